What follows belongs to an exercise in optimizing a design on an open flow for small area, a short achievable clock period and few clock cycles per item; a production flow would make more cautious choices. RTL that was checked went through simulation tests only; none was proved equivalent to the original. The runs stand in the order in which they began. Some may have run side by side, so a run need not build on the results above it, and the first need not be the original design. Some runs may be left out. An edit can pass the tests and still lose a function that they never use. The RTL of run 3 was laid out without a check of its function. Power and IR drop assume default switching activity.

===== design/flow/config.mk =====
export PLATFORM = sky130hd
export DESIGN_NAME = seq_ack_window_tracker
export DESIGN_NICKNAME = seq_ack_window_tracker
export VERILOG_FILES = /design/flow/design.v
export SDC_FILE = /design/flow/constraint.sdc
export NUM_CORES = 4
export LEC_CHECK = 0
export CAP_MARGIN = 20
export CORE_MARGIN = 2
export CORE_UTILIZATION = 40
export SLEW_MARGIN = 20

===== design/flow/constraint.sdc =====
create_clock -name core_clock -period 7.0 [get_ports {clk}]
set_input_delay 1.4000 -clock core_clock [delete_from_list [all_inputs] [get_ports {clk}]]
set_output_delay 1.4000 -clock core_clock [all_outputs]
set_load 0.01 [all_outputs]

===== design/flow/design.v =====
`default_nettype none
package sawt_pkg;
  localparam int SEQ_W  = 24;
  localparam int SESS_W = 8;
  localparam int MASK_W = 64;
  localparam int STS_W  = 3;
  typedef enum logic [1:0] {
    OP_INCOMING = 2'd0,
    OP_OUTGOING = 2'd1,
    OP_NOACK    = 2'd2,
    OP_CLEAR    = 2'd3
  } op_t;
  typedef enum logic [STS_W-1:0] {
    STS_OK          = 3'd0,
    STS_BAD_SESSION = 3'd1,
    STS_BAD_SEQ     = 3'd2,
    STS_FATAL_GAP   = 3'd3,
    STS_NOT_CONN    = 3'd4,
    STS_TABLE_FULL  = 3'd5
  } sts_t;
  localparam logic KIND_STATUS = 1'b0;
  localparam logic KIND_NOTE   = 1'b1;
  typedef enum logic [2:0] {
    S_IDLE,
    S_SCAN,
    S_CMP,
    S_NOTE,
    S_STATUS
  } state_t;
  typedef struct packed {
    logic             seq_ok;
    logic             any;
    logic [SEQ_W-1:0] last;
  } rxw_stat_t;
endpackage
`default_nettype wire
`default_nettype none
module sawt_ram #(
  parameter int WIDTH = 24,
  parameter int DEPTH = 32
) (
  input  wire logic                     clk,
  input  wire logic                     we,
  input  wire logic [$clog2(DEPTH)-1:0] waddr,
  input  wire logic [WIDTH-1:0]         wdata,
  input  wire logic [$clog2(DEPTH)-1:0] raddr,
  output logic      [WIDTH-1:0]         rdata
);
  logic [WIDTH-1:0] mem_r [DEPTH];
  always_ff @(posedge clk) begin
    if (we) begin
      mem_r[waddr] <= wdata;
    end
    rdata <= mem_r[raddr];
  end
endmodule
`default_nettype wire
`default_nettype none
module sawt_rxwin #(
  parameter int ACK_WIDTH = 64,
  parameter int RX_WINDOW = 128
) (
  input  wire logic                    clk,
  input  wire logic                    rst_n,
  input  wire logic [sawt_pkg::SEQ_W-1:0] hdr_seq,
  input  wire logic                    upd,
  input  wire logic                    clr,
  output sawt_pkg::rxw_stat_t          stat,
  output logic      [ACK_WIDTH-1:0]    bits
);
  localparam int SH_W = $clog2(ACK_WIDTH);
  logic [sawt_pkg::SEQ_W-1:0]     last_r, last_nxt;
  logic                 any_r, any_nxt;
  logic [ACK_WIDTH-1:0] bits_r, bits_nxt;
  logic [sawt_pkg::SEQ_W:0]       last_x;
  logic [sawt_pkg::SEQ_W:0]       sh;
  logic                 ok;
  always_comb begin
    last_x = any_r ? {1'b0, last_r} : {(sawt_pkg::SEQ_W+1){1'b1}};
    sh     = {1'b0, hdr_seq} - last_x;
    ok     = (!any_r || (hdr_seq > last_r)) && (sh <= (sawt_pkg::SEQ_W+1)'(RX_WINDOW));
  end
  always_comb begin
    last_nxt = last_r;
    any_nxt  = any_r;
    bits_nxt = bits_r;
    if (clr) begin
      last_nxt = '0;
      any_nxt  = 1'b0;
      bits_nxt = '1;
    end else if (upd) begin
      if (sh >= (sawt_pkg::SEQ_W+1)'(ACK_WIDTH)) begin
        bits_nxt = '0;
      end else begin
        bits_nxt = bits_r << sh[SH_W-1:0];
      end
      bits_nxt[0] = 1'b1;
      last_nxt    = hdr_seq;
      any_nxt     = 1'b1;
    end
  end
  always_ff @(posedge clk) begin
    if (!rst_n) begin
      last_r <= '0;
      any_r  <= 1'b0;
      bits_r <= '1;
    end else begin
      last_r <= last_nxt;
      any_r  <= any_nxt;
      bits_r <= bits_nxt;
    end
  end
  assign stat.seq_ok = ok;
  assign stat.any    = any_r;
  assign stat.last   = last_r;
  assign bits        = bits_r;
endmodule
`default_nettype wire
`default_nettype none
module seq_ack_window_tracker #(
  parameter int ACK_WIDTH    = 64,
  parameter int FLIGHT_DEPTH = 32,
  parameter int RX_WINDOW    = 128
) (
  input  wire logic                          clk,
  input  wire logic                          rst_n,
  input  wire logic                          cfg_wr_en,
  input  wire logic [sawt_pkg::SESS_W-1:0]   cfg_wr_data,
  input  wire logic                          in_valid,
  output logic                               in_stall,
  input  wire logic [1:0]                    in_operation,
  input  wire logic [sawt_pkg::SESS_W-1:0]   in_hdr_session,
  input  wire logic [sawt_pkg::SEQ_W-1:0]    in_hdr_seq,
  input  wire logic                          in_hdr_ack_valid,
  input  wire logic [sawt_pkg::SEQ_W-1:0]    in_hdr_highest_ack,
  input  wire logic [sawt_pkg::MASK_W-1:0]   in_hdr_ack_mask,
  output logic                               out_valid,
  input  wire logic                          out_stall,
  output logic                               out_kind,
  output logic [sawt_pkg::STS_W-1:0]         out_status,
  output logic [sawt_pkg::SEQ_W-1:0]         out_seq,
  output logic                               out_acked,
  output logic                               out_rx_seq_valid,
  output logic [sawt_pkg::SEQ_W-1:0]         out_rx_seq,
  output logic [sawt_pkg::MASK_W-1:0]        out_rx_bitmap,
  output logic                               out_connected,
  output logic                               out_last
);
  localparam int PW     = $clog2(FLIGHT_DEPTH);
  localparam int AIDX_W = $clog2(ACK_WIDTH);
  localparam int CNT_W  = (AIDX_W > PW) ? AIDX_W : PW;
  sawt_pkg::state_t               state_r;
  sawt_pkg::state_t               state_nxt;
  logic [sawt_pkg::SESS_W-1:0]    session_r;
  logic [sawt_pkg::SEQ_W-1:0]     tx_last_r, tx_last_nxt;
  logic                 tx_any_r, tx_any_nxt;
  logic [sawt_pkg::SEQ_W-1:0]     peer_upto_r, peer_upto_nxt;
  logic                 peer_any_r, peer_any_nxt;
  logic                 link_up_r, link_up_nxt;
  logic [FLIGHT_DEPTH-1:0] used_r, used_nxt;
  logic [FLIGHT_DEPTH-1:0] noack_r, noack_nxt;
  logic [sawt_pkg::SEQ_W-1:0]     cur_r, cur_nxt;
  logic [CNT_W-1:0]     cnt_r, cnt_nxt;
  logic [PW-1:0]        p_r, p_nxt;
  logic                 full_r, full_nxt;
  logic [ACK_WIDTH-1:0] mask_r, mask_nxt;
  sawt_pkg::sts_t                 res_sts_r;
  sawt_pkg::sts_t                 res_sts_nxt;
  logic [sawt_pkg::SEQ_W-1:0]     res_seq_r, res_seq_nxt;
  logic                 res_rx_r, res_rx_nxt;
  logic                 out_valid_r, out_valid_nxt;
  logic                 out_kind_r, out_kind_nxt;
  logic [sawt_pkg::STS_W-1:0]     out_status_r, out_status_nxt;
  logic [sawt_pkg::SEQ_W-1:0]     out_seq_r, out_seq_nxt;
  logic                 out_acked_r, out_acked_nxt;
  logic                 out_rxv_r, out_rxv_nxt;
  logic [sawt_pkg::SEQ_W-1:0]     out_rxs_r, out_rxs_nxt;
  logic [sawt_pkg::MASK_W-1:0]    out_rxb_r, out_rxb_nxt;
  logic                 out_conn_r, out_conn_nxt;
  logic                 out_last_r, out_last_nxt;
  sawt_pkg::rxw_stat_t            rx_stat;
  logic [ACK_WIDTH-1:0] rx_bits;
  logic                 rx_upd, rx_clr;
  logic                 ram_we;
  logic [PW-1:0]        ram_waddr;
  logic [sawt_pkg::SEQ_W-1:0]     ram_wdata;
  logic [sawt_pkg::SEQ_W-1:0]     ram_rdata;
  logic                 in_acc;
  logic                 out_free;
  logic                 last_slot, last_seq;
  logic                 free_found;
  logic [PW-1:0]        free_slot;
  logic [sawt_pkg::SEQ_W:0]       start_x, high_x, span;
  logic                 span_ok, fatal;
  logic [sawt_pkg::SEQ_W-1:0]     full_start;
  assign in_stall = (state_r != sawt_pkg::S_IDLE);
  assign in_acc   = in_valid && !in_stall;
  assign out_free = !out_valid_r || !out_stall;
  assign last_slot = (p_r == PW'(FLIGHT_DEPTH - 1));
  assign last_seq  = (cnt_r == '0);
  sawt_rxwin #(.ACK_WIDTH(ACK_WIDTH), .RX_WINDOW(RX_WINDOW)) u_rxwin (
    .clk    (clk),
    .rst_n  (rst_n),
    .hdr_seq(in_hdr_seq),
    .upd    (rx_upd),
    .clr    (rx_clr),
    .stat   (rx_stat),
    .bits   (rx_bits)
  );
  sawt_ram #(.WIDTH(sawt_pkg::SEQ_W), .DEPTH(FLIGHT_DEPTH)) u_flight (
    .clk  (clk),
    .we   (ram_we),
    .waddr(ram_waddr),
    .wdata(ram_wdata),
    .raddr(p_r),
    .rdata(ram_rdata)
  );
  always_comb begin
    free_found = 1'b0;
    free_slot  = '0;
    for (int i = FLIGHT_DEPTH - 1; i >= 0; i--) begin
      if (!used_r[i]) begin
        free_found = 1'b1;
        free_slot  = PW'(i);
      end
    end
  end
  always_comb begin
    start_x    = peer_any_r ? ({1'b0, peer_upto_r} + (sawt_pkg::SEQ_W+1)'(1)) : '0;
    high_x     = {1'b0, in_hdr_highest_ack};
    span       = high_x - start_x;
    span_ok    = (start_x <= high_x);
    fatal      = span_ok && (span >= (sawt_pkg::SEQ_W+1)'(ACK_WIDTH));
    full_start = peer_any_r ? (peer_upto_r + sawt_pkg::SEQ_W'(1)) : '0;
  end
  always_comb begin
    state_nxt     = state_r;
    tx_last_nxt   = tx_last_r;
    tx_any_nxt    = tx_any_r;
    peer_upto_nxt = peer_upto_r;
    peer_any_nxt  = peer_any_r;
    link_up_nxt   = link_up_r;
    used_nxt      = used_r;
    noack_nxt     = noack_r;
    cur_nxt       = cur_r;
    cnt_nxt       = cnt_r;
    p_nxt         = p_r;
    full_nxt      = full_r;
    mask_nxt      = mask_r;
    res_sts_nxt   = res_sts_r;
    res_seq_nxt   = res_seq_r;
    res_rx_nxt    = res_rx_r;
    rx_upd        = 1'b0;
    rx_clr        = 1'b0;
    ram_we        = 1'b0;
    ram_waddr     = free_slot;
    ram_wdata     = tx_any_r ? (tx_last_r + sawt_pkg::SEQ_W'(1)) : '0;
    out_valid_nxt  = out_valid_r && out_stall;
    out_kind_nxt   = out_kind_r;
    out_status_nxt = out_status_r;
    out_seq_nxt    = out_seq_r;
    out_acked_nxt  = out_acked_r;
    out_rxv_nxt    = out_rxv_r;
    out_rxs_nxt    = out_rxs_r;
    out_rxb_nxt    = out_rxb_r;
    out_conn_nxt   = out_conn_r;
    out_last_nxt   = out_last_r;
    case (state_r)
      sawt_pkg::S_IDLE: begin
        if (in_acc) begin
          res_sts_nxt = sawt_pkg::STS_OK;
          res_seq_nxt = '0;
          res_rx_nxt  = 1'b0;
          state_nxt   = sawt_pkg::S_STATUS;
          case (in_operation)
            sawt_pkg::OP_INCOMING: begin
              if (in_hdr_session != session_r) begin
                res_sts_nxt = sawt_pkg::STS_BAD_SESSION;
              end else if (!rx_stat.seq_ok) begin
                res_sts_nxt = sawt_pkg::STS_BAD_SEQ;
              end else begin
                rx_upd = 1'b1;
                if (in_hdr_ack_valid) begin
                  if (fatal) begin
                    link_up_nxt = 1'b0;
                    res_sts_nxt = sawt_pkg::STS_FATAL_GAP;
                  end else begin
                    peer_upto_nxt = in_hdr_highest_ack;
                    peer_any_nxt  = 1'b1;
                    if (span_ok) begin
                      cur_nxt   = start_x[sawt_pkg::SEQ_W-1:0];
                      cnt_nxt   = span[CNT_W-1:0];
                      p_nxt     = '0;
                      full_nxt  = 1'b0;
                      mask_nxt  = in_hdr_ack_mask[ACK_WIDTH-1:0];
                      state_nxt = sawt_pkg::S_SCAN;
                    end
                  end
                end
              end
            end
            sawt_pkg::OP_OUTGOING: begin
              if (!link_up_r) begin
                res_sts_nxt = sawt_pkg::STS_NOT_CONN;
              end else if (free_found) begin
                ram_we               = 1'b1;
                tx_last_nxt          = ram_wdata;
                tx_any_nxt           = 1'b1;
                used_nxt[free_slot]  = 1'b1;
                noack_nxt[free_slot] = 1'b0;
                res_seq_nxt          = ram_wdata;
                res_rx_nxt           = 1'b1;
              end else begin
                cur_nxt       = full_start;
                cnt_nxt       = CNT_W'(FLIGHT_DEPTH - 1);
                p_nxt         = '0;
                full_nxt      = 1'b1;
                peer_upto_nxt = full_start + sawt_pkg::SEQ_W'(FLIGHT_DEPTH - 1);
                peer_any_nxt  = 1'b1;
                link_up_nxt   = 1'b0;
                res_sts_nxt   = sawt_pkg::STS_TABLE_FULL;
                state_nxt     = sawt_pkg::S_SCAN;
              end
            end
            sawt_pkg::OP_NOACK: begin
              noack_nxt = noack_r | used_r;
            end
            sawt_pkg::OP_CLEAR: begin
              rx_clr        = 1'b1;
              tx_last_nxt   = '0;
              tx_any_nxt    = 1'b0;
              peer_upto_nxt = '0;
              peer_any_nxt  = 1'b0;
              link_up_nxt   = 1'b1;
              used_nxt      = '0;
              noack_nxt     = '0;
            end
            default: begin
              res_sts_nxt = sawt_pkg::STS_OK;
            end
          endcase
        end
      end
      sawt_pkg::S_SCAN: begin
        if (used_r[p_r]) begin
          state_nxt = sawt_pkg::S_CMP;
        end else if (!last_slot) begin
          p_nxt = p_r + PW'(1);
        end else if (last_seq) begin
          state_nxt = sawt_pkg::S_STATUS;
        end else begin
          cur_nxt = cur_r + sawt_pkg::SEQ_W'(1);
          cnt_nxt = cnt_r - CNT_W'(1);
          p_nxt   = '0;
        end
      end
      sawt_pkg::S_CMP: begin
        if (ram_rdata == cur_r) begin
          if (!noack_r[p_r]) begin
            state_nxt = sawt_pkg::S_NOTE;
          end else if (last_seq) begin
            state_nxt = sawt_pkg::S_STATUS;
          end else begin
            cur_nxt   = cur_r + sawt_pkg::SEQ_W'(1);
            cnt_nxt   = cnt_r - CNT_W'(1);
            p_nxt     = '0;
            state_nxt = sawt_pkg::S_SCAN;
          end
        end else if (!last_slot) begin
          p_nxt     = p_r + PW'(1);
          state_nxt = sawt_pkg::S_SCAN;
        end else if (last_seq) begin
          state_nxt = sawt_pkg::S_STATUS;
        end else begin
          cur_nxt   = cur_r + sawt_pkg::SEQ_W'(1);
          cnt_nxt   = cnt_r - CNT_W'(1);
          p_nxt     = '0;
          state_nxt = sawt_pkg::S_SCAN;
        end
      end
      sawt_pkg::S_NOTE: begin
        if (out_free) begin
          out_valid_nxt  = 1'b1;
          out_kind_nxt   = sawt_pkg::KIND_NOTE;
          out_status_nxt = sawt_pkg::STS_OK;
          out_seq_nxt    = cur_r;
          out_acked_nxt  = !full_r && mask_r[cnt_r[AIDX_W-1:0]];
          out_rxv_nxt    = 1'b0;
          out_rxs_nxt    = '0;
          out_rxb_nxt    = '0;
          out_conn_nxt   = link_up_r;
          out_last_nxt   = 1'b0;
          used_nxt[p_r]  = 1'b0;
          if (last_seq) begin
            state_nxt = sawt_pkg::S_STATUS;
          end else begin
            cur_nxt   = cur_r + sawt_pkg::SEQ_W'(1);
            cnt_nxt   = cnt_r - CNT_W'(1);
            p_nxt     = '0;
            state_nxt = sawt_pkg::S_SCAN;
          end
        end
      end
      sawt_pkg::S_STATUS: begin
        if (out_free) begin
          out_valid_nxt  = 1'b1;
          out_kind_nxt   = sawt_pkg::KIND_STATUS;
          out_status_nxt = res_sts_r;
          out_seq_nxt    = res_seq_r;
          out_acked_nxt  = 1'b0;
          out_rxv_nxt    = res_rx_r && rx_stat.any;
          out_rxs_nxt    = (res_rx_r && rx_stat.any) ? rx_stat.last : '0;
          out_rxb_nxt    = res_rx_r ? sawt_pkg::MASK_W'(rx_bits) : '0;
          out_conn_nxt   = link_up_r;
          out_last_nxt   = 1'b1;
          state_nxt      = sawt_pkg::S_IDLE;
        end
      end
      default: begin
        state_nxt = sawt_pkg::S_IDLE;
      end
    endcase
  end
  always_ff @(posedge clk) begin
    if (!rst_n) begin
      state_r     <= sawt_pkg::S_IDLE;
      session_r   <= '0;
      tx_last_r   <= '0;
      tx_any_r    <= 1'b0;
      peer_upto_r <= '0;
      peer_any_r  <= 1'b0;
      link_up_r   <= 1'b1;
      used_r      <= '0;
      noack_r     <= '0;
      out_valid_r <= 1'b0;
    end else begin
      state_r     <= state_nxt;
      if (cfg_wr_en) begin
        session_r <= cfg_wr_data;
      end
      tx_last_r   <= tx_last_nxt;
      tx_any_r    <= tx_any_nxt;
      peer_upto_r <= peer_upto_nxt;
      peer_any_r  <= peer_any_nxt;
      link_up_r   <= link_up_nxt;
      used_r      <= used_nxt;
      noack_r     <= noack_nxt;
      out_valid_r <= out_valid_nxt;
    end
  end
  always_ff @(posedge clk) begin
    cur_r        <= cur_nxt;
    cnt_r        <= cnt_nxt;
    p_r          <= p_nxt;
    full_r       <= full_nxt;
    mask_r       <= mask_nxt;
    res_sts_r    <= res_sts_nxt;
    res_seq_r    <= res_seq_nxt;
    res_rx_r     <= res_rx_nxt;
    out_kind_r   <= out_kind_nxt;
    out_status_r <= out_status_nxt;
    out_seq_r    <= out_seq_nxt;
    out_acked_r  <= out_acked_nxt;
    out_rxv_r    <= out_rxv_nxt;
    out_rxs_r    <= out_rxs_nxt;
    out_rxb_r    <= out_rxb_nxt;
    out_conn_r   <= out_conn_nxt;
    out_last_r   <= out_last_nxt;
  end
  assign out_valid        = out_valid_r;
  assign out_kind         = out_kind_r;
  assign out_status       = out_status_r;
  assign out_seq          = out_seq_r;
  assign out_acked        = out_acked_r;
  assign out_rx_seq_valid = out_rxv_r;
  assign out_rx_seq       = out_rxs_r;
  assign out_rx_bitmap    = out_rxb_r;
  assign out_connected    = out_conn_r;
  assign out_last         = out_last_r;
endmodule
`default_nettype wire

===== design/flow/run.sh =====
#!/bin/bash
# synth_recipe.tcl (not shown) runs the flow's synth.tcl, then flattens the netlist and writes it again
# the make line also repeats each setting of config.mk as NAME=value (left out here)
make -C /OpenROAD-flow-scripts/flow DESIGN_CONFIG=/design/flow/config.mk WORK_HOME=/design/flow/orfs CLKGATE_MAP_FILE= SYNTH_SCRIPT=/design/flow/synth_recipe.tcl finish

==> results of run 1 <==
[stage by stage]
stage / instances / setup slack [ns] / total power (W) / hold WS (ns)
after floorplan: 4437 / 0.372 / 0.00874 / 0.455
after detailed placement: 6459 / 0.773 / 0.00910 / 0.483
after global placement: 6458 / 0.837 / 0.00910 / 0.468
after CTS: 6710 / 1.09 / 0.0164 / 0.490
after global routing: 6710 / 0.688 / 0.0168 / 0.520
final: 6711 / 0.913 / 0.0163 / 0.486
[sequential cells by signal (all words and copies together) (netlist names), 6 cells and up]
name / cells
mask_r: 64
used_r: 32
cnt_r: 6
tx_last_r: 24
res_seq_r: 24
u_rxwin.bits_r: 63
out_rxb_r: 64
session_r: 8
peer_upto_r: 24
out_rxs_r: 24
out_seq_r: 24
cur_r: 24
u_rxwin.last_r: 24
u_flight.rdata: 24
u_flight.mem_r: 768
noack_r: 32
[worst paths after layout]
| path | cells after the start | endpoint | slack [ns] | start |
|---|---|---|---|---|
| worst max-delay path | 16 | mask_r[43] | 0.91 | peer_upto_r[0] |
| worst min register to register | 2 | peer_upto_r[1] | 0.49 | peer_upto_r[1] |
| worst max register to register | 16 | mask_r[43] | 0.91 | peer_upto_r[0] |
| worst min-delay path | 2 | peer_upto_r[1] | 0.49 | peer_upto_r[1] |
[logic make-up after synthesis]
kind of cell	synth area share [%]
buffers and inverters	2.51
AO/OA/AOI/OAI	9.61
multiplexers	14.5
AND/OR/NAND/NOR	10.4
adder cells (fa/ha/maj)	1.92
XOR/XNOR	1.62
flip-flops	59.4
[routing by layer]
metal / wire length (um) / vias up / global-route usage (%)
met5: 13 / - / 0
met4: 4730 / 2 / 6.87
li1: - / 17700 / -
met2: 79300 / 1495 / 34.7
met1: 71900 / 20000 / 30.7
met3: 11300 / 246 / 3.14
[power by group]
part	leakage [nW]	switching (W)	internal, W	total, W
clock network	2.22	0.00308	0.00424	0.00732
registers	12.9	0.0000340	0.00804	0.00807
logic	9.42	0.000542	0.000341	0.000883
total	24.5	0.00365	0.0126	0.0163
[worst register-to-register path: stages, from the launching register on]
cell and delay [ns]:
dfxtp_1 0.37, ha_1 0.28, nand4_1 0.36, or3_1 0.50
o21a_1 0.20, o21ai_1 0.71, ha_1 0.46, and2_1 0.23
nand4_1 0.25, o21a_1 0.15, a21oi_1 0.10, or3_1 0.41
a2111oi_0 0.47, and3_1 0.29, and4_1 0.39, nor2b_4 0.23
buf_12 0.31
[cell usage in the layout (no fill, tap or decap), drive strengths merged, types with 25 or more instances in the layout]
cell           netlist  layout
a21oi              213     213
nor2b               25      25
a211oi              69      69
buf                 61     117
inv                 91     100
clkdlybuf4s50        0     256
clkinv               3      51
nand2              457     457
ha                  88      88
xnor2               45      45
nand2b              37      37
edfxtp            1016    1016
mux2                35      35
clkbuf             220     176
and3                52      52
nand3               93      93
and2               108     108
o31ai               34      34
xor2                64      64
nor3                59      59
a31oi               41      41
o211ai              70      70
nor2               303     303
mux2i               89      89
dfxtp              239     239
nand4               44      44
mux4               327     327
o21ai              194     194
nor4                39      39
a22oi               29      29
a21o                25      25
o21a                28      28
[final cells by class]
type / instances / share of cell area [%]
multi-input cells: 2807 / 33.4
clock buffers: 176 / 5.29
flip-flops and latches: 1255 / 50.9
repair buffers: 373 / 5.03
inverters: 94 / 0.509
clock inverters: 75 / 1.33
well taps: 1930 / 3.48
diodes: 1 / 0.00361
==> results.txt, run 1 <==
Distinct cells, synth=104; Routability Congestion=0.926; clock slew at reported path FFs=0.06 ns; vias per cell=5.88; WL/cell=24.9 um; area of the mapped netlist=0.0595 mm2; IO Pins=258; die area=0.152 mm2; RSZ-0062 raised after global routing=no; CP top delay family=simple AND/OR/NAND/NOR gates; Slew HR=16.6%; CTS hold repair buffers=0; Area Overhead vs Synth=16.5%; grt ovf=0; Buf+Inv Stages, Crit Path=1; I/O Buffers=257; drt first pass iters=6; number of synthesis warnings=3; clk sink count=1255; CP required=7.43 ns; dpl hpwl=108000 um; cell taking the most area after synthesis=edfxtp_1; FF+latch count, synth=1255; period utilization=87.0%; design area=0.0693 mm2; Worst Hold Class=flop to flop; final net count=4893; GRT Util Overall=21.7%; DIE WIDTH=390 um; core area=0.148 mm2; FF/Latch Area=0.0353 mm2; Max Clk Rate=0.164 GHz; CP max-delay cell=o21ai_1; CTS Root Cell=clkbuf_16; most frequent cell after synthesis=edfxtp_1; CTS buffer count=136; cell area power density=235 mW/mm2; Setup Buffers After CTS=0; Clk Latency, worst-skew pair=0.78 ns; drt drc=0; share of cells above drive strength 1=16.6%; DR iter-0 viols=4565; via count=39500; Setup CP Type=flop to flop; Initial Util=40.3%; Post-Syn Nets=4663; Worst Max-Slew Pin Slew=1.24 ns; CTS resizes=0; status=complete, no violations; largest net degree at the start of global routing=107; die height=390 um; CTS H-tree depth=4; Area contributors post-synth=edfxtp_1 (51%), mux4_2 (12%), dfxtp_1 (8.0%); share of flip-flops with an asynchronous set or reset=0%; Synth Instances=4437; CP arrival=6.52 ns; sequential fraction of the synthesis area=59.4%; clock buffer depth=3; Post-Route WL=167000 um; Worst setup EP type=flop; number of core rows=141; Post-synth EDFFs=1016; worst vdd ir=0.223 mV; DRT antenna net count=0; Cell Area, Placed=0.0647 mm2; CP peak stage delay=0.71 ns; Final Hold Viols=0; Top FF cell, synth=edfxtp_1; Pleak=24.5 nW; initial antenna violation count=7; most frequent cells after synthesis=edfxtp_1 (1016), nand2_1 (457), mux4_2 (327); CP Cell Sequence=ha_1 > nand4_1 > or3_1 > o21a_1 > o21ai_1 > ha_1 > and2_1 > nand4_1 > o21a_1 > a21oi_1 > or3_1 > a2111oi_0 > and3_1 > and4_1 > nor2b_4 > buf_12; Synth top area share=51.3%; number of global-route vias before repair=38200; Clock Skew=0.0442 ns; Avg Cell Area, Syn=13.4 um2; startpoint types=flop; TNS Setup=0 ns; Final Util=46.9%; Critical Path Fanout Max=64; min cycle time layout=6.09 ns; Multi-input gate area=0.0232 mm2; Slew Limit Fails=0; max-cap viol count=0; Filler Cell Count=12900; first-pass GRT wire length=248000 um; # setup viols final=0; CTS tree=built
Testbench counts, summed over its fixed seeds: cycles 37,433, items 8,000.
==> run 2: changes to the inputs <==
==> design/flow/design.v (replaced) <==
`default_nettype none
package sawt_pkg;
  localparam int SEQ_W  = 24;
  localparam int SESS_W = 8;
  localparam int MASK_W = 64;
  localparam int STS_W  = 3;
  typedef enum logic [1:0] {
    OP_INCOMING = 2'd0,
    OP_OUTGOING = 2'd1,
    OP_NOACK    = 2'd2,
    OP_CLEAR    = 2'd3
  } op_t;
  typedef enum logic [STS_W-1:0] {
    STS_OK          = 3'd0,
    STS_BAD_SESSION = 3'd1,
    STS_BAD_SEQ     = 3'd2,
    STS_FATAL_GAP   = 3'd3,
    STS_NOT_CONN    = 3'd4,
    STS_TABLE_FULL  = 3'd5
  } sts_t;
  localparam logic KIND_STATUS = 1'b0;
  localparam logic KIND_NOTE   = 1'b1;
  typedef enum logic [2:0] {
    S_IDLE,
    S_SCAN,
    S_CMP,
    S_NOTE,
    S_STATUS
  } state_t;
  typedef struct packed {
    logic             seq_ok;
    logic             any;
    logic [SEQ_W-1:0] last;
  } rxw_stat_t;
endpackage
`default_nettype wire
`default_nettype none
module sawt_ram #(
  parameter int WIDTH = 24,
  parameter int DEPTH = 32
) (
  input  wire logic                     clk,
  input  wire logic                     we,
  input  wire logic [DEPTH-1:0]         wsel,
  input  wire logic [WIDTH-1:0]         wdata,
  input  wire logic [WIDTH-1:0]         key,
  output logic      [DEPTH-1:0]         match
);
  logic [WIDTH-1:0] mem_r [DEPTH];
  always_ff @(posedge clk) begin
    for (int i = 0; i < DEPTH; i++) begin
      if (we && wsel[i]) begin
        mem_r[i] <= wdata;
      end
    end
  end
  always_comb begin
    for (int i = 0; i < DEPTH; i++) begin
      match[i] = (mem_r[i] == key);
    end
  end
endmodule
`default_nettype wire
`default_nettype none
module sawt_add25 (
  input  wire logic [24:0] a,
  input  wire logic [24:0] b,
  input  wire logic        cin,
  output logic      [24:0] sum,
  output logic             cout
);
  logic [24:0] g, p;
  logic [24:0] gl [6];
  logic [24:0] pl [6];
  always_comb begin
    g = a & b;
    p = a ^ b;
    gl[0] = g;
    pl[0] = p;
    gl[0][0] = g[0] | (p[0] & cin);
    for (int l = 0; l < 5; l++) begin
      for (int i = 0; i < 25; i++) begin
        if (i >= (1 << l)) begin
          gl[l+1][i] = gl[l][i] | (pl[l][i] & gl[l][i - (1 << l)]);
          pl[l+1][i] = pl[l][i] & pl[l][i - (1 << l)];
        end else begin
          gl[l+1][i] = gl[l][i];
          pl[l+1][i] = pl[l][i];
        end
      end
    end
    sum[0] = p[0] ^ cin;
    for (int i = 1; i < 25; i++) begin
      sum[i] = p[i] ^ gl[5][i-1];
    end
    cout = gl[5][24];
  end
endmodule
`default_nettype wire
`default_nettype none
module seq_ack_window_tracker #(
  parameter int ACK_WIDTH    = 64,
  parameter int FLIGHT_DEPTH = 32,
  parameter int RX_WINDOW    = 128
) (
  input  wire logic                          clk,
  input  wire logic                          rst_n,
  input  wire logic                          cfg_wr_en,
  input  wire logic [sawt_pkg::SESS_W-1:0]   cfg_wr_data,
  input  wire logic                          in_valid,
  output logic                               in_stall,
  input  wire logic [1:0]                    in_operation,
  input  wire logic [sawt_pkg::SESS_W-1:0]   in_hdr_session,
  input  wire logic [sawt_pkg::SEQ_W-1:0]    in_hdr_seq,
  input  wire logic                          in_hdr_ack_valid,
  input  wire logic [sawt_pkg::SEQ_W-1:0]    in_hdr_highest_ack,
  input  wire logic [sawt_pkg::MASK_W-1:0]   in_hdr_ack_mask,
  output logic                               out_valid,
  input  wire logic                          out_stall,
  output logic                               out_kind,
  output logic [sawt_pkg::STS_W-1:0]         out_status,
  output logic [sawt_pkg::SEQ_W-1:0]         out_seq,
  output logic                               out_acked,
  output logic                               out_rx_seq_valid,
  output logic [sawt_pkg::SEQ_W-1:0]         out_rx_seq,
  output logic [sawt_pkg::MASK_W-1:0]        out_rx_bitmap,
  output logic                               out_connected,
  output logic                               out_last
);
  localparam int SW = sawt_pkg::SEQ_W;
  localparam int ND = FLIGHT_DEPTH;
  localparam int AW = $clog2(ACK_WIDTH);
  logic [sawt_pkg::SESS_W-1:0] session_r;
  logic            inq_v;
  logic [1:0]      inq_op;
  logic            inq_sok;
  logic [SW-1:0]   inq_seq;
  logic            inq_ackv;
  logic [SW-1:0]   inq_high;
  logic [ACK_WIDTH-1:0] inq_mask;
  logic [SW-1:0]   last_r;
  logic            any_r;
  logic [ACK_WIDTH-1:0] bits_r;
  logic [SW-1:0]   txn_r;        
  logic [SW:0]     pstart_r;     
  logic            link_r;
  logic [ND-1:0]   used_r;
  logic [ND-1:0]   noack_r;
  logic            p2_v;
  logic            p2_walk;
  logic [2:0]      p2_sts;
  logic            p2_rx;
  logic            p2_full;
  logic [SW-1:0]   p2_cur;
  logic [AW-1:0]   p2_cnt;
  logic [ACK_WIDTH-1:0] p2_mask;
  logic            p2_bupd;
  logic            p2_bclr;
  logic            p2_shz;
  logic [AW-1:0]   p2_sh;
  logic [ND-1:0]   m_r;
  logic            out_valid_r;
  logic            out_kind_r;
  logic [2:0]      out_status_r;
  logic [SW-1:0]   out_seq_r;
  logic            out_acked_r;
  logic            out_rxv_r;
  logic [SW-1:0]   out_rxs_r;
  logic            out_rxb_r;
  logic            out_conn_r;
  logic [SW:0]     sh;
  logic [SW:0]     span;
  logic            span_nb;
  logic            rx_ok, span_ok, fatal;
  logic            dummy_c;
  sawt_add25 u_sh (
    .a   ({1'b0, inq_seq}),
    .b   (any_r ? {1'b1, ~last_r} : {(SW+1){1'b0}}),
    .cin (1'b1),
    .sum (sh),
    .cout(dummy_c)
  );
  sawt_add25 u_span (
    .a   ({1'b0, inq_high}),
    .b   (~pstart_r),
    .cin (1'b1),
    .sum (span),
    .cout(span_nb)
  );
  always_comb begin
    rx_ok   = (sh != '0) && (sh <= (SW+1)'(RX_WINDOW));
    span_ok = span_nb;
    fatal   = span_ok && (span[SW:AW] != '0);
  end
  logic          free_found;
  logic [ND-1:0] free_oh;
  always_comb begin
    logic seen;
    seen = 1'b0;
    for (int i = 0; i < ND; i++) begin
      free_oh[i] = !used_r[i] && !seen;
      seen       = seen || !used_r[i];
    end
    free_found = seen;
  end
  logic          out_free;
  logic          p2_step;
  logic [ND-1:0] hit;
  logic [ND-1:0] hit_oh;
  logic          hit_any, hit_nack;
  always_comb begin
    logic seen;
    hit  = m_r & used_r;
    seen = 1'b0;
    for (int i = 0; i < ND; i++) begin
      hit_oh[i] = hit[i] && !seen;
      seen      = seen || hit[i];
    end
    hit_any  = seen;
    hit_nack = |(hit_oh & noack_r);
  end
  assign out_free = !out_valid_r || !out_stall;
  assign p2_step  = p2_v && out_free;
  logic p1_go;
  assign p1_go    = inq_v && (!p2_v || (p2_step && !p2_walk));
  assign in_stall = inq_v && !p1_go;
  logic [SW-1:0] key;
  logic [ND-1:0] match;
  logic          tbl_we;
  assign key = p2_walk ? (p2_cur + SW'(1)) : pstart_r[SW-1:0];
  sawt_ram #(.WIDTH(SW), .DEPTH(ND)) u_flight (
    .clk  (clk),
    .we   (tbl_we),
    .wsel (free_oh),
    .wdata(txn_r),
    .key  (key),
    .match(match)
  );
  always_comb begin
    tbl_we = p1_go && (inq_op == sawt_pkg::OP_OUTGOING) && link_r && free_found;
  end
  always_ff @(posedge clk) begin
    if (!rst_n) begin
      session_r   <= '0;
      inq_v       <= 1'b0;
      last_r      <= '0;
      any_r       <= 1'b0;
      bits_r      <= '1;
      txn_r       <= '0;
      pstart_r    <= '0;
      link_r      <= 1'b1;
      used_r      <= '0;
      noack_r     <= '0;
      p2_v        <= 1'b0;
      p2_walk     <= 1'b0;
      p2_bupd     <= 1'b0;
      p2_bclr     <= 1'b0;
      out_valid_r <= 1'b0;
    end else begin
      if (cfg_wr_en) begin
        session_r <= cfg_wr_data;
      end
      if (!in_stall) begin
        inq_v <= in_valid;
      end
      if (out_free) begin
        out_valid_r <= 1'b0;
      end
      if (p2_step) begin
        if (p2_bupd) begin
          p2_bupd <= 1'b0;
          if (p2_bclr) begin
            bits_r <= '1;
          end else begin
            bits_r    <= p2_shz ? '0 : (bits_r << p2_sh);
            bits_r[0] <= 1'b1;
          end
        end
        if (p2_walk) begin
          if (hit_any && !hit_nack) begin
            out_valid_r <= 1'b1;
            used_r      <= used_r & ~hit_oh;
          end
          if (p2_cnt == '0) begin
            p2_walk <= 1'b0;
          end
        end else begin
          out_valid_r <= 1'b1;
          p2_v        <= 1'b0;
        end
      end
      if (p1_go) begin
        p2_v    <= 1'b1;
        p2_walk <= 1'b0;
        p2_bupd <= 1'b0;
        p2_bclr <= 1'b0;
        case (inq_op)
          sawt_pkg::OP_INCOMING: begin
            if (inq_sok && rx_ok) begin
              last_r  <= inq_seq;
              any_r   <= 1'b1;
              p2_bupd <= 1'b1;
              if (inq_ackv) begin
                if (fatal) begin
                  link_r <= 1'b0;
                end else begin
                  pstart_r <= {1'b0, inq_high} + (SW+1)'(1);
                  if (span_ok) begin
                    p2_walk <= 1'b1;
                  end
                end
              end
            end
          end
          sawt_pkg::OP_OUTGOING: begin
            if (link_r) begin
              if (free_found) begin
                txn_r   <= txn_r + SW'(1);
                used_r  <= used_r | free_oh;
                noack_r <= noack_r & ~free_oh;
              end else begin
                p2_walk  <= 1'b1;
                link_r   <= 1'b0;
                pstart_r <= {1'b0, pstart_r[SW-1:0] + SW'(ND - 1)} + (SW+1)'(1);
              end
            end
          end
          sawt_pkg::OP_NOACK: begin
            noack_r <= noack_r | used_r;
          end
          default: begin
            last_r   <= '0;
            any_r    <= 1'b0;
            p2_bupd  <= 1'b1;
            p2_bclr  <= 1'b1;
            txn_r    <= '0;
            pstart_r <= '0;
            link_r   <= 1'b1;
            used_r   <= '0;
            noack_r  <= '0;
          end
        endcase
      end
      if (!in_stall) begin
        inq_sok <= (in_hdr_session == session_r);
      end
    end
  end
  always_ff @(posedge clk) begin
    if (!in_stall) begin
      inq_op   <= in_operation;
      inq_seq  <= in_hdr_seq;
      inq_ackv <= in_hdr_ack_valid;
      inq_high <= in_hdr_highest_ack;
      inq_mask <= in_hdr_ack_mask;
    end
    if (p1_go) begin
      p2_sts  <= sawt_pkg::STS_OK;
      p2_rx   <= 1'b0;
      p2_full <= 1'b0;
      p2_cur  <= pstart_r[SW-1:0];
      p2_cnt  <= span[AW-1:0];
      p2_mask <= inq_mask;
      p2_shz  <= (sh[SW:AW] != '0);
      p2_sh   <= sh[AW-1:0];
      m_r     <= match;
      case (inq_op)
        sawt_pkg::OP_INCOMING: begin
          if (!inq_sok) begin
            p2_sts <= sawt_pkg::STS_BAD_SESSION;
          end else if (!rx_ok) begin
            p2_sts <= sawt_pkg::STS_BAD_SEQ;
          end else if (inq_ackv && fatal) begin
            p2_sts <= sawt_pkg::STS_FATAL_GAP;
          end
        end
        sawt_pkg::OP_OUTGOING: begin
          if (!link_r) begin
            p2_sts <= sawt_pkg::STS_NOT_CONN;
          end else if (free_found) begin
            p2_rx  <= 1'b1;
            p2_cur <= txn_r;
          end else begin
            p2_sts  <= sawt_pkg::STS_TABLE_FULL;
            p2_full <= 1'b1;
            p2_cnt  <= AW'(ND - 1);
          end
        end
        default: begin
        end
      endcase
    end else if (p2_step && p2_walk) begin
      p2_cur <= p2_cur + SW'(1);
      p2_cnt <= p2_cnt - AW'(1);
      m_r    <= match;
    end
    if (p2_step) begin
      out_kind_r   <= p2_walk;
      out_status_r <= p2_walk ? sawt_pkg::STS_OK : p2_sts;
      out_seq_r    <= (p2_walk || p2_rx) ? p2_cur : '0;
      out_acked_r  <= p2_walk && !p2_full && p2_mask[p2_cnt];
      out_rxv_r    <= !p2_walk && p2_rx && any_r;
      out_rxs_r    <= (!p2_walk && p2_rx && any_r) ? last_r : '0;
      out_rxb_r    <= !p2_walk && p2_rx;
      out_conn_r   <= link_r;
    end
  end
  assign out_valid        = out_valid_r;
  assign out_kind         = out_kind_r;
  assign out_status       = out_status_r;
  assign out_seq          = out_seq_r;
  assign out_acked        = out_acked_r;
  assign out_rx_seq_valid = out_rxv_r;
  assign out_rx_seq       = out_rxs_r;
  assign out_rx_bitmap    = out_rxb_r ? bits_r : '0;
  assign out_connected    = out_conn_r;
  assign out_last         = !out_kind_r;
endmodule
`default_nettype wire
==> results.txt, run 2 <==
status=complete, no violations; IO Pins=258; CTS hold repair buffers=0; Buf+Inv Stages, Crit Path=4; drt first pass iters=6; die height=397 um; most frequent cells in the layout=edfxtp_1 (1078), xnor2_1 (568), nand2_1 (320); grt ovf=0; Slew Limit Fails=0; Critical R2R Capture=pstart_r[8]; share of flip-flops with an asynchronous set or reset=0%; CP peak stage delay=0.68 ns; Setup Buffers After CTS=0; via count=41800; max FFs per register=768; die area=0.157 mm2; CTS tree=built; WL/cell=24.5 um; sequential fraction of the synthesis area=59.5%; Filler Cell Count=13700; clock slew at reported path FFs=0.06 ns; Max Clk Rate=0.191 GHz; CTS resizes=0; worst setup path start=p2_walk; DRT antenna net count=0; number of global-route vias before repair=40600; Pleak=25.1 nW; cell depth of the worst setup path=6; CTS Root Cell=clkbuf_16; first-pass GRT wire length=269000 um; RR Startpoint=any_r; DR iter-0 viols=4268; cell area power density=241 mW/mm2; number of core rows=144; CTS buffer count=143; drt drc=0; Avg Cell Area, Syn=12.3 um2; core area=0.154 mm2; Distinct cells, synth=97; Setup CP Type=flop to output port; final net count=5468; I/O Buffers=257; # setup viols final=0; Worst Hold Class=flop to flop; Worst setup EP type=output port; Area contributors post-synth=edfxtp_1 (52%), xnor2_1 (8.1%), dfxtp_1 (7.0%); biggest regs=u_flight.mem_r x768, inq_mask x64, p2_mask x64; Clk Latency, worst-skew pair=0.80 ns; RSZ-0062 raised after global routing=no; Clock Skew=0.0371 ns; Post-synth EDFFs=1078; Top FF cell, synth=edfxtp_1; worst vdd ir=0.210 mV; Worst Max-Slew Pin Slew=1.17 ns; CP required=5.60 ns; CP arrival=3.85 ns; startpoint types=flop; worst r2r path cells=15; Worst R2R Setup Slack=1.90 ns; FF+latch count, synth=1294; Largest Register=u_flight.mem_r; most frequent cell after synthesis=edfxtp_1; largest net degree at the start of global routing=86; Setup crit end=in_stall; Post-Syn Nets=5213; Slew HR=22.1%; Total Power=0.0174 W; area of the mapped netlist=0.0617 mm2; CP top delay family=buffers and inverters; TNS Setup=0 ns; vias per cell=5.63; cell taking the most area after synthesis=edfxtp_1; CTS H-tree depth=4; most frequent cells after synthesis=edfxtp_1 (1078), xnor2_1 (568), nand2_1 (323); clk sink count=1294; Final Hold Viols=0; max-cap viol count=0; Synth Instances=5016; Initial Util=40.2%; min cycle time layout=5.25 ns; CP max-delay cell=clkinv_1; commonest non-fill, non-tap cell in the layout=edfxtp_1; clock buffer depth=3; Area Overhead vs Synth=16.7%; DIE WIDTH=397 um; initial antenna violation count=2; period utilization=75.0%; number of synthesis warnings=6; CP Cell Sequence=clkinv_1 > buf_4 > a21boi_0 > nand2_4 > inv_1 > clkdlybuf4s50_1; share of cells above drive strength 1=10.6%; Routability Congestion=0.901; Post-Route WL=182000 um; dpl hpwl=116000 um; Critical Path Fanout Max=15; GRT Util Overall=22.8%; Synth top area share=52.5%
==> run 2: logic make-up (layout without fill, tap and decap cells) <==
group	after synthesis	after routing	share of synthesized area, %
other	0	1	0
buffers and inverters	373	744	2.34
AND/OR/NAND/NOR	1419	1419	11.8
adder cells (fa/ha/maj)	61	61	1.26
AO/OA/AOI/OAI	826	826	8.55
flip-flops	1294	1294	59.5
XOR/XNOR	871	871	12.4
multiplexers	172	172	4.26
==> run 2: area by class of cell <==
class / instances / area [um2] / area share [%]
repair buffers: 402 / 3730 / 5.19
well taps: 2044 / 2560 / 3.55
diodes: 1 / 2.50 / 0.00348
flip-flops and latches: 1294 / 36700 / 51.0
multi-input cells: 3349 / 24100 / 33.4
clock inverters: 76 / 790 / 1.10
inverters: 81 / 305 / 0.424
clock buffers: 185 / 3830 / 5.32
==> run 2: per-layer routing <==
metal / global-route usage (%) / wire length, um
met2: 36.9 / 85500
met1: 31.8 / 80300
met4: 6.66 / 4730
met5: 0 / 0
met3: 3.21 / 11700
==> run 2: worst min-delay path by stage <==
stage	cells past startpoint	startpoint	slack, ns	endpoint
floorplan	0	inq_mask[0]	0.40	p2_mask[0]
global placement	0	inq_mask[22]	0.40	p2_mask[22]
detailed placement	0	inq_mask[22]	0.40	p2_mask[22]
CTS	0	inq_mask[58]	0.41	p2_mask[58]
global route	0	inq_mask[58]	0.42	p2_mask[58]
finish	0	inq_mask[22]	0.42	p2_mask[22]
==> run 2: where the power goes <==
| group | internal, W | switching [W] | leakage [nW] |
|---|---|---|---|
| logic | 0.000602 | 0.000889 | 9.73 |
| registers | 0.00838 | 0.0000912 | 13.1 |
| clock network | 0.00424 | 0.00318 | 2.25 |
==> run 2: through the flow <==
| step | hold slack, ns | util [%] | instances | instance area (um2) | setup slack [ns] |
|---|---|---|---|---|---|
| detailed placement | 0.405 | 43.8 | 7168 | 67300 | 1.77 |
| CTS | 0.410 | 46.8 | 7429 | 71900 | 1.72 |
| floorplan | 0.400 | - | 5016 | 61700 | 1.09 |
| global placement | 0.400 | 43.8 | 7167 | 67300 | 1.99 |
| global route | 0.420 | 46.8 | 7431 | 72000 | 1.47 |
| finish | 0.416 | 46.8 | 7432 | 72000 | 1.75 |
Testbench counts for the RTL of run 2, summed over its fixed seeds: cycles 11,803, items 8,000.
==> run 3: changes to the inputs <==
--- a/design/flow/design.v
+++ b/design/flow/design.v
@@ -32,6 +32,23 @@
     logic             any;
     logic [SEQ_W-1:0] last;
   } rxw_stat_t;
+  function automatic logic [SEQ_W:0] inc25(input logic [SEQ_W:0] a);
+    logic [SEQ_W:0] c;
+    logic [SEQ_W:0] t;
+    c = a;
+    for (int l = 0; l < 5; l++) begin
+      t = c;
+      for (int i = 0; i <= SEQ_W; i++) begin
+        if (i >= (1 << l)) begin
+          c[i] = t[i] & t[i - (1 << l)];
+        end
+      end
+    end
+    inc25[0] = !a[0];
+    for (int i = 1; i <= SEQ_W; i++) begin
+      inc25[i] = a[i] ^ c[i-1];
+    end
+  endfunction
 endpackage
 `default_nettype wire
 `default_nettype none
@@ -225,9 +242,17 @@
   assign p1_go    = inq_v && (!p2_v || (p2_step && !p2_walk));
   assign in_stall = inq_v && !p1_go;
   logic [SW-1:0] key;
+  logic [SW-1:0] p2_inc;
+  logic [SW:0]   high_inc;
+  logic [SW:0]   txn_inc;
+  logic [SW:0]   full_inc;
+  assign p2_inc   = SW'(sawt_pkg::inc25({1'b0, p2_cur}));
+  assign high_inc = sawt_pkg::inc25({1'b0, inq_high});
+  assign txn_inc  = sawt_pkg::inc25({1'b0, txn_r});
+  assign full_inc = sawt_pkg::inc25({6'b0, pstart_r[SW-1:5]});
   logic [ND-1:0] match;
   logic          tbl_we;
-  assign key = p2_walk ? (p2_cur + SW'(1)) : pstart_r[SW-1:0];
+  assign key = p2_walk ? p2_inc : pstart_r[SW-1:0];
   sawt_ram #(.WIDTH(SW), .DEPTH(ND)) u_flight (
     .clk  (clk),
     .we   (tbl_we),
@@ -304,7 +329,7 @@
                 if (fatal) begin
                   link_r <= 1'b0;
                 end else begin
-                  pstart_r <= {1'b0, inq_high} + (SW+1)'(1);
+                  pstart_r <= high_inc;
                   if (span_ok) begin
                     p2_walk <= 1'b1;
                   end
@@ -315,13 +340,14 @@
           sawt_pkg::OP_OUTGOING: begin
             if (link_r) begin
               if (free_found) begin
-                txn_r   <= txn_r + SW'(1);
+                txn_r   <= txn_inc[SW-1:0];
                 used_r  <= used_r | free_oh;
                 noack_r <= noack_r & ~free_oh;
               end else begin
                 p2_walk  <= 1'b1;
                 link_r   <= 1'b0;
-                pstart_r <= {1'b0, pstart_r[SW-1:0] + SW'(ND - 1)} + (SW+1)'(1);
+                pstart_r <= (pstart_r[SW-1:0] == 24'hFFFFE0) ? {1'b1, 24'h0} :
+                            {1'b0, full_inc[SW-6:0], pstart_r[4:0]};
               end
             end
           end
@@ -390,7 +416,7 @@
         end
       endcase
     end else if (p2_step && p2_walk) begin
-      p2_cur <= p2_cur + SW'(1);
+      p2_cur <= p2_inc;
       p2_cnt <= p2_cnt - AW'(1);
       m_r    <= match;
     end
--- a/design/flow/config.mk
+++ b/design/flow/config.mk
@@ -8,4 +8,5 @@
 export CAP_MARGIN = 20
 export CORE_MARGIN = 2
 export CORE_UTILIZATION = 40
+export SETUP_SLACK_MARGIN = 4.0
 export SLEW_MARGIN = 20
==> results.txt, run 3 <==
status=complete, no violations; CTS Root Cell=clkbuf_16; IO Pins=258; number of core rows=143; max-cap viol count=0; die height=396 um; CP arrival=4.57 ns; Final Hold Viols=0; Largest Register=u_flight.mem_r; final net count=5718; Critical R2R Capture=pstart_r[12]; worst r2r path cells=17; Worst R2R Setup Slack=3.12 ns; design area=0.0776 mm2; cell area power density=219 mW/mm2; DR iter-0 viols=4891; RR Startpoint=inq_seq[0]; FF+latch count, synth=1294; Critical Path Fanout Max=6; CTS H-tree depth=4; worst setup path start=inq_seq[0]; clk sink count=1294; GR peak layer=met2; Post-Route WL=203000 um; die area=0.157 mm2; Area contributors post-synth=edfxtp_1 (53%), dfxtp_1 (7.0%), xnor2_1 (6.7%); CTS tree=built; Synth Instances=4971; dpl hpwl=112000 um; startpoint types=flop; hold_sp=inq_mask[58]; Worst Hold Class=flop to flop; RSZ-0062 raised after global routing=yes; most frequent cell after synthesis=edfxtp_1; sequential fraction of the synthesis area=59.8%; DIE WIDTH=396 um; Routability Congestion=0.912; Clock Skew=0.0309 ns; met3 usage=4.22%; worst vdd ir=0.251 mV; most frequent cells after synthesis=edfxtp_1 (1078), xnor2_1 (469), nand2_1 (360), xor2_1 (360), nor2_1 (293); CTS hold repair buffers=0; commonest non-fill, non-tap cell in the layout=edfxtp_1; Multi-input gate area=0.0262 mm2; Setup CP Type=flop to flop; Distinct cells, synth=98; Cell Area, Placed=0.0671 mm2; Filler Cell Count=13000; via count=44400; number of global-route vias before repair=42100; drt drc=0; DRT antenna net count=0; number of synthesis warnings=6; Top FF cell, synth=edfxtp_1; Slew Limit Fails=0; Clk Latency, worst-skew pair=0.80 ns; # setup viols final=0; Hold Path Stages=0; cell taking the most area after synthesis=edfxtp_1; Avg Cell Area, Syn=12.3 um2; clock buffer depth=3; grt ovf=0; clock slew at reported path FFs=0.06 ns; Initial Util=40.3%; I/O Buffers=257; share of flip-flops with an asynchronous set or reset=0%; TNS Setup=0 ns; FF/Latch Area=0.0368 mm2; CP required=7.69 ns; Pleak=29.0 nW; Worst Max-Slew Pin Slew=1.14 ns; period utilization=55.4%; Post-synth EDFFs=1078; core area=0.152 mm2; Synth top area share=52.8%; Post-Syn Nets=5168; WL/cell=26.5 um; GRT Util Overall=25.0%; first-pass GRT wire length=290000 um; Worst setup EP type=flop; drt first pass iters=5; share of cells above drive strength 1=21.8%; CTS buffer count=144; GR Util met1=34.3%; Slew HR=23.6%; vias per cell=5.80; biggest regs=u_flight.mem_r x768, inq_mask x64, p2_mask x64; Area Overhead vs Synth=26.5%; met2 usage=40.5%; Hold Crit Endpoint=p2_mask[58]; initial antenna violation count=9; min cycle time layout=3.88 ns; largest net degree at the start of global routing=117; most frequent cells in the layout=edfxtp_1 (1078), xnor2_1 (466), xor2_1 (357); area of the mapped netlist=0.0614 mm2; max FFs per register=768; Total Power=0.0170 W; Max Clk Rate=0.258 GHz
==> run 3: cell count changes after synthesis, moves of 26 or more <==
cell,before,now
clkbuf_1,256,228
o22ai_1,44,17
nor3_1,95,60
a21oi_1,246,207
xnor2_1,568,469
nand2_1,323,360
a221oi_1,4,30
a22o_1,30,0
o211ai_1,20,59
mux2i_1,67,98
xor2_1,303,360
==> run 3: area by class of cell <==
type / instances / share of cell area, %
repair inverters: 4 / 0.0371
diodes: 2 / 0.00645
repair buffers: 651 / 9.22
flip-flops and latches: 1294 / 47.4
multi-input cells: 3341 / 33.8
well taps: 2030 / 3.27
inverters: 85 / 0.463
clock inverters: 77 / 0.906
clock buffers: 182 / 4.92
==> run 3: worst max path at each step <==
| stage | endpoint | slack (ns) | cells after the start |
|---|---|---|---|
| after CTS | last_r[0] | 3.17 | 17 |
| final | pstart_r[12] | 3.12 | 17 |
| after global routing | pstart_r[23] | 2.97 | 17 |
| after detailed placement | u_flight.mem_r[28][4] | 1.85 | 9 |
| after floorplan | last_r[10] | 3.29 | 17 |
| after global placement | u_flight.mem_r[28][11] | 1.89 | 9 |
==> run 3: cell families (layout without fill, tap and decap cells) <==
family,Yosys count,after routing,synth area share (%)
AOI/OAI and AO/OA,816,816,8.79
xor gates and xnor gates,829,829,11.8
adders and majority gates,61,61,1.27
buffers and inverters,369,999,2.40
DFF,1294,1294,59.8
muxes,176,176,4.26
other,0,2,0
and+or+nand+nor,1426,1459,11.6
==> run 3: through the flow <==
stage               setup slack [ns]  std cells  hold slack, ns  util [%]
floorplan                       3.29       4971           0.400         -
global placement                1.89       7082           0.401      44.1
detailed placement              1.85       7084           0.405      44.1
CTS                             3.17       7587           0.386      49.7
global route                    2.97       7666           0.400      51.0
finish                          3.12       7666           0.397      51.0
==> run 3: per-layer routing <==
layer  wire length, um  vias up
met1             84400    22400
met2             96400     2101
li1                  -    19600
met3             16400      354
met4              6230        2
met5                13        -
==> run 3: timing repair <==
action | CTS | global route
endpoints found under the setup margin | 1180 | 800
setup buffers | 194 | 71
cloned | 50 | 6
pin swaps | 117 | 80
gates resized for setup | 738 | 250
==> run 3: power by group <==
group	switching [W]	internal, W	total [W]
logic	0.000701	0.000544	0.00124
registers	0.0000879	0.00837	0.00846
clock network	0.00322	0.00409	0.00731
total	0.00401	0.0130	0.0170
==> run 3: worst max-delay path, cell delays in order (launching register included) <==
cell      delay [ns]
edfxtp_1        0.40
inv_1           0.08
ha_2            0.18
inv_2           0.04
fa_2            0.38
a21o_1          0.22
a21oi_2         0.18
xnor2_2         0.08
or4_1           0.43
or4_4           0.49
nor4_4          0.17
a21oi_2         0.04
and3_4          0.22
a41o_4          0.25
buf_12          0.14
buf_16          0.13
and3_4          0.14
o32ai_2         0.19
==> run 4: changes to the inputs <==
--- a/design/flow/design.v
+++ b/design/flow/design.v
@@ -155,6 +155,12 @@
   logic            inq_ackv;
   logic [SW-1:0]   inq_high;
   logic [ACK_WIDTH-1:0] inq_mask;
+  logic            q_rx_ok;      
+  logic            q_shz;        
+  logic [AW-1:0]   q_sh;         
+  logic            q_span_ok;    
+  logic            q_fatal;
+  logic [AW-1:0]   q_cnt;        
   logic [SW-1:0]   last_r;
   logic            any_r;
   logic [ACK_WIDTH-1:0] bits_r;
@@ -169,6 +175,7 @@
   logic            p2_rx;
   logic            p2_full;
   logic [SW-1:0]   p2_cur;
+  logic [SW-1:0]   p2_nxt;
   logic [AW-1:0]   p2_cnt;
   logic [ACK_WIDTH-1:0] p2_mask;
   logic            p2_bupd;
@@ -185,30 +192,62 @@
   logic [SW-1:0]   out_rxs_r;
   logic            out_rxb_r;
   logic            out_conn_r;
-  logic [SW:0]     sh;
-  logic [SW:0]     span;
-  logic            span_nb;
-  logic            rx_ok, span_ok, fatal;
-  logic            dummy_c;
-  sawt_add25 u_sh (
-    .a   ({1'b0, inq_seq}),
+  logic            st_a_r;       
+  logic            st_b_r;       
+  logic [SW:0] a_sh, b_sh;
+  logic        a_co, b_co;
+  logic        a_ok, b_ok, c_ok;
+  logic [AW-1:0] c_sh;
+  logic        c_shz;
+  sawt_add25 u_ash (
+    .a   ({1'b0, in_hdr_seq}),
     .b   (any_r ? {1'b1, ~last_r} : {(SW+1){1'b0}}),
     .cin (1'b1),
-    .sum (sh),
-    .cout(dummy_c)
+    .sum (a_sh),
+    .cout(a_co)
   );
-  sawt_add25 u_span (
-    .a   ({1'b0, inq_high}),
-    .b   (~pstart_r),
+  sawt_add25 u_bsh (
+    .a   ({1'b0, in_hdr_seq}),
+    .b   ({1'b1, ~inq_seq}),
     .cin (1'b1),
-    .sum (span),
-    .cout(span_nb)
+    .sum (b_sh),
+    .cout(b_co)
   );
   always_comb begin
-    rx_ok   = (sh != '0) && (sh <= (SW+1)'(RX_WINDOW));
-    span_ok = span_nb;
-    fatal   = span_ok && (span[SW:AW] != '0);
+    a_ok  = (a_sh != '0) && (a_sh <= (SW+1)'(RX_WINDOW));
+    b_ok  = (b_sh != '0) && (b_sh <= (SW+1)'(RX_WINDOW));
+    c_ok  = (in_hdr_seq < SW'(RX_WINDOW));
+    c_sh  = in_hdr_seq[AW-1:0] + AW'(1);
+    c_shz = (in_hdr_seq >= SW'(ACK_WIDTH - 1));
   end
+  logic [SW:0] pfull;
+  logic [SW:0] full_inc;
+  logic [SW:0] sa, sb, sd;
+  logic        sa_ok, sb_ok, sd_ok;
+  assign full_inc = sawt_pkg::inc25({6'b0, pstart_r[SW-1:5]});
+  assign pfull    = (pstart_r[SW-1:0] == 24'hFFFFE0) ? {1'b1, 24'h0} :
+                    {1'b0, full_inc[SW-6:0], pstart_r[4:0]};
+  sawt_add25 u_sa (
+    .a   ({1'b0, in_hdr_highest_ack}),
+    .b   (~pstart_r),
+    .cin (1'b1),
+    .sum (sa),
+    .cout(sa_ok)
+  );
+  sawt_add25 u_sb (
+    .a   ({1'b0, in_hdr_highest_ack}),
+    .b   ({1'b1, ~inq_high}),
+    .cin (1'b0),
+    .sum (sb),
+    .cout(sb_ok)
+  );
+  sawt_add25 u_sd (
+    .a   ({1'b0, in_hdr_highest_ack}),
+    .b   (~pfull),
+    .cin (1'b1),
+    .sum (sd),
+    .cout(sd_ok)
+  );
   logic          free_found;
   logic [ND-1:0] free_oh;
   always_comb begin
@@ -220,11 +259,22 @@
     end
     free_found = seen;
   end
+  logic d_upd, d_ackset, d_fatal, d_walk, d_alloc, d_full, d_clr, d_noack;
+  always_comb begin
+    d_upd    = (inq_op == sawt_pkg::OP_INCOMING) && inq_sok && q_rx_ok;
+    d_ackset = d_upd && inq_ackv && !q_fatal;
+    d_fatal  = d_upd && inq_ackv && q_fatal;
+    d_walk   = d_ackset && q_span_ok;
+    d_alloc  = (inq_op == sawt_pkg::OP_OUTGOING) && link_r && free_found;
+    d_full   = (inq_op == sawt_pkg::OP_OUTGOING) && link_r && !free_found;
+    d_clr    = (inq_op == sawt_pkg::OP_CLEAR);
+    d_noack  = (inq_op == sawt_pkg::OP_NOACK);
+  end
   logic          out_free;
   logic          p2_step;
   logic [ND-1:0] hit;
   logic [ND-1:0] hit_oh;
-  logic          hit_any, hit_nack;
+  logic          hit_any, hit_nack, emit_note;
   always_comb begin
     logic seen;
     hit  = m_r & used_r;
@@ -233,26 +283,21 @@
       hit_oh[i] = hit[i] && !seen;
       seen      = seen || hit[i];
     end
-    hit_any  = seen;
-    hit_nack = |(hit_oh & noack_r);
+    hit_any   = seen;
+    hit_nack  = |(hit_oh & noack_r);
+    emit_note = hit_any && !hit_nack;
   end
   assign out_free = !out_valid_r || !out_stall;
   assign p2_step  = p2_v && out_free;
-  logic p1_go;
+  logic p1_go, acc;
   assign p1_go    = inq_v && (!p2_v || (p2_step && !p2_walk));
-  assign in_stall = inq_v && !p1_go;
+  assign in_stall = st_a_r || (st_b_r && out_stall);
+  assign acc      = !in_stall;
   logic [SW-1:0] key;
-  logic [SW-1:0] p2_inc;
-  logic [SW:0]   high_inc;
-  logic [SW:0]   txn_inc;
-  logic [SW:0]   full_inc;
-  assign p2_inc   = SW'(sawt_pkg::inc25({1'b0, p2_cur}));
-  assign high_inc = sawt_pkg::inc25({1'b0, inq_high});
-  assign txn_inc  = sawt_pkg::inc25({1'b0, txn_r});
-  assign full_inc = sawt_pkg::inc25({6'b0, pstart_r[SW-1:5]});
   logic [ND-1:0] match;
   logic          tbl_we;
-  assign key = p2_walk ? p2_inc : pstart_r[SW-1:0];
+  assign key    = p2_walk ? p2_nxt : pstart_r[SW-1:0];
+  assign tbl_we = p1_go && d_alloc;
   sawt_ram #(.WIDTH(SW), .DEPTH(ND)) u_flight (
     .clk  (clk),
     .we   (tbl_we),
@@ -261,8 +306,31 @@
     .key  (key),
     .match(match)
   );
+  logic [SW:0] high_inc, txn_inc, nxt_inc, pst_inc;
+  assign high_inc = sawt_pkg::inc25({1'b0, inq_high});
+  assign txn_inc  = sawt_pkg::inc25({1'b0, txn_r});
+  assign nxt_inc  = sawt_pkg::inc25({1'b0, p2_nxt});
+  assign pst_inc  = sawt_pkg::inc25({1'b0, pstart_r[SW-1:0]});
+  logic inq_v_nxt, p2_v_nxt, p2_walk_nxt, out_valid_nxt;
   always_comb begin
-    tbl_we = p1_go && (inq_op == sawt_pkg::OP_OUTGOING) && link_r && free_found;
+    inq_v_nxt = acc ? in_valid : inq_v;
+    p2_v_nxt    = p2_v;
+    p2_walk_nxt = p2_walk;
+    if (p2_step) begin
+      if (!p2_walk) begin
+        p2_v_nxt = 1'b0;
+      end else if (p2_cnt == '0) begin
+        p2_walk_nxt = 1'b0;
+      end
+    end
+    if (p1_go) begin
+      p2_v_nxt    = 1'b1;
+      p2_walk_nxt = d_walk || d_full;
+    end
+    out_valid_nxt = out_valid_r && !out_free;
+    if (p2_step && (!p2_walk || emit_note)) begin
+      out_valid_nxt = 1'b1;
+    end
   end
   always_ff @(posedge clk) begin
     if (!rst_n) begin
@@ -279,18 +347,19 @@
       p2_v        <= 1'b0;
       p2_walk     <= 1'b0;
       p2_bupd     <= 1'b0;
-      p2_bclr     <= 1'b0;
       out_valid_r <= 1'b0;
+      st_a_r      <= 1'b0;
+      st_b_r      <= 1'b0;
     end else begin
       if (cfg_wr_en) begin
         session_r <= cfg_wr_data;
       end
-      if (!in_stall) begin
-        inq_v <= in_valid;
-      end
-      if (out_free) begin
-        out_valid_r <= 1'b0;
-      end
+      inq_v       <= inq_v_nxt;
+      p2_v        <= p2_v_nxt;
+      p2_walk     <= p2_walk_nxt;
+      out_valid_r <= out_valid_nxt;
+      st_a_r      <= inq_v_nxt && p2_v_nxt && p2_walk_nxt;
+      st_b_r      <= inq_v_nxt && p2_v_nxt && !p2_walk_nxt && out_valid_nxt;
       if (p2_step) begin
         if (p2_bupd) begin
           p2_bupd <= 1'b0;
@@ -301,122 +370,119 @@
             bits_r[0] <= 1'b1;
           end
         end
-        if (p2_walk) begin
-          if (hit_any && !hit_nack) begin
-            out_valid_r <= 1'b1;
-            used_r      <= used_r & ~hit_oh;
-          end
-          if (p2_cnt == '0) begin
-            p2_walk <= 1'b0;
-          end
-        end else begin
-          out_valid_r <= 1'b1;
-          p2_v        <= 1'b0;
+        if (p2_walk && emit_note) begin
+          used_r <= used_r & ~hit_oh;
         end
       end
       if (p1_go) begin
-        p2_v    <= 1'b1;
-        p2_walk <= 1'b0;
-        p2_bupd <= 1'b0;
-        p2_bclr <= 1'b0;
-        case (inq_op)
-          sawt_pkg::OP_INCOMING: begin
-            if (inq_sok && rx_ok) begin
-              last_r  <= inq_seq;
-              any_r   <= 1'b1;
-              p2_bupd <= 1'b1;
-              if (inq_ackv) begin
-                if (fatal) begin
-                  link_r <= 1'b0;
-                end else begin
-                  pstart_r <= high_inc;
-                  if (span_ok) begin
-                    p2_walk <= 1'b1;
-                  end
-                end
-              end
-            end
-          end
-          sawt_pkg::OP_OUTGOING: begin
-            if (link_r) begin
-              if (free_found) begin
-                txn_r   <= txn_inc[SW-1:0];
-                used_r  <= used_r | free_oh;
-                noack_r <= noack_r & ~free_oh;
-              end else begin
-                p2_walk  <= 1'b1;
-                link_r   <= 1'b0;
-                pstart_r <= (pstart_r[SW-1:0] == 24'hFFFFE0) ? {1'b1, 24'h0} :
-                            {1'b0, full_inc[SW-6:0], pstart_r[4:0]};
-              end
-            end
-          end
-          sawt_pkg::OP_NOACK: begin
-            noack_r <= noack_r | used_r;
-          end
-          default: begin
-            last_r   <= '0;
-            any_r    <= 1'b0;
-            p2_bupd  <= 1'b1;
-            p2_bclr  <= 1'b1;
-            txn_r    <= '0;
-            pstart_r <= '0;
-            link_r   <= 1'b1;
-            used_r   <= '0;
-            noack_r  <= '0;
-          end
-        endcase
-      end
-      if (!in_stall) begin
-        inq_sok <= (in_hdr_session == session_r);
+        p2_bupd <= d_upd || d_clr;
+        if (d_upd) begin
+          last_r <= inq_seq;
+          any_r  <= 1'b1;
+        end
+        if (d_ackset) begin
+          pstart_r <= high_inc;
+        end
+        if (d_fatal || d_full) begin
+          link_r <= 1'b0;
+        end
+        if (d_full) begin
+          pstart_r <= pfull;
+        end
+        if (d_alloc) begin
+          txn_r   <= txn_inc[SW-1:0];
+          used_r  <= used_r | free_oh;
+          noack_r <= noack_r & ~free_oh;
+        end
+        if (d_noack) begin
+          noack_r <= noack_r | used_r;
+        end
+        if (d_clr) begin
+          last_r   <= '0;
+          any_r    <= 1'b0;
+          txn_r    <= '0;
+          pstart_r <= '0;
+          link_r   <= 1'b1;
+          used_r   <= '0;
+          noack_r  <= '0;
+        end
       end
     end
   end
   always_ff @(posedge clk) begin
-    if (!in_stall) begin
+    if (acc) begin
       inq_op   <= in_operation;
       inq_seq  <= in_hdr_seq;
       inq_ackv <= in_hdr_ack_valid;
       inq_high <= in_hdr_highest_ack;
       inq_mask <= in_hdr_ack_mask;
+      inq_sok  <= (in_hdr_session == session_r);
+      if (p1_go && d_upd) begin
+        q_rx_ok <= b_ok;
+        q_shz   <= (b_sh[SW:AW] != '0);
+        q_sh    <= b_sh[AW-1:0];
+      end else if (p1_go && d_clr) begin
+        q_rx_ok <= c_ok;
+        q_shz   <= c_shz;
+        q_sh    <= c_sh;
+      end else begin
+        q_rx_ok <= a_ok;
+        q_shz   <= (a_sh[SW:AW] != '0);
+        q_sh    <= a_sh[AW-1:0];
+      end
+      if (p1_go && d_ackset) begin
+        q_span_ok <= sb_ok;
+        q_fatal   <= sb_ok && (sb[SW:AW] != '0);
+        q_cnt     <= sb[AW-1:0];
+      end else if (p1_go && d_clr) begin
+        q_span_ok <= 1'b1;
+        q_fatal   <= (in_hdr_highest_ack[SW-1:AW] != '0);
+        q_cnt     <= in_hdr_highest_ack[AW-1:0];
+      end else if (p1_go && d_full) begin
+        q_span_ok <= sd_ok;
+        q_fatal   <= sd_ok && (sd[SW:AW] != '0);
+        q_cnt     <= sd[AW-1:0];
+      end else begin
+        q_span_ok <= sa_ok;
+        q_fatal   <= sa_ok && (sa[SW:AW] != '0);
+        q_cnt     <= sa[AW-1:0];
+      end
     end
     if (p1_go) begin
+      p2_bclr <= d_clr;
+      p2_sh   <= q_sh;
+      p2_shz  <= q_shz;
       p2_sts  <= sawt_pkg::STS_OK;
-      p2_rx   <= 1'b0;
-      p2_full <= 1'b0;
-      p2_cur  <= pstart_r[SW-1:0];
-      p2_cnt  <= span[AW-1:0];
+      p2_rx   <= d_alloc;
+      p2_full <= d_full;
+      p2_cur  <= d_alloc ? txn_r : pstart_r[SW-1:0];
+      p2_nxt  <= pst_inc[SW-1:0];
+      p2_cnt  <= d_full ? AW'(ND - 1) : q_cnt;
       p2_mask <= inq_mask;
-      p2_shz  <= (sh[SW:AW] != '0);
-      p2_sh   <= sh[AW-1:0];
       m_r     <= match;
       case (inq_op)
         sawt_pkg::OP_INCOMING: begin
           if (!inq_sok) begin
             p2_sts <= sawt_pkg::STS_BAD_SESSION;
-          end else if (!rx_ok) begin
+          end else if (!q_rx_ok) begin
             p2_sts <= sawt_pkg::STS_BAD_SEQ;
-          end else if (inq_ackv && fatal) begin
+          end else if (inq_ackv && q_fatal) begin
             p2_sts <= sawt_pkg::STS_FATAL_GAP;
           end
         end
         sawt_pkg::OP_OUTGOING: begin
           if (!link_r) begin
             p2_sts <= sawt_pkg::STS_NOT_CONN;
-          end else if (free_found) begin
-            p2_rx  <= 1'b1;
-            p2_cur <= txn_r;
-          end else begin
-            p2_sts  <= sawt_pkg::STS_TABLE_FULL;
-            p2_full <= 1'b1;
-            p2_cnt  <= AW'(ND - 1);
+          end else if (!free_found) begin
+            p2_sts <= sawt_pkg::STS_TABLE_FULL;
           end
         end
         default: begin
         end
       endcase
     end else if (p2_step && p2_walk) begin
-      p2_cur <= p2_inc;
+      p2_cur <= p2_nxt;
+      p2_nxt <= nxt_inc[SW-1:0];
       p2_cnt <= p2_cnt - AW'(1);
       m_r    <= match;
     end
==> results.txt, run 4 <==
status=complete, no violations; FF+latch count, synth=1336; Cell Area, Placed=0.0734 mm2; commonest non-fill, non-tap cell in the layout=edfxtp_1; Routability Congestion=0.920; design area=0.0834 mm2; Area Overhead vs Synth=23.7%; CTS H-tree depth=4; switching pwr=0.00438 W; Post-Layout Cell Count=8516; number of core rows=150; min cycle time layout=4.43 ns; final net count=6453; TNS Setup=0 ns; internal power=0.0138 W; Slew Limit Fails=0; drt first pass iters=9; CTS tree=built; vias per cell=5.93; Synth Instances=5713; most frequent cells in the layout=edfxtp_1 (1119), xnor2_1 (628), nand2_1 (394); CTS hold repair buffers=0; Post-synth EDFFs=1119; clock share of power=44.1%; CTS buffer count=150; power share of the sequential group=48.0%; sequential fraction of the synthesis area=56.3%; via count=50500; Max Clk Rate=0.226 GHz; Worst setup EP type=flop; first-pass GRT wire length=332000 um; Avg Cell Area, Syn=11.8 um2; Post-Route WL=235000 um; Pleak=29.9 nW; startpoint types=input port; CP required=7.53 ns; max-cap viol count=0; number of global-route vias before repair=47600; core area=0.167 mm2; Hold Worst Slack=0.409 ns; share of cells above drive strength 1=19.8%; worst vdd ir=0.246 mV; CTS Root Cell=clkbuf_16; Slew HR=34.7%; # setup viols final=0; DIE WIDTH=415 um; grt ovf=0; largest net degree at the start of global routing=83; most frequent cell after synthesis=edfxtp_1; GRT Util Overall=26.2%; I/O Buffers=257; area of the mapped netlist=0.0674 mm2; Final Hold Viols=0; placed insts=7987; number of synthesis warnings=6; RSZ-0062 raised after global routing=yes; clock buffer depth=3; Distinct cells, synth=87; Initial Util=40.3%; sw frac=24.2%; dpl hpwl=139000 um; die height=415 um; clock slew at reported path FFs=0.06 ns; initial antenna violation count=13; cell area power density=217 mW/mm2; period utilization=63.3%; Critical Path Fanout Max=8; most frequent cells after synthesis=edfxtp_1 (1119), xnor2_1 (629), nand2_1 (406); clk sink count=1336; share of flip-flops with an asynchronous set or reset=0%; die area=0.172 mm2; IO Pins=258; cell taking the most area after synthesis=edfxtp_1; drt drc=0; Worst Hold Class=flop to flop; Worst Max-Slew Pin Slew=0.979 ns; Post-Syn Nets=5983; Clock Skew=0.0402 ns; Synth top area share=49.8%; Largest Register=u_flight.mem_r; DRT antenna net count=0; CP arrival=4.96 ns; WL/cell=27.6 um; Top FF cell, synth=edfxtp_1; Clk Latency, worst-skew pair=0.82 ns; Setup CP Type=input port to flop; share of total power in combinational logic=7.8%; Area contributors post-synth=edfxtp_1 (50%), xnor2_1 (8.2%), dfxtp_1 (6.4%); biggest regs=u_flight.mem_r x768, inq_mask x64, p2_mask x64; max FFs per register=768; DR iter-0 viols=6695; Final Util=49.9%
[run 4: changes by cell type in the layout (fill, tap and decap cells not counted), sizes merged, moves of 39 or more]
cell,delta
xnor2,+160
inv,+79
nor3,+71
ha,+70
a21oi,+67
xor2,-67
nand3,-60
nor4,+54
buf,-44
edfxtp,+41
nand2,+41
nor2b,+39
[run 4: power groups by stage]
stage / Sequential [W] / Clock, W / Combinational (W)
final: 0.00871 / 0.00800 / 0.00142
after global routing: 0.00871 / 0.00840 / 0.00152
after CTS: 0.00871 / 0.00810 / 0.00134
after detailed placement: 0.00889 / 0 / 0.00122
after global placement: 0.00889 / 0 / 0.00123
after floorplan: 0.00886 / 0 / 0.000785
[run 4: metal layers]
metal / global-route usage (%) / vias to the layer above / part of all wire [%]
li1: - / 22200 / -
met2: 41.1 / 2686 / 46
met4: 9.03 / 4 / 3.5
met1: 36.4 / 25200 / 41
met5: 0 / - / 0.0085
met3: 4.73 / 441 / 9.2
[run 4: repair_timing]
action / CTS / global route
cloned: 29 / 16
setup endpoints to repair: 1416 / 585
setup buffers: 147 / 56
pin swaps: 74 / 103
gates resized for setup: 777 / 325
[run 4: critical path, cell delays in order]
cell             delay, ns
clkdlybuf4s50_1       0.62
ha_2                  0.54
inv_1                 0.16
a221oi_1              0.27
o21ai_0               0.11
or3_1                 0.37
a2111oi_2             0.40
o2111ai_1             0.19
nor4_2                0.32
nand4b_1              0.23
a32oi_1               0.26
o21ai_1               0.09
[run 4: worst paths after layout]
path | from | endpoint | slack [ns] | cells past startpoint
hold reg to reg | inq_mask[13] | p2_mask[13] | 0.41 | 0
setup / recovery | in_hdr_highest_ack[11] | q_fatal | 2.57 | 12
setup reg to reg | pstart_r[5] | q_fatal | 2.57 | 18
hold / removal | inq_mask[13] | p2_mask[13] | 0.41 | 0
[run 4: through the flow]
step | total power [W] | worst slack, ns
after global placement | 0.0101 | 1.07
after CTS | 0.0182 | 2.65
final | 0.0181 | 2.57
after floorplan | 0.00964 | 1.61
after global routing | 0.0186 | 2.49
after detailed placement | 0.0101 | 1.16
[run 4: area by class of cell]
cell class | instances | area, um2
Clock inverter | 84 | 1000
Antenna cell | 6 | 15.0
Clock buffer | 191 | 3940
Inverter | 163 | 647
Timing Repair Buffer | 599 | 6360
Timing Repair inverter | 1 | 7.51
Tap cell | 2204 | 2760
Multi-Input combinational cell | 3932 | 30500
Fill cell | 14600 | 83800
Sequential cell | 1336 | 38100
[run 4: kinds of logic after synthesis]
kind of cell,count (synthesis),share of synthesized area (%)
fa+ha+maj,134,2.54
simple gates,1647,12.5
xor+xnor,922,12.0
compound gates,990,9.53
flops,1336,56.3
buf+inv,473,2.72
mux,211,4.46
Testbench counts for the RTL of run 4, summed over its fixed seeds: cycles 11,803, items 8,000.
==> run 5: changes to the inputs <==
--- a/design/flow/design.v
+++ b/design/flow/design.v
@@ -49,6 +49,80 @@
       inc25[i] = a[i] ^ c[i-1];
     end
   endfunction
+  function automatic logic ge25(input logic [SEQ_W:0] a, input logic [SEQ_W:0] b);
+    logic [31:0] gt;
+    logic [31:0] ge;
+    gt = '0;
+    ge = '1;
+    for (int i = 0; i <= SEQ_W; i++) begin
+      gt[i] = a[i] & ~b[i];
+      ge[i] = a[i] | ~b[i];
+    end
+    for (int l = 0; l < 5; l++) begin
+      for (int k = 0; k < (16 >> l); k++) begin
+        gt[k] = gt[2*k+1] | (ge[2*k+1] & gt[2*k]);
+        ge[k] = gt[2*k+1] | (ge[2*k+1] & ge[2*k]);
+      end
+    end
+    ge25 = ge[0];
+  endfunction
+  function automatic logic cy8(input logic [7:0] x, input logic [7:0] y,
+                               input logic cin, input int K);
+    logic [7:0] g;
+    logic [7:0] p;
+    g = '0;
+    p = '1;
+    for (int i = 0; i < K; i++) begin
+      g[i] = x[i] & y[i];
+      p[i] = x[i] | y[i];
+    end
+    g[0] = g[0] | (p[0] & cin);
+    for (int l = 0; l < 3; l++) begin
+      for (int k = 0; k < (4 >> l); k++) begin
+        g[k] = g[2*k+1] | (p[2*k+1] & g[2*k]);
+        p[k] = p[2*k+1] & p[2*k];
+      end
+    end
+    cy8 = g[0];
+  endfunction
+  function automatic logic win25(input logic [SEQ_W:0] x, input logic [SEQ_W:0] y,
+                                 input logic cin, input int K);
+    logic ok;
+    ok = ((x[K] ^ y[K]) == cy8(x[7:0], y[7:0], cin, K));
+    for (int i = K + 1; i <= SEQ_W; i++) begin
+      ok = ok & ((x[i] ^ y[i]) == (x[i-1] | y[i-1]));
+    end
+    win25 = ok;
+  endfunction
+  function automatic logic [6:0] add7(input logic [6:0] x, input logic [6:0] y,
+                                      input logic cin);
+    logic [6:0] g;
+    logic [6:0] p;
+    logic [6:0] t;
+    logic [6:0] h;
+    g = x & y;
+    h = x ^ y;
+    p = h;
+    g[0] = g[0] | (p[0] & cin);
+    for (int l = 0; l < 3; l++) begin
+      t = g;
+      for (int i = 0; i < 7; i++) begin
+        if (i >= (1 << l)) begin
+          g[i] = t[i] | (p[i] & t[i - (1 << l)]);
+        end
+      end
+      t = p;
+      for (int i = 0; i < 7; i++) begin
+        if (i >= (1 << l)) begin
+          p[i] = t[i] & t[i - (1 << l)];
+        end
+      end
+    end
+    add7[0] = h[0] ^ cin;
+    for (int i = 1; i < 7; i++) begin
+      add7[i] = h[i] ^ g[i-1];
+    end
+  endfunction
 endpackage
 `default_nettype wire
 `default_nettype none
@@ -156,11 +230,8 @@
   logic [SW-1:0]   inq_high;
   logic [ACK_WIDTH-1:0] inq_mask;
   logic            q_rx_ok;      
-  logic            q_shz;        
-  logic [AW-1:0]   q_sh;         
   logic            q_span_ok;    
   logic            q_fatal;
-  logic [AW-1:0]   q_cnt;        
   logic [SW-1:0]   last_r;
   logic            any_r;
   logic [ACK_WIDTH-1:0] bits_r;
@@ -190,64 +261,44 @@
   logic            out_acked_r;
   logic            out_rxv_r;
   logic [SW-1:0]   out_rxs_r;
-  logic            out_rxb_r;
+  logic [ACK_WIDTH-1:0] out_rxb_r;
   logic            out_conn_r;
   logic            st_a_r;       
   logic            st_b_r;       
-  logic [SW:0] a_sh, b_sh;
-  logic        a_co, b_co;
-  logic        a_ok, b_ok, c_ok;
-  logic [AW-1:0] c_sh;
-  logic        c_shz;
-  sawt_add25 u_ash (
-    .a   ({1'b0, in_hdr_seq}),
-    .b   (any_r ? {1'b1, ~last_r} : {(SW+1){1'b0}}),
-    .cin (1'b1),
-    .sum (a_sh),
-    .cout(a_co)
-  );
-  sawt_add25 u_bsh (
-    .a   ({1'b0, in_hdr_seq}),
-    .b   ({1'b1, ~inq_seq}),
-    .cin (1'b1),
-    .sum (b_sh),
-    .cout(b_co)
-  );
+  logic [SW:0]   in_seq_x;
+  logic          a_ok, b_ok, c_ok;
   always_comb begin
-    a_ok  = (a_sh != '0) && (a_sh <= (SW+1)'(RX_WINDOW));
-    b_ok  = (b_sh != '0) && (b_sh <= (SW+1)'(RX_WINDOW));
-    c_ok  = (in_hdr_seq < SW'(RX_WINDOW));
-    c_sh  = in_hdr_seq[AW-1:0] + AW'(1);
-    c_shz = (in_hdr_seq >= SW'(ACK_WIDTH - 1));
-  end
-  logic [SW:0] pfull;
-  logic [SW:0] full_inc;
-  logic [SW:0] sa, sb, sd;
+    in_seq_x = {1'b0, in_hdr_seq};
+    a_ok     = sawt_pkg::win25(in_seq_x, any_r ? ~{1'b0, last_r} : '0, 1'b0, 7);
+    b_ok     = sawt_pkg::win25(in_seq_x, ~{1'b0, inq_seq}, 1'b0, 7);
+    c_ok     = (in_hdr_seq[SW-1:7] == '0);
+  end
+  logic [SW:0] pfull_r;         
+  logic [SW:0] hx;
   logic        sa_ok, sb_ok, sd_ok;
-  assign full_inc = sawt_pkg::inc25({6'b0, pstart_r[SW-1:5]});
-  assign pfull    = (pstart_r[SW-1:0] == 24'hFFFFE0) ? {1'b1, 24'h0} :
-                    {1'b0, full_inc[SW-6:0], pstart_r[4:0]};
-  sawt_add25 u_sa (
-    .a   ({1'b0, in_hdr_highest_ack}),
-    .b   (~pstart_r),
-    .cin (1'b1),
-    .sum (sa),
-    .cout(sa_ok)
-  );
-  sawt_add25 u_sb (
-    .a   ({1'b0, in_hdr_highest_ack}),
-    .b   ({1'b1, ~inq_high}),
-    .cin (1'b0),
-    .sum (sb),
-    .cout(sb_ok)
-  );
-  sawt_add25 u_sd (
-    .a   ({1'b0, in_hdr_highest_ack}),
-    .b   (~pfull),
-    .cin (1'b1),
-    .sum (sd),
-    .cout(sd_ok)
-  );
+  logic        sa_w, sb_w, sc_w, sd_w;
+  always_comb begin
+    hx    = {1'b0, in_hdr_highest_ack};
+    sa_ok = sawt_pkg::ge25(hx, pstart_r);
+    sb_ok = !sawt_pkg::ge25({1'b0, inq_high}, hx);
+    sd_ok = sawt_pkg::ge25(hx, pfull_r);
+    sa_w  = sawt_pkg::win25(hx, ~pstart_r, 1'b1, AW) && !pstart_r[SW];
+    sb_w  = sawt_pkg::win25(hx, ~{1'b0, inq_high}, 1'b0, AW);
+    sc_w  = (in_hdr_highest_ack[SW-1:AW] == '0);
+    sd_w  = sawt_pkg::win25(hx, ~pfull_r, 1'b1, AW) && !pfull_r[SW];
+  end
+  function automatic logic [SW:0] fullnext(input logic [SW:0] ps);
+    logic [SW:0] inc;
+    inc      = sawt_pkg::inc25({6'b0, ps[SW-1:5]});
+    fullnext = (ps[SW-1:0] == 24'hFFFFE0) ? {1'b1, 24'h0} :
+               {1'b0, inc[SW-6:0], ps[4:0]};
+  endfunction
+  logic [6:0] p1_sh;
+  logic [6:0] p1_cnt;
+  always_comb begin
+    p1_sh  = sawt_pkg::add7(inq_seq[6:0], any_r ? ~last_r[6:0] : 7'd0, 1'b1);
+    p1_cnt = sawt_pkg::add7(inq_high[6:0], ~pstart_r[6:0], 1'b1);
+  end
   logic          free_found;
   logic [ND-1:0] free_oh;
   always_comb begin
@@ -341,6 +392,7 @@
       bits_r      <= '1;
       txn_r       <= '0;
       pstart_r    <= '0;
+      pfull_r     <= (SW+1)'(ND);
       link_r      <= 1'b1;
       used_r      <= '0;
       noack_r     <= '0;
@@ -382,12 +434,14 @@
         end
         if (d_ackset) begin
           pstart_r <= high_inc;
+          pfull_r  <= fullnext(high_inc);
         end
         if (d_fatal || d_full) begin
           link_r <= 1'b0;
         end
         if (d_full) begin
-          pstart_r <= pfull;
+          pstart_r <= pfull_r;
+          pfull_r  <= fullnext(pfull_r);
         end
         if (d_alloc) begin
           txn_r   <= txn_inc[SW-1:0];
@@ -402,6 +456,7 @@
           any_r    <= 1'b0;
           txn_r    <= '0;
           pstart_r <= '0;
+          pfull_r  <= (SW+1)'(ND);
           link_r   <= 1'b1;
           used_r   <= '0;
           noack_r  <= '0;
@@ -419,45 +474,35 @@
       inq_sok  <= (in_hdr_session == session_r);
       if (p1_go && d_upd) begin
         q_rx_ok <= b_ok;
-        q_shz   <= (b_sh[SW:AW] != '0);
-        q_sh    <= b_sh[AW-1:0];
       end else if (p1_go && d_clr) begin
         q_rx_ok <= c_ok;
-        q_shz   <= c_shz;
-        q_sh    <= c_sh;
       end else begin
         q_rx_ok <= a_ok;
-        q_shz   <= (a_sh[SW:AW] != '0);
-        q_sh    <= a_sh[AW-1:0];
       end
       if (p1_go && d_ackset) begin
         q_span_ok <= sb_ok;
-        q_fatal   <= sb_ok && (sb[SW:AW] != '0);
-        q_cnt     <= sb[AW-1:0];
+        q_fatal   <= sb_ok && !sb_w;
       end else if (p1_go && d_clr) begin
         q_span_ok <= 1'b1;
-        q_fatal   <= (in_hdr_highest_ack[SW-1:AW] != '0);
-        q_cnt     <= in_hdr_highest_ack[AW-1:0];
+        q_fatal   <= !sc_w;
       end else if (p1_go && d_full) begin
         q_span_ok <= sd_ok;
-        q_fatal   <= sd_ok && (sd[SW:AW] != '0);
-        q_cnt     <= sd[AW-1:0];
+        q_fatal   <= sd_ok && !sd_w;
       end else begin
         q_span_ok <= sa_ok;
-        q_fatal   <= sa_ok && (sa[SW:AW] != '0);
-        q_cnt     <= sa[AW-1:0];
+        q_fatal   <= sa_ok && !sa_w;
       end
     end
     if (p1_go) begin
       p2_bclr <= d_clr;
-      p2_sh   <= q_sh;
-      p2_shz  <= q_shz;
+      p2_sh   <= p1_sh[AW-1:0];
+      p2_shz  <= p1_sh[6] || (p1_sh == '0);
       p2_sts  <= sawt_pkg::STS_OK;
       p2_rx   <= d_alloc;
       p2_full <= d_full;
       p2_cur  <= d_alloc ? txn_r : pstart_r[SW-1:0];
       p2_nxt  <= pst_inc[SW-1:0];
-      p2_cnt  <= d_full ? AW'(ND - 1) : q_cnt;
+      p2_cnt  <= d_full ? AW'(ND - 1) : p1_cnt[AW-1:0];
       p2_mask <= inq_mask;
       m_r     <= match;
       case (inq_op)
@@ -493,7 +538,7 @@
       out_acked_r  <= p2_walk && !p2_full && p2_mask[p2_cnt];
       out_rxv_r    <= !p2_walk && p2_rx && any_r;
       out_rxs_r    <= (!p2_walk && p2_rx && any_r) ? last_r : '0;
-      out_rxb_r    <= !p2_walk && p2_rx;
+      out_rxb_r    <= (!p2_walk && p2_rx) ? bits_r : '0;
       out_conn_r   <= link_r;
     end
   end
@@ -504,7 +549,7 @@
   assign out_acked        = out_acked_r;
   assign out_rx_seq_valid = out_rxv_r;
   assign out_rx_seq       = out_rxs_r;
-  assign out_rx_bitmap    = out_rxb_r ? bits_r : '0;
+  assign out_rx_bitmap    = out_rxb_r;
   assign out_connected    = out_conn_r;
   assign out_last         = !out_kind_r;
 endmodule
==> results.txt, run 5 <==
startpoint types=input port; CTS tree=built; most frequent cells in the layout=edfxtp_1 (1169), xnor2_1 (640), xor2_1 (304); Post-Syn Nets=5744; CTS H-tree depth=4; Pleak=28.9 nW; Distinct cells, synth=90; Avg Cell Area, Syn=12.6 um2; clock buffer depth=3; share of flip-flops with an asynchronous set or reset=0%; RR Startpoint=inq_high[0]; Synth Instances=5418; final net count=6160; main combinational cell family by area after synthesis=XOR/XNOR gates; via count=47800; number of global-route vias before repair=45200; Area contributors post-synth=edfxtp_1 (52%), xnor2_1 (8.3%), dfxtp_1 (7.1%); dpl hpwl=132000 um; die height=416 um; grt ovf=0; I/O Buffers=257; die area=0.173 mm2; Routability Congestion=0.911; number of core rows=151; Clock Skew=0.0296 ns; most frequent cell after synthesis=edfxtp_1; period utilization=46.2%; TNS Setup=0 ns; simple-gate area share of the yosys netlist=11.2%; min cycle time layout=3.23 ns; first-pass GRT wire length=323000 um; placed insts=7709; slack of the critical path=3.77 ns; largest net degree at the start of global routing=90; Hold Worst Slack=0.404 ns; initial antenna violation count=13; Final Util=48.4%; Top FF cell, synth=edfxtp_1; DR iter-0 viols=6277; Post-Route WL=227000 um; Slew HR=28.5%; Setup CP Type=input port to output port; CP required=5.60 ns; Setup crit end=in_stall; worst setup path start=out_stall; Worst R2R Setup Slack=3.93 ns; worst r2r path cells=9; Filler Cell Count=14900; CTS Root Cell=clkbuf_16; pre-CTS setup slack=1.93 ns; # setup viols final=0; number of synthesis warnings=3; commonest non-fill, non-tap cell in the layout=edfxtp_1; drt first pass iters=6; complex-gate fraction of the synthesized area=6.74%; sequential fraction of the synthesis area=58.7%; status=complete, no violations; most frequent cells after synthesis=edfxtp_1 (1169), xnor2_1 (644), xor2_1 (306); CTS hold repair buffers=0; adder-cell share of the synthesized area=3.96%; WL/cell=27.7 um; DIE WIDTH=416 um; Worst setup EP type=output port; Worst Hold Class=flop to flop; Max Clk Rate=0.309 GHz; Critical Path Fanout Max=5; Area Overhead vs Synth=20.3%; RSZ-0062 raised after global routing=yes; CTS buffer count=152; IO Pins=258; drt drc=0; Largest Register=u_flight.mem_r; core area=0.169 mm2; Post-Layout Cell Count=8181; Slew Limit Fails=0; clock slew at reported path FFs=0.06 ns; Critical R2R Capture=pfull_r[24]; Final Hold Viols=0; post-synthesis xor/xnor area fraction=12.2%; worst vdd ir=0.220 mV; Synth top area share=51.6%; Initial Util=40.2%; max-cap viol count=0; CP arrival=1.83 ns; cell area power density=224 mW/mm2; GRT Util Overall=25.5%; mux contribution to synthesized area=4.45%; area of the mapped netlist=0.0680 mm2; cell taking the most area after synthesis=edfxtp_1; max FFs per register=768; Post-synth EDFFs=1169; Worst Max-Slew Pin Slew=1.06 ns; share of cells above drive strength 1=16.1%; Clk Latency, worst-skew pair=0.81 ns; FF+latch count, synth=1411; vias per cell=5.84; clk sink count=1411; DRT antenna net count=0
## run 5: cells by family after synthesis
group,after synthesis
compound gates,707
xor+xnor,950
fa+ha+maj,200
buf+inv,479
flops,1411
mux,211
simple gates,1460
## run 5: through the flow
| stage | cell area (um2) | power, W |
|---|---|---|
| 3_5_place_dp | 74000 | 0.0104 |
| 5_1_grt | 81900 | 0.0189 |
| 6_report | 81900 | 0.0184 |
| 4_1_cts | 80900 | 0.0184 |
| 2_1_floorplan | 68500 | 0.00996 |
| 3_3_place_gp | 73900 | 0.0104 |
## run 5: what timing repair did
action,in CTS,in global routing
endpoints found under the setup margin,1336,609
resized for setup,446,133
hold endpoints to repair,0,0
pin swaps,54,46
gates cloned,27,5
setup buffers,110,47
## run 5: layer usage
layer / vias up / wire [um] / GRT usage (%)
li1: 20800 / - / -
met1: 24000 / 93300 / 35.7
met2: 2523 / 104000 / 40.2
met3: 414 / 21100 / 4.12
met4: 4 / 8400 / 8.78
met5: - / 22 / 0
## run 5: final cells by class
| cell class | count | area [um2] | share of cell area [%] |
|---|---|---|---|
| clock buffer | 201 | 4120 | 5.03 |
| timing repair inverter | 4 | 38.8 | 0.0474 |
| inverter | 180 | 764 | 0.934 |
| multi-input combinational | 3553 | 28100 | 34.3 |
| clock inverter | 80 | 812 | 0.992 |
| tap | 2218 | 2780 | 3.39 |
| sequential | 1411 | 40100 | 48.9 |
| timing repair buffer | 532 | 5180 | 6.33 |
| antenna | 2 | 5.00 | 0.00611 |
## run 5: worst min path at each step
stage	from	to	slack (ns)	cells after the start
finish	inq_mask[7]	p2_mask[7]	0.40	0
global route	inq_mask[7]	p2_mask[7]	0.41	0
CTS	inq_mask[7]	p2_mask[7]	0.41	0
detailed placement	inq_mask[7]	p2_mask[7]	0.40	0
global placement	inq_mask[59]	p2_mask[59]	0.40	0
floorplan	inq_mask[0]	p2_mask[0]	0.40	0
## run 5: critical path, stage by stage
cell,delay [ns]
buf_12,0.11
a21oi_4,0.15
inv_2,0.05
buf_6,0.13
## run 5: power breakdown
| group | internal (W) | switching, W | total (W) |
|---|---|---|---|
| clock | 0.00459 | 0.00346 | 0.00805 |
| combinational | 0.000438 | 0.000658 | 0.00110 |
| sequential | 0.00912 | 0.0000920 | 0.00921 |
Testbench counts for the RTL of run 5, summed over its fixed seeds: cycles 11,803, items 8,000.
==> run 6: changes to the inputs <==
--- a/design/flow/design.v
+++ b/design/flow/design.v
@@ -147,7 +147,7 @@
   end
   always_comb begin
     for (int i = 0; i < DEPTH; i++) begin
-      match[i] = (mem_r[i] == key);
+      match[i] = (we && wsel[i]) ? (wdata == key) : (mem_r[i] == key);
     end
   end
 endmodule
@@ -235,7 +235,10 @@
   logic [SW-1:0]   last_r;
   logic            any_r;
   logic [ACK_WIDTH-1:0] bits_r;
-  logic [SW-1:0]   txn_r;        
+  logic [SW-1:0]   tx_last_r;    
+  logic            tx_any_r;
+  logic            wr_r;         
+  logic [ND-1:0]   wr_sel_r;
   logic [SW:0]     pstart_r;     
   logic            link_r;
   logic [ND-1:0]   used_r;
@@ -246,7 +249,7 @@
   logic            p2_rx;
   logic            p2_full;
   logic [SW-1:0]   p2_cur;
-  logic [SW-1:0]   p2_nxt;
+  logic [SW-1:0]   key_r;        
   logic [AW-1:0]   p2_cnt;
   logic [ACK_WIDTH-1:0] p2_mask;
   logic            p2_bupd;
@@ -263,8 +266,16 @@
   logic [SW-1:0]   out_rxs_r;
   logic [ACK_WIDTH-1:0] out_rxb_r;
   logic            out_conn_r;
-  logic            st_a_r;       
-  logic            st_b_r;       
+  logic            st_r;         
+  logic            s_v;          
+  logic            s_kind;
+  logic [2:0]      s_status;
+  logic [SW-1:0]   s_seq;
+  logic            s_acked;
+  logic            s_rxv;
+  logic [SW-1:0]   s_rxs;
+  logic            s_rxb;
+  logic            s_conn;
   logic [SW:0]   in_seq_x;
   logic          a_ok, b_ok, c_ok;
   always_comb begin
@@ -273,19 +284,16 @@
     b_ok     = sawt_pkg::win25(in_seq_x, ~{1'b0, inq_seq}, 1'b0, 7);
     c_ok     = (in_hdr_seq[SW-1:7] == '0);
   end
-  logic [SW:0] pfull_r;         
   logic [SW:0] hx;
-  logic        sa_ok, sb_ok, sd_ok;
-  logic        sa_w, sb_w, sc_w, sd_w;
+  logic        sa_ok, sb_ok;
+  logic        sa_w, sb_w, sc_w;
   always_comb begin
     hx    = {1'b0, in_hdr_highest_ack};
     sa_ok = sawt_pkg::ge25(hx, pstart_r);
     sb_ok = !sawt_pkg::ge25({1'b0, inq_high}, hx);
-    sd_ok = sawt_pkg::ge25(hx, pfull_r);
     sa_w  = sawt_pkg::win25(hx, ~pstart_r, 1'b1, AW) && !pstart_r[SW];
     sb_w  = sawt_pkg::win25(hx, ~{1'b0, inq_high}, 1'b0, AW);
     sc_w  = (in_hdr_highest_ack[SW-1:AW] == '0);
-    sd_w  = sawt_pkg::win25(hx, ~pfull_r, 1'b1, AW) && !pfull_r[SW];
   end
   function automatic logic [SW:0] fullnext(input logic [SW:0] ps);
     logic [SW:0] inc;
@@ -339,32 +347,52 @@
     emit_note = hit_any && !hit_nack;
   end
   assign out_free = !out_valid_r || !out_stall;
-  assign p2_step  = p2_v && out_free;
+  assign p2_step  = p2_v && !s_v;
   logic p1_go, acc;
   assign p1_go    = inq_v && (!p2_v || (p2_step && !p2_walk));
-  assign in_stall = st_a_r || (st_b_r && out_stall);
+  assign in_stall = st_r;
   assign acc      = !in_stall;
-  logic [SW-1:0] key;
+  logic          p2_emit;
+  logic          w_kind;
+  logic [2:0]    w_status;
+  logic [SW-1:0] w_seq;
+  logic          w_acked;
+  logic          w_rxv;
+  logic [SW-1:0] w_rxs;
+  logic          w_rxb;
+  always_comb begin
+    p2_emit  = p2_step && (!p2_walk || emit_note);
+    w_kind   = p2_walk;
+    w_status = p2_walk ? sawt_pkg::STS_OK : p2_sts;
+    w_seq    = (p2_walk || p2_rx) ? p2_cur : '0;
+    w_acked  = p2_walk && !p2_full && p2_mask[p2_cnt];
+    w_rxv    = !p2_walk && p2_rx && any_r;
+    w_rxs    = (!p2_walk && p2_rx && any_r) ? last_r : '0;
+    w_rxb    = !p2_walk && p2_rx;
+  end
   logic [ND-1:0] match;
-  logic          tbl_we;
-  assign key    = p2_walk ? p2_nxt : pstart_r[SW-1:0];
-  assign tbl_we = p1_go && d_alloc;
   sawt_ram #(.WIDTH(SW), .DEPTH(ND)) u_flight (
     .clk  (clk),
-    .we   (tbl_we),
-    .wsel (free_oh),
-    .wdata(txn_r),
-    .key  (key),
+    .we   (wr_r),
+    .wsel (wr_sel_r),
+    .wdata(tx_last_r),
+    .key  (key_r),
     .match(match)
   );
-  logic [SW:0] high_inc, txn_inc, nxt_inc, pst_inc;
+  logic [SW:0]   high_inc, txv_inc, key_inc, pst_inc;
+  logic [SW-1:0] txn;            
   assign high_inc = sawt_pkg::inc25({1'b0, inq_high});
-  assign txn_inc  = sawt_pkg::inc25({1'b0, txn_r});
-  assign nxt_inc  = sawt_pkg::inc25({1'b0, p2_nxt});
+  assign txv_inc  = sawt_pkg::inc25({1'b0, tx_last_r});
+  assign key_inc  = sawt_pkg::inc25({1'b0, key_r});
   assign pst_inc  = sawt_pkg::inc25({1'b0, pstart_r[SW-1:0]});
-  logic inq_v_nxt, p2_v_nxt, p2_walk_nxt, out_valid_nxt;
+  assign txn      = tx_any_r ? txv_inc[SW-1:0] : '0;
+  logic inq_v_nxt, p2_v_nxt, p2_walk_nxt, s_v_nxt;
+  logic inq_out_nxt, full_pred;
   always_comb begin
-    inq_v_nxt = acc ? in_valid : inq_v;
+    inq_v_nxt   = acc ? in_valid : (inq_v && !p1_go);
+    inq_out_nxt = acc ? (in_operation == sawt_pkg::OP_OUTGOING) :
+                        (inq_op == sawt_pkg::OP_OUTGOING);
+    full_pred   = &(used_r | (free_oh & {ND{p1_go && d_alloc}}));
     p2_v_nxt    = p2_v;
     p2_walk_nxt = p2_walk;
     if (p2_step) begin
@@ -378,10 +406,7 @@
       p2_v_nxt    = 1'b1;
       p2_walk_nxt = d_walk || d_full;
     end
-    out_valid_nxt = out_valid_r && !out_free;
-    if (p2_step && (!p2_walk || emit_note)) begin
-      out_valid_nxt = 1'b1;
-    end
+    s_v_nxt = s_v ? out_stall : (p2_emit && !out_free);
   end
   always_ff @(posedge clk) begin
     if (!rst_n) begin
@@ -390,9 +415,9 @@
       last_r      <= '0;
       any_r       <= 1'b0;
       bits_r      <= '1;
-      txn_r       <= '0;
+      tx_any_r    <= 1'b0;
+      wr_r        <= 1'b0;
       pstart_r    <= '0;
-      pfull_r     <= (SW+1)'(ND);
       link_r      <= 1'b1;
       used_r      <= '0;
       noack_r     <= '0;
@@ -400,18 +425,26 @@
       p2_walk     <= 1'b0;
       p2_bupd     <= 1'b0;
       out_valid_r <= 1'b0;
-      st_a_r      <= 1'b0;
-      st_b_r      <= 1'b0;
+      st_r        <= 1'b0;
+      s_v         <= 1'b0;
     end else begin
       if (cfg_wr_en) begin
         session_r <= cfg_wr_data;
       end
       inq_v       <= inq_v_nxt;
+      wr_r        <= p1_go && d_alloc;
       p2_v        <= p2_v_nxt;
       p2_walk     <= p2_walk_nxt;
-      out_valid_r <= out_valid_nxt;
-      st_a_r      <= inq_v_nxt && p2_v_nxt && p2_walk_nxt;
-      st_b_r      <= inq_v_nxt && p2_v_nxt && !p2_walk_nxt && out_valid_nxt;
+      s_v         <= s_v_nxt;
+      st_r        <= inq_v_nxt && ((p2_v_nxt && (p2_walk_nxt || s_v_nxt)) ||
+                                   (inq_out_nxt && full_pred));
+      if (s_v || p2_emit) begin
+        if (out_free) begin
+          out_valid_r <= 1'b1;
+        end
+      end else if (out_free) begin
+        out_valid_r <= 1'b0;
+      end
       if (p2_step) begin
         if (p2_bupd) begin
           p2_bupd <= 1'b0;
@@ -434,17 +467,16 @@
         end
         if (d_ackset) begin
           pstart_r <= high_inc;
-          pfull_r  <= fullnext(high_inc);
         end
         if (d_fatal || d_full) begin
           link_r <= 1'b0;
         end
         if (d_full) begin
-          pstart_r <= pfull_r;
-          pfull_r  <= fullnext(pfull_r);
+          pstart_r <= fullnext(pstart_r);
         end
         if (d_alloc) begin
-          txn_r   <= txn_inc[SW-1:0];
+          tx_last_r <= txn;
+          tx_any_r  <= 1'b1;
           used_r  <= used_r | free_oh;
           noack_r <= noack_r & ~free_oh;
         end
@@ -454,9 +486,8 @@
         if (d_clr) begin
           last_r   <= '0;
           any_r    <= 1'b0;
-          txn_r    <= '0;
+          tx_any_r <= 1'b0;
           pstart_r <= '0;
-          pfull_r  <= (SW+1)'(ND);
           link_r   <= 1'b1;
           used_r   <= '0;
           noack_r  <= '0;
@@ -485,9 +516,6 @@
       end else if (p1_go && d_clr) begin
         q_span_ok <= 1'b1;
         q_fatal   <= !sc_w;
-      end else if (p1_go && d_full) begin
-        q_span_ok <= sd_ok;
-        q_fatal   <= sd_ok && !sd_w;
       end else begin
         q_span_ok <= sa_ok;
         q_fatal   <= sa_ok && !sa_w;
@@ -500,8 +528,7 @@
       p2_sts  <= sawt_pkg::STS_OK;
       p2_rx   <= d_alloc;
       p2_full <= d_full;
-      p2_cur  <= d_alloc ? txn_r : pstart_r[SW-1:0];
-      p2_nxt  <= pst_inc[SW-1:0];
+      p2_cur  <= d_alloc ? txn : pstart_r[SW-1:0];
       p2_cnt  <= d_full ? AW'(ND - 1) : p1_cnt[AW-1:0];
       p2_mask <= inq_mask;
       m_r     <= match;
@@ -526,20 +553,55 @@
         end
       endcase
     end else if (p2_step && p2_walk) begin
-      p2_cur <= p2_nxt;
-      p2_nxt <= nxt_inc[SW-1:0];
+      p2_cur <= key_r;
       p2_cnt <= p2_cnt - AW'(1);
       m_r    <= match;
     end
-    if (p2_step) begin
-      out_kind_r   <= p2_walk;
-      out_status_r <= p2_walk ? sawt_pkg::STS_OK : p2_sts;
-      out_seq_r    <= (p2_walk || p2_rx) ? p2_cur : '0;
-      out_acked_r  <= p2_walk && !p2_full && p2_mask[p2_cnt];
-      out_rxv_r    <= !p2_walk && p2_rx && any_r;
-      out_rxs_r    <= (!p2_walk && p2_rx && any_r) ? last_r : '0;
-      out_rxb_r    <= (!p2_walk && p2_rx) ? bits_r : '0;
-      out_conn_r   <= link_r;
+    if (p1_go) begin
+      wr_sel_r <= free_oh;
+    end
+    if (p2_walk_nxt) begin
+      if (p1_go) begin
+        key_r <= pst_inc[SW-1:0];
+      end else if (p2_step) begin
+        key_r <= key_inc[SW-1:0];
+      end
+    end else if (p1_go && d_ackset) begin
+      key_r <= high_inc[SW-1:0];
+    end else if (p1_go && d_clr) begin
+      key_r <= '0;
+    end else begin
+      key_r <= pstart_r[SW-1:0];
+    end
+    if (out_free) begin
+      if (s_v) begin
+        out_kind_r   <= s_kind;
+        out_status_r <= s_status;
+        out_seq_r    <= s_seq;
+        out_acked_r  <= s_acked;
+        out_rxv_r    <= s_rxv;
+        out_rxs_r    <= s_rxs;
+        out_rxb_r    <= s_rxb ? bits_r : '0;
+        out_conn_r   <= s_conn;
+      end else begin
+        out_kind_r   <= w_kind;
+        out_status_r <= w_status;
+        out_seq_r    <= w_seq;
+        out_acked_r  <= w_acked;
+        out_rxv_r    <= w_rxv;
+        out_rxs_r    <= w_rxs;
+        out_rxb_r    <= w_rxb ? bits_r : '0;
+        out_conn_r   <= link_r;
+      end
+    end else if (!s_v) begin
+      s_kind   <= w_kind;
+      s_status <= w_status;
+      s_seq    <= w_seq;
+      s_acked  <= w_acked;
+      s_rxv    <= w_rxv;
+      s_rxs    <= w_rxs;
+      s_rxb    <= w_rxb;
+      s_conn   <= link_r;
     end
   end
   assign out_valid        = out_valid_r;
--- a/design/flow/config.mk
+++ b/design/flow/config.mk
@@ -7,6 +7,8 @@
 export LEC_CHECK = 0
 export CAP_MARGIN = 20
 export CORE_MARGIN = 2
-export CORE_UTILIZATION = 40
+export CORE_UTILIZATION = 65
+export CTS_CLUSTER_DIAMETER = 100
+export CTS_CLUSTER_SIZE = 24
 export SETUP_SLACK_MARGIN = 4.0
 export SLEW_MARGIN = 20
==> results.txt, run 6 <==
status=complete, no violations; Slew Limit Fails=0; max-cap viol count=0; most frequent cells after synthesis=edfxtp_1 (1281), xor2_1 (774), nand2_1 (343); CP arrival=3.62 ns; Worst R2R Setup Slack=3.87 ns; clock slew at reported path FFs=0.10 ns; final net count=5904; met3 usage=7.49%; Clock Skew=0.0324 ns; IO Pins=258; complex-gate fraction of the synthesized area=7.06%; CTS H-tree depth=3; met2 usage=56.6%; Setup crit end=q_fatal; Post-synth EDFFs=1281; clock buffer depth=3; CTS tree=built; initial antenna violation count=8; share of flip-flops with an asynchronous set or reset=0%; GRT Util Overall=36.5%; Clk Latency, worst-skew pair=0.71 ns; hold_sp=inq_mask[54]; mux contribution to synthesized area=3.88%; most frequent cell after synthesis=edfxtp_1; CTS Root Cell=clkbuf_16; worst vdd ir=0.299 mV; DR iter-0 viols=6111; dpl hpwl=122000 um; TNS Setup=0 ns; Initial Util=65.3%; Critical R2R Capture=used_r[13]; Filler Cell Count=7278; DIE WIDTH=331 um; number of synthesis warnings=3; vias per cell=6.58; I/O Buffers=257; Critical Path Fanout Max=5; drt first pass iters=6; via count=46600; WL/cell=28.7 um; Pleak=28.3 nW; adder-cell share of the synthesized area=2.90%; core area=0.107 mm2; Setup CP Type=input port to flop; Slew HR=29.4%; Worst setup EP type=flop; Worst Hold Class=flop to flop; largest net degree at the start of global routing=78; most frequent cells in the layout=edfxtp_1 (1281), xor2_1 (774), nand2_1 (338); FF+latch count, synth=1476; cell area power density=217 mW/mm2; Routability Congestion=0.961; period utilization=45.0%; grt ovf=0; number of core rows=120; area of the mapped netlist=0.0696 mm2; post-synthesis xor/xnor area fraction=12.1%; share of cells above drive strength 1=8.90%; CP required=7.47 ns; CTS buffer count=72; Distinct cells, synth=83; min cycle time layout=3.15 ns; worst r2r path cells=8; Multi-input gate area=0.0260 mm2; main combinational cell family by area after synthesis=XOR/XNOR gates; sequential fraction of the synthesis area=60.9%; Post-Syn Nets=5720; commonest non-fill, non-tap cell in the layout=edfxtp_1; FF/Latch Area=0.0424 mm2; cell taking the most area after synthesis=edfxtp_1; DRT antenna net count=0; Final Hold Viols=0; simple-gate area share of the yosys netlist=10.5%; number of global-route vias before repair=43500; Max Clk Rate=0.318 GHz; Area contributors post-synth=edfxtp_1 (55%), xor2_1 (9.7%), dfxtp_1 (5.6%); GR peak layer=met2; Synth Instances=5439; # setup viols final=0; Post-Route WL=203000 um; RR Startpoint=used_r[0]; drt drc=0; max FFs per register=768; clk sink count=1476; Largest Register=u_flight.mem_r; RSZ-0062 raised after global routing=yes; Worst Max-Slew Pin Slew=1.06 ns; die area=0.110 mm2; worst setup path start=in_hdr_highest_ack[8]; die height=331 um; Synth top area share=55.3%; Hold Worst Slack=0.418 ns; GR Util met1=51.5%; Top FF cell, synth=edfxtp_1; Area Overhead vs Synth=10.8%; first-pass GRT wire length=291000 um; startpoint types=input port; Avg Cell Area, Syn=12.8 um2
==> run 6: changes by cell type after synthesis, moves of 47 or more <==
cell,delta
edfxtp_1,+112
nand2_1,+48
nand4_1,-61
xnor2_1,-458
a22o_1,+50
dfxtp_1,-47
xor2_1,+468
nor2b_1,+75
==> run 6: metal layers <==
layer	vias to the layer above	part of all wire, %
li1	20200	-
met4	0	4.1
met2	2878	46
met5	-	0
met3	465	11
met1	23100	39
==> run 6: logic make-up (layout without fill, tap and decap cells) <==
logic type      Yosys count  in the layout
mux                     168            168
flops                  1476           1476
buf+inv                 496            730
xor+xnor                960            960
other cells               0              3
fa+ha+maj               150            150
compound gates          747            747
simple gates           1442           1444
==> run 6: timing repair <==
item,in CTS,in global routing
setup endpoints to repair,388,203
hold endpoints to repair,0,0
gates cloned,1,1
pin swaps,34,38
resized for setup,252,161
hold buffers,0,0
setup buffers,40,17
==> run 6: through the flow <==
| step | util, % | setup slack, ns | power, W | cells | instance area [um2] |
|---|---|---|---|---|---|
| CTS | 71.7 | 3.88 | 0.0167 | 7060 | 76400 |
| finish | 72.3 | 3.85 | 0.0167 | 7081 | 77100 |
| global placement | 69.1 | 2.53 | 0.0120 | 6893 | 73600 |
| floorplan | - | 3.40 | 0.0112 | 5439 | 69700 |
| global route | 72.3 | 3.77 | 0.0171 | 7079 | 77100 |
| detailed placement | 69.1 | 2.46 | 0.0120 | 6893 | 73600 |
==> run 6: how the worst min path moves through the flow <==
stage / end / slack (ns) / cells after the start
3_5_place_dp: p2_mask[13] / 0.40 / 0
3_3_place_gp: p2_mask[46] / 0.40 / 0
6_report: p2_mask[54] / 0.42 / 0
2_1_floorplan: p2_mask[0] / 0.40 / 0
5_1_grt: p2_mask[40] / 0.43 / 0
4_1_cts: p2_mask[14] / 0.42 / 0
==> run 6: worst max-delay path: stages <==
cell and delay [ns]:
buf_6 0.12, inv_12 0.05, ha_4 0.12, inv_2 0.04, fa_2 0.37, o211ai_1 0.09, nor2_1 0.07, or4_4 0.55
nor2_4 0.14, a31oi_4 0.10, o41ai_4 0.25, o22ai_1 0.14, a21o_1 0.16
==> run 6: layout make-up <==
cell class,instances,share of cell area [%]
Sequential cell,1476,55.0
Inverter,185,0.952
Clock buffer,115,2.57
Clock inverter,11,0.166
Timing Repair Buffer,419,5.26
Multi-Input combinational cell,3469,33.8
Tap cell,1403,2.28
Antenna cell,3,0.00974
==> run 6: where the power goes <==
group          switching, W  total, W  internal (W)
clock               0.00280   0.00481       0.00200
sequential         0.000139   0.00983       0.00969
combinational       0.00134   0.00208      0.000737
total               0.00429    0.0167        0.0124
Testbench counts for the RTL of run 6, summed over its fixed seeds: cycles 11,803, items 8,000.
==> run 7: changes to the inputs <==
--- a/design/flow/design.v
+++ b/design/flow/design.v
@@ -66,33 +66,47 @@
     end
     ge25 = ge[0];
   endfunction
-  function automatic logic cy8(input logic [7:0] x, input logic [7:0] y,
-                               input logic cin, input int K);
-    logic [7:0] g;
-    logic [7:0] p;
-    g = '0;
-    p = '1;
-    for (int i = 0; i < K; i++) begin
-      g[i] = x[i] & y[i];
-      p[i] = x[i] | y[i];
+  function automatic logic ge8(input logic [7:0] a, input logic [7:0] b,
+                               input logic strict);
+    logic [7:0] gt;
+    logic [7:0] ge;
+    for (int i = 0; i < 8; i++) begin
+      gt[i] = a[i] & ~b[i];
+      ge[i] = a[i] | ~b[i];
     end
-    g[0] = g[0] | (p[0] & cin);
     for (int l = 0; l < 3; l++) begin
       for (int k = 0; k < (4 >> l); k++) begin
-        g[k] = g[2*k+1] | (p[2*k+1] & g[2*k]);
-        p[k] = p[2*k+1] & p[2*k];
+        gt[k] = gt[2*k+1] | (ge[2*k+1] & gt[2*k]);
+        ge[k] = gt[2*k+1] | (ge[2*k+1] & ge[2*k]);
       end
     end
-    cy8 = g[0];
+    ge8 = strict ? gt[0] : ge[0];
   endfunction
-  function automatic logic win25(input logic [SEQ_W:0] x, input logic [SEQ_W:0] y,
-                                 input logic cin, input int K);
-    logic ok;
-    ok = ((x[K] ^ y[K]) == cy8(x[7:0], y[7:0], cin, K));
-    for (int i = K + 1; i <= SEQ_W; i++) begin
-      ok = ok & ((x[i] ^ y[i]) == (x[i-1] | y[i-1]));
+  function automatic logic win25(input logic [SEQ_W:0] h, input logic [SEQ_W:0] p,
+                                 input int K, input logic strict);
+    logic eq0;
+    logic eq1;
+    logic lge;
+    logic [7:0] hl;
+    logic [7:0] pl;
+    eq0 = 1'b1;
+    eq1 = 1'b1;
+    for (int i = K; i <= SEQ_W; i++) begin
+      eq0 = eq0 & (h[i] == p[i]);
+      if (i == K) begin
+        eq1 = eq1 & ~(h[i] ^ ~p[i]);
+      end else begin
+        eq1 = eq1 & ((h[i] ^ ~p[i]) == (h[i-1] | ~p[i-1]));
+      end
+    end
+    hl = '0;
+    pl = '0;
+    for (int i = 0; i < K; i++) begin
+      hl[i] = h[i];
+      pl[i] = p[i];
     end
-    win25 = ok;
+    lge   = ge8(hl, pl, strict);
+    win25 = (eq0 & lge) | (eq1 & ~lge);
   endfunction
   function automatic logic [6:0] add7(input logic [6:0] x, input logic [6:0] y,
                                       input logic cin);
@@ -280,9 +294,9 @@
   logic          a_ok, b_ok, c_ok;
   always_comb begin
     in_seq_x = {1'b0, in_hdr_seq};
-    a_ok     = sawt_pkg::win25(in_seq_x, any_r ? ~{1'b0, last_r} : '0, 1'b0, 7);
-    b_ok     = sawt_pkg::win25(in_seq_x, ~{1'b0, inq_seq}, 1'b0, 7);
     c_ok     = (in_hdr_seq[SW-1:7] == '0);
+    a_ok     = any_r ? sawt_pkg::win25(in_seq_x, {1'b0, last_r}, 7, 1'b1) : c_ok;
+    b_ok     = sawt_pkg::win25(in_seq_x, {1'b0, inq_seq}, 7, 1'b1);
   end
   logic [SW:0] hx;
   logic        sa_ok, sb_ok;
@@ -291,8 +305,8 @@
     hx    = {1'b0, in_hdr_highest_ack};
     sa_ok = sawt_pkg::ge25(hx, pstart_r);
     sb_ok = !sawt_pkg::ge25({1'b0, inq_high}, hx);
-    sa_w  = sawt_pkg::win25(hx, ~pstart_r, 1'b1, AW) && !pstart_r[SW];
-    sb_w  = sawt_pkg::win25(hx, ~{1'b0, inq_high}, 1'b0, AW);
+    sa_w  = sawt_pkg::win25(hx, pstart_r, AW, 1'b0);
+    sb_w  = sawt_pkg::win25(hx, {1'b0, inq_high}, AW, 1'b1);
     sc_w  = (in_hdr_highest_ack[SW-1:AW] == '0);
   end
   function automatic logic [SW:0] fullnext(input logic [SW:0] ps);
--- a/design/flow/config.mk
+++ b/design/flow/config.mk
@@ -10,5 +10,5 @@
 export CORE_UTILIZATION = 65
 export CTS_CLUSTER_DIAMETER = 100
 export CTS_CLUSTER_SIZE = 24
-export SETUP_SLACK_MARGIN = 4.0
+export SETUP_SLACK_MARGIN = 4.3
 export SLEW_MARGIN = 20
==> results.txt, run 7 <==
status=complete, no violations; Post-Syn Nets=5667; Distinct cells, synth=90; most frequent cells in the layout=edfxtp_1 (1281), xor2_1 (763), nor2_1 (285); Synth Instances=5386; share of cells above drive strength 1=16.7%; drt first pass iters=7; Final Util=74.3%; most frequent cells after synthesis=edfxtp_1 (1281), xor2_1 (763), nor2_1 (296); final net count=5937; Worst Max-Slew Pin Slew=1.10 ns; TNS Setup=0 ns; CP Cell Sequence=a222oi_1 > nand4_2 > buf_6 > nor3b_4 > o41ai_2 > nand4_1 > buf_6 > nor2_4 > a311o_1 > o31ai_2; GRT Util Overall=38.8%; Max Clk Rate=0.346 GHz; max-cap viol count=0; DRT antenna net count=0; Hold Worst Slack=0.421 ns; Clock Skew=0.0424 ns; worst vdd ir=0.269 mV; core area=0.106 mm2; CP peak stage delay=0.71 ns; Crit path top cell by count=buf_6; Largest Register=u_flight.mem_r; Clk Latency, worst-skew pair=0.72 ns; Post-Layout Cell Count=7094; number of synthesis warnings=3; clk sink count=1476; first-pass GRT wire length=306000 um; Worst setup EP type=flop; cell taking the most area after synthesis=edfxtp_1; clock buffer depth=3; CTS tree=built; Setup CP Type=flop to flop; # setup viols final=0; number of core rows=119; min cycle time layout=2.89 ns; period utilization=41.3%; Critical Path Fanout Max=4; cell area power density=214 mW/mm2; vias per cell=6.78; CTS Root Cell=clkbuf_16; Top FF cell, synth=edfxtp_1; Initial Util=65.7%; most frequent cell after synthesis=edfxtp_1; Worst Hold Class=flop to flop; clock slew at reported path FFs=0.10 ns; number of global-route vias before repair=44700; FF+latch count, synth=1476; Routability Congestion=1.02; startpoint types=flop; via count=48100; die area=0.110 mm2; largest net degree at the start of global routing=79; initial antenna violation count=22; CTS buffer count=73; Post-Route WL=216000 um; commonest non-fill, non-tap cell in the layout=edfxtp_1; Area contributors post-synth=edfxtp_1 (55%), xor2_1 (9.6%), dfxtp_1 (5.6%); DR iter-0 viols=7404; CTS H-tree depth=3; Post-synth EDFFs=1281; CP max-delay cell=a222oi_1; Area Overhead vs Synth=13.1%; Slew HR=26.4%; IO Pins=258; die height=331 um; share of flip-flops with an asynchronous set or reset=0%; CP top delay family=compound AO/OA/AOI/OAI gates; RSZ-0062 raised after global routing=yes; Synth top area share=55.4%; dpl hpwl=122000 um; max FFs per register=768; CP arrival=3.52 ns; Slew Limit Fails=0; I/O Buffers=257; drt drc=0; grt ovf=0; CTS hold repair buffers=0; Final Hold Viols=0; sequential fraction of the synthesis area=61.0%; Buf+Inv Stages, Crit Path=2; CP required=7.62 ns; placed insts=6825; Pleak=28.8 nW; WL/cell=30.5 um; DIE WIDTH=331 um; Avg Cell Area, Syn=12.9 um2; area of the mapped netlist=0.0695 mm2
run 7: cell families after synthesis:
kind of cell	synth area share, %
xor gates and xnor gates	11.9
muxes	4.24
adders and majority gates	2.94
AOI/OAI and AO/OA	7.13
DFF	61.0
and+or+nand+nor	9.99
buffers and inverters	2.79
run 7: timing repair:
item / 4_1_cts / 5_1_grt
setup buffers: 88 / 39
resized for setup: 917 / 271
endpoints found under the setup margin: 617 / 209
pin swaps: 71 / 70
gates cloned: 17 / 3
run 7: final timing paths:
path	startpoint	end	slack [ns]	cells past startpoint
hold / removal	inq_mask[42]	p2_mask[42]	0.42	0
hold reg to reg	inq_mask[42]	p2_mask[42]	0.42	0
setup reg to reg	m_r[0]	used_r[4]	4.11	10
setup / recovery	m_r[0]	used_r[4]	4.11	10
run 7: layout make-up:
type                       count  area [um2]
sequential                  1476       42500
fill                        6874       27200
multi-input combinational   3418       26900
timing repair buffer         497        4470
clock buffer                 105        1970
tap                         1391        1740
inverter                     186         782
clock inverter                14         220
timing repair inverter         4        31.3
antenna                        3        7.51
run 7: layer usage:
metal	vias to the layer above	global-route usage (%)	part of all wire [%]
li1	20300	-	-
met1	23600	54.0	37
met2	3587	59.7	45
met3	629	9.05	13
met4	18	15.5	5.0
met5	-	0	0.058
run 7: power by group:
part	internal [W]	switching [W]
logic	0.000745	0.00138
registers	0.00968	0.000121
clock network	0.00206	0.00284
total	0.0125	0.00434
run 7: per-stage QoR:
| step | area, um2 | power [W] | setup WS [ns] |
|---|---|---|---|
| 5_1_grt | 78500 | 0.0172 | 4.01 |
| 6_report | 78500 | 0.0168 | 4.11 |
| 3_5_place_dp | 73500 | 0.0119 | 2.63 |
| 4_1_cts | 77400 | 0.0167 | 4.16 |
| 3_3_place_gp | 73500 | 0.0119 | 2.69 |
| 2_1_floorplan | 69600 | 0.0111 | 2.73 |
Testbench counts for the RTL of run 7, summed over its fixed seeds: cycles 11,803, items 8,000.
==> run 8: changes to the inputs <==
--- a/design/flow/design.v
+++ b/design/flow/design.v
@@ -273,6 +273,7 @@
   logic [ND-1:0]   m_r;
   logic            out_valid_r;
   logic            out_kind_r;
+  logic            out_last_r;
   logic [2:0]      out_status_r;
   logic [SW-1:0]   out_seq_r;
   logic            out_acked_r;
@@ -590,6 +591,7 @@
     if (out_free) begin
       if (s_v) begin
         out_kind_r   <= s_kind;
+        out_last_r   <= !s_kind;
         out_status_r <= s_status;
         out_seq_r    <= s_seq;
         out_acked_r  <= s_acked;
@@ -599,6 +601,7 @@
         out_conn_r   <= s_conn;
       end else begin
         out_kind_r   <= w_kind;
+        out_last_r   <= !w_kind;
         out_status_r <= w_status;
         out_seq_r    <= w_seq;
         out_acked_r  <= w_acked;
@@ -627,6 +630,6 @@
   assign out_rx_seq       = out_rxs_r;
   assign out_rx_bitmap    = out_rxb_r;
   assign out_connected    = out_conn_r;
-  assign out_last         = !out_kind_r;
+  assign out_last         = out_last_r;
 endmodule
 `default_nettype wire
--- a/design/flow/config.mk
+++ b/design/flow/config.mk
@@ -7,7 +7,7 @@
 export LEC_CHECK = 0
 export CAP_MARGIN = 20
 export CORE_MARGIN = 2
-export CORE_UTILIZATION = 65
+export CORE_UTILIZATION = 70
 export CTS_CLUSTER_DIAMETER = 100
 export CTS_CLUSTER_SIZE = 24
 export SETUP_SLACK_MARGIN = 4.3
==> results.txt, run 8 <==
Worst setup EP type=flop; via count=50000; Initial Util=70.4%; clk sink count=1477; Routability Congestion=1.03; sequential fraction of the synthesis area=60.4%; CTS buffer count=73; Worst Hold Class=flop to flop; Setup CP Type=input port to flop; I/O Buffers=257; dpl hpwl=128000 um; CTS H-tree depth=3; drt first pass iters=7; die height=321 um; first-pass GRT wire length=316000 um; area of the mapped netlist=0.0702 mm2; Clk Latency, worst-skew pair=0.70 ns; clock share of power=28.9%; Critical Path Fanout Max=2; share of total power in combinational logic=12.8%; IO Pins=258; grt ovf=0; CP required=7.51 ns; Worst Max-Slew Pin Slew=1.13 ns; Final Hold Viols=0; Clock Skew=0.0568 ns; FF+latch count, synth=1477; Pleak=29.2 nW; Worst R2R Setup Slack=4.13 ns; Hold Worst Slack=0.410 ns; Distinct cells, synth=95; Post-Syn Nets=5730; worst r2r path cells=7; cell taking the most area after synthesis=edfxtp_1; CP peak stage delay=0.38 ns; clock slew at reported path FFs=0.10 ns; hold_sp=inq_mask[51]; TNS Setup=0 ns; drt drc=0; Area Overhead vs Synth=14.2%; Max Clk Rate=0.341 GHz; most frequent cell after synthesis=edfxtp_1; final net count=6015; met3 usage=10.8%; CP Cell Sequence=buf_12 > inv_12 > ha_4 > fa_2 > nand2b_4 > a221oi_4 > nand3_2 > nor4b_4 > o41ai_2 > o32ai_2; GR peak layer=met2; Synth top area share=54.9%; most frequent cells after synthesis=edfxtp_1 (1282), xor2_1 (784), nor2_1 (309); # setup viols final=0; sw frac=25.5%; DR iter-0 viols=8035; power share of the sequential group=58.3%; initial antenna violation count=7; Hold Crit Endpoint=p2_mask[51]; period utilization=41.9%; DRT antenna net count=0; Avg Cell Area, Syn=12.9 um2; share of cells above drive strength 1=18.1%; max FFs per register=768; status=complete, no violations; vias per cell=7.05; number of global-route vias before repair=47900; Slew Limit Fails=0; Post-synth EDFFs=1282; commonest non-fill, non-tap cell in the layout=edfxtp_1; min cycle time layout=2.93 ns; RR Startpoint=p2_sh[3]; GR Util met1=55.7%; clock buffer depth=3; CTS tree=built; Post-Route WL=224000 um; internal power=0.0125 W; Top FF cell, synth=edfxtp_1; worst vdd ir=0.448 mV; max-cap viol count=0; Slew HR=24.5%; core area=0.0997 mm2; Synth Instances=5449; GRT Util Overall=42.2%; Critical R2R Capture=bits_r[63]; DIE WIDTH=321 um; cell area power density=210 mW/mm2; switching pwr=0.00430 W; share of flip-flops with an asynchronous set or reset=0%; Filler Cell Count=5537; CP arrival=3.44 ns; startpoint types=input port; RSZ-0062 raised after global routing=yes; WL/cell=31.6 um; CTS Root Cell=clkbuf_16; largest net degree at the start of global routing=78; Largest Register=u_flight.mem_r; Area contributors post-synth=edfxtp_1 (55%), xor2_1 (9.8%), dfxtp_1 (5.6%); number of core rows=116; met2 usage=65.0%; number of synthesis warnings=3; CP max-delay cell=a221oi_4; most frequent cells in the layout=edfxtp_1 (1282), xor2_1 (782), nor2_1 (282); Hold Path Stages=0; die area=0.103 mm2
==> run 8: cell count changes after synthesis, sizes merged, moves of 13 or more <==
cell	change
mux2	+16
nand2	-16
nand3	+13
o211ai	-14
or3	+18
xnor2	-23
xor2	+21
==> run 8: cell type report <==
class,count,area [um2],share of cell area [%]
Multi-Input combinational cell,3471,27900,34.8
Inverter,189,853,1.06
Timing Repair inverter,2,12.5,0.0156
Clock inverter,10,125,0.156
Timing Repair Buffer,520,5090,6.35
Clock buffer,116,2030,2.53
Antenna cell,3,7.51,0.00937
Sequential cell,1477,42500,53.0
Tap cell,1298,1620,2.03
==> run 8: timing repair <==
action,CTS,global route
endpoints found under the setup margin,703,204
pin swaps,85,108
resized for setup,1010,328
cloned,15,6
hold buffers,0,0
setup buffers,73,59
==> run 8: metal layers <==
layer | share of wire (%) | wire length, um | vias to the layer above
met3 | 14 | 30700 | 960
met5 | 0.028 | 63 | -
met1 | 35 | 77500 | 24400
li1 | - | - | 20600
met4 | 6.8 | 15300 | 10
met2 | 45 | 101000 | 4042
==> run 8: worst max-delay path by stage <==
stage | startpoint | to | slack (ns) | cells past startpoint
4_1_cts | in_hdr_highest_ack[20] | q_fatal | 4.13 | 10
3_5_place_dp | in_hdr_highest_ack[20] | q_fatal | 2.68 | 10
6_report | in_hdr_highest_ack[20] | q_fatal | 4.07 | 10
2_1_floorplan | out_stall | out_acked_r | 2.71 | 2
5_1_grt | in_hdr_highest_ack[20] | q_fatal | 3.99 | 10
3_3_place_gp | in_hdr_highest_ack[0] | q_fatal | 2.75 | 8
==> run 8: power by group through the flow <==
| stage | clock network [W] | registers (W) | logic (W) |
|---|---|---|---|
| after floorplan | 0 | 0.0100 | 0.00110 |
| after global placement | 0 | 0.0100 | 0.00183 |
| after detailed placement | 0 | 0.0100 | 0.00187 |
| after CTS | 0.00483 | 0.00982 | 0.00199 |
| after global routing | 0.00510 | 0.00984 | 0.00222 |
| final | 0.00486 | 0.00982 | 0.00215 |
==> run 8: cell families after synthesis <==
group,after synthesis,synth area share [%]
XOR/XNOR,943,11.8
adder cells (fa/ha/maj),151,2.88
AND/OR/NAND/NOR,1405,10.2
multiplexers,229,4.93
flip-flops,1477,60.4
buffers and inverters,505,2.86
AO/OA/AOI/OAI,739,6.91
==> run 8: metrics by stage <==
step	setup slack (ns)	utilization, %	cell area (um2)	power, W	instances
after global routing	3.99	80.4	80100	0.0172	7083
final	4.07	80.4	80100	0.0168	7086
after CTS	4.13	78.5	78300	0.0166	7017
after detailed placement	2.68	74.4	74200	0.0119	6803
after global placement	2.75	74.4	74100	0.0118	6802
after floorplan	2.71	-	70400	0.0111	5449
==> run 8: critical path: cells and delay by family <==
kind	cells	cell delay, ns
AO/OA/AOI/OAI	3	0.79
AND/OR/NAND/NOR	3	0.64
adder cells (fa/ha/maj)	2	0.50
buffers and inverters	2	0.12
Testbench counts for the RTL of run 8, summed over its fixed seeds: cycles 11,803, items 8,000.
==> run 9: changes to the inputs <==
--- a/design/flow/design.v
+++ b/design/flow/design.v
@@ -273,7 +273,6 @@
   logic [ND-1:0]   m_r;
   logic            out_valid_r;
   logic            out_kind_r;
-  logic            out_last_r;
   logic [2:0]      out_status_r;
   logic [SW-1:0]   out_seq_r;
   logic            out_acked_r;
@@ -591,7 +590,6 @@
     if (out_free) begin
       if (s_v) begin
         out_kind_r   <= s_kind;
-        out_last_r   <= !s_kind;
         out_status_r <= s_status;
         out_seq_r    <= s_seq;
         out_acked_r  <= s_acked;
@@ -601,7 +599,6 @@
         out_conn_r   <= s_conn;
       end else begin
         out_kind_r   <= w_kind;
-        out_last_r   <= !w_kind;
         out_status_r <= w_status;
         out_seq_r    <= w_seq;
         out_acked_r  <= w_acked;
@@ -630,6 +627,6 @@
   assign out_rx_seq       = out_rxs_r;
   assign out_rx_bitmap    = out_rxb_r;
   assign out_connected    = out_conn_r;
-  assign out_last         = out_last_r;
+  assign out_last         = !out_kind_r;
 endmodule
 `default_nettype wire
--- a/design/flow/config.mk
+++ b/design/flow/config.mk
@@ -7,8 +7,8 @@
 export LEC_CHECK = 0
 export CAP_MARGIN = 20
 export CORE_MARGIN = 2
-export CORE_UTILIZATION = 70
+export CORE_UTILIZATION = 65
 export CTS_CLUSTER_DIAMETER = 100
 export CTS_CLUSTER_SIZE = 24
-export SETUP_SLACK_MARGIN = 4.3
+export SETUP_SLACK_MARGIN = 4.5
 export SLEW_MARGIN = 20
==> results.txt, run 9 <==
Synth Instances=5386; Worst Hold Class=flop to flop; Final Hold Viols=0; most frequent cells in the layout=edfxtp_1 (1281), xor2_1 (763), nand2_1 (272); CP max-delay cell=o31ai_1; Setup CP Type=flop to flop; FF+latch count, synth=1476; initial antenna violation count=16; die height=331 um; commonest non-fill, non-tap cell in the layout=edfxtp_1; number of core rows=119; CP required=7.64 ns; Area contributors post-synth=edfxtp_1 (55%), xor2_1 (9.6%), dfxtp_1 (5.6%); Critical Path Fanout Max=7; WL/cell=31.1 um; startpoint types=flop; Slew Limit Fails=0; Slew HR=24.2%; most frequent cells after synthesis=edfxtp_1 (1281), xor2_1 (763), nor2_1 (296); Top FF cell, synth=edfxtp_1; TNS Setup=0 ns; Avg Cell Area, Syn=12.9 um2; first-pass GRT wire length=309000 um; drt first pass iters=13; most frequent cell after synthesis=edfxtp_1; Clock Skew=0.0417 ns; Buf+Inv Stages, Crit Path=3; Hold Worst Slack=0.420 ns; Clk Latency, worst-skew pair=0.73 ns; Area Overhead vs Synth=17.7%; Initial Util=65.7%; pre-CTS setup slack=2.53 ns; CP Cell Sequence=nand4_1 > buf_4 > nor4_4 > buf_4 > buf_4 > nand3_1 > o31ai_1 > o211ai_1 > nor4_4 > o2111ai_4 > o31ai_2; CTS tree=built; CP top delay family=compound AO/OA/AOI/OAI gates; status=complete, no violations; GRT Util Overall=39.1%; Pleak=29.9 nW; I/O Buffers=257; largest net degree at the start of global routing=86; DIE WIDTH=331 um; CP arrival=3.53 ns; vias per cell=6.88; area of the mapped netlist=0.0695 mm2; Worst setup EP type=flop; sequential fraction of the synthesis area=61.0%; slack of the critical path=4.11 ns; cell area power density=207 mW/mm2; share of flip-flops with an asynchronous set or reset=0%; CTS Root Cell=clkbuf_16; number of global-route vias before repair=45200; Post-synth EDFFs=1281; CP peak stage delay=0.49 ns; drt drc=0; Post-Syn Nets=5667; final net count=6062; Routability Congestion=0.948; # setup viols final=0; DR iter-0 viols=7751; Crit path top cell by count=buf_4; CTS buffer count=73; dpl hpwl=121000 um; share of cells above drive strength 1=22.0%; CTS H-tree depth=3; Post-Route WL=224000 um; DRT antenna net count=0; Synth top area share=55.4%; Distinct cells, synth=90; number of synthesis warnings=3; clock slew at reported path FFs=0.12 ns; period utilization=41.3%; Worst Max-Slew Pin Slew=1.13 ns; worst vdd ir=0.236 mV; grt ovf=0; cell taking the most area after synthesis=edfxtp_1; IO Pins=258; core area=0.106 mm2; Max Clk Rate=0.346 GHz; clk sink count=1476; clock buffer depth=3; max-cap viol count=0; RSZ-0062 raised after global routing=yes; Largest Register=u_flight.mem_r; min cycle time layout=2.89 ns; die area=0.110 mm2; max FFs per register=768; via count=49600
==> run 9: cell types whose count changed after synthesis, moves of 13 or more <==
cell | before | now
nand2_1 | 278 | 293
o21ai_0 | 152 | 171
nor2_1 | 309 | 296
xor2_1 | 784 | 763
or3_1 | 28 | 11
xnor2_1 | 159 | 182
o211ai_1 | 22 | 36
nand4_1 | 114 | 99
==> run 9: worst reg2reg max path: cells and delay by family, from the launching register on <==
kind / cells / cell delay (ns)
flip-flops: 1 / 0.39
buffers and inverters: 3 / 0.55
AND/OR/NAND/NOR: 4 / 0.78
AO/OA/AOI/OAI: 4 / 1.08
==> run 9: power by group <==
part           switching (W)  internal [W]
Sequential          0.000130       0.00968
Combinational        0.00143      0.000828
Clock                0.00283       0.00205
Total                0.00438        0.0126
==> run 9: cell families after synthesis <==
| family | share of synthesized area (%) |
|---|---|
| fa+ha+maj | 2.94 |
| xor+xnor | 11.9 |
| flops | 61.0 |
| buf+inv | 2.79 |
| compound gates | 7.13 |
| simple gates | 9.99 |
| mux | 4.24 |
==> run 9: what timing repair did <==
item,in CTS,in global routing
gates resized for setup,1213,473
endpoints found under the setup margin,634,340
pin swaps,135,182
setup buffers,140,88
cloned,26,20
hold buffers,0,0
==> run 9: worst paths after layout <==
check	start	endpoint	slack, ns	depth (start not counted)
setup / recovery	used_r[10]	st_r	4.11	11
hold / removal	inq_mask[59]	p2_mask[59]	0.42	0
setup reg to reg	used_r[10]	st_r	4.11	11
hold reg to reg	inq_mask[59]	p2_mask[59]	0.42	0
==> run 9: through the flow <==
| stage | area [um2] | std cells | util, % | power (W) |
|---|---|---|---|---|
| 3_5_place_dp | 73500 | 6822 | 69.5 | 0.0119 |
| 3_3_place_gp | 73500 | 6822 | 69.5 | 0.0119 |
| 4_1_cts | 78800 | 7105 | 74.5 | 0.0167 |
| 2_1_floorplan | 69600 | 5386 | - | 0.0111 |
| 5_1_grt | 81800 | 7215 | 77.3 | 0.0173 |
| 6_report | 81800 | 7218 | 77.3 | 0.0169 |
==> run 9: routing by layer <==
layer / global-route usage [%] / wire [um] / vias to the layer above / share of wire (%)
met5: 0 / 90 / - / 0.040
met4: 18.5 / 13800 / 14 / 6.2
met3: 9.21 / 30000 / 920 / 13
met2: 59.4 / 100000 / 3909 / 45
met1: 53.8 / 80600 / 24200 / 36
li1: - / - / 20600 / -
==> run 9: cell type report <==
type / instances / area, um2
flip-flops and latches: 1476 / 42500
multi-input cells: 3418 / 28200
fillers: 6389 / 23900
repair buffers: 614 / 6150
clock buffers: 103 / 1950
well taps: 1391 / 1740
inverters: 186 / 870
clock inverters: 14 / 226
repair inverters: 12 / 76.3
diodes: 4 / 10.0
Testbench counts for the RTL of run 9, summed over its fixed seeds: cycles 11,803, items 8,000.
==> run 10: changes to the inputs <==
--- a/design/flow/config.mk
+++ b/design/flow/config.mk
@@ -7,8 +7,8 @@
 export LEC_CHECK = 0
 export CAP_MARGIN = 20
 export CORE_MARGIN = 2
-export CORE_UTILIZATION = 65
+export CORE_UTILIZATION = 58
 export CTS_CLUSTER_DIAMETER = 100
 export CTS_CLUSTER_SIZE = 24
-export SETUP_SLACK_MARGIN = 4.5
+export SETUP_SLACK_MARGIN = 4.3
 export SLEW_MARGIN = 20
==> results.txt, run 10 <==
Avg Cell Area, Syn=12.9 um2; Final Hold Viols=0; area of the mapped netlist=0.0695 mm2; Post-Route WL=216000 um; min cycle time layout=2.83 ns; number of synthesis warnings=3; sequential fraction of the synthesis area=61.0%; DRT antenna net count=0; Synth top area share=55.4%; core area=0.118 mm2; Largest Register=u_flight.mem_r; clk sink count=1476; drt first pass iters=6; period utilization=40.4%; max FFs per register=768; CTS H-tree depth=3; I/O Buffers=257; Post-Syn Nets=5667; Top FF cell, synth=edfxtp_1; clock buffer depth=3; TNS Setup=0 ns; Area contributors post-synth=edfxtp_1 (55%), xor2_1 (9.6%), dfxtp_1 (5.6%); grt ovf=0; Area Overhead vs Synth=13.8%; dpl hpwl=127000 um; sw frac=25.6%; initial antenna violation count=14; Cell Area, Placed=0.0738 mm2; IO Pins=258; worst setup path start=in_hdr_highest_ack[8]; share of flip-flops with an asynchronous set or reset=0%; Critical R2R Capture=q_fatal; clock slew at reported path FFs=0.10 ns; CP arrival=3.29 ns; Worst R2R Setup Slack=4.22 ns; CTS Root Cell=clkbuf_16; Slew Limit Fails=0; GRT Util Overall=34.3%; Pleak=29.0 nW; DIE WIDTH=350 um; Initial Util=58.7%; placed insts=7040; CP required=7.46 ns; commonest non-fill, non-tap cell in the layout=edfxtp_1; cell area power density=212 mW/mm2; die height=350 um; design area=0.0791 mm2; switching pwr=0.00430 W; Worst setup EP type=flop; most frequent cell after synthesis=edfxtp_1; vias per cell=6.42; die area=0.123 mm2; FF+latch count, synth=1476; number of core rows=126; Clock Skew=0.0331 ns; first-pass GRT wire length=305000 um; drt drc=0; Post-synth EDFFs=1281; Routability Congestion=0.934; Clk Latency, worst-skew pair=0.71 ns; Slew HR=31.8%; startpoint types=input port; Setup crit end=q_fatal; Critical Path Fanout Max=4; Worst Max-Slew Pin Slew=1.02 ns; Distinct cells, synth=90; power share of the sequential group=58.3%; CTS buffer count=73; status=complete, no violations; internal power=0.0125 W; DR iter-0 viols=5922; most frequent cells after synthesis=edfxtp_1 (1281), xor2_1 (763), nor2_1 (296); share of cells above drive strength 1=17.2%; RR Startpoint=p2_walk; cell taking the most area after synthesis=edfxtp_1; Setup CP Type=input port to flop; share of total power in combinational logic=12.4%; most frequent cells in the layout=edfxtp_1 (1281), xor2_1 (763), nor2_1 (283); # setup viols final=0; max-cap viol count=0; largest net degree at the start of global routing=74; RSZ-0062 raised after global routing=yes; final net count=5970; clock share of power=29.3%; worst r2r path cells=10; Synth Instances=5386; number of global-route vias before repair=44300; worst vdd ir=0.205 mV; CTS tree=built; WL/cell=29.4 um; Worst Hold Class=flop to flop; via count=47100; Post-Layout Cell Count=7340; Max Clk Rate=0.353 GHz
run 10: cells by family (layout without fill, tap and decap cells):
logic type	after synthesis	after routing	share of synthesized area (%)
multiplexers	195	195	4.24
flip-flops	1476	1476	61.0
other	0	5	0
XOR/XNOR	945	945	11.9
adder cells (fa/ha/maj)	153	153	2.94
buffers and inverters	497	844	2.79
AND/OR/NAND/NOR	1365	1367	9.99
AO/OA/AOI/OAI	755	755	7.13
run 10: metrics by stage:
step | hold slack, ns | power [W] | utilization (%) | setup slack (ns)
2_1_floorplan | 0.400 | 0.0111 | - | 2.73
3_3_place_gp | 0.400 | 0.0119 | 62.3 | 2.68
3_5_place_dp | 0.405 | 0.0119 | 62.3 | 2.63
4_1_cts | 0.414 | 0.0168 | 65.5 | 4.10
5_1_grt | 0.432 | 0.0172 | 66.8 | 4.10
6_report | 0.414 | 0.0168 | 66.8 | 4.17
run 10: area by class of cell:
type	instances	area, um2
Sequential cell	1476	42500
Fill cell	8729	39300
Timing Repair Buffer	532	4730
Inverter	186	803
Antenna cell	5	12.5
Clock buffer	106	1950
Timing Repair inverter	5	32.5
Clock inverter	15	203
Tap cell	1600	2000
Multi-Input combinational cell	3415	26800
run 10: power groups by stage:
stage | Clock (W) | Sequential [W] | Combinational, W
floorplan | 0 | 0.00998 | 0.00114
global placement | 0 | 0.0100 | 0.00189
detailed placement | 0 | 0.0100 | 0.00190
CTS | 0.00497 | 0.00980 | 0.00198
global route | 0.00522 | 0.00981 | 0.00219
finish | 0.00492 | 0.00979 | 0.00208
run 10: layer usage:
layer | part of all wire (%) | global-route usage, %
met5 | 0.022 | 0
met4 | 4.3 | 12.5
met3 | 9.6 | 5.50
met2 | 46 | 54.8
met1 | 40 | 47.7
run 10: worst min path at each step:
stage	depth (start not counted)	startpoint	slack [ns]	to
global route	0	inq_mask[54]	0.43	p2_mask[54]
floorplan	0	inq_mask[0]	0.40	p2_mask[0]
detailed placement	0	inq_mask[26]	0.40	p2_mask[26]
CTS	0	inq_mask[49]	0.41	p2_mask[49]
finish	0	inq_mask[49]	0.41	p2_mask[49]
global placement	0	inq_mask[23]	0.40	p2_mask[23]
run 10: timing repair:
action / in CTS / in global routing
setup buffers: 80 / 76
cloned: 9 / 9
pin swaps: 73 / 91
endpoints found under the setup margin: 661 / 229
hold buffers: 0 / 0
gates resized for setup: 924 / 283
run 10: critical path, stage by stage:
cell and delay [ns]:
buf_2 0.12, inv_2 0.10, ha_4 0.14, inv_2 0.04
fa_2 0.51, nor4_4 0.29, nand4_1 0.11, nor4_1 0.28
o21ai_1 0.16, o2bb2ai_2 0.14
==> run 11: changes to the inputs <==
--- a/design/flow/design.v
+++ b/design/flow/design.v
@@ -270,7 +270,7 @@
   logic            p2_bclr;
   logic            p2_shz;
   logic [AW-1:0]   p2_sh;
-  logic [ND-1:0]   m_r;
+  logic [ND-1:0]   m_r;          
   logic            out_valid_r;
   logic            out_kind_r;
   logic [2:0]      out_status_r;
@@ -350,7 +350,7 @@
   logic          hit_any, hit_nack, emit_note;
   always_comb begin
     logic seen;
-    hit  = m_r & used_r;
+    hit  = m_r;
     seen = 1'b0;
     for (int i = 0; i < ND; i++) begin
       hit_oh[i] = hit[i] && !seen;
@@ -545,7 +545,7 @@
       p2_cur  <= d_alloc ? txn : pstart_r[SW-1:0];
       p2_cnt  <= d_full ? AW'(ND - 1) : p1_cnt[AW-1:0];
       p2_mask <= inq_mask;
-      m_r     <= match;
+      m_r     <= match & used_r;
       case (inq_op)
         sawt_pkg::OP_INCOMING: begin
           if (!inq_sok) begin
@@ -569,7 +569,7 @@
     end else if (p2_step && p2_walk) begin
       p2_cur <= key_r;
       p2_cnt <= p2_cnt - AW'(1);
-      m_r    <= match;
+      m_r    <= match & used_r;
     end
     if (p1_go) begin
       wr_sel_r <= free_oh;
==> results.txt, run 11 <==
number of synthesis warnings=3; CTS H-tree depth=3; number of global-route vias before repair=43700; Setup CP Type=input port to flop; Initial Util=58.2%; internal power=0.0125 W; min cycle time layout=2.81 ns; clk sink count=1476; dpl hpwl=127000 um; Largest Register=u_flight.mem_r; first-pass GRT wire length=305000 um; max FFs per register=768; via count=46900; Total Power=0.0167 W; TNS Setup=0 ns; CP required=7.47 ns; power share of the sequential group=58.8%; clock share of power=29.2%; Area contributors post-synth=edfxtp_1 (55%), xor2_1 (9.6%), dfxtp_1 (5.6%); worst vdd ir=0.297 mV; most frequent cell after synthesis=edfxtp_1; number of core rows=127; CTS buffer count=72; Worst Max-Slew Pin Slew=1.22 ns; Top FF cell, synth=edfxtp_1; area of the mapped netlist=0.0695 mm2; Synth Instances=5398; share of total power in combinational logic=12.0%; Slew HR=18.2%; Pleak=28.6 nW; DR iter-0 viols=6056; Cell Area, Placed=0.0740 mm2; Critical Path Fanout Max=2; Clock Skew=0.0426 ns; FF+latch count, synth=1476; clock slew at reported path FFs=0.10 ns; Worst setup EP type=flop; post-synthesis xor/xnor area fraction=11.9%; WL/cell=29.9 um; share of flip-flops with an asynchronous set or reset=0%; RSZ-0062 raised after global routing=yes; simple-gate area share of the yosys netlist=10.6%; clock buffer depth=3; met3 wire len=23000 um; vias per cell=6.41; complex-gate fraction of the synthesized area=6.75%; drt first pass iters=6; Worst Hold Class=flop to flop; design area=0.0787 mm2; IO Pins=258; commonest non-fill, non-tap cell in the layout=edfxtp_1; cell taking the most area after synthesis=edfxtp_1; I/O Buffers=257; Synth top area share=55.3%; CTS hold repair buffers=0; DIE WIDTH=350 um; main combinational cell family by area after synthesis=XOR/XNOR gates; placed insts=7072; drt drc=0; CP arrival=3.27 ns; Avg Cell Area, Syn=12.9 um2; sw frac=25.2%; # setup viols final=0; mux contribution to synthesized area=4.26%; die height=350 um; Post-Syn Nets=5679; CTS tree=built; DRT antenna net count=0; max-cap viol count=0; sequential fraction of the synthesis area=60.9%; GRT Util Overall=34.4%; Clk Latency, worst-skew pair=0.71 ns; die area=0.123 mm2; Routability Congestion=0.928; Final Hold Viols=0; grt ovf=0; status=complete, no violations; Distinct cells, synth=84; cell area power density=212 mW/mm2; Slew Limit Fails=0; Max Clk Rate=0.356 GHz; Area Overhead vs Synth=13.2%; adder-cell share of the synthesized area=2.95%; met2 WL=100000 um; period utilization=40.1%; most frequent cells in the layout=edfxtp_1 (1281), xor2_1 (762), nand2_1 (280); startpoint types=input port; Post-Route WL=219000 um; DR top layer=met5; largest net degree at the start of global routing=73; Post-Layout Cell Count=7323; switching pwr=0.00419 W; Filler Cell Count=8952; share of cells above drive strength 1=16.2%; core area=0.119 mm2; most frequent cells after synthesis=edfxtp_1 (1281), xor2_1 (763), nand2_1 (289); CTS Root Cell=clkbuf_16; initial antenna violation count=16; final net count=5944; Post-synth EDFFs=1281; met1 WL=86700 um
run 11: changes by cell type in the layout (fill, tap and decap cells not counted), moves of 12 or more:
| cell | delta |
|---|---|
| buf_4 | -46 |
| and2_1 | +43 |
| nor2b_1 | +34 |
| dfxtp_4 | -22 |
| inv_1 | -21 |
| a21oi_1 | +17 |
| nand3_1 | -17 |
| nor2_1 | -15 |
| a211oi_1 | -13 |
| dfxtp_1 | +12 |
run 11: cells by family after synthesis:
kind of cell | count (synthesis)
buf+inv | 484
xor+xnor | 944
fa+ha+maj | 154
simple gates | 1410
flops | 1476
mux | 197
compound gates | 733
run 11: area by class of cell:
| cell class | instances | area (um2) | share of cell area, % |
|---|---|---|---|
| clock buffer | 110 | 2030 | 2.58 |
| timing repair inverter | 3 | 22.5 | 0.0286 |
| sequential | 1476 | 42400 | 53.9 |
| inverter | 180 | 806 | 1.02 |
| timing repair buffer | 489 | 4490 | 5.71 |
| antenna | 3 | 7.51 | 0.00954 |
| tap | 1612 | 2020 | 2.56 |
| multi-input combinational | 3441 | 26800 | 34.1 |
| clock inverter | 9 | 97.6 | 0.124 |
run 11: per-layer routing:
layer	vias up	global-route usage (%)
li1	20300	-
met1	23500	48.8
met2	2763	54.1
met3	432	5.91
met4	10	11.9
met5	-	0
run 11: through the flow:
stage | hold WS, ns | setup slack (ns) | util (%)
after global routing | 0.434 | 4.14 | 65.9
after CTS | 0.425 | 4.22 | 64.7
after global placement | 0.400 | 2.34 | 61.9
after detailed placement | 0.405 | 2.25 | 61.9
final | 0.424 | 4.19 | 65.9
after floorplan | 0.400 | 2.73 | -
run 11: critical path, stage by stage:
cell and delay, ns:
buf_12 0.11, clkinv_8 0.04, ha_4 0.11, inv_2 0.03, fa_2 0.38, o21ai_2 0.07, a21oi_1 0.08, o31a_1 0.28
a2111oi_4 0.36, o211ai_1 0.12, o21ai_1 0.18, o22ai_1 0.10
run 11: repair_timing:
action | 4_1_cts | 5_1_grt
resized for setup | 963 | 208
endpoints found under the setup margin | 673 | 298
pin swaps | 66 | 33
cloned | 6 | 17
setup buffers | 65 | 41
run 11: worst paths after layout:
| kind | end | depth (start not counted) | slack [ns] | startpoint |
|---|---|---|---|---|
| worst min-delay path | p2_mask[9] | 0 | 0.42 | inq_mask[9] |
| worst min register to register | p2_mask[9] | 0 | 0.42 | inq_mask[9] |
| worst max register to register | q_fatal | 9 | 4.21 | pstart_r[23] |
| worst max-delay path | q_fatal | 12 | 4.19 | in_hdr_highest_ack[18] |
run 11: power groups by stage:
stage / clock network [W] / registers [W] / logic, W
2_1_floorplan: 0 / 0.00998 / 0.00109
3_3_place_gp: 0 / 0.0100 / 0.00180
3_5_place_dp: 0 / 0.0100 / 0.00182
4_1_cts: 0.00491 / 0.00979 / 0.00192
5_1_grt: 0.00518 / 0.00981 / 0.00210
6_report: 0.00487 / 0.00979 / 0.00200
Testbench counts for the RTL of run 11, summed over its fixed seeds: cycles 11,803, items 8,000.
==> run 12: changes to the inputs <==
--- a/design/flow/design.v
+++ b/design/flow/design.v
@@ -270,7 +270,7 @@
   logic            p2_bclr;
   logic            p2_shz;
   logic [AW-1:0]   p2_sh;
-  logic [ND-1:0]   m_r;          
+  logic [ND-1:0]   m_r;
   logic            out_valid_r;
   logic            out_kind_r;
   logic [2:0]      out_status_r;
@@ -350,7 +350,7 @@
   logic          hit_any, hit_nack, emit_note;
   always_comb begin
     logic seen;
-    hit  = m_r;
+    hit  = m_r & used_r;
     seen = 1'b0;
     for (int i = 0; i < ND; i++) begin
       hit_oh[i] = hit[i] && !seen;
@@ -545,7 +545,7 @@
       p2_cur  <= d_alloc ? txn : pstart_r[SW-1:0];
       p2_cnt  <= d_full ? AW'(ND - 1) : p1_cnt[AW-1:0];
       p2_mask <= inq_mask;
-      m_r     <= match & used_r;
+      m_r     <= match;
       case (inq_op)
         sawt_pkg::OP_INCOMING: begin
           if (!inq_sok) begin
@@ -569,7 +569,7 @@
     end else if (p2_step && p2_walk) begin
       p2_cur <= key_r;
       p2_cnt <= p2_cnt - AW'(1);
-      m_r    <= match & used_r;
+      m_r    <= match;
     end
     if (p1_go) begin
       wr_sel_r <= free_oh;
--- a/design/flow/config.mk
+++ b/design/flow/config.mk
@@ -7,7 +7,7 @@
 export LEC_CHECK = 0
 export CAP_MARGIN = 20
 export CORE_MARGIN = 2
-export CORE_UTILIZATION = 58
+export CORE_UTILIZATION = 50
 export CTS_CLUSTER_DIAMETER = 100
 export CTS_CLUSTER_SIZE = 24
 export SETUP_SLACK_MARGIN = 4.3
==> results.txt, run 12 <==
sequential fraction of the synthesis area=61.0%; Cell Area, Placed=0.0740 mm2; DIE WIDTH=377 um; I/O Buffers=257; grt ovf=0; Post-Syn Nets=5667; die height=377 um; vias per cell=6.18; DRT antenna net count=0; Slew Limit Fails=0; Final Hold Viols=0; Avg Cell Area, Syn=12.9 um2; Clock Skew=0.0270 ns; Synth Instances=5386; startpoint types=flop; Slew HR=28.1%; max-cap viol count=0; # setup viols final=0; Worst setup EP type=flop; Distinct cells, synth=90; number of core rows=136; TNS Setup=0 ns; cell area power density=214 mW/mm2; FF+latch count, synth=1476; Worst R2R Setup Slack=4.19 ns; worst vdd ir=0.175 mV; DR iter-0 viols=5794; clock slew at reported path FFs=0.10 ns; cell taking the most area after synthesis=edfxtp_1; share of cells above drive strength 1=17.4%; min cycle time layout=2.81 ns; via count=46600; status=complete, no violations; core area=0.138 mm2; Critical Path Fanout Max=7; most frequent cells after synthesis=edfxtp_1 (1281), xor2_1 (763), nor2_1 (296); Setup CP Type=flop to flop; RR Startpoint=m_r[1]; area of the mapped netlist=0.0695 mm2; Routability Congestion=0.941; commonest non-fill, non-tap cell in the layout=edfxtp_1; CTS tree=built; design area=0.0796 mm2; Clk Latency, worst-skew pair=0.72 ns; clk sink count=1476; RSZ-0062 raised after global routing=yes; CTS H-tree depth=3; Worst Hold Class=flop to flop; Max Clk Rate=0.356 GHz; Post-Route WL=224000 um; GRT Util Overall=31.0%; largest net degree at the start of global routing=90; WL/cell=29.7 um; Worst Max-Slew Pin Slew=1.07 ns; most frequent cell after synthesis=edfxtp_1; dpl hpwl=133000 um; CP arrival=3.42 ns; Initial Util=50.5%; Area contributors post-synth=edfxtp_1 (55%), xor2_1 (9.6%), dfxtp_1 (5.6%); share of flip-flops with an asynchronous set or reset=0%; CTS Root Cell=clkbuf_16; die area=0.142 mm2; most frequent cells in the layout=edfxtp_1 (1281), xor2_1 (763), nand2_1 (284), nor2_1 (284), buf_4 (191); clock buffer depth=3; Top FF cell, synth=edfxtp_1; Largest Register=u_flight.mem_r; worst setup path start=m_r[1]; Post-synth EDFFs=1281; drt drc=0; Setup crit end=used_r[21]; final net count=5976; Critical R2R Capture=used_r[21]; first-pass GRT wire length=318000 um; max FFs per register=768; CTS buffer count=75; Pleak=29.0 nW; worst r2r path cells=10; period utilization=40.1%; Synth top area share=55.4%; number of global-route vias before repair=44000; CP required=7.61 ns; number of synthesis warnings=3; Area Overhead vs Synth=14.6%; IO Pins=258; initial antenna violation count=12; drt first pass iters=6
==> run 12: changes by cell type in the layout (fill, tap and decap cells not counted), sizes merged, moves of 8 or more <==
cell	before	now
buf	361	414
nor3	94	102
clkinvlp	19	11
o31ai	12	24
a211oi	18	32
nor2b	130	94
nand3	123	140
and2	77	32
a21oi	178	165
nor2	279	298
inv	166	182
==> run 12: worst max-delay path, stage by stage (launching register included) <==
cell and delay, ns:
edfxtp_1 0.51, a222oi_1 0.57, nand4_2 0.15, buf_6 0.19, nor4_4 0.34, nor4_4 0.08
nand4_1 0.20, buf_6 0.15, nor2_4 0.07, and2_4 0.20, a211oi_2 0.22
==> run 12: kinds of logic (layout without fill, tap and decap cells) <==
logic type                 after synthesis  count (layout)  share of synthesized area, %
other                                    0               2                             0
xor gates and xnor gates               945             945                          11.9
and+or+nand+nor                       1365            1365                          9.99
AOI/OAI and AO/OA                      755             758                          7.13
buffers and inverters                  497             856                          2.79
DFF                                   1476            1476                          61.0
muxes                                  195             195                          4.24
adders and majority gates              153             153                          2.94
==> run 12: what timing repair did <==
item,CTS,global route
setup buffers,88,69
pin swaps,66,58
resized for setup,998,214
endpoints found under the setup margin,617,363
hold buffers,0,0
cloned,12,6
==> run 12: final cells by class <==
cell class / count / area (um2)
fill: 11200 / 58000
sequential: 1476 / 42500
multi-input combinational: 3416 / 26800
timing repair buffer: 538 / 4950
tap: 1794 / 2240
clock buffer: 115 / 2060
inverter: 186 / 796
clock inverter: 15 / 216
timing repair inverter: 2 / 13.8
antenna: 2 / 5.00
==> run 12: metrics by stage <==
step / std cells / hold WS (ns) / utilization [%] / setup WS (ns) / total power (W)
floorplan: 5386 / 0.400 / - / 2.73 / 0.0111
global placement: 7237 / 0.401 / 53.8 / 2.79 / 0.0119
detailed placement: 7237 / 0.405 / 53.8 / 2.84 / 0.0120
CTS: 7467 / 0.422 / 56.7 / 4.18 / 0.0170
global route: 7542 / 0.426 / 57.8 / 4.13 / 0.0175
finish: 7544 / 0.425 / 57.8 / 4.19 / 0.0170
==> run 12: where the power goes <==
part	total, W	internal (W)	switching (W)
clock	0.00508	0.00214	0.00294
combinational	0.00214	0.000770	0.00137
sequential	0.00981	0.00968	0.000124
total	0.0170	0.0126	0.00443
==> run 12: worst min-delay path by stage <==
stage                 startpoint           to  slack, ns  cells after the start
finish              inq_mask[29]  p2_mask[29]       0.42                      0
global route        inq_mask[24]  p2_mask[24]       0.43                      0
floorplan            inq_mask[0]   p2_mask[0]       0.40                      0
CTS                 inq_mask[24]  p2_mask[24]       0.42                      0
global placement    inq_mask[49]  p2_mask[49]       0.40                      0
detailed placement  inq_mask[15]  p2_mask[15]       0.40                      0
==> run 12: per-layer routing <==
layer | track usage [%] | vias up | wire length [um]
met3 | 6.09 | 369 | 20000
met5 | 0 | - | 105
met2 | 48.6 | 2256 | 103000
met4 | 9.41 | 6 | 7570
li1 | - | 20400 | -
met1 | 43.7 | 23600 | 93700
Testbench counts for the RTL of run 12, summed over its fixed seeds: cycles 11,803, items 8,000.
==> run 13: changes to the inputs <==
--- a/design/flow/design.v
+++ b/design/flow/design.v
@@ -270,7 +270,7 @@
   logic            p2_bclr;
   logic            p2_shz;
   logic [AW-1:0]   p2_sh;
-  logic [ND-1:0]   m_r;
+  logic [ND-1:0]   m_r;          
   logic            out_valid_r;
   logic            out_kind_r;
   logic [2:0]      out_status_r;
@@ -350,7 +350,7 @@
   logic          hit_any, hit_nack, emit_note;
   always_comb begin
     logic seen;
-    hit  = m_r & used_r;
+    hit  = m_r;
     seen = 1'b0;
     for (int i = 0; i < ND; i++) begin
       hit_oh[i] = hit[i] && !seen;
@@ -545,7 +545,7 @@
       p2_cur  <= d_alloc ? txn : pstart_r[SW-1:0];
       p2_cnt  <= d_full ? AW'(ND - 1) : p1_cnt[AW-1:0];
       p2_mask <= inq_mask;
-      m_r     <= match;
+      m_r     <= match & used_r;
       case (inq_op)
         sawt_pkg::OP_INCOMING: begin
           if (!inq_sok) begin
@@ -569,7 +569,7 @@
     end else if (p2_step && p2_walk) begin
       p2_cur <= key_r;
       p2_cnt <= p2_cnt - AW'(1);
-      m_r    <= match;
+      m_r    <= match & used_r;
     end
     if (p1_go) begin
       wr_sel_r <= free_oh;
==> results.txt, run 13 <==
Post-Syn Nets=5679; Distinct cells, synth=84; Synth Instances=5398; number of core rows=136; drt first pass iters=5; CTS Root Cell=clkbuf_16; Worst R2R Setup Slack=4.25 ns; initial antenna violation count=12; Post-synth EDFFs=1281; Post-Route WL=228000 um; clk sink count=1476; max-cap viol count=0; GRT Util Overall=31.0%; sw frac=25.7%; power share of the sequential group=58.1%; Worst Max-Slew Pin Slew=1.11 ns; status=complete, no violations; I/O Buffers=257; CTS tree=built; die area=0.142 mm2; Largest Register=u_flight.mem_r; Max Clk Rate=0.357 GHz; vias per cell=6.18; commonest non-fill, non-tap cell in the layout=edfxtp_1; worst vdd ir=0.179 mV; period utilization=40.0%; core area=0.138 mm2; share of total power in combinational logic=12.1%; final net count=5940; internal power=0.0125 W; Post-Layout Cell Count=7508; most frequent cells in the layout=edfxtp_1 (1281), xor2_1 (759), nand2_1 (279); Area Overhead vs Synth=14.4%; TNS Setup=0 ns; Hold Crit Endpoint=p2_mask[52]; clock slew at reported path FFs=0.09 ns; Clock Skew=0.0333 ns; most frequent cell after synthesis=edfxtp_1; CTS buffer count=74; CP arrival=3.35 ns; WL/cell=30.4 um; Worst Hold Class=flop to flop; clock buffer depth=3; CP Cell Sequence=buf_2 > inv_1 > ha_1 > o21bai_1 > o21ai_0 > a21oi_1 > or4_1 > a211o_1 > o22ai_1; Top FF cell, synth=edfxtp_1; cell area power density=212 mW/mm2; max FFs per register=768; DIE WIDTH=377 um; min cycle time layout=2.80 ns; worst r2r path cells=9; Initial Util=50.5%; Final Hold Viols=0; CP required=7.55 ns; Slew Limit Fails=0; Routability Congestion=0.920; IO Pins=258; grt ovf=0; CP max-delay cell=or4_1; die height=377 um; hold_sp=inq_mask[52]; cell taking the most area after synthesis=edfxtp_1; most frequent cells after synthesis=edfxtp_1 (1281), xor2_1 (763), nand2_1 (289); area of the mapped netlist=0.0695 mm2; Setup CP Type=input port to flop; switching pwr=0.00434 W; drt drc=0; Critical Path Fanout Max=6; Avg Cell Area, Syn=12.9 um2; Area contributors post-synth=edfxtp_1 (55%), xor2_1 (9.6%), dfxtp_1 (5.6%); dpl hpwl=130000 um; RR Startpoint=inq_op[1]; Hold Path Stages=0; number of synthesis warnings=3; Slew HR=25.7%; startpoint types=input port; Critical R2R Capture=q_fatal; Worst setup EP type=flop; first-pass GRT wire length=318000 um; Pleak=28.9 nW; Clk Latency, worst-skew pair=0.72 ns; share of cells above drive strength 1=16.7%; CTS H-tree depth=3; CP peak stage delay=0.48 ns; Hold Worst Slack=0.405 ns; largest net degree at the start of global routing=114; share of flip-flops with an asynchronous set or reset=0%; clock share of power=29.8%; CP top delay family=compound AO/OA/AOI/OAI gates; CTS hold repair buffers=0; via count=46400; Synth top area share=55.3%; DR iter-0 viols=5587; number of global-route vias before repair=43500; # setup viols final=0; FF+latch count, synth=1476; RSZ-0062 raised after global routing=yes; sequential fraction of the synthesis area=60.9%; DRT antenna net count=0; placed insts=7254; Buf+Inv Stages, Crit Path=2
run 13: timing repair:
item                                    CTS  global route
endpoints found under the hold margin     0             0
cloned                                   11            10
setup endpoints to repair               490           323
gates resized for setup                1004           305
setup buffers                            44            58
pin swaps                                62            79
run 13: layer usage:
layer | global-route usage, % | wire [um] | vias up | share of wire, %
met2 | 49.3 | 105000 | 2257 | 46
met1 | 43.7 | 94000 | 23400 | 41
met4 | 9.71 | 8610 | 10 | 3.8
met3 | 5.22 | 20300 | 407 | 8.9
met5 | 0 | 72 | - | 0.032
li1 | - | - | 20300 | -
run 13: layout make-up:
type                            instances  area, um2
Fill cell                           11200      58300
Sequential cell                      1476      42400
Multi-Input combinational cell       3440      26900
Timing Repair Buffer                  484       4910
Tap cell                             1794       2240
Clock buffer                          110       2030
Inverter                              180        808
Clock inverter                         13        191
Timing Repair inverter                  3       22.5
Antenna cell                            8       20.0
run 13: power groups by stage:
stage	Sequential, W	Clock, W	Combinational, W
2_1_floorplan	0.00998	0	0.00109
3_3_place_gp	0.0100	0	0.00188
3_5_place_dp	0.0100	0	0.00189
4_1_cts	0.00979	0.00511	0.00196
5_1_grt	0.00982	0.00537	0.00215
6_report	0.00980	0.00503	0.00205
run 13: how the worst max path moves through the flow:
stage	startpoint	end	slack, ns	cells after the start
2_1_floorplan	out_stall	out_acked_r	2.73	2
3_3_place_gp	in_hdr_highest_ack[21]	q_fatal	2.66	11
3_5_place_dp	in_hdr_highest_ack[20]	q_fatal	2.68	12
4_1_cts	out_conn_r	out_connected	4.18	1
5_1_grt	in_operation[0]	st_r	4.08	8
6_report	in_hdr_highest_ack[23]	q_fatal	4.20	9
run 13: kinds of logic (layout without fill, tap and decap cells):
logic type / Yosys count / count (layout) / share of synthesized area [%]
AOI/OAI and AO/OA: 733 / 735 / 6.75
muxes: 197 / 197 / 4.26
DFF: 1476 / 1476 / 60.9
xor gates and xnor gates: 944 / 944 / 11.9
other: 0 / 8 / 0
and+or+nand+nor: 1410 / 1410 / 10.6
buffers and inverters: 484 / 790 / 2.66
adders and majority gates: 154 / 154 / 2.95
run 13: through the flow:
stage	setup WS (ns)	power [W]	utilization [%]	area, um2
floorplan	2.73	0.0111	-	69700
finish	4.20	0.0169	57.7	79600
CTS	4.18	0.0169	56.5	77900
global route	4.08	0.0173	57.7	79600
detailed placement	2.68	0.0119	53.9	74200
global placement	2.66	0.0119	53.9	74200
Testbench counts for the RTL of run 13, summed over its fixed seeds: cycles 11,803, items 8,000.
==> run 14: changes to the inputs <==
--- a/design/flow/config.mk
+++ b/design/flow/config.mk
@@ -7,8 +7,8 @@
 export LEC_CHECK = 0
 export CAP_MARGIN = 20
 export CORE_MARGIN = 2
-export CORE_UTILIZATION = 50
+export CORE_UTILIZATION = 58
 export CTS_CLUSTER_DIAMETER = 100
 export CTS_CLUSTER_SIZE = 24
-export SETUP_SLACK_MARGIN = 4.3
+export SETUP_SLACK_MARGIN = 4.2
 export SLEW_MARGIN = 20
==> results.txt, run 14 <==
status=complete, no violations; share of flip-flops with an asynchronous set or reset=0%; placed insts=7072; GR Util met1=48.5%; DRT antenna net count=0; Post-Syn Nets=5679; CP max-delay cell=edfxtp_1; Multi-input gate area=0.0263 mm2; Final Hold Viols=0; WL/cell=29.6 um; startpoint types=flop; largest net degree at the start of global routing=78; clk sink count=1476; Distinct cells, synth=84; worst vdd ir=0.270 mV; Routability Congestion=0.929; Area Overhead vs Synth=12.4%; Filler Cell Count=9004; FF/Latch Area=0.0424 mm2; max FFs per register=768; power share of the sequential group=58.8%; dpl hpwl=127000 um; via count=46600; CTS buffer count=73; Hold Path Stages=0; die area=0.123 mm2; RR Startpoint=tx_last_r[10]; design area=0.0782 mm2; GR peak layer=met2; Clock Skew=0.0309 ns; share of cells above drive strength 1=12.7%; IO Pins=258; Pleak=28.2 nW; Avg Cell Area, Syn=12.9 um2; CTS tree=built; Post-synth EDFFs=1281; RSZ-0062 raised after global routing=yes; I/O Buffers=257; CP arrival=1.45 ns; initial antenna violation count=10; cell depth of the worst setup path=3; Area contributors post-synth=edfxtp_1 (55%), xor2_1 (9.6%), dfxtp_1 (5.6%); final net count=5900; Synth top area share=55.3%; vias per cell=6.40; Hold Crit Endpoint=p2_mask[61]; drt drc=0; Worst Max-Slew Pin Slew=1.09 ns; Top FF cell, synth=edfxtp_1; first-pass GRT wire length=303000 um; Buf+Inv Stages, Crit Path=3; Clk Latency, worst-skew pair=0.70 ns; CP peak stage delay=0.47 ns; CP required=5.60 ns; DR iter-0 viols=5458; clock share of power=29.4%; Synth Instances=5398; worst r2r path cells=8; drt first pass iters=6; Slew Limit Fails=0; most frequent cells after synthesis=edfxtp_1 (1281), xor2_1 (763), nand2_1 (289); cell area power density=213 mW/mm2; grt ovf=0; Max Clk Rate=0.351 GHz; Slew HR=27.4%; clock buffer depth=3; FF+latch count, synth=1476; period utilization=40.7%; number of global-route vias before repair=43600; most frequent cells in the layout=edfxtp_1 (1281), xor2_1 (762), nand2_1 (279); Worst setup EP type=output port; clock slew at reported path FFs=0.09 ns; commonest non-fill, non-tap cell in the layout=edfxtp_1; Largest Register=u_flight.mem_r; CTS Root Cell=clkbuf_16; sw frac=25.3%; TNS Setup=0 ns; pre-CTS setup slack=2.58 ns; CP Cell Sequence=buf_6 > inv_2 > buf_6; hold_sp=inq_mask[61]; core area=0.119 mm2; CTS hold repair buffers=0; Critical Path Fanout Max=2; GRT Util Overall=34.2%; most frequent cell after synthesis=edfxtp_1; Post-Layout Cell Count=7280; Setup CP Type=flop to output port; CTS H-tree depth=3; met2 usage=53.7%; slack of the critical path=4.15 ns; DIE WIDTH=350 um; Worst Hold Class=flop to flop; Post-Route WL=216000 um; max-cap viol count=0; Initial Util=58.2%; area of the mapped netlist=0.0695 mm2; share of total power in combinational logic=11.8%; CP top delay family=flip-flops; met3 usage=5.46%; Critical R2R Capture=m_r[0]; sequential fraction of the synthesis area=60.9%; switching pwr=0.00422 W; Crit path top cell by count=buf_6; # setup viols final=0; cell taking the most area after synthesis=edfxtp_1; Worst R2R Setup Slack=4.15 ns; number of synthesis warnings=3; internal power=0.0124 W; number of core rows=127; die height=350 um; Cell Area, Placed=0.0740 mm2; min cycle time layout=2.85 ns
run 14: how the worst max path moves through the flow:
stage / startpoint / end
floorplan: out_stall / out_acked_r
global placement: out_stall / out_rxb_r[16]
detailed placement: out_stall / out_rxb_r[16]
CTS: out_kind_r / out_last
global route: in_hdr_highest_ack[19] / q_fatal
finish: out_kind_r / out_last
run 14: kinds of logic (layout without fill, tap and decap cells):
family | after synthesis | in the layout | share of synthesized area (%)
compound gates | 733 | 733 | 6.75
xor+xnor | 944 | 944 | 11.9
fa+ha+maj | 154 | 154 | 2.95
buf+inv | 484 | 748 | 2.66
flops | 1476 | 1476 | 60.9
mux | 197 | 197 | 4.26
other cells | 0 | 4 | 0
simple gates | 1410 | 1412 | 10.6
run 14: layer usage:
metal	share of wire, %	vias up
met5	0.013	-
met4	4.4	4
met3	9.6	444
met2	46	2595
met1	40	23400
li1	-	20200
run 14: final cells by class:
type                            count  share of cell area, %
Antenna cell                        4                 0.0128
Clock buffer                      112                   2.62
Clock inverter                      8                  0.126
Inverter                          180                   1.05
Multi-Input combinational cell   3440                   33.7
Sequential cell                  1476                   54.3
Tap cell                         1612                   2.58
Timing Repair Buffer              445                   5.67
Timing Repair inverter              3                 0.0192
run 14: stage by stage:
step | power, W | util (%) | hold slack [ns]
after detailed placement | 0.0119 | 61.9 | 0.405
final | 0.0167 | 65.4 | 0.425
after global placement | 0.0118 | 61.9 | 0.400
after CTS | 0.0167 | 64.8 | 0.426
after global routing | 0.0171 | 65.4 | 0.432
after floorplan | 0.0111 | - | 0.400
run 14: timing repair:
action / 4_1_cts / 5_1_grt
setup buffers: 47 / 23
pin swaps: 49 / 46
gates cloned: 6 / 8
endpoints found under the hold margin: 0 / 0
gates resized for setup: 577 / 227
setup endpoints to repair: 535 / 285
run 14: power by group through the flow:
| stage | Combinational, W | Clock [W] | Sequential (W) |
|---|---|---|---|
| 2_1_floorplan | 0.00109 | 0 | 0.00998 |
| 3_3_place_gp | 0.00182 | 0 | 0.0100 |
| 3_5_place_dp | 0.00184 | 0 | 0.0100 |
| 4_1_cts | 0.00191 | 0.00495 | 0.00979 |
| 5_1_grt | 0.00207 | 0.00522 | 0.00982 |
| 6_report | 0.00196 | 0.00490 | 0.00980 |

-- re-timing with driven ports --
How much do the figures lean on ideal ports? The routed layouts below were timed once more, with nothing changed but the port constraints.
Step 1, drivers: a clkbuf_16 drives clk and a buf_2 each remaining input, both assumed.
Step 2 adds t to the input delays and takes it off the output delays; t is the mean of the earliest and latest rising clock arrival at the registers after step 1. Input paths then give back, and output paths get back, about the clock's delay inside the block.
Slacks: ideal / step 1 / step 2; pairs: ideal / step 1.
run	shift t [ns]	setup WS [ns]	worst setup path at the end	latest minus earliest clock arrival (ns)	worst register clock-pin slew, ns
run 1	0.836	0.913 / 0.913 / 0.687	input to register	0.047 / 0.047	0.07 / 0.07
run 2	0.857	1.753 / 1.675 / 1.758	input to register	0.041 / 0.041	0.06 / 0.06
run 3	0.866	3.119 / 3.119 / 3.119	register to register	0.031 / 0.032	0.06 / 0.06
run 4	0.874	2.568 / 2.573 / 1.749	input to register	0.054 / 0.054	0.07 / 0.07
run 5	0.877	3.766 / 3.662 / 3.133	input to register	0.036 / 0.037	0.07 / 0.07
run 6	0.766	3.851 / 3.868 / 3.127	input to register	0.041 / 0.041	0.11 / 0.11
run 7	0.782	4.106 / 4.106 / 3.444	input to register	0.050 / 0.049	0.11 / 0.11
run 8	0.761	4.068 / 4.082 / 3.321	input to register	0.062 / 0.062	0.11 / 0.11
run 9	0.792	4.109 / 4.109 / 3.394	input to register	0.043 / 0.044	0.12 / 0.12
run 10	0.770	4.169 / 4.092 / 3.459	input to register	0.037 / 0.037	0.11 / 0.11
run 11	0.764	4.194 / 4.188 / 3.460	input to register	0.045 / 0.045	0.11 / 0.11
run 12	0.784	4.192 / 4.176 / 3.512	input to register	0.031 / 0.032	0.11 / 0.11
run 13	0.789	4.197 / 4.158 / 3.409	input to register	0.035 / 0.034	0.12 / 0.12
run 14	0.764	4.148 / 4.071 / 3.466	input to register	0.039 / 0.040	0.11 / 0.11
After both steps setup and hold are still met in every run listed. The setup slack of run 4, which loses most, moves by +0.005 ns with the drivers and by -0.819 ns with both steps.
